From an optimization exercise on the open Yosys and OpenROAD flow, aimed at small area; shortcuts taken in it are not production practice.
Where RTL was checked, it was by simulation tests only, not by an equivalence proof against the original.
Runs are listed by start time; runs that overlapped did not see each other's results, and the first one shown may already differ from the original design.
Some runs may be left out. An edit can pass the tests and still lose a function that they never use.
Function not checked in runs 2 to 4 and 11: the RTL went through the layout flow alone.
No activity file was given, so power comes from the tool's default toggle rates.

File: flow/run.sh
#!/bin/bash
# synth_recipe.tcl (not shown) runs the flow's synth.tcl, then flattens the netlist and writes it again
# the make line also repeats each setting of config.mk as NAME=value (left out here)
make -C /OpenROAD-flow-scripts/flow DESIGN_CONFIG=/design/flow/config.mk WORK_HOME=/design/flow/orfs CLKGATE_MAP_FILE= SYNTH_SCRIPT=/design/flow/synth_recipe.tcl finish
File: flow/config.mk
export PLATFORM = sky130hd
export DESIGN_NAME = cim_node
export DESIGN_NICKNAME = cim_node
export VERILOG_FILES = /design/flow/design.v
export SDC_FILE = /design/flow/constraint.sdc
export NUM_CORES = 4
export LEC_CHECK = 0
export CAP_MARGIN = 20
export CORE_MARGIN = 2
export CORE_UTILIZATION = 40
export PLACE_DENSITY = 0.6
export SLEW_MARGIN = 20
File: flow/constraint.sdc
create_clock -name core_clock -period 10.0 [get_ports {clk}]
set_input_delay 2.0000 -clock core_clock [delete_from_list [all_inputs] [get_ports {clk}]]
set_output_delay 2.0000 -clock core_clock [all_outputs]
set_load 0.01 [all_outputs]
File: flow/design.v
`timescale 1ns/1ps
`default_nettype none
module mac_engine (
    input  wire [15:0] x,
    input  wire [15:0] k,
    input  wire [15:0] acc,
    output wire [15:0] y
);
    wire one1;
    wire two2;
    wire neg3;
    wire one4;
    wire two5;
    wire neg6;
    wire one7;
    wire two8;
    wire neg9;
    wire one10;
    wire two11;
    wire neg12;
    wire one13;
    wire two14;
    wire neg15;
    wire one16;
    wire two17;
    wire neg18;
    wire one19;
    wire two20;
    wire neg21;
    wire one22;
    wire two23;
    wire neg24;
    wire pp25;
    wire pp26;
    wire pp27;
    wire pp28;
    wire pp29;
    wire pp30;
    wire pp31;
    wire pp32;
    wire pp33;
    wire pp34;
    wire pp35;
    wire pp36;
    wire pp37;
    wire pp38;
    wire pp39;
    wire pp40;
    wire pp41;
    wire pp42;
    wire pp43;
    wire pp44;
    wire pp45;
    wire pp46;
    wire pp47;
    wire pp48;
    wire pp49;
    wire pp50;
    wire pp51;
    wire pp52;
    wire pp53;
    wire pp54;
    wire pp55;
    wire pp56;
    wire pp57;
    wire pp58;
    wire pp59;
    wire pp60;
    wire pp61;
    wire pp62;
    wire pp63;
    wire pp64;
    wire pp65;
    wire pp66;
    wire pp67;
    wire pp68;
    wire pp69;
    wire pp70;
    wire pp71;
    wire pp72;
    wire pp73;
    wire pp74;
    wire pp75;
    wire pp76;
    wire pp77;
    wire pp78;
    wire pp79;
    wire pp80;
    wire pp81;
    wire pp82;
    wire pp83;
    wire pp84;
    wire pp85;
    wire pp86;
    wire pp87;
    wire pp88;
    wire pp89;
    wire pp90;
    wire pp91;
    wire pp92;
    wire pp93;
    wire pp94;
    wire pp95;
    wire pp96;
    wire pp97;
    wire pp98;
    wire pp99;
    wire pp100;
    wire pp101;
    wire pp102;
    wire pp103;
    wire pp104;
    wire pp105;
    wire pp106;
    wire pp107;
    wire pp108;
    wire pp109;
    wire pp110;
    wire pp111;
    wire pp112;
    wire pp113;
    wire pp114;
    wire pp115;
    wire pp116;
    wire pp117;
    wire pp118;
    wire pp119;
    wire pp120;
    wire pp121;
    wire pp122;
    wire pp123;
    wire pp124;
    wire pp125;
    wire pp126;
    wire pp127;
    wire pp128;
    wire pp129;
    wire pp130;
    wire pp131;
    wire pp132;
    wire pp133;
    wire pp134;
    wire pp135;
    wire pp136;
    wire pp137;
    wire pp138;
    wire pp139;
    wire pp140;
    wire pp141;
    wire pp142;
    wire pp143;
    wire pp144;
    wire pp145;
    wire pp146;
    wire pp147;
    wire pp148;
    wire pp149;
    wire pp150;
    wire pp151;
    wire s152;
    wire c153;
    wire s154;
    wire c155;
    wire s156;
    wire c157;
    wire s158;
    wire c159;
    wire s160;
    wire c161;
    wire s162;
    wire c163;
    wire s164;
    wire c165;
    wire s166;
    wire c167;
    wire s168;
    wire c169;
    wire s170;
    wire c171;
    wire s172;
    wire c173;
    wire s174;
    wire c175;
    wire s176;
    wire c177;
    wire s178;
    wire c179;
    wire s180;
    wire c181;
    wire s182;
    wire c183;
    wire s184;
    wire c185;
    wire s186;
    wire c187;
    wire s188;
    wire c189;
    wire s190;
    wire c191;
    wire s192;
    wire c193;
    wire s194;
    wire c195;
    wire s196;
    wire c197;
    wire s198;
    wire c199;
    wire s200;
    wire c201;
    wire s202;
    wire c203;
    wire s204;
    wire c205;
    wire s206;
    wire c207;
    wire s208;
    wire c209;
    wire s210;
    wire c211;
    wire s212;
    wire c213;
    wire s214;
    wire c215;
    wire s216;
    wire c217;
    wire s218;
    wire c219;
    wire s220;
    wire c221;
    wire s222;
    wire c223;
    wire s224;
    wire c225;
    wire s226;
    wire c227;
    wire s228;
    wire c229;
    wire s230;
    wire c231;
    wire s232;
    wire c233;
    wire s234;
    wire c235;
    wire s236;
    wire c237;
    wire s238;
    wire c239;
    wire s240;
    wire c241;
    wire s242;
    wire c243;
    wire s244;
    wire c245;
    wire s246;
    wire c247;
    wire s248;
    wire c249;
    wire s250;
    wire c251;
    wire s252;
    wire c253;
    wire s254;
    wire c255;
    wire s256;
    wire c257;
    wire s258;
    wire c259;
    wire s260;
    wire c261;
    wire s262;
    wire c263;
    wire s264;
    wire c265;
    wire s266;
    wire c267;
    wire s268;
    wire c269;
    wire s270;
    wire c271;
    wire s272;
    wire c273;
    wire s274;
    wire c275;
    wire s276;
    wire c277;
    wire s278;
    wire c279;
    wire s280;
    wire c281;
    wire s282;
    wire c283;
    wire s284;
    wire c285;
    wire s286;
    wire c287;
    wire s288;
    wire c289;
    wire s290;
    wire c291;
    wire s292;
    wire c293;
    wire s294;
    wire c295;
    wire s296;
    wire c297;
    wire s298;
    wire c299;
    wire s300;
    wire c301;
    wire s302;
    wire c303;
    wire s304;
    wire c305;
    wire s306;
    wire c307;
    wire s308;
    wire c309;
    wire s310;
    wire c311;
    wire s312;
    wire c313;
    wire s314;
    wire c315;
    wire s316;
    wire c317;
    wire s318;
    wire c319;
    wire s320;
    wire c321;
    wire s322;
    wire c323;
    wire s324;
    wire c325;
    wire s326;
    wire c327;
    wire s328;
    wire c329;
    wire s330;
    wire c331;
    wire s332;
    wire c333;
    wire s334;
    wire c335;
    wire s336;
    wire c337;
    wire s338;
    wire c339;
    wire s340;
    wire c341;
    wire s342;
    wire c343;
    wire s344;
    wire c345;
    wire s346;
    wire c347;
    wire s348;
    wire c349;
    wire s350;
    wire c351;
    wire s352;
    wire c353;
    wire s354;
    wire c355;
    wire s356;
    wire c357;
    wire s358;
    wire c359;
    wire s360;
    wire c361;
    wire s362;
    wire c363;
    wire s364;
    wire c365;
    wire s366;
    wire c367;
    wire s368;
    wire c369;
    wire s370;
    wire c371;
    wire s372;
    wire c373;
    wire s374;
    wire c375;
    wire s376;
    wire c377;
    wire s378;
    wire c379;
    wire s380;
    wire c381;
    wire s382;
    wire c383;
    wire s384;
    wire c385;
    wire s386;
    wire c387;
    wire [25:0] ra, rb;
    assign one1 = k[0] ^ 1'b0;
    assign two2 = (k[1] & ~k[0] & ~1'b0) | (~k[1] & k[0] & 1'b0);
    assign neg3 = k[1];
    assign one4 = k[2] ^ k[1];
    assign two5 = (k[3] & ~k[2] & ~k[1]) | (~k[3] & k[2] & k[1]);
    assign neg6 = k[3];
    assign one7 = k[4] ^ k[3];
    assign two8 = (k[5] & ~k[4] & ~k[3]) | (~k[5] & k[4] & k[3]);
    assign neg9 = k[5];
    assign one10 = k[6] ^ k[5];
    assign two11 = (k[7] & ~k[6] & ~k[5]) | (~k[7] & k[6] & k[5]);
    assign neg12 = k[7];
    assign one13 = k[8] ^ k[7];
    assign two14 = (k[9] & ~k[8] & ~k[7]) | (~k[9] & k[8] & k[7]);
    assign neg15 = k[9];
    assign one16 = k[10] ^ k[9];
    assign two17 = (k[11] & ~k[10] & ~k[9]) | (~k[11] & k[10] & k[9]);
    assign neg18 = k[11];
    assign one19 = k[12] ^ k[11];
    assign two20 = (k[13] & ~k[12] & ~k[11]) | (~k[13] & k[12] & k[11]);
    assign neg21 = k[13];
    assign one22 = k[14] ^ k[13];
    assign two23 = (k[15] & ~k[14] & ~k[13]) | (~k[15] & k[14] & k[13]);
    assign neg24 = k[15];
    assign pp25 = ((one1 & x[0]) | (two2 & 1'b0)) ^ neg3;
    assign pp26 = ((one1 & x[1]) | (two2 & x[0])) ^ neg3;
    assign pp27 = ((one1 & x[2]) | (two2 & x[1])) ^ neg3;
    assign pp28 = ((one1 & x[3]) | (two2 & x[2])) ^ neg3;
    assign pp29 = ((one1 & x[4]) | (two2 & x[3])) ^ neg3;
    assign pp30 = ((one1 & x[5]) | (two2 & x[4])) ^ neg3;
    assign pp31 = ((one1 & x[6]) | (two2 & x[5])) ^ neg3;
    assign pp32 = ((one1 & x[7]) | (two2 & x[6])) ^ neg3;
    assign pp33 = ((one1 & x[8]) | (two2 & x[7])) ^ neg3;
    assign pp34 = ((one1 & x[9]) | (two2 & x[8])) ^ neg3;
    assign pp35 = ((one1 & x[10]) | (two2 & x[9])) ^ neg3;
    assign pp36 = ((one1 & x[11]) | (two2 & x[10])) ^ neg3;
    assign pp37 = ((one1 & x[12]) | (two2 & x[11])) ^ neg3;
    assign pp38 = ((one1 & x[13]) | (two2 & x[12])) ^ neg3;
    assign pp39 = ((one1 & x[14]) | (two2 & x[13])) ^ neg3;
    assign pp40 = ((one1 & x[15]) | (two2 & x[14])) ^ neg3;
    assign pp41 = ~(((one1 & x[15]) | (two2 & x[15])) ^ neg3);
    assign pp42 = ((one4 & x[0]) | (two5 & 1'b0)) ^ neg6;
    assign pp43 = ((one4 & x[1]) | (two5 & x[0])) ^ neg6;
    assign pp44 = ((one4 & x[2]) | (two5 & x[1])) ^ neg6;
    assign pp45 = ((one4 & x[3]) | (two5 & x[2])) ^ neg6;
    assign pp46 = ((one4 & x[4]) | (two5 & x[3])) ^ neg6;
    assign pp47 = ((one4 & x[5]) | (two5 & x[4])) ^ neg6;
    assign pp48 = ((one4 & x[6]) | (two5 & x[5])) ^ neg6;
    assign pp49 = ((one4 & x[7]) | (two5 & x[6])) ^ neg6;
    assign pp50 = ((one4 & x[8]) | (two5 & x[7])) ^ neg6;
    assign pp51 = ((one4 & x[9]) | (two5 & x[8])) ^ neg6;
    assign pp52 = ((one4 & x[10]) | (two5 & x[9])) ^ neg6;
    assign pp53 = ((one4 & x[11]) | (two5 & x[10])) ^ neg6;
    assign pp54 = ((one4 & x[12]) | (two5 & x[11])) ^ neg6;
    assign pp55 = ((one4 & x[13]) | (two5 & x[12])) ^ neg6;
    assign pp56 = ((one4 & x[14]) | (two5 & x[13])) ^ neg6;
    assign pp57 = ((one4 & x[15]) | (two5 & x[14])) ^ neg6;
    assign pp58 = ~(((one4 & x[15]) | (two5 & x[15])) ^ neg6);
    assign pp59 = ((one7 & x[0]) | (two8 & 1'b0)) ^ neg9;
    assign pp60 = ((one7 & x[1]) | (two8 & x[0])) ^ neg9;
    assign pp61 = ((one7 & x[2]) | (two8 & x[1])) ^ neg9;
    assign pp62 = ((one7 & x[3]) | (two8 & x[2])) ^ neg9;
    assign pp63 = ((one7 & x[4]) | (two8 & x[3])) ^ neg9;
    assign pp64 = ((one7 & x[5]) | (two8 & x[4])) ^ neg9;
    assign pp65 = ((one7 & x[6]) | (two8 & x[5])) ^ neg9;
    assign pp66 = ((one7 & x[7]) | (two8 & x[6])) ^ neg9;
    assign pp67 = ((one7 & x[8]) | (two8 & x[7])) ^ neg9;
    assign pp68 = ((one7 & x[9]) | (two8 & x[8])) ^ neg9;
    assign pp69 = ((one7 & x[10]) | (two8 & x[9])) ^ neg9;
    assign pp70 = ((one7 & x[11]) | (two8 & x[10])) ^ neg9;
    assign pp71 = ((one7 & x[12]) | (two8 & x[11])) ^ neg9;
    assign pp72 = ((one7 & x[13]) | (two8 & x[12])) ^ neg9;
    assign pp73 = ((one7 & x[14]) | (two8 & x[13])) ^ neg9;
    assign pp74 = ((one7 & x[15]) | (two8 & x[14])) ^ neg9;
    assign pp75 = ~(((one7 & x[15]) | (two8 & x[15])) ^ neg9);
    assign pp76 = ((one10 & x[0]) | (two11 & 1'b0)) ^ neg12;
    assign pp77 = ((one10 & x[1]) | (two11 & x[0])) ^ neg12;
    assign pp78 = ((one10 & x[2]) | (two11 & x[1])) ^ neg12;
    assign pp79 = ((one10 & x[3]) | (two11 & x[2])) ^ neg12;
    assign pp80 = ((one10 & x[4]) | (two11 & x[3])) ^ neg12;
    assign pp81 = ((one10 & x[5]) | (two11 & x[4])) ^ neg12;
    assign pp82 = ((one10 & x[6]) | (two11 & x[5])) ^ neg12;
    assign pp83 = ((one10 & x[7]) | (two11 & x[6])) ^ neg12;
    assign pp84 = ((one10 & x[8]) | (two11 & x[7])) ^ neg12;
    assign pp85 = ((one10 & x[9]) | (two11 & x[8])) ^ neg12;
    assign pp86 = ((one10 & x[10]) | (two11 & x[9])) ^ neg12;
    assign pp87 = ((one10 & x[11]) | (two11 & x[10])) ^ neg12;
    assign pp88 = ((one10 & x[12]) | (two11 & x[11])) ^ neg12;
    assign pp89 = ((one10 & x[13]) | (two11 & x[12])) ^ neg12;
    assign pp90 = ((one10 & x[14]) | (two11 & x[13])) ^ neg12;
    assign pp91 = ((one10 & x[15]) | (two11 & x[14])) ^ neg12;
    assign pp92 = ~(((one10 & x[15]) | (two11 & x[15])) ^ neg12);
    assign pp93 = ((one13 & x[0]) | (two14 & 1'b0)) ^ neg15;
    assign pp94 = ((one13 & x[1]) | (two14 & x[0])) ^ neg15;
    assign pp95 = ((one13 & x[2]) | (two14 & x[1])) ^ neg15;
    assign pp96 = ((one13 & x[3]) | (two14 & x[2])) ^ neg15;
    assign pp97 = ((one13 & x[4]) | (two14 & x[3])) ^ neg15;
    assign pp98 = ((one13 & x[5]) | (two14 & x[4])) ^ neg15;
    assign pp99 = ((one13 & x[6]) | (two14 & x[5])) ^ neg15;
    assign pp100 = ((one13 & x[7]) | (two14 & x[6])) ^ neg15;
    assign pp101 = ((one13 & x[8]) | (two14 & x[7])) ^ neg15;
    assign pp102 = ((one13 & x[9]) | (two14 & x[8])) ^ neg15;
    assign pp103 = ((one13 & x[10]) | (two14 & x[9])) ^ neg15;
    assign pp104 = ((one13 & x[11]) | (two14 & x[10])) ^ neg15;
    assign pp105 = ((one13 & x[12]) | (two14 & x[11])) ^ neg15;
    assign pp106 = ((one13 & x[13]) | (two14 & x[12])) ^ neg15;
    assign pp107 = ((one13 & x[14]) | (two14 & x[13])) ^ neg15;
    assign pp108 = ((one13 & x[15]) | (two14 & x[14])) ^ neg15;
    assign pp109 = ~(((one13 & x[15]) | (two14 & x[15])) ^ neg15);
    assign pp110 = ((one16 & x[0]) | (two17 & 1'b0)) ^ neg18;
    assign pp111 = ((one16 & x[1]) | (two17 & x[0])) ^ neg18;
    assign pp112 = ((one16 & x[2]) | (two17 & x[1])) ^ neg18;
    assign pp113 = ((one16 & x[3]) | (two17 & x[2])) ^ neg18;
    assign pp114 = ((one16 & x[4]) | (two17 & x[3])) ^ neg18;
    assign pp115 = ((one16 & x[5]) | (two17 & x[4])) ^ neg18;
    assign pp116 = ((one16 & x[6]) | (two17 & x[5])) ^ neg18;
    assign pp117 = ((one16 & x[7]) | (two17 & x[6])) ^ neg18;
    assign pp118 = ((one16 & x[8]) | (two17 & x[7])) ^ neg18;
    assign pp119 = ((one16 & x[9]) | (two17 & x[8])) ^ neg18;
    assign pp120 = ((one16 & x[10]) | (two17 & x[9])) ^ neg18;
    assign pp121 = ((one16 & x[11]) | (two17 & x[10])) ^ neg18;
    assign pp122 = ((one16 & x[12]) | (two17 & x[11])) ^ neg18;
    assign pp123 = ((one16 & x[13]) | (two17 & x[12])) ^ neg18;
    assign pp124 = ((one16 & x[14]) | (two17 & x[13])) ^ neg18;
    assign pp125 = ((one16 & x[15]) | (two17 & x[14])) ^ neg18;
    assign pp126 = ((one19 & x[0]) | (two20 & 1'b0)) ^ neg21;
    assign pp127 = ((one19 & x[1]) | (two20 & x[0])) ^ neg21;
    assign pp128 = ((one19 & x[2]) | (two20 & x[1])) ^ neg21;
    assign pp129 = ((one19 & x[3]) | (two20 & x[2])) ^ neg21;
    assign pp130 = ((one19 & x[4]) | (two20 & x[3])) ^ neg21;
    assign pp131 = ((one19 & x[5]) | (two20 & x[4])) ^ neg21;
    assign pp132 = ((one19 & x[6]) | (two20 & x[5])) ^ neg21;
    assign pp133 = ((one19 & x[7]) | (two20 & x[6])) ^ neg21;
    assign pp134 = ((one19 & x[8]) | (two20 & x[7])) ^ neg21;
    assign pp135 = ((one19 & x[9]) | (two20 & x[8])) ^ neg21;
    assign pp136 = ((one19 & x[10]) | (two20 & x[9])) ^ neg21;
    assign pp137 = ((one19 & x[11]) | (two20 & x[10])) ^ neg21;
    assign pp138 = ((one19 & x[12]) | (two20 & x[11])) ^ neg21;
    assign pp139 = ((one19 & x[13]) | (two20 & x[12])) ^ neg21;
    assign pp140 = ((one22 & x[0]) | (two23 & 1'b0)) ^ neg24;
    assign pp141 = ((one22 & x[1]) | (two23 & x[0])) ^ neg24;
    assign pp142 = ((one22 & x[2]) | (two23 & x[1])) ^ neg24;
    assign pp143 = ((one22 & x[3]) | (two23 & x[2])) ^ neg24;
    assign pp144 = ((one22 & x[4]) | (two23 & x[3])) ^ neg24;
    assign pp145 = ((one22 & x[5]) | (two23 & x[4])) ^ neg24;
    assign pp146 = ((one22 & x[6]) | (two23 & x[5])) ^ neg24;
    assign pp147 = ((one22 & x[7]) | (two23 & x[6])) ^ neg24;
    assign pp148 = ((one22 & x[8]) | (two23 & x[7])) ^ neg24;
    assign pp149 = ((one22 & x[9]) | (two23 & x[8])) ^ neg24;
    assign pp150 = ((one22 & x[10]) | (two23 & x[9])) ^ neg24;
    assign pp151 = ((one22 & x[11]) | (two23 & x[10])) ^ neg24;
    assign s152 = pp39 ^ pp54;
    assign c153 = pp39 & pp54;
    assign s154 = pp40 ^ pp55;
    assign c155 = pp40 & pp55;
    assign s156 = pp41 ^ pp56 ^ pp71;
    assign c157 = (pp41 & pp56) | (pp71 & (pp41 ^ pp56));
    assign s158 = pp57 ^ pp72;
    assign c159 = pp57 & pp72;
    assign s160 = pp35 ^ pp50 ^ pp65;
    assign c161 = (pp35 & pp50) | (pp65 & (pp35 ^ pp50));
    assign s162 = pp36 ^ pp51 ^ pp66;
    assign c163 = (pp36 & pp51) | (pp66 & (pp36 ^ pp51));
    assign s164 = pp37 ^ pp52 ^ pp67;
    assign c165 = (pp37 & pp52) | (pp67 & (pp37 ^ pp52));
    assign s166 = pp82 ^ pp97 ^ pp112;
    assign c167 = (pp82 & pp97) | (pp112 & (pp82 ^ pp97));
    assign s168 = pp38 ^ pp53 ^ pp68;
    assign c169 = (pp38 & pp53) | (pp68 & (pp38 ^ pp53));
    assign s170 = pp83 ^ pp98 ^ pp113;
    assign c171 = (pp83 & pp98) | (pp113 & (pp83 ^ pp98));
    assign s172 = s152 ^ pp69 ^ pp84;
    assign c173 = (s152 & pp69) | (pp84 & (s152 ^ pp69));
    assign s174 = pp99 ^ pp114 ^ pp128;
    assign c175 = (pp99 & pp114) | (pp128 & (pp99 ^ pp114));
    assign s176 = pp140 ^ neg24;
    assign c177 = pp140 & neg24;
    assign s178 = s154 ^ pp70 ^ pp85;
    assign c179 = (s154 & pp70) | (pp85 & (s154 ^ pp70));
    assign s180 = pp100 ^ pp115 ^ pp129;
    assign c181 = (pp100 & pp115) | (pp129 & (pp100 ^ pp115));
    assign s182 = pp141 ^ acc[5] ^ c153;
    assign c183 = (pp141 & acc[5]) | (c153 & (pp141 ^ acc[5]));
    assign s184 = s156 ^ pp86 ^ pp101;
    assign c185 = (s156 & pp86) | (pp101 & (s156 ^ pp86));
    assign s186 = pp116 ^ pp130 ^ pp142;
    assign c187 = (pp116 & pp130) | (pp142 & (pp116 ^ pp130));
    assign s188 = 1'b1 ^ acc[6] ^ c155;
    assign c189 = (1'b1 & acc[6]) | (c155 & (1'b1 ^ acc[6]));
    assign s190 = s158 ^ pp87 ^ pp102;
    assign c191 = (s158 & pp87) | (pp102 & (s158 ^ pp87));
    assign s192 = pp117 ^ pp131 ^ pp143;
    assign c193 = (pp117 & pp131) | (pp143 & (pp117 ^ pp131));
    assign s194 = 1'b1 ^ acc[7] ^ c157;
    assign c195 = (1'b1 & acc[7]) | (c157 & (1'b1 ^ acc[7]));
    assign s196 = pp58 ^ pp73 ^ pp88;
    assign c197 = (pp58 & pp73) | (pp88 & (pp58 ^ pp73));
    assign s198 = pp103 ^ pp118 ^ pp132;
    assign c199 = (pp103 & pp118) | (pp132 & (pp103 ^ pp118));
    assign s200 = pp144 ^ acc[8] ^ c159;
    assign c201 = (pp144 & acc[8]) | (c159 & (pp144 ^ acc[8]));
    assign s202 = pp74 ^ pp89 ^ pp104;
    assign c203 = (pp74 & pp89) | (pp104 & (pp74 ^ pp89));
    assign s204 = pp119 ^ pp133 ^ pp145;
    assign c205 = (pp119 & pp133) | (pp145 & (pp119 ^ pp133));
    assign s206 = 1'b1 ^ acc[9];
    assign c207 = 1'b1 & acc[9];
    assign s208 = pp75 ^ pp90 ^ pp105;
    assign c209 = (pp75 & pp90) | (pp105 & (pp75 ^ pp90));
    assign s210 = pp120 ^ pp134 ^ pp146;
    assign c211 = (pp120 & pp134) | (pp146 & (pp120 ^ pp134));
    assign s212 = pp91 ^ pp106 ^ pp121;
    assign c213 = (pp91 & pp106) | (pp121 & (pp91 ^ pp106));
    assign s214 = pp135 ^ pp147;
    assign c215 = pp135 & pp147;
    assign s216 = pp92 ^ pp107 ^ pp122;
    assign c217 = (pp92 & pp107) | (pp122 & (pp92 ^ pp107));
    assign s218 = pp108 ^ pp123;
    assign c219 = pp108 & pp123;
    assign s220 = pp31 ^ pp46;
    assign c221 = pp31 & pp46;
    assign s222 = pp32 ^ pp47;
    assign c223 = pp32 & pp47;
    assign s224 = pp33 ^ pp48 ^ pp63;
    assign c225 = (pp33 & pp48) | (pp63 & (pp33 ^ pp48));
    assign s226 = pp78 ^ pp93;
    assign c227 = pp78 & pp93;
    assign s228 = pp34 ^ pp49 ^ pp64;
    assign c229 = (pp34 & pp49) | (pp64 & (pp34 ^ pp49));
    assign s230 = pp79 ^ pp94;
    assign c231 = pp79 & pp94;
    assign s232 = s160 ^ pp80 ^ pp95;
    assign c233 = (s160 & pp80) | (pp95 & (s160 ^ pp80));
    assign s234 = pp110 ^ neg18 ^ acc[0];
    assign c235 = (pp110 & neg18) | (acc[0] & (pp110 ^ neg18));
    assign s236 = s162 ^ pp81 ^ pp96;
    assign c237 = (s162 & pp81) | (pp96 & (s162 ^ pp81));
    assign s238 = pp111 ^ acc[1] ^ c161;
    assign c239 = (pp111 & acc[1]) | (c161 & (pp111 ^ acc[1]));
    assign s240 = s164 ^ s166 ^ pp126;
    assign c241 = (s164 & s166) | (pp126 & (s164 ^ s166));
    assign s242 = neg21 ^ acc[2] ^ c163;
    assign c243 = (neg21 & acc[2]) | (c163 & (neg21 ^ acc[2]));
    assign s244 = s168 ^ s170 ^ pp127;
    assign c245 = (s168 & s170) | (pp127 & (s168 ^ s170));
    assign s246 = acc[3] ^ c165 ^ c167;
    assign c247 = (acc[3] & c165) | (c167 & (acc[3] ^ c165));
    assign s248 = s172 ^ s174 ^ s176;
    assign c249 = (s172 & s174) | (s176 & (s172 ^ s174));
    assign s250 = acc[4] ^ c169 ^ c171;
    assign c251 = (acc[4] & c169) | (c171 & (acc[4] ^ c169));
    assign s252 = s178 ^ s180 ^ s182;
    assign c253 = (s178 & s180) | (s182 & (s178 ^ s180));
    assign s254 = c173 ^ c175 ^ c177;
    assign c255 = (c173 & c175) | (c177 & (c173 ^ c175));
    assign s256 = s184 ^ s186 ^ s188;
    assign c257 = (s184 & s186) | (s188 & (s184 ^ s186));
    assign s258 = c179 ^ c181 ^ c183;
    assign c259 = (c179 & c181) | (c183 & (c179 ^ c181));
    assign s260 = s190 ^ s192 ^ s194;
    assign c261 = (s190 & s192) | (s194 & (s190 ^ s192));
    assign s262 = c185 ^ c187 ^ c189;
    assign c263 = (c185 & c187) | (c189 & (c185 ^ c187));
    assign s264 = s196 ^ s198 ^ s200;
    assign c265 = (s196 & s198) | (s200 & (s196 ^ s198));
    assign s266 = c191 ^ c193 ^ c195;
    assign c267 = (c191 & c193) | (c195 & (c191 ^ c193));
    assign s268 = s202 ^ s204 ^ s206;
    assign c269 = (s202 & s204) | (s206 & (s202 ^ s204));
    assign s270 = c197 ^ c199 ^ c201;
    assign c271 = (c197 & c199) | (c201 & (c197 ^ c199));
    assign s272 = s208 ^ s210 ^ acc[10];
    assign c273 = (s208 & s210) | (acc[10] & (s208 ^ s210));
    assign s274 = c203 ^ c205 ^ c207;
    assign c275 = (c203 & c205) | (c207 & (c203 ^ c205));
    assign s276 = s212 ^ s214 ^ 1'b1;
    assign c277 = (s212 & s214) | (1'b1 & (s212 ^ s214));
    assign s278 = acc[11] ^ c209 ^ c211;
    assign c279 = (acc[11] & c209) | (c211 & (acc[11] ^ c209));
    assign s280 = s216 ^ pp136 ^ pp148;
    assign c281 = (s216 & pp136) | (pp148 & (s216 ^ pp136));
    assign s282 = acc[12] ^ c213 ^ c215;
    assign c283 = (acc[12] & c213) | (c215 & (acc[12] ^ c213));
    assign s284 = s218 ^ pp137 ^ pp149;
    assign c285 = (s218 & pp137) | (pp149 & (s218 ^ pp137));
    assign s286 = 1'b1 ^ acc[13] ^ c217;
    assign c287 = (1'b1 & acc[13]) | (c217 & (1'b1 ^ acc[13]));
    assign s288 = pp109 ^ pp124 ^ pp138;
    assign c289 = (pp109 & pp124) | (pp138 & (pp109 ^ pp124));
    assign s290 = pp150 ^ acc[14] ^ c219;
    assign c291 = (pp150 & acc[14]) | (c219 & (pp150 ^ acc[14]));
    assign s292 = pp125 ^ pp139 ^ pp151;
    assign c293 = (pp125 & pp139) | (pp151 & (pp125 ^ pp139));
    assign s294 = 1'b1 ^ acc[15];
    assign c295 = 1'b1 & acc[15];
    assign s296 = pp29 ^ pp44;
    assign c297 = pp29 & pp44;
    assign s298 = pp30 ^ pp45;
    assign c299 = pp30 & pp45;
    assign s300 = s220 ^ pp61 ^ pp76;
    assign c301 = (s220 & pp61) | (pp76 & (s220 ^ pp61));
    assign s302 = s222 ^ pp62 ^ pp77;
    assign c303 = (s222 & pp62) | (pp77 & (s222 ^ pp62));
    assign s304 = s224 ^ s226 ^ neg15;
    assign c305 = (s224 & s226) | (neg15 & (s224 ^ s226));
    assign s306 = s228 ^ s230 ^ c225;
    assign c307 = (s228 & s230) | (c225 & (s228 ^ s230));
    assign s308 = s232 ^ s234 ^ c229;
    assign c309 = (s232 & s234) | (c229 & (s232 ^ s234));
    assign s310 = s236 ^ s238 ^ c233;
    assign c311 = (s236 & s238) | (c233 & (s236 ^ s238));
    assign s312 = s240 ^ s242 ^ c237;
    assign c313 = (s240 & s242) | (c237 & (s240 ^ s242));
    assign s314 = s244 ^ s246 ^ c241;
    assign c315 = (s244 & s246) | (c241 & (s244 ^ s246));
    assign s316 = s248 ^ s250 ^ c245;
    assign c317 = (s248 & s250) | (c245 & (s248 ^ s250));
    assign s318 = s252 ^ s254 ^ c249;
    assign c319 = (s252 & s254) | (c249 & (s252 ^ s254));
    assign s320 = s256 ^ s258 ^ c253;
    assign c321 = (s256 & s258) | (c253 & (s256 ^ s258));
    assign s322 = s260 ^ s262 ^ c257;
    assign c323 = (s260 & s262) | (c257 & (s260 ^ s262));
    assign s324 = s264 ^ s266 ^ c261;
    assign c325 = (s264 & s266) | (c261 & (s264 ^ s266));
    assign s326 = s268 ^ s270 ^ c265;
    assign c327 = (s268 & s270) | (c265 & (s268 ^ s270));
    assign s328 = s272 ^ s274 ^ c269;
    assign c329 = (s272 & s274) | (c269 & (s272 ^ s274));
    assign s330 = s276 ^ s278 ^ c273;
    assign c331 = (s276 & s278) | (c273 & (s276 ^ s278));
    assign s332 = s280 ^ s282 ^ c277;
    assign c333 = (s280 & s282) | (c277 & (s280 ^ s282));
    assign s334 = s284 ^ s286 ^ c281;
    assign c335 = (s284 & s286) | (c281 & (s284 ^ s286));
    assign s336 = s288 ^ s290 ^ c285;
    assign c337 = (s288 & s290) | (c285 & (s288 ^ s290));
    assign s338 = s292 ^ s294 ^ c289;
    assign c339 = (s292 & s294) | (c289 & (s292 ^ s294));
    assign s340 = pp27 ^ pp42;
    assign c341 = pp27 & pp42;
    assign s342 = pp28 ^ pp43;
    assign c343 = pp28 & pp43;
    assign s344 = s296 ^ pp59 ^ neg9;
    assign c345 = (s296 & pp59) | (neg9 & (s296 ^ pp59));
    assign s346 = s298 ^ pp60 ^ c297;
    assign c347 = (s298 & pp60) | (c297 & (s298 ^ pp60));
    assign s348 = s300 ^ neg12 ^ c299;
    assign c349 = (s300 & neg12) | (c299 & (s300 ^ neg12));
    assign s350 = s302 ^ c221 ^ c301;
    assign c351 = (s302 & c221) | (c301 & (s302 ^ c221));
    assign s352 = s304 ^ c223 ^ c303;
    assign c353 = (s304 & c223) | (c303 & (s304 ^ c223));
    assign s354 = s306 ^ c227 ^ c305;
    assign c355 = (s306 & c227) | (c305 & (s306 ^ c227));
    assign s356 = s308 ^ c231 ^ c307;
    assign c357 = (s308 & c231) | (c307 & (s308 ^ c231));
    assign s358 = s310 ^ c235 ^ c309;
    assign c359 = (s310 & c235) | (c309 & (s310 ^ c235));
    assign s360 = s312 ^ c239 ^ c311;
    assign c361 = (s312 & c239) | (c311 & (s312 ^ c239));
    assign s362 = s314 ^ c243 ^ c313;
    assign c363 = (s314 & c243) | (c313 & (s314 ^ c243));
    assign s364 = s316 ^ c247 ^ c315;
    assign c365 = (s316 & c247) | (c315 & (s316 ^ c247));
    assign s366 = s318 ^ c251 ^ c317;
    assign c367 = (s318 & c251) | (c317 & (s318 ^ c251));
    assign s368 = s320 ^ c255 ^ c319;
    assign c369 = (s320 & c255) | (c319 & (s320 ^ c255));
    assign s370 = s322 ^ c259 ^ c321;
    assign c371 = (s322 & c259) | (c321 & (s322 ^ c259));
    assign s372 = s324 ^ c263 ^ c323;
    assign c373 = (s324 & c263) | (c323 & (s324 ^ c263));
    assign s374 = s326 ^ c267 ^ c325;
    assign c375 = (s326 & c267) | (c325 & (s326 ^ c267));
    assign s376 = s328 ^ c271 ^ c327;
    assign c377 = (s328 & c271) | (c327 & (s328 ^ c271));
    assign s378 = s330 ^ c275 ^ c329;
    assign c379 = (s330 & c275) | (c329 & (s330 ^ c275));
    assign s380 = s332 ^ c279 ^ c331;
    assign c381 = (s332 & c279) | (c331 & (s332 ^ c279));
    assign s382 = s334 ^ c283 ^ c333;
    assign c383 = (s334 & c283) | (c333 & (s334 ^ c283));
    assign s384 = s336 ^ c287 ^ c335;
    assign c385 = (s336 & c287) | (c335 & (s336 ^ c287));
    assign s386 = s338 ^ c291 ^ c337;
    assign c387 = (s338 & c291) | (c337 & (s338 ^ c291));
    assign ra = {s386, s384, s382, s380, s378, s376, s374, s372, s370, s368, s366, s364, s362, s360, s358, s356, s354, s352, s350, s348, s346, s344, s342, s340, pp26, pp25};
    assign rb = {c385, c383, c381, c379, c377, c375, c373, c371, c369, c367, c365, c363, c361, c359, c357, c355, c353, c351, c349, c347, c345, c343, c341, neg6, 1'b0, neg3};
    wire [25:0] sum = ra + rb;
    assign y = sum[25:10];
endmodule
`default_nettype wire
`timescale 1ns/1ps
`default_nettype none
module cim_node #(
    parameter logic [1:0] NODE_ID = 2'd0
) (
    input  logic clk,
    input  logic rst_n,
    input  logic [3:0] bus_op,
    input  logic [47:0] bus_data,
    input  logic [1:0] bus_target_or_sender,
    output logic [3:0] bus_out_op,
    output logic [47:0] bus_out_data,
    output logic [1:0] bus_out_target_or_sender,
    output logic bus_drive,
    output logic is_ready
);
    logic to_me;
    logic op_load_start;
    logic op_load;
    logic op_send;
    logic op_par_start;
    logic op_par;
    assign to_me = (bus_target_or_sender == NODE_ID);
    assign op_load_start = (bus_op == 4'd1);
    assign op_load = (bus_op == 4'd2);
    assign op_send = (bus_op == 4'd3) & to_me;
    assign op_par_start = (bus_op == 4'd5);
    assign op_par = (bus_op == 4'd6) & to_me;
    assign bus_out_target_or_sender = NODE_ID;
    logic [5:0] par_ptr;
    logic [1:0] par_lane;
    logic [15:0] lane_data;
    logic [15:0] kern [8];
    logic [15:0] bias;
    always_comb begin
        case (par_lane)
            2'd1: lane_data = bus_data[31:16];
            2'd2: lane_data = bus_data[47:32];
            default: lane_data = bus_data[15:0];
        endcase
    end
    always_ff @(posedge clk) begin
        if (op_par_start) begin
            par_ptr <= bus_data[5:0];
            par_lane <= 2'd0;
        end else if (op_par) begin
            par_ptr <= par_ptr + 6'd1;
            par_lane <= (par_lane == 2'd2) ? 2'd0 : par_lane + 2'd1;
        end
    end
    always_ff @(posedge clk) begin
        for (int j = 0; j < 8; j++) begin
            if (op_par && par_ptr == 6'(j)) kern[j] <= lane_data;
        end
        if (op_par && par_ptr == 6'd8) bias <= lane_data;
    end
    logic [4:0] wcnt;
    logic [7:0] ksel;
    logic [15:0] k_cur;
    logic [15:0] acc;
    logic [15:0] acc_base;
    logic [15:0] acc_next;
    always_ff @(posedge clk) begin
        if (op_load_start) begin
            wcnt <= '0;
        end else if (op_load) begin
            wcnt <= wcnt + 5'd1;
        end
    end
    always_comb begin
        for (int j = 0; j < 8; j++) ksel[j] = op_load & (wcnt[2:0] == 3'(j));
        k_cur = '0;
        for (int j = 0; j < 8; j++) k_cur = k_cur | (kern[j] & {16{ksel[j]}});
    end
    assign acc_base = ksel[0] ? bias : acc;
    mac_engine u_mac (
        .x(bus_data[15:0]),
        .k(k_cur),
        .acc(acc_base),
        .y(acc_next)
    );
    always_ff @(posedge clk) begin
        acc <= acc_next;
    end
    logic [1:0] phase;
    logic [15:0] ring [4];
    logic ins_pend;
    logic ins;
    logic ready;
    assign ins = ins_pend & (phase == wcnt[4:3]);
    always_ff @(posedge clk) begin
        ring[0] <= ring[1];
        ring[1] <= ring[2];
        ring[2] <= ring[3];
        ring[3] <= ins ? acc : ring[0];
    end
    always_ff @(posedge clk) begin
        if (!rst_n) begin
            phase <= 2'd0;
            ins_pend <= 1'b0;
            ready <= 1'b0;
        end else begin
            phase <= phase + 2'd1;
            if (op_load && wcnt[2:0] == 3'd7) begin
                ins_pend <= 1'b1;
            end else if (ins) begin
                ins_pend <= 1'b0;
            end
            if (op_load_start) begin
                ready <= 1'b0;
            end else if (ins && wcnt[4:3] == 2'd0) begin
                ready <= 1'b1;
            end
        end
    end
    assign is_ready = ready;
    logic send_pend;
    logic [1:0] send_phase;
    logic lane1_on;
    logic lane0_on;
    logic send_fire;
    assign send_fire = send_pend & (phase == send_phase);
    always_ff @(posedge clk) begin
        if (op_send) begin
            send_phase <= bus_data[1:0] + bus_data[17:16] + 2'd1;
            lane1_on <= bus_data[17];
            lane0_on <= bus_data[17] & bus_data[16];
        end
    end
    always_ff @(posedge clk) begin
        if (!rst_n) begin
            send_pend <= 1'b0;
            bus_drive <= 1'b0;
        end else begin
            bus_drive <= send_fire;
            if (op_send) begin
                send_pend <= 1'b1;
            end else if (send_fire) begin
                send_pend <= 1'b0;
            end
        end
    end
    assign bus_out_op = {1'b0, bus_drive, 2'b00};
    assign bus_out_data = {ring[2], ring[1] & {16{lane1_on}}, ring[0] & {16{lane0_on}}};
endmodule
`default_nettype wire
==> metrics.md, run 1 <==
| Metric | Value |
|---|---|
| Crit path time final | `9220 ps` |
| Initial antenna violation count | `0` |
| Die Y | `204.9 um` |
| Maximum VDD drop | `0.0002180 V` |
| WP data required | `10430 ps` |
| Fraction of layout cells with a size suffix above 1 | `11.08%` |
| Final wirelength | `47.36 mm` |
| Vias in the first global route | `11840` |
| Max FO, Critical Path | `15` |
| Post-CTS sizing | `0` |
| Mean Syn Cell Area | `10.31 um^2` |
| H-tree depth | `1` |
| Initial DRT Pass Iterations | `6` |
| First-pass GRT wire length | `71.84 mm` |
| CP Launch Type | `input port` |
| Async set-reset flop share out of synthesis | `0%` |
| CTS tree | `done` |
| Tot Pwr | `4626 uW` |
| Core outline area | `39820 um^2` |
| Gr usage total | `22.44%` |
| Rel. slew slack | `27.65%` |
| # diodes | `0` |
| Cell Pwr Density | `247.4 nW/um^2` |
| MaxCap Viol Count | `0` |
| Starting density of the core | `40.55%` |
| Root Driver | `clkbuf_16` |
| Ys flop type | `edfxtp_1` |
| Crit Path Class | `in2reg` |
| Largest family of logic cells by synthesized area | `compound AO/OA/AOI/OAI gates` |
| Clock sink total | `247` |
| Fillers | `3761` |
| Overflow after GRT | `0` |
| Setup repair bufs after CTS | `0` |
| #FFs+latches synth | `247` |
| Number of port buffers | `106` |
| Setup WS post-layout | `780.2 ps` |
| Peak Freq | `0.1085 GHz` |
| Antenna Violating Nets Remaining | `0` |
| Final HPWL DP | `35.39 mm` |
| Post-synth top area share | `28.64%` |
| Num rows | `73` |
| Slew Limit Fails | `0` |
| # hold bufs at CTS | `0` |
| Clk pin slew, worst setup/hold paths | `60 ps` |
| Commonest cells post-synth | `edfxtp_1 (154), inv_1 (132), a21oi_1 (115), nor2_1 (105)` |
| Run status | `timing/DRC/antenna clean` |
| Worst EP arrival | `9650 ps` |
| Pre-CTS WS | `368.5 ps` |
| Die Area | `41990 um^2` |
| I/O pin count | `112` |
| Yosys Warn Count | `3` |
| Lkg Pwr | `0.007250 uW` |
| RSZ-0062 raised after global routing | `no` |
| DR iter-0 viols | `1328` |
| Total vias in the final route | `12410` |
| Fin nets | `1849` |
| Hold/Removal Path Class | `reg2reg` |
| Final Skew | `5.988 ps` |
| Adder-cell share of the synthesized area | `15.87%` |
| Finished Layout Cells | `2186` |
| Cell taking the most area after synthesis | `edfxtp_1` |
| CTS max path bufs | `3` |
| Drt via density | `5.676` |
| Gate Count Post-Synth | `1566` |
| Post-synthesis sequential area ratio | `40.17%` |
| Die X | `204.9 um` |
| Xor/xnor share of the synthesized area | `2.635%` |
| Cell area after synthesis | `16150 um^2` |
| Post-Place Cells | `2141` |
| Simple-Gate Fraction of Synth Area | `9.686%` |
| Post-synthesis mux area share | `5.122%` |
| Finish-stage setup viols | `0` |
| Clk Latency, worst-skew pair | `560 ps` |
| # DRC | `0` |
| Area grow syn2layout | `15.78%` |
| Top post-synthesis cells by area | `edfxtp_1 (29%), dfxtp_1 (12%), fa_1 (12%), ha_1 (4.3%), a22oi_1 (3.9%)` |
| Routed length per instance | `21.67 um` |
| Count leader, synth | `edfxtp_1` |
| Fin crit share | `92.20%` |
| RePlAce Congestion | `0.9146` |
| Netlist cell types | `71` |
| Hold Fails Final Rpt | `0` |
| Setup TNS | `0 ps` |
| Area fraction in compound gates after synthesis | `19.54%` |
| Largest net degree at the start of global routing | `33` |
| Post-synth EDFFs | `154` |
| Crit path capture type | `register` |
| Worst-margin pin slew | `1085 ps` |
| Total CTS buffers | `26` |
cell usage in the layout, fill, tap and decap left out, types with 8 or more instances in the layout:
cell type | synthesis | layout
nor2b_1 | 8 | 8
nand2_1 | 73 | 73
a21oi_1 | 115 | 115
xor2_1 | 24 | 24
buf_4 | 7 | 73
fa_1 | 93 | 93
a221oi_1 | 37 | 37
ha_1 | 56 | 56
clkbuf_16 | 0 | 26
and2_1 | 45 | 45
a211oi_1 | 29 | 29
a21o_1 | 8 | 8
o21ai_0 | 86 | 86
a22oi_1 | 84 | 84
inv_1 | 132 | 132
xnor2_1 | 22 | 22
nor2_1 | 105 | 102
edfxtp_1 | 154 | 154
mux2i_1 | 41 | 41
a22o_1 | 26 | 26
and3_1 | 23 | 23
mux2_2 | 36 | 36
o21ai_1 | 24 | 24
clkdlybuf4s50_1 | 0 | 106
a222oi_1 | 11 | 11
dfxtp_1 | 93 | 93
a22oi_2 | 10 | 10
nand3_1 | 10 | 10
path summary, 6_finish.rpt:
path | depth (start not counted) | start | to | slack (ps)
max reg2reg | 25 | wcnt[2] | acc[10] | 2320
min | 0 | ring[3][5] | ring[2][5] | 330
max | 25 | bus_op[0] | acc[10] | 780
min reg2reg | 0 | ring[3][5] | ring[2][5] | 330
through the flow:
stage / area [um^2] / util [%] / hold slack, ps
global route: 18700 / 46.95 / 329.6
finish: 18700 / 46.95 / 325.4
global placement: 17850 / 44.83 / 311.3
floorplan: 16160 / - / 309.6
detailed placement: 17850 / 44.83 / 312.1
CTS: 18700 / 46.95 / 325.4
power by group:
part,internal (uW),switching (uW)
Sequential,1200,55.5
Combinational,1040,1380
Clock,554,397
Total,2800,1830
layer usage:
metal  vias to the layer above  global-route usage (%)  wire length [um]
li1                       5754                       -                 -
met1                      6034                   30.57             20300
met2                       536                   37.02             22180
met3                        84                   3.882              3572
met4                         0                   5.730              1311
met5                         -                       0                 0
layout make-up:
cell class | count | area [um^2] | share of cell area [%]
flip-flops and latches | 247 | 6486 | 34.69
repair buffers | 179 | 1609 | 8.607
multi-input cells | 1053 | 8587 | 45.93
inverters | 137 | 514.2 | 2.751
well taps | 525 | 656.9 | 3.514
clock buffers | 35 | 714.4 | 3.821
clock inverters | 10 | 127.6 | 0.6826
worst max-delay path: stages:
cell and delay [ps]:
clkdlybuf4s50_1 750, nand4bb_1 250, nor2_1 80, buf_4 180, a2111oi_0 820, and4_1 420, inv_2 160, nor2_1 780
a21oi_1 160, a21oi_1 180, a221oi_1 90, fa_1 520, inv_1 60, fa_1 500, inv_1 60, fa_1 500
fa_1 550, inv_1 40, ha_1 340, o21a_1 120, o31ai_1 80, o211ai_2 230, a211o_1 360, a221oi_1 320
a221oi_1 80
kinds of logic after synthesis:
kind of cell | count (synthesis)
other | 1
AOI/OAI and AO/OA | 462
adders and majority gates | 149
DFF | 247
muxes | 78
buffers and inverters | 270
xor gates and xnor gates | 47
and+or+nand+nor | 312
state kept, by name, indices dropped and copies added, names as in the netlist:
signal	count
ring	64
wcnt	5
bias	16
kern	128
lane0_on	1
ins_pend	1
acc	16
send_pend	1
ready	1
bus_drive	1
phase	2
send_phase	2
lane1_on	1
par_ptr	6
par_lane	2
==> run 2: changes to the inputs <==
--- a/flow/design.v
+++ b/flow/design.v
@@ -785,3 +785,10 @@
     assign rb = {c385, c383, c381, c379, c377, c375, c373, c371, c369, c367, c365, c363, c361, c359, c357, c355, c353, c351, c349, c347, c345, c343, c341, neg6, 1'b0, neg3};
-    wire [25:0] sum = ra + rb;
+    wire [26:0] cy;
+    wire [25:0] sum;
+    assign cy[0] = 1'b0;
+    genvar gi;
+    for (gi = 0; gi < 26; gi = gi + 1) begin : g_rc
+        assign sum[gi] = ra[gi] ^ rb[gi] ^ cy[gi];
+        assign cy[gi+1] = (ra[gi] & rb[gi]) | (cy[gi] & (ra[gi] ^ rb[gi]));
+    end
     assign y = sum[25:10];
--- a/flow/config.mk
+++ b/flow/config.mk
@@ -7,2 +7,3 @@
 export LEC_CHECK = 0
+export ABC_AREA = 1
 export CAP_MARGIN = 20
==> run 2 against run 1 <==
  * The layout now fails its checks (negative setup slack)
  * Area after synthesis is 8.2% lower
  * Sequential cell count stayed put
  * Clock skew grew 6.7 ps
  * Combinational power is 23% lower
  * Final area increased by 0.19%
  * Power is 9.8% lower
  * Count of clock-buffer cells in the layout fell by 3
  * Largest cell class unchanged
==> metrics.md, run 2 <==
| Metric | Value |
|---|---|
| Total vias in the final route | `11120` |
| Worst path slowest cell | `fa_1` |
| Post-synthesis sequential area ratio | `43.77%` |
| Simple-Gate Fraction of Synth Area | `12.37%` |
| MaxCap Viol Count | `0` |
| Layout check faults | `negative setup slack` |
| Finish-stage setup viols | `5` |
| Count leader, synth | `nand2_1` |
| Sequential fraction of design power | `30.5%` |
| Lkg Pwr | `0.008080 uW` |
| # diodes | `0` |
| Peak Freq | `0.08712 GHz` |
| Int Pwr | `2662 uW` |
| Initial DRT Pass Iterations | `7` |
| Starting density of the core | `40.57%` |
| Switch share | `36.21%` |
| Hold Fails Final Rpt | `0` |
| Die Area | `38600 um^2` |
| CP most frequent cell | `fa_2` |
| Max FFs per register | `128` |
| Setup WS post-layout | `-1478 ps` |
| Ys flop type | `edfxtp_1` |
| Xor/xnor share of the synthesized area | `7.718%` |
| Cell taking the most area after synthesis | `edfxtp_1` |
| Maximum VDD drop | `0.0001329 V` |
| Vias in the first global route | `11250` |
| Post-synth EDFFs | `154` |
| Worst EP arrival | `11910 ps` |
| Clock power frac | `25.0%` |
| Largest family of logic cells by synthesized area | `adder cells` |
| H-tree depth | `1` |
| Biggest register | `kern` |
| Crit Path Class | `in2reg` |
| CP Launch Type | `input port` |
| Hold/Removal Path Class | `reg2reg` |
| Fraction of layout cells with a size suffix above 1 | `20.19%` |
| Final Skew | `12.71 ps` |
| Area grow syn2layout | `26.40%` |
| Gate Count Post-Synth | `1462` |
| Final Hold Slack | `324.5 ps` |
| Adder-cell share of the synthesized area | `18.05%` |
| Commonest cells post-synth | `nand2_1 (283), inv_1 (203), edfxtp_1 (154), xor2_1 (120), fa_1 (108)` |
| Cell Pwr Density | `222.8 nW/um^2` |
| CTS tree | `done` |
| CP delay by family, top | `adder cells` |
| Netlist cell types | `43` |
| # DRC | `0` |
| Max FO, Critical Path | `6` |
| Number of port buffers | `106` |
| Util after Layout | `51.28%` |
| Crit path capture type | `register` |
| Mean Syn Cell Area | `10.14 um^2` |
| Clock sink total | `247` |
| Die X | `196.5 um` |
| Rel. slew slack | `22.57%` |
| Cell area after synthesis | `14820 um^2` |
| RSZ-0062 raised after global routing | `yes` |
| RePlAce Congestion | `0.9103` |
| I/O pin count | `112` |
| Logic pwr share | `44.5%` |
| Post-synth top area share | `31.21%` |
| Yosys Warn Count | `3` |
| Post-synthesis mux area share | `0%` |
| Routed length per instance | `18.73 um` |
| Top post-synthesis cells by area | `edfxtp_1 (31%), fa_1 (15%), dfxtp_1 (13%), nand2_1 (7.2%), xor2_1 (7.1%)` |
| Antenna Violating Nets Remaining | `0` |
| Clk Latency, worst-skew pair | `550 ps` |
| Num rows | `70` |
| Root Driver | `clkbuf_16` |
| Initial antenna violation count | `0` |
| Total CTS buffers | `27` |
| Fillers | `3294` |
| Net Switching | `1511 uW` |
| Final wirelength | `41.07 mm` |
| Worst-margin pin slew | `1156 ps` |
| Run status | `finished with violations` |
| Biggest registers after layout | `kern (128), ring (64)` |
| WP data required | `10440 ps` |
| #FFs+latches synth | `247` |
| Crit path time final | `11480 ps` |
| Core outline area | `36520 um^2` |
| WP buf/inv | `7` |
| CTS max path bufs | `3` |
| Slew Limit Fails | `0` |
| Largest net degree at the start of global routing | `33` |
| Fin crit share | `114.8%` |
| Async set-reset flop share out of synthesis | `0%` |
| Crit path largest cell delay | `570 ps` |
| Area fraction in compound gates after synthesis | `9.913%` |
| Most frequent cells in the layout | `nand2_1 (270), inv_1 (198), buf_4 (157), edfxtp_1 (154), xor2_1 (119)` |
| Clk pin slew, worst setup/hold paths | `60 ps` |
| DR iter-0 viols | `818` |
| Commonest non-fill, non-tap cell in the layout | `nand2_1` |
| Drt via density | `5.075` |
| Final HPWL DP | `31.64 mm` |
| Overflow after GRT | `0` |
| Die Y | `196.5 um` |
| Gr usage total | `21.51%` |
| Fin nets | `1908` |
| First-pass GRT wire length | `63.49 mm` |
run 2: cell types whose count changed after synthesis, sizes merged, moves of 45 or more:
cell	before	now
xor2	24	120
o21ai	110	52
and2	46	1
o22ai	0	109
a21oi	115	13
nand2	74	297
clkbuf	84	33
a22oi	94	0
inv	133	216
run 2: repair_timing:
item                                    in CTS  in global routing
setup buffers                               12                  4
cloned                                       1                  0
hold buffers                                 0                  0
resized for setup                           67                  7
pin swaps                                   36                 15
endpoints found under the setup margin       6                  5
run 2: kinds of logic after synthesis:
group                      after synthesis
adders and majority gates              149
xor gates and xnor gates               129
DFF                                    247
buffers and inverters                  291
other                                    1
and+or+nand+nor                        430
AOI/OAI and AO/OA                      215
run 2: through the flow:
stage / power [uW] / worst slack [ps] / area [um^2] / TNS [ps] / cells
5_1_grt: 4558 / -1794 / 18730 / -5007 / 2192
3_3_place_gp: 3085 / -2654 / 17390 / -10550 / 2124
2_1_floorplan: 2634 / -1720 / 14900 / -4716 / 1466
4_1_cts: 4238 / -1447 / 18660 / -3459 / 2188
3_5_place_dp: 3171 / -2717 / 17400 / -10940 / 2125
6_report: 4172 / -1478 / 18730 / -3630 / 2192
run 2: metal layers:
layer	GRT usage, %	share of wire (%)	wire, um
met1	29.61	45	18420
met2	34.95	46	18860
met3	2.772	5.5	2251
met4	7.941	3.7	1538
met5	0	0	0
run 2: worst reg2reg max path, delay by kind of cell (launching register included):
family | cells | cell delay, ps
AO/OA/AOI/OAI | 2 | 310
XOR/XNOR | 4 | 700
adder cells (fa/ha/maj) | 21 | 7800
buffers and inverters | 6 | 620
flip-flops | 1 | 330
AND/OR/NAND/NOR | 4 | 610
run 2: layout make-up:
type	instances	area [um^2]	area share (%)
Clock inverter	18	206.4	1.102
Clock buffer	32	725.7	3.874
Timing Repair Buffer	280	2469	13.18
Inverter	218	830.8	4.436
Multi-Input combinational cell	929	7427	39.65
Tap cell	468	585.6	3.126
Sequential cell	247	6486	34.63
run 2: final timing paths:
path	start	to	slack, ps	cells past startpoint
hold reg to reg	ring[3][11]	ring[2][11]	320	0
hold / removal	ring[3][11]	ring[2][11]	320	0
setup reg to reg	wcnt[0]	acc[15]	-480	37
setup / recovery	bus_op[1]	acc[15]	-1480	39
run 2: power by group through the flow:
stage / sequential, uW / combinational (uW) / clock [uW]
after floorplan: 1290 / 1350 / 0
after global placement: 1290 / 1790 / 0
after detailed placement: 1300 / 1880 / 0
after CTS: 1270 / 1900 / 1060
after global routing: 1280 / 2180 / 1100
final: 1270 / 1860 / 1040
==> run 3: changes to the inputs <==
--- a/flow/design.v
+++ b/flow/design.v
@@ -785,11 +785,68 @@
     assign rb = {c385, c383, c381, c379, c377, c375, c373, c371, c369, c367, c365, c363, c361, c359, c357, c355, c353, c351, c349, c347, c345, c343, c341, neg6, 1'b0, neg3};
-    wire [26:0] cy;
-    wire [25:0] sum;
-    assign cy[0] = 1'b0;
+    wire [10:0] lc;
+    assign lc[0] = 1'b0;
     genvar gi;
-    for (gi = 0; gi < 26; gi = gi + 1) begin : g_rc
-        assign sum[gi] = ra[gi] ^ rb[gi] ^ cy[gi];
-        assign cy[gi+1] = (ra[gi] & rb[gi]) | (cy[gi] & (ra[gi] ^ rb[gi]));
+    for (gi = 0; gi < 10; gi = gi + 1) begin : g_lc
+        assign lc[gi+1] = (ra[gi] & rb[gi]) | (lc[gi] & (ra[gi] | rb[gi]));
     end
-    assign y = sum[25:10];
+    wire [8:0] b0c;
+    wire [7:0] b0s;
+    assign b0c[0] = lc[10];
+    assign b0s[0] = ra[10] ^ rb[10] ^ b0c[0];
+    assign b0c[1] = (ra[10] & rb[10]) | (b0c[0] & (ra[10] ^ rb[10]));
+    assign b0s[1] = ra[11] ^ rb[11] ^ b0c[1];
+    assign b0c[2] = (ra[11] & rb[11]) | (b0c[1] & (ra[11] ^ rb[11]));
+    assign b0s[2] = ra[12] ^ rb[12] ^ b0c[2];
+    assign b0c[3] = (ra[12] & rb[12]) | (b0c[2] & (ra[12] ^ rb[12]));
+    assign b0s[3] = ra[13] ^ rb[13] ^ b0c[3];
+    assign b0c[4] = (ra[13] & rb[13]) | (b0c[3] & (ra[13] ^ rb[13]));
+    assign b0s[4] = ra[14] ^ rb[14] ^ b0c[4];
+    assign b0c[5] = (ra[14] & rb[14]) | (b0c[4] & (ra[14] ^ rb[14]));
+    assign b0s[5] = ra[15] ^ rb[15] ^ b0c[5];
+    assign b0c[6] = (ra[15] & rb[15]) | (b0c[5] & (ra[15] ^ rb[15]));
+    assign b0s[6] = ra[16] ^ rb[16] ^ b0c[6];
+    assign b0c[7] = (ra[16] & rb[16]) | (b0c[6] & (ra[16] ^ rb[16]));
+    assign b0s[7] = ra[17] ^ rb[17] ^ b0c[7];
+    assign b0c[8] = (ra[17] & rb[17]) | (b0c[7] & (ra[17] | rb[17]));
+    wire [8:0] b1c0;
+    wire [7:0] b1s0;
+    assign b1c0[0] = 1'b0;
+    assign b1s0[0] = ra[18] ^ rb[18] ^ b1c0[0];
+    assign b1c0[1] = (ra[18] & rb[18]) | (b1c0[0] & (ra[18] | rb[18]));
+    assign b1s0[1] = ra[19] ^ rb[19] ^ b1c0[1];
+    assign b1c0[2] = (ra[19] & rb[19]) | (b1c0[1] & (ra[19] | rb[19]));
+    assign b1s0[2] = ra[20] ^ rb[20] ^ b1c0[2];
+    assign b1c0[3] = (ra[20] & rb[20]) | (b1c0[2] & (ra[20] | rb[20]));
+    assign b1s0[3] = ra[21] ^ rb[21] ^ b1c0[3];
+    assign b1c0[4] = (ra[21] & rb[21]) | (b1c0[3] & (ra[21] | rb[21]));
+    assign b1s0[4] = ra[22] ^ rb[22] ^ b1c0[4];
+    assign b1c0[5] = (ra[22] & rb[22]) | (b1c0[4] & (ra[22] | rb[22]));
+    assign b1s0[5] = ra[23] ^ rb[23] ^ b1c0[5];
+    assign b1c0[6] = (ra[23] & rb[23]) | (b1c0[5] & (ra[23] | rb[23]));
+    assign b1s0[6] = ra[24] ^ rb[24] ^ b1c0[6];
+    assign b1c0[7] = (ra[24] & rb[24]) | (b1c0[6] & (ra[24] | rb[24]));
+    assign b1s0[7] = ra[25] ^ rb[25] ^ b1c0[7];
+    assign b1c0[8] = (ra[25] & rb[25]) | (b1c0[7] & (ra[25] | rb[25]));
+    wire [8:0] b1c1;
+    wire [7:0] b1s1;
+    assign b1c1[0] = 1'b1;
+    assign b1s1[0] = ra[18] ^ rb[18] ^ b1c1[0];
+    assign b1c1[1] = (ra[18] & rb[18]) | (b1c1[0] & (ra[18] | rb[18]));
+    assign b1s1[1] = ra[19] ^ rb[19] ^ b1c1[1];
+    assign b1c1[2] = (ra[19] & rb[19]) | (b1c1[1] & (ra[19] | rb[19]));
+    assign b1s1[2] = ra[20] ^ rb[20] ^ b1c1[2];
+    assign b1c1[3] = (ra[20] & rb[20]) | (b1c1[2] & (ra[20] | rb[20]));
+    assign b1s1[3] = ra[21] ^ rb[21] ^ b1c1[3];
+    assign b1c1[4] = (ra[21] & rb[21]) | (b1c1[3] & (ra[21] | rb[21]));
+    assign b1s1[4] = ra[22] ^ rb[22] ^ b1c1[4];
+    assign b1c1[5] = (ra[22] & rb[22]) | (b1c1[4] & (ra[22] | rb[22]));
+    assign b1s1[5] = ra[23] ^ rb[23] ^ b1c1[5];
+    assign b1c1[6] = (ra[23] & rb[23]) | (b1c1[5] & (ra[23] | rb[23]));
+    assign b1s1[6] = ra[24] ^ rb[24] ^ b1c1[6];
+    assign b1c1[7] = (ra[24] & rb[24]) | (b1c1[6] & (ra[24] | rb[24]));
+    assign b1s1[7] = ra[25] ^ rb[25] ^ b1c1[7];
+    assign b1c1[8] = (ra[25] & rb[25]) | (b1c1[7] & (ra[25] | rb[25]));
+    wire [7:0] b1s;
+    assign b1s = b0c[8] ? b1s1 : b1s0;
+    assign y = {b1s, b0s};
 endmodule
@@ -858,2 +915,3 @@
     logic [15:0] acc_next;
+    logic [15:0] x_in;
     always_ff @(posedge clk) begin
@@ -866,3 +924,3 @@
     always_comb begin
-        for (int j = 0; j < 8; j++) ksel[j] = op_load & (wcnt[2:0] == 3'(j));
+        for (int j = 0; j < 8; j++) ksel[j] = (wcnt[2:0] == 3'(j));
         k_cur = '0;
@@ -870,5 +928,6 @@
     end
-    assign acc_base = ksel[0] ? bias : acc;
+    assign acc_base = (op_load & ksel[0]) ? bias : acc;
+    assign x_in = bus_data[15:0] & {16{op_load}};
     mac_engine u_mac (
-        .x(bus_data[15:0]),
+        .x(x_in),
         .k(k_cur),
--- a/flow/config.mk
+++ b/flow/config.mk
@@ -7,3 +7,2 @@
 export LEC_CHECK = 0
-export ABC_AREA = 1
 export CAP_MARGIN = 20
==> run 3 against run 2 <==
  * Register-to-register slack worse by 220 ps
  * Global-route usage up 3.0 points
  * Still fails the layout checks on negative setup slack
  * Synthesized cell count increased by 8.6%
  * Cell count up 6.1%
  * Die area increased by 9.1%
  * Routed wire length grew 26%
  * Critical endpoint unchanged
  * Via count is 23% higher
==> metrics.md, run 3 <==
| Metric | Value |
|---|---|
| Run status | `finished with violations` |
| Layout check faults | `negative setup slack` |
| Yosys Warn Count | `3` |
| Design area | `20160 um^2` |
| Peak Freq | `0.09200 GHz` |
| Post-synth top area share | `28.55%` |
| Core outline area | `39820 um^2` |
| Clk Latency, worst-skew pair | `560 ps` |
| Mean Syn Cell Area | `10.20 um^2` |
| Clk pin slew, worst setup/hold paths | `60 ps` |
| H-tree depth | `1` |
| Hold Path Sink | `ring[2][1]` |
| Worst EP arrival | `11360 ps` |
| Max FO, Critical Path | `5` |
| Gr usage total | `24.52%` |
| Starting density of the core | `40.67%` |
| Fraction of layout cells with a size suffix above 1 | `20.29%` |
| Count leader, synth | `edfxtp_1` |
| # hold bufs at CTS | `0` |
| DR iter-0 viols | `1957` |
| R2r worst-path depth | `40` |
| Die Area | `42120 um^2` |
| Clock sink total | `247` |
| Hold/Removal Path Class | `reg2reg` |
| Crit Path Class | `in2reg` |
| CP most frequent cell | `fa_2` |
| Initial antenna violation count | `1` |
| Cell area after synthesis | `16200 um^2` |
| Num rows | `73` |
| Die X | `205.2 um` |
| Slew Limit Fails | `0` |
| Vias in the first global route | `13030` |
| Crit path capture type | `register` |
| CTS tree | `done` |
| Hold Path Depth | `0` |
| CP Launch Type | `input port` |
| DP Area | `19020 um^2` |
| Fillers | `3627` |
| Util after Layout | `50.63%` |
| Worst-margin pin slew | `1050 ps` |
| Biggest registers after layout | `kern (128), ring (64)` |
| Top post-synthesis cells by area | `edfxtp_1 (29%), fa_1 (13%), dfxtp_1 (11%), o22ai_1 (3.4%), a21oi_1 (3.2%)` |
| Min-delay src | `ring[3][1]` |
| Most frequent cells in the layout | `buf_4 (203), edfxtp_1 (154), a21oi_1 (99), clkdlybuf4s50_1 (99), nor2_1 (96)` |
| Netlist cell types | `64` |
| Biggest register | `kern` |
| Overflow after GRT | `0` |
| RSZ-0062 raised after global routing | `yes` |
| Final wirelength | `51.86 mm` |
| Cell taking the most area after synthesis | `edfxtp_1` |
| Ys flop type | `edfxtp_1` |
| # DRC | `0` |
| Crit path largest cell delay | `540 ps` |
| Root Driver | `clkbuf_16` |
| Flop-to-flop setup slack | `-700 ps` |
| Final Skew | `9.759 ps` |
| Fin nets | `1978` |
| Hold Fails Final Rpt | `0` |
| Reg-to-reg startpoint | `wcnt[1]` |
| End of the worst register-to-register path | `acc[15]` |
| Setup WS post-layout | `-869.2 ps` |
| Total CTS buffers | `26` |
| #FFs+latches synth | `247` |
| Final HPWL DP | `39.21 mm` |
| Worst path slowest cell | `fa_1` |
| Post-synthesis sequential area ratio | `40.05%` |
| First-pass GRT wire length | `78.51 mm` |
| Total vias in the final route | `13670` |
| Antenna Violating Nets Remaining | `0` |
| RePlAce Congestion | `0.9372` |
| Pre-CTS WS | `-2116 ps` |
| Initial DRT Pass Iterations | `7` |
| Largest net degree at the start of global routing | `55` |
| CTS max path bufs | `3` |
| WP data required | `10500 ps` |
| Gate Count Post-Synth | `1588` |
| Number of port buffers | `106` |
| Finish-stage setup viols | `2` |
| Rel. slew slack | `29.78%` |
| Commonest cells post-synth | `edfxtp_1 (154), clkbuf_1 (121), fa_1 (107), a21oi_1 (103), nor2_1 (99)` |
| Fin crit share | `108.7%` |
| Post-synth EDFFs | `154` |
| Async set-reset flop share out of synthesis | `0%` |
| MaxCap Viol Count | `0` |
| Area grow syn2layout | `24.48%` |
| Commonest non-fill, non-tap cell in the layout | `buf_4` |
| Drt via density | `5.878` |
| Die Y | `205.2 um` |
| Routed length per instance | `22.30 um` |
| Crit path time final | `10870 ps` |
| Max FFs per register | `128` |
| I/O pin count | `112` |
[run 3: changes by cell type after synthesis, moves of 31 or more]
cell | before | now
nor2_1 | 68 | 99
maj3_1 | 0 | 42
clkbuf_1 | 33 | 121
a21oi_1 | 13 | 103
a222oi_1 | 0 | 37
o221ai_1 | 0 | 55
inv_1 | 203 | 86
o21ai_1 | 4 | 45
nand2_1 | 283 | 81
xor2_1 | 120 | 11
and2_1 | 1 | 50
[run 3: metrics by stage]
stage,cells,hold WS (ps),setup TNS [ps]
3_5_place_dp,2269,313.2,-5239
5_1_grt,2324,331.8,-1660
6_report,2325,325.4,-960.0
2_1_floorplan,1592,309.6,-2086
4_1_cts,2324,327.9,-1212
3_3_place_gp,2269,310.4,-4735
[run 3: how the worst max path moves through the flow]
stage              start       to  slack, ps  depth (start not counted)
2_1_floorplan  bus_op[3]  acc[15]      -1310                         41
3_3_place_gp   bus_op[3]  acc[15]      -2000                         41
3_5_place_dp   bus_op[3]  acc[15]      -2120                         41
4_1_cts        bus_op[0]  acc[15]      -1000                         42
5_1_grt        bus_op[0]  acc[15]      -1290                         43
6_report       bus_op[0]  acc[15]       -870                         40
[run 3: final cells by class]
type                       count  area (um^2)  share of cell area (%)
clock buffer                  33        696.9                   3.457
tap                          525        656.9                   3.258
inverter                      89        334.1                   1.657
multi-input combinational   1089         8989                   44.59
timing repair buffer         327         2840                   14.09
antenna                        1        2.502                 0.01241
clock inverter                14        155.1                  0.7696
sequential                   247         6486                   32.17
[run 3: per-layer routing]
| metal | routed length [um] | vias to the layer above | part of all wire [%] | GRT usage, % |
|---|---|---|---|---|
| met5 | 0 | - | 0 | 0 |
| met1 | 22180 | 6709 | 43 | 33.85 |
| li1 | - | 6245 | - | - |
| met3 | 4012 | 75 | 7.7 | 3.057 |
| met2 | 24690 | 637 | 48 | 41.64 |
| met4 | 981 | 0 | 1.9 | 4.753 |
[run 3: what timing repair did]
action                                  in CTS  in global routing
hold endpoints to repair                     0                  0
gates resized for setup                     56                 26
endpoints found under the setup margin       4                  3
pin swaps                                   22                 21
setup buffers                                7                  1
cloned                                       1                  0
[run 3: cell families (layout without fill, tap and decap cells)]
| kind of cell | Yosys count | count (layout) | synth area share, % |
|---|---|---|---|
| other cells | 1 | 6 | 0.02315 |
| fa+ha+maj | 184 | 184 | 18.53 |
| buf+inv | 256 | 463 | 6.412 |
| flops | 247 | 247 | 40.05 |
| xor+xnor | 39 | 39 | 2.109 |
| mux | 44 | 44 | 2.913 |
| compound gates | 489 | 489 | 20.44 |
| simple gates | 328 | 328 | 9.526 |
[run 3: worst max-delay path: cells and delay by family]
family / cells / cell delay [ps]
and+or+nand+nor: 3 / 440
xor gates and xnor gates: 7 / 1050
buffers and inverters: 8 / 720
AOI/OAI and AO/OA: 4 / 410
adders and majority gates: 18 / 6740
Power of run 3 is not shown: default switching activity piles up to over one toggle a cycle in this logic, so the estimate is an artifact.
==> run 4: changes to the inputs <==
--- a/flow/config.mk
+++ b/flow/config.mk
@@ -7,2 +7,3 @@
 export LEC_CHECK = 0
+export ABC_AREA = 1
 export CAP_MARGIN = 20
==> run 4 against run 3 <==
  * Still fails the layout checks on negative setup slack
  * Final area decreased by 7.5%
  * Area after synthesis decreased by 6.2%
  * Synthesized cell count decreased by 3.3%
  * Non-clock buffer count decreased by 71
  * Highest routed layer unchanged
  * Utilization decreased by 0.89 points
  * Largest cell class unchanged
  * Hold slack got worse by 2.7 ps
  * Critical path depth increased by 1
  * Register-to-register slack improved by 640 ps
  * Sequential cell count unchanged
  * Count of clock-buffer cells in the layout increased by 3
==> metrics.md, run 4 <==
| Metric | Value |
|---|---|
| First-pass GRT wire length | `65.38 mm` |
| Starting density of the core | `40.51%` |
| Hold Path Depth | `0` |
| Fraction of layout cells with a size suffix above 1 | `18.37%` |
| Largest net degree at the start of global routing | `33` |
| Worst-margin pin slew | `1129 ps` |
| Multi-input logic area | `7589 um^2` |
| Min-delay src | `ring[3][10]` |
| Post-synthesis sequential area ratio | `42.71%` |
| Crit path largest cell delay | `560 ps` |
| Reg area | `6486 um^2` |
| WP buf/inv | `9` |
| CTS tree | `done` |
| CP Launch Type | `input port` |
| WP data required | `10440 ps` |
| Max FFs per register | `128` |
| Total CTS buffers | `25` |
| Crit Path Class | `in2reg` |
| CP delay by family, top | `adder cells` |
| Die X | `198.9 um` |
| Overflow after GRT | `0` |
| Mean Syn Cell Area | `9.895 um^2` |
| Final wirelength | `42.76 mm` |
| H-tree depth | `1` |
| # diodes | `0` |
| Fin crit share | `102.0%` |
| Setup TNS | `-205.0 ps` |
| Fillers | `3496` |
| CTS max path bufs | `3` |
| Hold Fails Final Rpt | `0` |
| Util after Layout | `49.74%` |
| Ys flop type | `edfxtp_1` |
| Total vias in the final route | `11320` |
| Worst path slowest cell | `fa_1` |
| Biggest register | `kern` |
| Final Hold Slack | `322.7 ps` |
| # hold bufs at CTS | `0` |
| Clk pin slew, worst setup/hold paths | `60 ps` |
| Number of port buffers | `106` |
| Run status | `finished with violations` |
| Top post-synthesis cells by area | `edfxtp_1 (30%), fa_1 (14%), dfxtp_1 (12%), nand2_1 (7.2%), xor2_1 (6.3%)` |
| Setup WS post-layout | `-205.0 ps` |
| Crit path time final | `10200 ps` |
| Yosys Warn Count | `3` |
| Antenna Violating Nets Remaining | `0` |
| Core outline area | `37490 um^2` |
| Post-synth top area share | `30.45%` |
| Fin nets | `1944` |
| I/O pin count | `112` |
| Layout check faults | `negative setup slack` |
| Cell taking the most area after synthesis | `edfxtp_1` |
| Final HPWL DP | `33.32 mm` |
| Die Y | `198.9 um` |
| Netlist cell types | `54` |
| Post-Place Cells | `2224` |
| Vias in the first global route | `11420` |
| MaxCap Viol Count | `0` |
| RePlAce Congestion | `0.9215` |
| Routed length per instance | `18.79 um` |
| Hold Path Sink | `ring[2][10]` |
| Biggest registers after layout | `kern (128), ring (64)` |
| Commonest cells post-synth | `nand2_1 (293), inv_1 (228), edfxtp_1 (154), xor2_1 (110), fa_1 (107)` |
| Finish-stage setup viols | `1` |
| Commonest non-fill, non-tap cell in the layout | `nand2_1` |
| Initial DRT Pass Iterations | `5` |
| Gate Count Post-Synth | `1535` |
| Flop-to-flop setup slack | `-60 ps` |
| Gr usage total | `22.04%` |
| # DRC | `0` |
| Cell area after synthesis | `15190 um^2` |
| End of the worst register-to-register path | `acc[15]` |
| Slew Limit Fails | `0` |
| Drt via density | `4.976` |
| Max FO, Critical Path | `5` |
| R2r worst-path depth | `45` |
| Async set-reset flop share out of synthesis | `0%` |
| Peak Freq | `0.09799 GHz` |
| Initial antenna violation count | `0` |
| DR iter-0 viols | `816` |
| Num rows | `71` |
| Die Area | `39550 um^2` |
| Area grow syn2layout | `22.76%` |
| Count leader, synth | `nand2_1` |
| Rel. slew slack | `24.36%` |
| #FFs+latches synth | `247` |
| Root Driver | `clkbuf_16` |
| CP most frequent cell | `fa_2` |
| Final Skew | `17.01 ps` |
| Clk Latency, worst-skew pair | `540 ps` |
| RSZ-0062 raised after global routing | `yes` |
| Worst EP arrival | `10640 ps` |
| Post-synth EDFFs | `154` |
| Crit path capture type | `register` |
| Reg-to-reg startpoint | `wcnt[1]` |
| Finished Layout Cells | `2275` |
| Hold/Removal Path Class | `reg2reg` |
| Most frequent cells in the layout | `nand2_1 (293), inv_1 (215), edfxtp_1 (154), buf_4 (146), xor2_1 (109)` |
| Clock sink total | `247` |
-- run 4: how the worst max path moves through the flow --
stage	endpoint	start	slack [ps]	cells after the start
after global routing	acc[15]	bus_op[1]	-550	40
after CTS	acc[15]	bus_op[3]	-330	41
final	acc[15]	bus_op[1]	-200	41
after global placement	acc[15]	bus_op[2]	-1150	42
after floorplan	acc[15]	bus_op[2]	-450	42
after detailed placement	acc[15]	bus_op[2]	-1180	42
-- run 4: cell families (layout without fill, tap and decap cells) --
kind of cell               count (synthesis)  in the layout  share of synthesized area, %
and+or+nand+nor                          491            491                         14.18
buffers and inverters                    313            538                         8.773
DFF                                      247            247                         42.71
other                                      1              5                       0.02469
xor gates and xnor gates                 124            124                         7.200
adders and majority gates                142            142                         16.99
muxes                                      5              5                        0.3707
AOI/OAI and AO/OA                        212            212                         9.762
-- run 4: stage by stage --
step	worst slack, ps	area (um^2)
floorplan	-446.6	15310
global placement	-1149	17670
detailed placement	-1176	17690
CTS	-330.3	18550
global route	-546.1	18650
finish	-205.0	18650
-- run 4: layout make-up --
type	count	share of cell area (%)
multi-input combinational	979	40.70
sequential	247	34.79
timing repair buffer	256	12.03
inverter	237	4.785
clock buffer	36	3.684
tap	511	3.429
clock inverter	9	0.5905
-- run 4: timing repair --
action,CTS,global route
endpoints found under the setup margin,2,2
gates cloned,1,0
pin swaps,8,9
setup buffers,3,2
resized for setup,13,36
-- run 4: per-layer routing --
metal | GRT usage [%] | vias to the layer above | routed length (um)
met1 | 29.31 | 5488 | 18590
met3 | 2.526 | 62 | 2288
li1 | - | 5401 | -
met5 | 0 | - | 0
met2 | 37.89 | 370 | 20650
met4 | 6.523 | 0 | 1233
Power of run 4 is left out for the same reason.
==> run 5: changes to the inputs <==
--- a/flow/design.v
+++ b/flow/design.v
@@ -785,68 +785,251 @@
     assign rb = {c385, c383, c381, c379, c377, c375, c373, c371, c369, c367, c365, c363, c361, c359, c357, c355, c353, c351, c349, c347, c345, c343, c341, neg6, 1'b0, neg3};
-    wire [10:0] lc;
-    assign lc[0] = 1'b0;
-    genvar gi;
-    for (gi = 0; gi < 10; gi = gi + 1) begin : g_lc
-        assign lc[gi+1] = (ra[gi] & rb[gi]) | (lc[gi] & (ra[gi] | rb[gi]));
-    end
-    wire [8:0] b0c;
-    wire [7:0] b0s;
-    assign b0c[0] = lc[10];
-    assign b0s[0] = ra[10] ^ rb[10] ^ b0c[0];
-    assign b0c[1] = (ra[10] & rb[10]) | (b0c[0] & (ra[10] ^ rb[10]));
-    assign b0s[1] = ra[11] ^ rb[11] ^ b0c[1];
-    assign b0c[2] = (ra[11] & rb[11]) | (b0c[1] & (ra[11] ^ rb[11]));
-    assign b0s[2] = ra[12] ^ rb[12] ^ b0c[2];
-    assign b0c[3] = (ra[12] & rb[12]) | (b0c[2] & (ra[12] ^ rb[12]));
-    assign b0s[3] = ra[13] ^ rb[13] ^ b0c[3];
-    assign b0c[4] = (ra[13] & rb[13]) | (b0c[3] & (ra[13] ^ rb[13]));
-    assign b0s[4] = ra[14] ^ rb[14] ^ b0c[4];
-    assign b0c[5] = (ra[14] & rb[14]) | (b0c[4] & (ra[14] ^ rb[14]));
-    assign b0s[5] = ra[15] ^ rb[15] ^ b0c[5];
-    assign b0c[6] = (ra[15] & rb[15]) | (b0c[5] & (ra[15] ^ rb[15]));
-    assign b0s[6] = ra[16] ^ rb[16] ^ b0c[6];
-    assign b0c[7] = (ra[16] & rb[16]) | (b0c[6] & (ra[16] ^ rb[16]));
-    assign b0s[7] = ra[17] ^ rb[17] ^ b0c[7];
-    assign b0c[8] = (ra[17] & rb[17]) | (b0c[7] & (ra[17] | rb[17]));
-    wire [8:0] b1c0;
-    wire [7:0] b1s0;
-    assign b1c0[0] = 1'b0;
-    assign b1s0[0] = ra[18] ^ rb[18] ^ b1c0[0];
-    assign b1c0[1] = (ra[18] & rb[18]) | (b1c0[0] & (ra[18] | rb[18]));
-    assign b1s0[1] = ra[19] ^ rb[19] ^ b1c0[1];
-    assign b1c0[2] = (ra[19] & rb[19]) | (b1c0[1] & (ra[19] | rb[19]));
-    assign b1s0[2] = ra[20] ^ rb[20] ^ b1c0[2];
-    assign b1c0[3] = (ra[20] & rb[20]) | (b1c0[2] & (ra[20] | rb[20]));
-    assign b1s0[3] = ra[21] ^ rb[21] ^ b1c0[3];
-    assign b1c0[4] = (ra[21] & rb[21]) | (b1c0[3] & (ra[21] | rb[21]));
-    assign b1s0[4] = ra[22] ^ rb[22] ^ b1c0[4];
-    assign b1c0[5] = (ra[22] & rb[22]) | (b1c0[4] & (ra[22] | rb[22]));
-    assign b1s0[5] = ra[23] ^ rb[23] ^ b1c0[5];
-    assign b1c0[6] = (ra[23] & rb[23]) | (b1c0[5] & (ra[23] | rb[23]));
-    assign b1s0[6] = ra[24] ^ rb[24] ^ b1c0[6];
-    assign b1c0[7] = (ra[24] & rb[24]) | (b1c0[6] & (ra[24] | rb[24]));
-    assign b1s0[7] = ra[25] ^ rb[25] ^ b1c0[7];
-    assign b1c0[8] = (ra[25] & rb[25]) | (b1c0[7] & (ra[25] | rb[25]));
-    wire [8:0] b1c1;
-    wire [7:0] b1s1;
-    assign b1c1[0] = 1'b1;
-    assign b1s1[0] = ra[18] ^ rb[18] ^ b1c1[0];
-    assign b1c1[1] = (ra[18] & rb[18]) | (b1c1[0] & (ra[18] | rb[18]));
-    assign b1s1[1] = ra[19] ^ rb[19] ^ b1c1[1];
-    assign b1c1[2] = (ra[19] & rb[19]) | (b1c1[1] & (ra[19] | rb[19]));
-    assign b1s1[2] = ra[20] ^ rb[20] ^ b1c1[2];
-    assign b1c1[3] = (ra[20] & rb[20]) | (b1c1[2] & (ra[20] | rb[20]));
-    assign b1s1[3] = ra[21] ^ rb[21] ^ b1c1[3];
-    assign b1c1[4] = (ra[21] & rb[21]) | (b1c1[3] & (ra[21] | rb[21]));
-    assign b1s1[4] = ra[22] ^ rb[22] ^ b1c1[4];
-    assign b1c1[5] = (ra[22] & rb[22]) | (b1c1[4] & (ra[22] | rb[22]));
-    assign b1s1[5] = ra[23] ^ rb[23] ^ b1c1[5];
-    assign b1c1[6] = (ra[23] & rb[23]) | (b1c1[5] & (ra[23] | rb[23]));
-    assign b1s1[6] = ra[24] ^ rb[24] ^ b1c1[6];
-    assign b1c1[7] = (ra[24] & rb[24]) | (b1c1[6] & (ra[24] | rb[24]));
-    assign b1s1[7] = ra[25] ^ rb[25] ^ b1c1[7];
-    assign b1c1[8] = (ra[25] & rb[25]) | (b1c1[7] & (ra[25] | rb[25]));
-    wire [7:0] b1s;
-    assign b1s = b0c[8] ? b1s1 : b1s0;
-    assign y = {b1s, b0s};
+    wire g388;
+    wire p389;
+    wire g390;
+    wire p391;
+    wire g392;
+    wire p393;
+    wire g394;
+    wire p395;
+    wire g396;
+    wire p397;
+    wire g398;
+    wire p399;
+    wire g400;
+    wire p401;
+    wire g402;
+    wire p403;
+    wire g404;
+    wire p405;
+    wire g406;
+    wire p407;
+    wire G408;
+    wire P409;
+    wire G410;
+    wire P411;
+    wire G412;
+    wire P413;
+    wire G414;
+    wire P415;
+    wire G416;
+    wire P417;
+    wire G418;
+    wire P419;
+    wire G420;
+    wire P421;
+    wire G422;
+    wire P423;
+    wire G424;
+    wire P425;
+    wire g426;
+    wire p427;
+    wire g428;
+    wire p429;
+    wire g430;
+    wire p431;
+    wire g432;
+    wire p433;
+    wire g434;
+    wire p435;
+    wire g436;
+    wire p437;
+    wire g438;
+    wire p439;
+    wire g440;
+    wire p441;
+    wire g442;
+    wire p443;
+    wire g444;
+    wire p445;
+    wire g446;
+    wire p447;
+    wire g448;
+    wire p449;
+    wire g450;
+    wire p451;
+    wire g452;
+    wire p453;
+    wire g454;
+    wire p455;
+    wire g456;
+    wire p457;
+    wire G458;
+    wire P459;
+    wire G460;
+    wire P461;
+    wire G462;
+    wire P463;
+    wire G464;
+    wire P465;
+    wire G466;
+    wire P467;
+    wire G468;
+    wire P469;
+    wire G470;
+    wire P471;
+    wire G472;
+    wire P473;
+    wire G474;
+    wire P475;
+    wire G476;
+    wire P477;
+    wire G478;
+    wire P479;
+    wire G480;
+    wire P481;
+    wire G482;
+    wire P483;
+    wire G484;
+    wire P485;
+    wire G486;
+    wire P487;
+    wire G488;
+    wire P489;
+    wire G490;
+    wire P491;
+    wire G492;
+    wire P493;
+    wire G494;
+    wire P495;
+    wire G496;
+    wire P497;
+    wire G498;
+    wire P499;
+    wire G500;
+    wire P501;
+    wire G502;
+    wire P503;
+    wire G504;
+    wire P505;
+    wire G506;
+    wire P507;
+    wire G508;
+    wire P509;
+    wire G510;
+    wire P511;
+    assign g388 = ra[0] & rb[0];
+    assign p389 = ra[0] | rb[0];
+    assign g390 = ra[1] & rb[1];
+    assign p391 = ra[1] | rb[1];
+    assign g392 = ra[2] & rb[2];
+    assign p393 = ra[2] | rb[2];
+    assign g394 = ra[3] & rb[3];
+    assign p395 = ra[3] | rb[3];
+    assign g396 = ra[4] & rb[4];
+    assign p397 = ra[4] | rb[4];
+    assign g398 = ra[5] & rb[5];
+    assign p399 = ra[5] | rb[5];
+    assign g400 = ra[6] & rb[6];
+    assign p401 = ra[6] | rb[6];
+    assign g402 = ra[7] & rb[7];
+    assign p403 = ra[7] | rb[7];
+    assign g404 = ra[8] & rb[8];
+    assign p405 = ra[8] | rb[8];
+    assign g406 = ra[9] & rb[9];
+    assign p407 = ra[9] | rb[9];
+    assign G408 = g390 | (p391 & g388);
+    assign P409 = p391 & p389;
+    assign G410 = g396 | (p397 & g394);
+    assign P411 = p397 & p395;
+    assign G412 = G410 | (P411 & g392);
+    assign P413 = P411 & p393;
+    assign G414 = G412 | (P413 & G408);
+    assign P415 = P413 & P409;
+    assign G416 = g400 | (p401 & g398);
+    assign P417 = p401 & p399;
+    assign G418 = g406 | (p407 & g404);
+    assign P419 = p407 & p405;
+    assign G420 = G418 | (P419 & g402);
+    assign P421 = P419 & p403;
+    assign G422 = G420 | (P421 & G416);
+    assign P423 = P421 & P417;
+    assign G424 = G422 | (P423 & G414);
+    assign P425 = P423 & P415;
+    assign g426 = ra[10] & rb[10];
+    assign p427 = ra[10] ^ rb[10];
+    assign g428 = ra[11] & rb[11];
+    assign p429 = ra[11] ^ rb[11];
+    assign g430 = ra[12] & rb[12];
+    assign p431 = ra[12] ^ rb[12];
+    assign g432 = ra[13] & rb[13];
+    assign p433 = ra[13] ^ rb[13];
+    assign g434 = ra[14] & rb[14];
+    assign p435 = ra[14] ^ rb[14];
+    assign g436 = ra[15] & rb[15];
+    assign p437 = ra[15] ^ rb[15];
+    assign g438 = ra[16] & rb[16];
+    assign p439 = ra[16] ^ rb[16];
+    assign g440 = ra[17] & rb[17];
+    assign p441 = ra[17] ^ rb[17];
+    assign g442 = ra[18] & rb[18];
+    assign p443 = ra[18] ^ rb[18];
+    assign g444 = ra[19] & rb[19];
+    assign p445 = ra[19] ^ rb[19];
+    assign g446 = ra[20] & rb[20];
+    assign p447 = ra[20] ^ rb[20];
+    assign g448 = ra[21] & rb[21];
+    assign p449 = ra[21] ^ rb[21];
+    assign g450 = ra[22] & rb[22];
+    assign p451 = ra[22] ^ rb[22];
+    assign g452 = ra[23] & rb[23];
+    assign p453 = ra[23] ^ rb[23];
+    assign g454 = ra[24] & rb[24];
+    assign p455 = ra[24] ^ rb[24];
+    assign g456 = ra[25] & rb[25];
+    assign p457 = ra[25] ^ rb[25];
+    assign G458 = g426 | (p427 & G424);
+    assign P459 = p427 & 1'b0;
+    assign G460 = g430 | (p431 & g428);
+    assign P461 = p431 & p429;
+    assign G462 = g434 | (p435 & g432);
+    assign P463 = p435 & p433;
+    assign G464 = g438 | (p439 & g436);
+    assign P465 = p439 & p437;
+    assign G466 = g442 | (p443 & g440);
+    assign P467 = p443 & p441;
+    assign G468 = g446 | (p447 & g444);
+    assign P469 = p447 & p445;
+    assign G470 = g450 | (p451 & g448);
+    assign P471 = p451 & p449;
+    assign G472 = g454 | (p455 & g452);
+    assign P473 = p455 & p453;
+    assign G474 = G460 | (P461 & G458);
+    assign P475 = P461 & P459;
+    assign G476 = G464 | (P465 & G462);
+    assign P477 = P465 & P463;
+    assign G478 = G468 | (P469 & G466);
+    assign P479 = P469 & P467;
+    assign G480 = G472 | (P473 & G470);
+    assign P481 = P473 & P471;
+    assign G482 = G476 | (P477 & G474);
+    assign P483 = P477 & P475;
+    assign G484 = G480 | (P481 & G478);
+    assign P485 = P481 & P479;
+    assign G486 = G484 | (P485 & G482);
+    assign P487 = P485 & P483;
+    assign G488 = G478 | (P479 & G482);
+    assign P489 = P479 & P483;
+    assign G490 = G462 | (P463 & G474);
+    assign P491 = P463 & P475;
+    assign G492 = G466 | (P467 & G482);
+    assign P493 = P467 & P483;
+    assign G494 = G470 | (P471 & G488);
+    assign P495 = P471 & P489;
+    assign G496 = g428 | (p429 & G458);
+    assign P497 = p429 & P459;
+    assign G498 = g432 | (p433 & G474);
+    assign P499 = p433 & P475;
+    assign G500 = g436 | (p437 & G490);
+    assign P501 = p437 & P491;
+    assign G502 = g440 | (p441 & G482);
+    assign P503 = p441 & P483;
+    assign G504 = g444 | (p445 & G492);
+    assign P505 = p445 & P493;
+    assign G506 = g448 | (p449 & G488);
+    assign P507 = p449 & P489;
+    assign G508 = g452 | (p453 & G494);
+    assign P509 = p453 & P495;
+    assign G510 = g456 | (p457 & G486);
+    assign P511 = p457 & P487;
+    assign y = {(p457 ^ G486), (p455 ^ G508), (p453 ^ G494), (p451 ^ G506), (p449 ^ G488), (p447 ^ G504), (p445 ^ G492), (p443 ^ G502), (p441 ^ G482), (p439 ^ G500), (p437 ^ G490), (p435 ^ G498), (p433 ^ G474), (p431 ^ G496), (p429 ^ G458), (p427 ^ G424)};
 endmodule
==> run 5 against run 4 <==
  * Now clean on timing, DRC and antenna
  * Via count decreased by 1.4%
  * Utilization decreased by 3.3 points
  * First-iteration DRC count decreased by 3.1%
  * Area after synthesis increased by 2.5%
  * Synthesized cell count increased by 5.5%
==> metrics.md, run 5 <==
| Metric | Value |
|---|---|
| Final HPWL DP | `30.20 mm` |
| RePlAce Congestion | `0.8987` |
| Finish-stage setup viols | `0` |
| Clock sink total | `247` |
| Max FO, Critical Path | `19` |
| End of the worst register-to-register path | `acc[14]` |
| Hold Fails Final Rpt | `0` |
| Num rows | `72` |
| Commonest non-fill, non-tap cell in the layout | `nand2_1` |
| Cell area after synthesis | `15570 um^2` |
| Die Y | `201.3 um` |
| Top post-synthesis cells by area | `edfxtp_1 (30%), fa_1 (13%), dfxtp_1 (12%), nand2_1 (8.7%), xor2_1 (6.9%)` |
| Min-delay src | `ring[3][11]` |
| Clk pin slew, worst setup/hold paths | `60 ps` |
| Worst-margin pin slew | `1070 ps` |
| Setup repair bufs after CTS | `0` |
| Area grow syn2layout | `14.90%` |
| Crit Path Class | `in2reg` |
| Crit path time final | `8323 ps` |
| Total vias in the final route | `11160` |
| Starting density of the core | `40.39%` |
| Most frequent cells in the layout | `nand2_1 (360), inv_1 (210), edfxtp_1 (154), xor2_1 (123), clkdlybuf4s50_1 (106)` |
| Setup TNS | `0 ps` |
| DR iter-0 viols | `791` |
| Biggest registers after layout | `kern (128), ring (64)` |
| Run status | `timing/DRC/antenna clean` |
| Fin nets | `1900` |
| Initial DRT Pass Iterations | `7` |
| Hold/Removal Path Class | `reg2reg` |
| Worst EP arrival | `8760 ps` |
| Routed length per instance | `18.20 um` |
| CTS max path bufs | `3` |
| Post-synth EDFFs | `154` |
| # DRC | `0` |
| Reg-to-reg startpoint | `wcnt[2]` |
| Largest net degree at the start of global routing | `33` |
| #FFs+latches synth | `247` |
| Hold Path Depth | `0` |
| Max FFs per register | `128` |
| Overflow after GRT | `0` |
| Mean Syn Cell Area | `9.619 um^2` |
| Fraction of layout cells with a size suffix above 1 | `10.56%` |
| Post-synthesis sequential area ratio | `41.65%` |
| CP most frequent cell | `fa_1` |
| Crit path largest cell delay | `560 ps` |
| Core outline area | `38560 um^2` |
| I/O pin count | `112` |
| Clk Latency, worst-skew pair | `560 ps` |
| Fillers | `3675` |
| CTS tree | `done` |
| Fin crit share | `83.23%` |
| Cell taking the most area after synthesis | `edfxtp_1` |
| Final Skew | `15.58 ps` |
| MaxCap Viol Count | `0` |
| CP Launch Type | `input port` |
| Crit path capture type | `register` |
| Drt via density | `4.999` |
| Post-CTS sizing | `0` |
| Antenna Violating Nets Remaining | `0` |
| Netlist cell types | `52` |
| Slew Limit Fails | `0` |
| Gate Count Post-Synth | `1619` |
| # hold bufs at CTS | `0` |
| Final wirelength | `40.65 mm` |
| WP data required | `10440 ps` |
| Hold Path Sink | `ring[2][11]` |
| RSZ-0062 raised after global routing | `no` |
| Die X | `201.3 um` |
| Die Area | `40530 um^2` |
| Biggest register | `kern` |
| Yosys Warn Count | `3` |
| Root Driver | `clkbuf_16` |
| Async set-reset flop share out of synthesis | `0%` |
| Worst path slowest cell | `fa_1` |
| Initial antenna violation count | `2` |
| Post-synth top area share | `29.70%` |
| First-pass GRT wire length | `63.18 mm` |
| Count leader, synth | `nand2_1` |
| H-tree depth | `1` |
| Commonest cells post-synth | `nand2_1 (360), inv_1 (210), edfxtp_1 (154), xor2_1 (123), fa_1 (101)` |
| Gr usage total | `20.04%` |
| Vias in the first global route | `11070` |
| Rel. slew slack | `28.60%` |
| Number of port buffers | `106` |
| Flop-to-flop setup slack | `1940 ps` |
| R2r worst-path depth | `29` |
| Total CTS buffers | `26` |
| Ys flop type | `edfxtp_1` |
| Peak Freq | `0.1202 GHz` |
==> run 5: changes by cell type after synthesis, sizes merged, moves of 10 or more <==
cell and delta:
o21ai +22, o22ai -17, nor2 +10, nand2 +63, nand3 +17, xor2 +13, ha +12
==> run 5: layout make-up <==
| class | count | area, um^2 | area share [%] |
|---|---|---|---|
| tap | 518 | 648.1 | 3.622 |
| inverter | 234 | 885.9 | 4.951 |
| sequential | 247 | 6486 | 36.25 |
| timing repair buffer | 120 | 1167 | 6.524 |
| clock inverter | 13 | 142.6 | 0.7971 |
| clock buffer | 33 | 706.9 | 3.951 |
| multi-input combinational | 1067 | 7854 | 43.89 |
| antenna | 1 | 2.502 | 0.01399 |
==> run 5: logic make-up (layout without fill, tap and decap cells) <==
| group | Yosys count | in the layout | synth area share (%) |
|---|---|---|---|
| AO/OA/AOI/OAI | 215 | 215 | 10.25 |
| buffers and inverters | 309 | 400 | 8.461 |
| AND/OR/NAND/NOR | 566 | 566 | 15.37 |
| XOR/XNOR | 133 | 133 | 7.480 |
| adder cells (fa/ha/maj) | 148 | 148 | 16.76 |
| other | 1 | 6 | 0.02408 |
| flip-flops | 247 | 247 | 41.65 |
==> run 5: critical path: cells and delay by family <==
family,cells,cell delay (ps)
AOI/OAI and AO/OA,4,910
xor gates and xnor gates,2,390
adders and majority gates,7,3330
buffers and inverters,5,1050
and+or+nand+nor,7,1070
==> run 5: worst max path at each step <==
stage,start,endpoint,slack [ps],cells past startpoint
floorplan,bus_op[1],acc[14],2440,25
global placement,bus_op[1],acc[14],1240,25
detailed placement,bus_op[1],acc[14],1100,25
CTS,bus_op[1],acc[14],1680,25
global route,bus_op[1],acc[14],1160,25
finish,bus_op[1],acc[14],1680,25
==> run 5: metal layers <==
layer,share of wire (%),GRT usage [%]
met5,0,0
met4,3.0,5.646
met3,5.7,3.029
met2,46,33.04
met1,46,27.52
==> run 5: stage by stage <==
| step | instance area, um^2 | instances | worst slack (ps) | util [%] | hold WS, ps |
|---|---|---|---|---|---|
| 2_1_floorplan | 15590 | 1623 | 2444 | - | 309.6 |
| 3_3_place_gp | 16980 | 2184 | 1244 | 44.05 | 310.1 |
| 3_5_place_dp | 17000 | 2184 | 1103 | 44.08 | 312.1 |
| 4_1_cts | 17840 | 2230 | 1679 | 46.28 | 326.8 |
| 5_1_grt | 17890 | 2233 | 1158 | 46.41 | 329.9 |
| 6_report | 17890 | 2233 | 1677 | 46.41 | 324.8 |
Power of run 5 is left out for the same reason.
==> run 6: changes to the inputs <==
==> flow/flow/run.sh (new file) <==
#!/bin/bash
# Own flow: the standard layout (standard.sh, unchanged synthesis), with
# small port buffers and a clock tree of smaller buffers without dummy loads.
# Every input and output port still gets its buffer; the clock still reaches
# the registers only through clock buffers.
set -euo pipefail
here=$(pwd)
log=$here/flow_make.log
CTS="-sink_clustering_enable -repair_clock_nets -dont_use_dummy_load"
CTS="$CTS -buf_list sky130_fd_sc_hd__clkbuf_8"
CTS="$CTS -sink_clustering_size 16 -sink_clustering_max_diameter 80"
bash standard.sh \
  "BUFFER_PORTS_ARGS=-buffer_cell sky130_fd_sc_hd__buf_1" \
  "CTS_ARGS=$CTS" \
  finish > "$log" 2>&1
test -f out/final.def
==> flow/standard.sh (new file) <==
#!/bin/bash
# synth_recipe.tcl (not shown) runs the flow's synth.tcl, then flattens the netlist and writes it again
# the make line also repeats each setting of config.mk as NAME=value (left out here)
make -C /OpenROAD-flow-scripts/flow DESIGN_CONFIG=/design/flow/config.mk WORK_HOME=/design/flow/orfs CLKGATE_MAP_FILE= SYNTH_SCRIPT=/design/flow/synth_recipe.tcl "${@:-finish}"
--- a/flow/config.mk
+++ b/flow/config.mk
@@ -8,6 +8,6 @@
 export ABC_AREA = 1
-export CAP_MARGIN = 20
+export CAP_MARGIN = 0
 export CORE_MARGIN = 2
-export CORE_UTILIZATION = 40
-export PLACE_DENSITY = 0.6
-export SLEW_MARGIN = 20
+export CORE_UTILIZATION = 60
+export PLACE_DENSITY = 0.75
+export SLEW_MARGIN = 0
removed: flow/run.sh
==> run 6 against run 5 <==
  * Sequential share of layout area is 3.5 points higher
  * Count of clock-buffer cells in the layout down 14
  * Die area fell by 33%
  * Area after synthesis unchanged
  * Register-to-register slack got worse by 400 ps
  * Sequential cell count stayed put
  * Clock skew grew 12 ps
  * First-iteration DRC count grew 56%
  * Maximum frequency shrank 1.7%
  * Cell count fell by 9.9%
==> metrics.md, run 6 <==
| Metric | Value |
|---|---|
| CTS max path bufs | `3` |
| DR iter-0 viols | `1235` |
| Core outline area | `25330 um^2` |
| Run status | `timing/DRC/antenna clean` |
| Netlist cell types | `52` |
| Max FO, Critical Path | `19` |
| Clock sink total | `247` |
| Commonest non-fill, non-tap cell in the layout | `nand2_1` |
| Most frequent cells in the layout | `nand2_1 (360), inv_1 (210), edfxtp_1 (154), xor2_1 (123), buf_1 (106)` |
| Crit Path Class | `reg2reg` |
| Total CTS buffers | `19` |
| WP buf/inv | `6` |
| Num rows | `58` |
| Die Y | `165.1 um` |
| Die Area | `27260 um^2` |
| Ys flop type | `edfxtp_1` |
| I/O pin count | `112` |
| Commonest cells post-synth | `nand2_1 (360), inv_1 (210), edfxtp_1 (154), xor2_1 (123), fa_1 (101)` |
| RePlAce Congestion | `0.9710` |
| CP Launch Type | `register` |
| #FFs+latches synth | `247` |
| Routed length per instance | `19.28 um` |
| Post-synth EDFFs | `154` |
| Initial DRT Pass Iterations | `6` |
| Post-synthesis sequential area ratio | `41.65%` |
| CP delay by family, top | `adder cells` |
| CP most frequent cell | `nand2_1` |
| Clk Latency, worst-skew pair | `550 ps` |
| Fin nets | `1889` |
| Fraction of layout cells with a size suffix above 1 | `9.031%` |
| Clk pin slew, worst setup/hold paths | `100 ps` |
| Fin crit share | `84.64%` |
| Largest net degree at the start of global routing | `33` |
| Cell area after synthesis | `15570 um^2` |
| Setup repair bufs after CTS | `0` |
| Yosys Warn Count | `3` |
| Die X | `165.1 um` |
| Crit path capture type | `register` |
| Drt via density | `5.591` |
| Root Driver | `clkbuf_8` |
| Crit path largest cell delay | `930 ps` |
| Final HPWL DP | `29.26 mm` |
| Final Skew | `27.98 ps` |
| Area grow syn2layout | `4.861%` |
| Reg area | `6486 um^2` |
| Total vias in the final route | `11250` |
| Worst-margin pin slew | `1190 ps` |
| Mean Syn Cell Area | `9.619 um^2` |
| Multi-input logic area | `7810 um^2` |
| Biggest registers after layout | `kern (128), ring (64)` |
| Gr usage total | `29.09%` |
| MaxCap Viol Count | `0` |
| Worst EP arrival | `8880 ps` |
| Cell taking the most area after synthesis | `edfxtp_1` |
| # hold bufs at CTS | `0` |
| Count leader, synth | `nand2_1` |
| Starting density of the core | `61.49%` |
| Fillers | `2080` |
| Final wirelength | `38.81 mm` |
| First-pass GRT wire length | `59.75 mm` |
| Top post-synthesis cells by area | `edfxtp_1 (30%), fa_1 (13%), dfxtp_1 (12%), nand2_1 (8.7%), xor2_1 (6.9%)` |
| Gate Count Post-Synth | `1619` |
| Initial antenna violation count | `1` |
| Setup TNS | `0 ps` |
| Rel. slew slack | `20.33%` |
| Max FFs per register | `128` |
| Antenna Violating Nets Remaining | `0` |
| Overflow after GRT | `0` |
| Async set-reset flop share out of synthesis | `0%` |
| Post-CTS sizing | `0` |
| Crit path time final | `8464 ps` |
| Hold Fails Final Rpt | `0` |
| Post-synth top area share | `29.70%` |
| H-tree depth | `1` |
| Peak Freq | `0.1181 GHz` |
| CTS tree | `done` |
| Hold/Removal Path Class | `reg2reg` |
| Worst path slowest cell | `dfxtp_1` |
| Slew Limit Fails | `0` |
| # DRC | `0` |
| RSZ-0062 raised after global routing | `no` |
| Number of port buffers | `106` |
| Vias in the first global route | `10810` |
| Finish-stage setup viols | `0` |
| # diodes | `0` |
| Biggest register | `kern` |
| WP data required | `10410 ps` |
## run 6: routing by layer
metal	vias up	global-route usage (%)	wire, um
li1	5323	-	-
met1	5388	39.78	16280
met3	65	3.322	2823
met5	-	0	13
met4	2	8.577	1138
met2	476	49.26	18550
## run 6: worst paths after layout
path | startpoint | endpoint | slack, ps | depth (start not counted)
worst max-delay path | wcnt[2] | acc[14] | 1540 | 30
worst min-delay path | ring[3][11] | ring[2][11] | 330 | 0
worst max register to register | wcnt[2] | acc[14] | 1540 | 30
worst min register to register | ring[3][11] | ring[2][11] | 330 | 0
## run 6: logic make-up after synthesis
logic type,Yosys count,synth area share [%]
compound gates,215,10.25
flops,247,41.65
buf+inv,309,8.461
xor+xnor,133,7.480
simple gates,566,15.37
fa+ha+maj,148,16.76
other cells,1,0.02408
## run 6: area by class of cell
type	count	share of cell area [%]
Sequential cell	247	39.72
Tap cell	330	2.529
Inverter	234	5.425
Clock buffer	19	1.601
Timing Repair Buffer	116	2.896
Multi-Input combinational cell	1067	47.83
## run 6: stage by stage
step	instances	hold slack [ps]	area [um^2]	worst slack, ps	utilization, %
3_5_place_dp	1994	314.3	16070	1457	63.44
3_3_place_gp	1994	310.9	16070	1617	63.44
6_report	2013	331.8	16330	1536	64.47
4_1_cts	2013	333.0	16330	1594	64.47
2_1_floorplan	1623	309.6	15590	2444	-
5_1_grt	2013	338.6	16330	1125	64.47
## run 6: worst register-to-register path: cells and delay by family (launching register included)
kind | cells | cell delay [ps]
adders and majority gates | 7 | 3280
buffers and inverters | 6 | 1030
xor gates and xnor gates | 2 | 390
and+or+nand+nor | 10 | 1250
DFF | 1 | 930
AOI/OAI and AO/OA | 5 | 1440
Power of run 6 is left out for the same reason.
==> run 7: changes to the inputs <==
--- a/flow/config.mk
+++ b/flow/config.mk
@@ -10,4 +10,4 @@
 export CORE_MARGIN = 2
-export CORE_UTILIZATION = 60
-export PLACE_DENSITY = 0.75
+export CORE_UTILIZATION = 40
+export PLACE_DENSITY = 0.6
 export SLEW_MARGIN = 0
==> run 7 against run 6 <==
  * Sequential share of layout area shrank 0.62 points
  * Highest routed layer is now met4
  * Clock skew down 1.8 ps
  * Routed wire length is 3.6% higher
  * Worst setup slack improved by 170 ps
  * Final area rose by 1.6%
  * Still clean
  * Area after synthesis did not move
  * Hold slack lost 2.1 ps
  * Count of clock-buffer cells in the layout is the same
  * Global-route usage is 9.2 points lower
  * Maximum frequency rose by 2.0%
  * Synthesized cell count is the same
  * Register-to-register slack better by 170 ps
==> metrics.md, run 7 <==
| Metric | Value |
|---|---|
| Total CTS buffers | `19` |
| Yosys Warn Count | `3` |
| Fin nets | `1893` |
| Die Y | `201.3 um` |
| WP data required | `10440 ps` |
| Num rows | `72` |
| CTS max path bufs | `3` |
| Fin crit share | `82.96%` |
| Biggest register | `kern` |
| Setup TNS | `0 ps` |
| Crit path largest cell delay | `550 ps` |
| Post-synth EDFFs | `154` |
| Commonest non-fill, non-tap cell in the layout | `nand2_1` |
| Commonest cells post-synth | `nand2_1 (360), inv_1 (210), edfxtp_1 (154), xor2_1 (123), fa_1 (101)` |
| Min-delay src | `ring[3][5]` |
| Netlist cell types | `52` |
| H-tree depth | `1` |
| Flop-to-flop setup slack | `1700 ps` |
| I/O pin count | `112` |
| Starting density of the core | `40.39%` |
| Util after Layout | `43.02%` |
| Ys flop type | `edfxtp_1` |
| Clk Latency, worst-skew pair | `570 ps` |
| Final Skew | `26.21 ps` |
| Rel. slew slack | `10.51%` |
| # DRC | `0` |
| Cell area after synthesis | `15570 um^2` |
| Slew Limit Fails | `0` |
| Top post-synthesis cells by area | `edfxtp_1 (30%), fa_1 (13%), dfxtp_1 (12%), nand2_1 (8.7%), xor2_1 (6.9%)` |
| # diodes | `0` |
| First-pass GRT wire length | `62.56 mm` |
| Clk pin slew, worst setup/hold paths | `100 ps` |
| Drt via density | `5.048` |
| Core outline area | `38560 um^2` |
| Number of port buffers | `106` |
| Crit Path Class | `reg2reg` |
| Antenna Violating Nets Remaining | `0` |
| Max FFs per register | `128` |
| Post-CTS sizing | `0` |
| Root Driver | `clkbuf_8` |
| Area grow syn2layout | `6.516%` |
| Cell taking the most area after synthesis | `edfxtp_1` |
| # hold bufs at CTS | `0` |
| Die Area | `40530 um^2` |
| Run status | `timing/DRC/antenna clean` |
| Fraction of layout cells with a size suffix above 1 | `9.069%` |
| Final Hold Slack | `329.7 ps` |
| #FFs+latches synth | `247` |
| Count leader, synth | `nand2_1` |
| Gr usage total | `19.88%` |
| Clock sink total | `247` |
| Worst EP arrival | `8740 ps` |
| DR iter-0 viols | `788` |
| Biggest registers after layout | `kern (128), ring (64)` |
| Worst-margin pin slew | `1336 ps` |
| Async set-reset flop share out of synthesis | `0%` |
| Hold Fails Final Rpt | `0` |
| Reg-to-reg startpoint | `wcnt[2]` |
| Finish-stage setup viols | `0` |
| MaxCap Viol Count | `0` |
| Worst path slowest cell | `nor2_4` |
| Peak Freq | `0.1205 GHz` |
| RSZ-0062 raised after global routing | `no` |
| Crit path capture type | `register` |
| Gate Count Post-Synth | `1619` |
| Max FO, Critical Path | `19` |
| R2r worst-path depth | `29` |
| Initial DRT Pass Iterations | `5` |
| Total vias in the final route | `11130` |
| CP Launch Type | `register` |
| Most frequent cells in the layout | `nand2_1 (360), inv_1 (210), edfxtp_1 (154), xor2_1 (123), buf_1 (106)` |
| RePlAce Congestion | `0.8817` |
| Post-synth top area share | `29.70%` |
| Largest net degree at the start of global routing | `33` |
| Hold Path Depth | `0` |
| Post-synthesis sequential area ratio | `41.65%` |
| CP most frequent cell | `fa_1` |
| CTS tree | `done` |
| Hold/Removal Path Class | `reg2reg` |
| Routed length per instance | `18.24 um` |
| Vias in the first global route | `11010` |
| End of the worst register-to-register path | `acc[14]` |
| Die X | `201.3 um` |
| Fillers | `3841` |
| Final HPWL DP | `30.31 mm` |
| Crit path time final | `8296 ps` |
| Hold Path Sink | `ring[2][5]` |
| Setup repair bufs after CTS | `0` |
| Overflow after GRT | `0` |
| Mean Syn Cell Area | `9.619 um^2` |
| Final wirelength | `40.21 mm` |
| Initial antenna violation count | `0` |
## run 7: changes by cell type in the layout (fill, tap and decap cells not counted)
| cell | previous run | this run |
|---|---|---|
| nor2_2 | 12 | 9 |
| buf_4 | 10 | 14 |
| nor2_1 | 92 | 95 |
## run 7: worst max path at each step
| stage | from | slack, ps | cells after the start | endpoint |
|---|---|---|---|---|
| finish | wcnt[2] | 1700 | 29 | acc[14] |
| global route | wcnt[2] | 1190 | 29 | acc[14] |
| CTS | wcnt[2] | 1680 | 29 | acc[14] |
| detailed placement | bus_op[1] | 1420 | 25 | acc[14] |
| global placement | bus_op[1] | 1550 | 25 | acc[14] |
| floorplan | bus_op[1] | 2440 | 25 | acc[14] |
## run 7: logic make-up after synthesis
family / after synthesis / synth area share, %
XOR/XNOR: 133 / 7.480
buffers and inverters: 309 / 8.461
AO/OA/AOI/OAI: 215 / 10.25
flip-flops: 247 / 41.65
other: 1 / 0.02408
adder cells (fa/ha/maj): 148 / 16.76
AND/OR/NAND/NOR: 566 / 15.37
## run 7: metrics by stage
stage                     cells  cell area [um^2]  worst slack, ps
final                      2205             16590             1704
after global routing       2205             16590             1192
after CTS                  2205             16590             1677
after detailed placement   2186             16330             1415
after global placement     2186             16330             1545
after floorplan            1623             15590             2444
## run 7: layer usage
layer	wire length [um]	GRT usage [%]
met1	18650	27.76
met2	18300	32.18
met3	2276	3.110
met4	988	5.541
met5	0	0
## run 7: layout make-up
class | count | area [um^2] | area share, %
repair buffers | 120 | 503.0 | 3.032
multi-input cells | 1067 | 7802 | 47.04
well taps | 518 | 648.1 | 3.907
inverters | 234 | 885.9 | 5.341
flip-flops and latches | 247 | 6486 | 39.10
clock buffers | 19 | 261.5 | 1.577
## run 7: critical path: cells and delay by family, from the launching register on
kind,cells,cell delay [ps]
simple gates,10,1910
flops,1,320
fa+ha+maj,8,3810
xor+xnor,2,370
buf+inv,5,840
compound gates,4,900
Power of run 7 is left out for the same reason.
==> run 8: changes to the inputs <==
--- a/flow/config.mk
+++ b/flow/config.mk
@@ -13 +13,2 @@
 export SLEW_MARGIN = 0
+export SYNTH_HIERARCHICAL = 1
==> run 8 against run 7 <==
  * Count of clock-buffer cells in the layout is the same
  * Maximum frequency grew 3.8%
  * Hold slack gained 4.8 ps
  * Worst setup slack gained 300 ps
  * Area after synthesis shrank 0.77%
  * Non-clock buffer count grew 8
  * Utilization grew 0.34 points
  * Critical endpoint unchanged
==> metrics.md, run 8 <==
| Metric | Value |
|---|---|
| Initial antenna violation count | `2` |
| Fin crit share | `79.95%` |
| Mean Syn Cell Area | `9.628 um^2` |
| Hold Fails Final Rpt | `0` |
| Most frequent cells in the layout | `nand2_1 (322), inv_1 (231), edfxtp_1 (154), xor2_1 (122), buf_1 (106)` |
| Worst EP arrival | `8430 ps` |
| I/O pin count | `112` |
| Ys flop type | `edfxtp_1` |
| Worst-margin pin slew | `1346 ps` |
| Final wirelength | `39.01 mm` |
| Final HPWL DP | `28.83 mm` |
| CP most frequent cell | `fa_1` |
| DR iter-0 viols | `941` |
| # DRC | `0` |
| Number of port buffers | `106` |
| Async set-reset flop share out of synthesis | `0%` |
| Worst path slowest cell | `ha_1` |
| Yosys Warn Count | `9` |
| Netlist cell types | `46` |
| Gr usage total | `19.29%` |
| Total vias in the final route | `11100` |
| Count leader, synth | `nand2_1` |
| First-pass GRT wire length | `60.64 mm` |
| # hold bufs at CTS | `0` |
| Cell area after synthesis | `15450 um^2` |
| Antenna Violating Nets Remaining | `0` |
| Num rows | `71` |
| Post-synthesis sequential area ratio | `41.98%` |
| Routed length per instance | `17.86 um` |
| Die X | `200.5 um` |
| Hold/Removal Path Class | `reg2reg` |
| Clock sink total | `247` |
| WP data required | `10430 ps` |
| Worst Setup EP | `acc[14]` |
| Run status | `timing/DRC/antenna clean` |
| Fin nets | `1879` |
| Peak Freq | `0.1251 GHz` |
| CP Launch Type | `register` |
| Gate Count Post-Synth | `1605` |
| Flop-to-flop setup slack | `2010 ps` |
| CTS max path bufs | `3` |
| Rel. slew slack | `9.825%` |
| Setup repair bufs after CTS | `0` |
| Setup TNS | `0 ps` |
| #FFs+latches synth | `247` |
| H-tree depth | `1` |
| MaxCap Viol Count | `0` |
| Reg-to-reg startpoint | `wcnt[0]` |
| Fraction of layout cells with a size suffix above 1 | `7.890%` |
| Finish-stage setup viols | `0` |
| Starting density of the core | `40.83%` |
| Crit Path Class | `reg2reg` |
| Post-CTS sizing | `0` |
| Max FO, Critical Path | `18` |
| Core outline area | `37840 um^2` |
| Largest net degree at the start of global routing | `33` |
| RePlAce Congestion | `0.8974` |
| Clk Latency, worst-skew pair | `560 ps` |
| Cell taking the most area after synthesis | `edfxtp_1` |
| Biggest registers after layout | `kern (128), ring (64)` |
| RSZ-0062 raised after global routing | `no` |
| Crit path largest cell delay | `780 ps` |
| Total CTS buffers | `19` |
| Die Y | `200.5 um` |
| Max FFs per register | `128` |
| Top post-synthesis cells by area | `edfxtp_1 (30%), fa_1 (13%), dfxtp_1 (12%), nand2_1 (7.8%), xor2_1 (6.9%)` |
| Drt via density | `5.082` |
| # diodes | `0` |
| Die Area | `40220 um^2` |
| Worst Setup SP | `wcnt[0]` |
| Post-synth top area share | `29.93%` |
| Fillers | `3753` |
| Clk pin slew, worst setup/hold paths | `100 ps` |
| Crit path time final | `7995 ps` |
| Slew Limit Fails | `0` |
| Commonest non-fill, non-tap cell in the layout | `nand2_1` |
| End of the worst register-to-register path | `acc[14]` |
| Biggest register | `kern` |
| Final Skew | `30.83 ps` |
| Post-synth EDFFs | `154` |
| Commonest cells post-synth | `nand2_1 (322), inv_1 (231), edfxtp_1 (154), xor2_1 (122), fa_1 (101)` |
| Overflow after GRT | `0` |
| Initial DRT Pass Iterations | `5` |
| CTS tree | `done` |
| R2r worst-path depth | `28` |
| Vias in the first global route | `10790` |
| Area grow syn2layout | `6.202%` |
| Crit path capture type | `register` |
| Root Driver | `clkbuf_8` |
[run 8: cell types whose count changed in the layout (fill, tap and decap cells not counted), sizes merged, moves of 4 or more]
cell / before / now
a22o: 5 / 0
a21oi: 19 / 46
nor2: 109 / 114
inv: 233 / 244
nand3: 59 / 63
o22ai: 94 / 109
nand2: 378 / 330
buf: 120 / 128
o21ai: 64 / 43
nor3: 5 / 1
[run 8: logic make-up after synthesis]
| logic type | count (synthesis) | synth area share [%] |
|---|---|---|
| muxes | 1 | 0.06478 |
| adders and majority gates | 148 | 16.89 |
| AOI/OAI and AO/OA | 227 | 10.02 |
| and+or+nand+nor | 522 | 14.10 |
| buffers and inverters | 327 | 9.401 |
| other | 1 | 0.02427 |
| DFF | 247 | 41.98 |
| xor gates and xnor gates | 132 | 7.530 |
[run 8: how the worst min path moves through the flow]
stage / from / endpoint / slack [ps] / depth (start not counted)
after floorplan: ring[3][0] / ring[2][0] / 310 / 0
after global placement: ring[3][5] / ring[2][5] / 310 / 0
after detailed placement: ring[3][11] / ring[2][11] / 310 / 0
after CTS: ring[3][15] / ring[2][15] / 330 / 0
after global routing: ring[3][3] / ring[2][3] / 340 / 0
final: ring[3][15] / ring[2][15] / 330 / 0
[run 8: critical path: cells and delay by family, from the launching register on]
kind                     cells  cell delay (ps)
adder cells (fa/ha/maj)      8             3890
XOR/XNOR                     2              390
AND/OR/NAND/NOR              8             1190
flip-flops                   1              350
buffers and inverters        5              790
AO/OA/AOI/OAI                5             1270
[run 8: per-stage QoR]
step	util, %	hold WS (ps)	area (um^2)	setup slack [ps]	cells
after floorplan	-	309.6	15470	2755	1609
after global placement	42.65	309.8	16140	1874	2164
after detailed placement	42.65	312.1	16140	1665	2164
after CTS	43.34	334.6	16400	1972	2183
after global routing	43.36	341.8	16410	1439	2184
final	43.36	334.5	16410	2005	2184
[run 8: final cells by class]
class                   count  area (um^2)  area share [%]
repair buffers            128        563.0           3.431
inverters                 244        925.9           5.642
well taps                 511        639.4           3.896
clock buffers              19        261.5           1.593
multi-input cells        1035         7535           45.91
flip-flops and latches    247         6486           39.52
[run 8: modules after synthesis (local to each module, per instance)]
module	cell area, um^2	flops+latches
mac_engine	5898	0
cim_node	9554	247
[run 8: routing by layer]
metal | wire length, um | vias to the layer above | track usage, % | share of wire, %
met3 | 2478 | 46 | 2.744 | 6.4
met5 | 0 | - | 0 | 0
li1 | - | 5295 | - | -
met2 | 18500 | 385 | 32.55 | 47
met1 | 17130 | 5373 | 26.38 | 44
met4 | 897 | 0 | 4.365 | 2.3
Power of run 8 is left out for the same reason.
==> run 9: changes to the inputs <==
==> flow/flow/run.sh (replaced) <==
#!/bin/bash
# Own flow: the standard layout (standard.sh and its synthesis script),
# with three changes to how the layout is made:
#  - ABC maps for area only (map -a, twice) without its buffering and upsizing;
#    flip-flops are mapped before ABC runs, so the registers are unchanged;
#  - every port gets a buf_1 as its port buffer;
#  - the clock tree uses clkbuf_8 on clusters of up to 16 sinks, with no dummy loads.
set -euo pipefail
here=$(pwd)
cp -r "$FLOW_HOME/scripts" "$here/scripts_abc"
printf 'strash\ndch\nmap -a\nstrash\ndch\nmap -a\ntopo\ndnsize -c\n' > "$here/scripts_abc/abc_area.script"
CTS="-sink_clustering_enable -repair_clock_nets -dont_use_dummy_load"
CTS="$CTS -buf_list sky130_fd_sc_hd__clkbuf_8"
CTS="$CTS -sink_clustering_size 16 -sink_clustering_max_diameter 80"
bash standard.sh \
  "SCRIPTS_DIR=$here/scripts_abc" \
  "BUFFER_PORTS_ARGS=-buffer_cell sky130_fd_sc_hd__buf_1" \
  "CTS_ARGS=$CTS" \
  finish > "$here/flow_make.log" 2>&1
test -f out/final.def
==> run 9 against run 8 <==
  * Cell count is 14% lower
  * Synthesized cell count is 21% lower
  * Area after synthesis is 9.0% lower
  * Count of clock-buffer cells in the layout is 2 higher
  * First-iteration DRC count is 26% lower
  * Final area is 4.7% lower
  * Utilization is 1.9 points higher
  * Die area is 8.9% lower
  * Critical path depth is 5 higher
  * Sequential share of layout area is 1.9 points higher
  * Register-to-register slack worse by 750 ps
==> metrics.md, run 9 <==
| Metric | Value |
|---|---|
| Run status | `timing/DRC/antenna clean` |
| Cell taking the most area after synthesis | `edfxtp_1` |
| End of the worst register-to-register path | `acc[14]` |
| MaxCap Viol Count | `0` |
| Worst Setup EP | `acc[14]` |
| Async set-reset flop share out of synthesis | `0%` |
| Starting density of the core | `40.69%` |
| RePlAce Congestion | `0.8964` |
| Crit path largest cell delay | `500 ps` |
| Gate Count Post-Synth | `1265` |
| Post-synthesis sequential area ratio | `46.15%` |
| CP delay by family, top | `adder cells` |
| # DRC | `0` |
| Biggest register | `kern` |
| Top post-synthesis cells by area | `edfxtp_1 (33%), fa_1 (14%), dfxtp_1 (13%), xor2_1 (8.4%), clkinv_1 (5.4%)` |
| I/O pin count | `112` |
| WP buf/inv | `8` |
| Initial DRT Pass Iterations | `5` |
| Number of port buffers | `106` |
| Met3 wire len | `2.210 mm` |
| Worst path slowest cell | `fa_1` |
| Slew Limit Fails | `0` |
| Fin crit share | `89.77%` |
| Clk Latency, worst-skew pair | `570 ps` |
| CTS tree | `done` |
| #FFs+latches synth | `247` |
| Final Hold Slack | `311.9 ps` |
| Post-synth EDFFs | `154` |
| CTS max path bufs | `3` |
| Post-synth top area share | `32.90%` |
| Overflow after GRT | `0` |
| R2r worst-path depth | `34` |
| Setup repair bufs after CTS | `0` |
| Ys flop type | `edfxtp_1` |
| Worst Setup SP | `bus_op[2]` |
| Max FFs per register | `128` |
| Worst path depth | `33` |
| Max FO, Critical Path | `16` |
| Yosys Warn Count | `9` |
| Worst-margin pin slew | `1107 ps` |
| Final wirelength | `35.85 mm` |
| Routed length per instance | `18.99 um` |
| Finish-stage setup viols | `0` |
| Vias in the first global route | `9797` |
| Flop-to-flop setup slack | `1260 ps` |
| Clk pin slew, worst setup/hold paths | `100 ps` |
| Setup TNS | `0 ps` |
| Cell area after synthesis | `14050 um^2` |
| Worst EP arrival | `9450 ps` |
| Post-CTS sizing | `0` |
| Largest net degree at the start of global routing | `33` |
| DR iter-0 viols | `701` |
| RSZ-0062 raised after global routing | `no` |
| Hold/Removal Path Class | `reg2reg` |
| Netlist cell types | `32` |
| Die Y | `191.5 um` |
| Rel. slew slack | `26.19%` |
| Num rows | `68` |
| Most frequent cells in the layout | `clkinv_1 (203), edfxtp_1 (154), xor2_1 (135), o22ai_1 (119)` |
| Hold Fails Final Rpt | `0` |
| Count leader, synth | `clkinv_1` |
| Gr usage total | `19.91%` |
| First-pass GRT wire length | `55.61 mm` |
| WP data required | `10470 ps` |
| Reg-to-reg startpoint | `wcnt[1]` |
| Commonest cells post-synth | `clkinv_1 (203), edfxtp_1 (154), xor2_1 (135), o22ai_1 (119), nor2_1 (113)` |
| Total vias in the final route | `9915` |
| Min-delay src | `ring[3][0]` |
| Final Skew | `54.45 ps` |
| Root Driver | `clkbuf_8` |
| Commonest non-fill, non-tap cell in the layout | `clkinv_1` |
| Crit Path Class | `in2reg` |
| CP Launch Type | `input port` |
| Area grow syn2layout | `11.30%` |
| # diodes | `0` |
| Initial antenna violation count | `0` |
| Die X | `191.5 um` |
| Final HPWL DP | `26.57 mm` |
| Clock sink total | `247` |
| Core outline area | `34540 um^2` |
| H-tree depth | `1` |
| Fraction of layout cells with a size suffix above 1 | `6.420%` |
| Antenna Violating Nets Remaining | `0` |
| DR top layer | `met5` |
| CP most frequent cell | `clkinv_1` |
| Die Area | `36650 um^2` |
| Peak Freq | `0.1114 GHz` |
| Fin nets | `1639` |
| Metal2 WL | `16.68 mm` |
| Mean Syn Cell Area | `11.11 um^2` |
| Biggest registers after layout | `kern (128), ring (64)` |
| Crit path capture type | `register` |
| # hold bufs at CTS | `0` |
| Crit path time final | `8977 ps` |
| Total CTS buffers | `21` |
| Met1 WL | `15.98 mm` |
| Drt via density | `5.252` |
## run 9: cell count changes after synthesis, sizes merged, moves of 13 or more
cell    previous run  this run
nand2            330        61
clkinv             0       203
clkbuf            20         0
a22oi              0        77
nand3             63        13
a31oi             16         2
xor2             122       135
buf               63         6
inv              244         0
mux2               0        16
## run 9: worst min path at each step
stage / to / slack, ps / cells past startpoint
final: ring[2][0] / 310 / 0
after CTS: ring[2][0] / 310 / 0
after global placement: ring[2][8] / 310 / 0
after global routing: ring[2][0] / 320 / 0
after detailed placement: ring[2][9] / 310 / 0
after floorplan: ring[2][0] / 310 / 0
## run 9: area by class of cell
type | instances | area [um^2]
clock buffers | 21 | 289.0
well taps | 455 | 569.3
multi-input cells | 813 | 6815
fillers | 3278 | 18900
repair buffers | 149 | 720.7
inverters | 203 | 762.0
flip-flops and latches | 247 | 6486
## run 9: kinds of logic after synthesis
family	after synthesis	synth area share [%]
AOI/OAI and AO/OA	287	13.02
DFF	247	46.15
and+or+nand+nor	212	6.169
buffers and inverters	209	5.742
adders and majority gates	148	18.57
xor gates and xnor gates	144	8.974
muxes	17	1.353
other	1	0.02668
## run 9: per-stage QoR
stage | worst slack, ps | std cells | instance area, um^2 | utilization (%)
5_1_grt | 259.1 | 1888 | 15640 | 45.28
6_report | 1023 | 1888 | 15640 | 45.28
4_1_cts | 1010 | 1888 | 15640 | 45.28
3_3_place_gp | 503.0 | 1867 | 15350 | 44.45
3_5_place_dp | 391.0 | 1867 | 15350 | 44.45
2_1_floorplan | 1178 | 1269 | 14070 | -
## run 9: modules after synthesis, one instance, submodules excluded
module,flip-flops and latches,area [um^2],cells
mac_engine,0,5239,600
cim_node,247,8816,665
## run 9: routing by layer
| layer | up-vias | GRT usage (%) |
|---|---|---|
| li1 | 4719 | - |
| met1 | 4814 | 27.13 |
| met2 | 318 | 33.07 |
| met3 | 62 | 3.231 |
| met4 | 2 | 4.822 |
| met5 | - | 0.9615 |
Power of run 9 is left out for the same reason.
==> run 10: changes to the inputs <==
--- a/flow/flow/run.sh
+++ b/flow/flow/run.sh
@@ -2,5 +2,8 @@
 # Own flow: the standard layout (standard.sh and its synthesis script),
-# with three changes to how the layout is made:
+# with these changes to how the layout is made:
 #  - ABC maps for area only (map -a, twice) without its buffering and upsizing;
-#    flip-flops are mapped before ABC runs, so the registers are unchanged;
+#  - Yosys's quick ABC pass before adder extraction is skipped for the
+#    arithmetic module mac_engine only (it has no registers; the top module,
+#    which holds every register, is synthesized exactly as before);
+#    flip-flops are mapped before the final ABC runs, so the registers are unchanged;
 #  - every port gets a buf_1 as its port buffer;
@@ -11,2 +14,14 @@
 printf 'strash\ndch\nmap -a\nstrash\ndch\nmap -a\ntopo\ndnsize -c\n' > "$here/scripts_abc/abc_area.script"
+python3 - "$here/scripts_abc/synth.tcl" <<'PY'
+import sys
+p = sys.argv[1]
+s = open(p).read()
+old = "  synth -top $::env(DESIGN_NAME) -run fine: {*}$synth_full_args\n"
+new = ("  synth -top $::env(DESIGN_NAME) -run fine:check -noabc {*}$synth_full_args\n"
+       "  abc -fast $::env(DESIGN_NAME)\n"
+       "  opt -fast\n"
+       "  synth -top $::env(DESIGN_NAME) -run check: {*}$synth_full_args\n")
+assert s.count(old) == 1
+open(p, "w").write(s.replace(old, new))
+PY
 CTS="-sink_clustering_enable -repair_clock_nets -dont_use_dummy_load"
==> run 10 against run 9 <==
  * Final area shrank 1.6%
  * Clock skew up 17 ps
  * Die area is 1.1% lower
  * Global-route usage is 1.2 points higher
  * First-iteration DRC count grew 8.1%
  * Via count increased by 0.46%
  * Worst setup slack improved by 260 ps
  * Sequential share of layout area rose by 0.65 points
  * Highest routed layer is now met4
  * Non-clock buffer count is 9 lower
  * Cell count fell by 2.6%
==> metrics.md, run 10 <==
| Metric | Value |
|---|---|
| Die Y | `190.4 um` |
| Mean Syn Cell Area | `11.36 um^2` |
| Setup repair bufs after CTS | `0` |
| Die X | `190.4 um` |
| Root Driver | `clkbuf_8` |
| Worst Setup EP | `acc[14]` |
| Max FFs per register | `128` |
| # DRC | `0` |
| Peak Freq | `0.1147 GHz` |
| Post-synth EDFFs | `154` |
| Initial DRT Pass Iterations | `5` |
| Overflow after GRT | `0` |
| Util after Layout | `44.80%` |
| First-pass GRT wire length | `58.59 mm` |
| R2r worst-path depth | `26` |
| Yosys Warn Count | `9` |
| CTS max path bufs | `3` |
| CTS tree | `done` |
| Crit path capture type | `register` |
| Worst path depth | `24` |
| WP buf/inv | `5` |
| H-tree depth | `1` |
| Slew Limit Fails | `0` |
| Biggest register | `kern` |
| Initial antenna violation count | `0` |
| Crit-path cells | `buf_1 > clkinv_1 > nor2_1 > clkinv_1 > nor2_1 > clkinv_1 > nor2_1 > clkinv_1 > o22ai_1 > xor2_1 > ha_1 > fa_1 > fa_1 > fa_1 > fa_1 > ha_1 > a21oi_1 > nor2_1 > a211oi_1 > o21ai_0 > nand3_1 > nand2_1 > fa_1 > xor2_1` |
| Total vias in the final route | `9961` |
| Pre-CTS WS | `903.0 ps` |
| Flop-to-flop setup slack | `1980 ps` |
| Clock sink total | `247` |
| Gr usage total | `21.15%` |
| Setup WS post-layout | `1280 ps` |
| Setup TNS | `0 ps` |
| Max FO, Critical Path | `20` |
| Post-synth top area share | `33.27%` |
| Crit Path Class | `in2reg` |
| MaxCap Viol Count | `0` |
| WP data required | `10430 ps` |
| Netlist cell types | `30` |
| Post-CTS sizing | `0` |
| Final HPWL DP | `27.09 mm` |
| Post-synthesis sequential area ratio | `46.66%` |
| Fin nets | `1593` |
| Async set-reset flop share out of synthesis | `0%` |
| Vias in the first global route | `10050` |
| Most frequent cells in the layout | `edfxtp_1 (154), clkinv_1 (134), xor2_1 (132), o22ai_1 (120), nor2_1 (113)` |
| Total CTS buffers | `20` |
| Crit path time final | `8720 ps` |
| Reg area | `6486 um^2` |
| Worst EP arrival | `9150 ps` |
| Cell area after synthesis | `13900 um^2` |
| Rel. slew slack | `6.902%` |
| Ys flop type | `edfxtp_1` |
| Commonest cells post-synth | `edfxtp_1 (154), clkinv_1 (134), xor2_1 (132), o22ai_1 (120), nor2_1 (118)` |
| CP delay by family, top | `adder cells` |
| Core outline area | `34370 um^2` |
| Final wirelength | `37.91 mm` |
| RePlAce Congestion | `0.8772` |
| CP Launch Type | `input port` |
| End of the worst register-to-register path | `acc[13]` |
| Die Area | `36260 um^2` |
| Fillers | `3283` |
| Num rows | `68` |
| CP most frequent cell | `fa_1` |
| Clk pin slew, worst setup/hold paths | `90 ps` |
| Top post-synthesis cells by area | `edfxtp_1 (33%), fa_1 (15%), dfxtp_1 (13%), xor2_1 (8.3%), o22ai_1 (5.4%)` |
| Area grow syn2layout | `10.78%` |
| Routed length per instance | `20.62 um` |
| DR iter-0 viols | `758` |
| Starting density of the core | `40.44%` |
| Largest net degree at the start of global routing | `34` |
| Worst path slowest cell | `nor2_1` |
| Number of port buffers | `106` |
| Clk Latency, worst-skew pair | `560 ps` |
| Antenna Violating Nets Remaining | `0` |
| Reg-to-reg startpoint | `wcnt[2]` |
| Gate Count Post-Synth | `1224` |
| # hold bufs at CTS | `0` |
| I/O pin count | `112` |
| Worst Setup SP | `bus_op[1]` |
| Commonest non-fill, non-tap cell in the layout | `edfxtp_1` |
| Fin crit share | `87.20%` |
| Hold Fails Final Rpt | `0` |
| Biggest registers after layout | `kern (128), ring (64)` |
| Crit path largest cell delay | `890 ps` |
| #FFs+latches synth | `247` |
| Hold/Removal Path Class | `reg2reg` |
| RSZ-0062 raised after global routing | `no` |
| Multi-input logic area | `6910 um^2` |
| Cell taking the most area after synthesis | `edfxtp_1` |
| Count leader, synth | `edfxtp_1` |
| Fraction of layout cells with a size suffix above 1 | `5.861%` |
| Drt via density | `5.419` |
| Finish-stage setup viols | `0` |
| Final Skew | `71.25 ps` |
| Run status | `timing/DRC/antenna clean` |
| Worst-margin pin slew | `1396 ps` |
run 10: changes by cell type after synthesis, moves of 5 or more:
cell | previous run | this run
a221oi_1 | 1 | 7
a22oi_1 | 77 | 61
clkinv_1 | 203 | 134
nand2_1 | 61 | 90
nand3_1 | 13 | 22
nand4_1 | 16 | 9
nor2_1 | 113 | 118
run 10: layout make-up:
class / count / share of cell area, %
flip-flops and latches: 247 / 42.12
multi-input cells: 841 / 44.87
clock buffers: 20 / 1.787
well taps: 455 / 3.697
inverters: 134 / 3.266
diodes: 1 / 0.01625
repair buffers: 140 / 4.241
run 10: per-module statistics from Yosys, one instance, submodules excluded:
module	area, um^2	flops+latches	times used
cim_node	8853	247	1
mac_engine	5047	0	1
run 10: worst reg2reg max path, delay by kind of cell, from the launching register on:
kind | cells | cell delay, ps
flops | 1 | 600
fa+ha+maj | 8 | 3680
simple gates | 7 | 1370
xor+xnor | 1 | 200
buf+inv | 5 | 910
compound gates | 5 | 1120
run 10: cell families after synthesis:
family / count (synthesis) / synth area share, %
compound gates: 278 / 12.73
simple gates: 250 / 7.255
flops: 247 / 46.66
fa+ha+maj: 153 / 19.33
buf+inv: 140 / 3.942
xor+xnor: 139 / 8.758
mux: 16 / 1.296
other cells: 1 / 0.02698
run 10: per-stage QoR:
stage          cells  cell area, um^2  hold WS, ps
6_report        1838            15400        332.8
3_3_place_gp    1817            15120        310.9
5_1_grt         1837            15400        341.3
2_1_floorplan   1228            13920        309.6
3_5_place_dp    1817            15120        312.1
4_1_cts         1837            15400        334.8
run 10: worst min-delay path by stage:
stage	depth (start not counted)	slack, ps	end	from
global placement	0	310	ring[2][3]	ring[3][3]
global route	0	340	ring[2][14]	ring[3][14]
floorplan	0	310	ring[2][0]	ring[3][0]
detailed placement	0	310	ring[2][11]	ring[3][11]
CTS	0	330	ring[2][11]	ring[3][11]
finish	0	330	ring[2][4]	ring[3][4]
run 10: metal layers:
layer	GRT usage [%]	vias to the layer above	share of wire (%)
met5	0	-	0
met4	5.397	0	2.4
met3	3.018	64	6.5
met2	34.71	393	46
met1	29.50	4885	45
li1	-	4619	-
Power of run 10 is left out for the same reason.
==> run 11: changes to the inputs <==
--- a/flow/design.v
+++ b/flow/design.v
@@ -1066,3 +1066,3 @@
     logic [5:0] par_ptr;
-    logic [1:0] par_lane;
+    logic [2:0] par_lane;
     logic [15:0] lane_data;
@@ -1070,9 +1070,5 @@
     logic [15:0] bias;
-    always_comb begin
-        case (par_lane)
-            2'd1: lane_data = bus_data[31:16];
-            2'd2: lane_data = bus_data[47:32];
-            default: lane_data = bus_data[15:0];
-        endcase
-    end
+    assign lane_data = (bus_data[15:0] & {16{par_lane[0]}})
+                     | (bus_data[31:16] & {16{par_lane[1]}})
+                     | (bus_data[47:32] & {16{par_lane[2]}});
     always_ff @(posedge clk) begin
@@ -1080,6 +1076,6 @@
             par_ptr <= bus_data[5:0];
-            par_lane <= 2'd0;
+            par_lane <= 3'b001;
         end else if (op_par) begin
             par_ptr <= par_ptr + 6'd1;
-            par_lane <= (par_lane == 2'd2) ? 2'd0 : par_lane + 2'd1;
+            par_lane <= {par_lane[1:0], par_lane[2]};
         end
--- a/flow/flow/run.sh
+++ b/flow/flow/run.sh
@@ -3,3 +3,3 @@
 # with these changes to how the layout is made:
-#  - ABC maps for area only (map -a, twice) without its buffering and upsizing;
+#  - ABC maps for area only (map -a, four rounds) without its buffering and upsizing;
 #  - Yosys's quick ABC pass before adder extraction is skipped for the
@@ -13,3 +13,3 @@
 cp -r "$FLOW_HOME/scripts" "$here/scripts_abc"
-printf 'strash\ndch\nmap -a\nstrash\ndch\nmap -a\ntopo\ndnsize -c\n' > "$here/scripts_abc/abc_area.script"
+printf 'strash\ndch -f\nmap -a\nstrash\ndch -f\nmap -a\nstrash\ndch -f\nmap -a\nstrash\ndch -f\nmap -a\ntopo\ndnsize -c\n' > "$here/scripts_abc/abc_area.script"
 python3 - "$here/scripts_abc/synth.tcl" <<'PY'
==> run 11 against run 10 <==
  * Global-route usage is 0.46 points higher
  * Worst setup slack better by 500 ps
  * Area after synthesis is 0.34% lower
  * Die area is 0.34% lower
  * Final area hardly changed
  * Maximum frequency is 6.1% higher
  * Count of clock-buffer cells in the layout stayed put
  * Largest cell class unchanged
==> metrics.md, run 11 <==
| Metric | Value |
|---|---|
| DP Area | `15120 um^2` |
| Cell taking the most area after synthesis | `edfxtp_1` |
| Max FFs per register | `128` |
| Crit path capture type | `register` |
| Commonest cells post-synth | `edfxtp_1 (154), clkinv_1 (143), o22ai_1 (115), xor2_1 (113), nor2_1 (108)` |
| Post-synth top area share | `33.38%` |
| Drt via density | `5.361` |
| # DRC | `0` |
| Yosys Warn Count | `9` |
| Adder-cell share of the synthesized area | `19.04%` |
| Setup repair bufs after CTS | `0` |
| CP delay by family, top | `adder cells` |
| Root Driver | `clkbuf_8` |
| RSZ-0062 raised after global routing | `no` |
| Post-Place Cells | `1827` |
| Post-CTS sizing | `0` |
| Setup TNS | `0 ps` |
| Die Area | `36140 um^2` |
| Gate Count Post-Synth | `1226` |
| #FFs+latches synth | `248` |
| Gr usage total | `21.60%` |
| Initial antenna violation count | `1` |
| Largest net degree at the start of global routing | `34` |
| Number of port buffers | `106` |
| Fin nets | `1599` |
| WP data required | `10450 ps` |
| CTS max path bufs | `3` |
| I/O pin count | `112` |
| # diodes | `0` |
| Crit path largest cell delay | `530 ps` |
| Antenna Violating Nets Remaining | `0` |
| WP buf/inv | `6` |
| # hold bufs at CTS | `0` |
| Slew Limit Fails | `0` |
| Post-synthesis sequential area ratio | `46.97%` |
| Count leader, synth | `edfxtp_1` |
| Routed length per instance | `21.02 um` |
| Ys flop type | `edfxtp_1` |
| DR iter-0 viols | `811` |
| Post-synth EDFFs | `154` |
| First-pass GRT wire length | `58.28 mm` |
| Fraction of layout cells with a size suffix above 1 | `5.891%` |
| Worst-margin pin slew | `1144 ps` |
| Final Skew | `72.41 ps` |
| CP most frequent cell | `fa_1` |
| CTS tree | `done` |
| Hold/Removal Path Class | `reg2reg` |
| Total CTS buffers | `20` |
| Clock sink total | `248` |
| Biggest register | `kern` |
| Die X | `190.1 um` |
| Clk Latency, worst-skew pair | `560 ps` |
| Post-synthesis mux area share | `1.301%` |
| Cell area after synthesis | `13850 um^2` |
| Async set-reset flop share out of synthesis | `0%` |
| Crit path time final | `8218 ps` |
| Area fraction in compound gates after synthesis | `13.15%` |
| Top post-synthesis cells by area | `edfxtp_1 (33%), fa_1 (15%), dfxtp_1 (14%), xor2_1 (7.1%), o22ai_1 (5.2%)` |
| Max FO, Critical Path | `20` |
| Netlist cell types | `32` |
| Hold Fails Final Rpt | `0` |
| H-tree depth | `1` |
| Core outline area | `34290 um^2` |
| Commonest non-fill, non-tap cell in the layout | `edfxtp_1` |
| Total vias in the final route | `9902` |
| Overflow after GRT | `0` |
| Worst EP arrival | `8670 ps` |
| Most frequent cells in the layout | `edfxtp_1 (154), clkinv_1 (143), o22ai_1 (115), xor2_1 (113), nor2_1 (107)` |
| Initial DRT Pass Iterations | `5` |
| Peak Freq | `0.1217 GHz` |
| Design area | `15390 um^2` |
| Final HPWL DP | `28.92 mm` |
| Finish-stage setup viols | `0` |
| Area grow syn2layout | `11.12%` |
| Worst path slowest cell | `fa_1` |
| Reg area | `6506 um^2` |
| Multi-input logic area | `6793 um^2` |
| Xor/xnor share of the synthesized area | `7.903%` |
| Finished Layout Cells | `1847` |
| Fin crit share | `82.18%` |
| Run status | `timing/DRC/antenna clean` |
| Mean Syn Cell Area | `11.30 um^2` |
| Final wirelength | `38.82 mm` |
| Final Hold Slack | `330.8 ps` |
| MaxCap Viol Count | `0` |
| Biggest registers after layout | `kern (128), ring (64)` |
| RePlAce Congestion | `0.9381` |
| Crit Path Class | `in2reg` |
| Fillers | `3234` |
| Clk pin slew, worst setup/hold paths | `100 ps` |
| Die Y | `190.1 um` |
| Simple-Gate Fraction of Synth Area | `7.415%` |
| Num rows | `68` |
| Vias in the first global route | `9727` |
| CP Launch Type | `input port` |
| Largest family of logic cells by synthesized area | `adder cells` |
| Rel. slew slack | `23.65%` |
| Starting density of the core | `40.40%` |
[run 11: changes by cell type in the layout (fill, tap and decap cells not counted), moves of 6 or more]
cell,before,now
a21oi_1,38,31
a221oi_1,7,1
a32oi_1,0,12
buf_4,34,42
clkinv_1,134,143
nand2_1,90,102
nand3_1,22,15
nand4_1,9,17
nor2_1,113,107
o21ai_0,36,44
xor2_1,132,113
[run 11: layer usage]
metal | track usage (%) | routed length (um) | part of all wire [%]
met1 | 28.62 | 16720 | 43
met2 | 35.53 | 18350 | 47
met3 | 5.442 | 2870 | 7.4
met4 | 5.456 | 864 | 2.2
met5 | 0 | 13 | 0.033
[run 11: cell type report]
cell class | instances | area share [%]
repair buffers | 148 | 4.633
multi-input cells | 833 | 44.13
flip-flops and latches | 248 | 42.27
well taps | 455 | 3.698
inverters | 143 | 3.487
clock buffers | 20 | 1.788
[run 11: logic make-up after synthesis]
kind of cell | count (synthesis)
AO/OA/AOI/OAI | 285
AND/OR/NAND/NOR | 253
flip-flops | 248
adder cells (fa/ha/maj) | 149
buffers and inverters | 149
XOR/XNOR | 125
multiplexers | 16
other | 1
[run 11: modules after synthesis, one instance, submodules excluded]
module,area (um^2),cells inside,flip-flops and latches
mac_engine,5054,557,0
cim_node,8800,669,248
[run 11: worst paths after layout]
kind | startpoint | end | slack [ps] | cells past startpoint
min reg2reg | ring[3][7] | ring[2][7] | 330 | 0
max reg2reg | wcnt[2] | acc[13] | 1910 | 28
max | bus_op[2] | acc[13] | 1780 | 26
min | ring[3][7] | ring[2][7] | 330 | 0
[run 11: metrics by stage]
step | utilization, % | setup slack [ps]
2_1_floorplan | - | 1738
3_3_place_gp | 44.09 | 1419
3_5_place_dp | 44.09 | 1170
4_1_cts | 44.89 | 1803
5_1_grt | 44.89 | 1138
6_report | 44.89 | 1782
[run 11: worst register-to-register path, delay by kind of cell, from the launching register on]
kind	cells	cell delay [ps]
AOI/OAI and AO/OA	8	1590
adders and majority gates	7	3260
buffers and inverters	5	1210
and+or+nand+nor	7	1330
xor gates and xnor gates	1	210
DFF	1	430
Power of run 11 is left out for the same reason.
==> run 12: changes to the inputs <==
--- a/flow/design.v
+++ b/flow/design.v
@@ -1066,3 +1066,3 @@
     logic [5:0] par_ptr;
-    logic [2:0] par_lane;
+    logic [1:0] par_lane;
     logic [15:0] lane_data;
@@ -1070,5 +1070,9 @@
     logic [15:0] bias;
-    assign lane_data = (bus_data[15:0] & {16{par_lane[0]}})
-                     | (bus_data[31:16] & {16{par_lane[1]}})
-                     | (bus_data[47:32] & {16{par_lane[2]}});
+    always_comb begin
+        case (par_lane)
+            2'd1: lane_data = bus_data[31:16];
+            2'd2: lane_data = bus_data[47:32];
+            default: lane_data = bus_data[15:0];
+        endcase
+    end
     always_ff @(posedge clk) begin
@@ -1076,6 +1080,6 @@
             par_ptr <= bus_data[5:0];
-            par_lane <= 3'b001;
+            par_lane <= 2'd0;
         end else if (op_par) begin
             par_ptr <= par_ptr + 6'd1;
-            par_lane <= {par_lane[1:0], par_lane[2]};
+            par_lane <= (par_lane == 2'd2) ? 2'd0 : par_lane + 2'd1;
         end
--- a/flow/flow/run.sh
+++ b/flow/flow/run.sh
@@ -3,3 +3,3 @@
 # with these changes to how the layout is made:
-#  - ABC maps for area only (map -a, four rounds) without its buffering and upsizing;
+#  - ABC maps for area only (map -a, twice) without its buffering and upsizing;
 #  - Yosys's quick ABC pass before adder extraction is skipped for the
@@ -9,2 +9,3 @@
 #  - every port gets a buf_1 as its port buffer;
+#  - the resizer may change a cell's footprint when it repairs slew and load;
 #  - the clock tree uses clkbuf_8 on clusters of up to 16 sinks, with no dummy loads.
@@ -13,3 +14,3 @@
 cp -r "$FLOW_HOME/scripts" "$here/scripts_abc"
-printf 'strash\ndch -f\nmap -a\nstrash\ndch -f\nmap -a\nstrash\ndch -f\nmap -a\nstrash\ndch -f\nmap -a\ntopo\ndnsize -c\n' > "$here/scripts_abc/abc_area.script"
+printf 'strash\ndch\nmap -a\nstrash\ndch\nmap -a\ntopo\ndnsize -c\n' > "$here/scripts_abc/abc_area.script"
 python3 - "$here/scripts_abc/synth.tcl" <<'PY'
@@ -33,2 +34,3 @@
   "CTS_ARGS=$CTS" \
+  "MATCH_CELL_FOOTPRINT=0" \
   finish > "$here/flow_make.log" 2>&1
==> run 12 against run 11 <==
  * Maximum frequency is 5.8% lower
  * First-iteration DRC count down 6.5%
  * Cell count decreased by 0.49%
  * Count of clock-buffer cells in the layout unchanged
  * Synthesized cell count shrank 0.16%
  * Non-clock buffer count down 8
  * Die area increased by 0.34%
  * Sequential cell count down 1
  * Critical path type unchanged
==> metrics.md, run 12 <==
| Metric | Value |
|---|---|
| Run status | `timing/DRC/antenna clean` |
| Post-synthesis sequential area ratio | `46.66%` |
| R2r worst-path depth | `26` |
| Fillers | `3283` |
| Setup repair bufs after CTS | `0` |
| Post-synth top area share | `33.27%` |
| Clock sink total | `247` |
| Crit Path Class | `in2reg` |
| Num rows | `68` |
| Cell taking the most area after synthesis | `edfxtp_1` |
| RePlAce Congestion | `0.8772` |
| Flop-to-flop setup slack | `1980 ps` |
| Overflow after GRT | `0` |
| Number of port buffers | `106` |
| Max FO, Critical Path | `20` |
| I/O pin count | `112` |
| MaxCap Viol Count | `0` |
| Initial DRT Pass Iterations | `5` |
| Crit-path cells | `buf_1 > clkinv_1 > nor2_1 > clkinv_1 > nor2_1 > clkinv_1 > nor2_1 > clkinv_1 > o22ai_1 > xor2_1 > ha_1 > fa_1 > fa_1 > fa_1 > fa_1 > ha_1 > a21oi_1 > nor2_1 > a211oi_1 > o21ai_0 > nand3_1 > nand2_1 > fa_1 > xor2_1` |
| Largest net degree at the start of global routing | `34` |
| Count leader, synth | `edfxtp_1` |
| WP data required | `10430 ps` |
| H-tree depth | `1` |
| First-pass GRT wire length | `58.59 mm` |
| End of the worst register-to-register path | `acc[13]` |
| RSZ-0062 raised after global routing | `no` |
| Final Hold Slack | `332.8 ps` |
| Biggest registers after layout | `kern (128), ring (64)` |
| Routed length per instance | `20.62 um` |
| CP most frequent cell | `fa_1` |
| Ys flop type | `edfxtp_1` |
| Fin crit share | `87.20%` |
| Async set-reset flop share out of synthesis | `0%` |
| Total vias in the final route | `9961` |
| Antenna Violating Nets Remaining | `0` |
| Fin nets | `1593` |
| Peak Freq | `0.1147 GHz` |
| Biggest register | `kern` |
| Most frequent cells in the layout | `edfxtp_1 (154), clkinv_1 (134), xor2_1 (132), o22ai_1 (120), nor2_1 (113)` |
| Vias in the first global route | `10050` |
| Clk Latency, worst-skew pair | `560 ps` |
| Drt via density | `5.419` |
| Fraction of layout cells with a size suffix above 1 | `5.861%` |
| WP buf/inv | `5` |
| CTS max path bufs | `3` |
| Reg-to-reg startpoint | `wcnt[2]` |
| Worst Setup SP | `bus_op[1]` |
| Die Area | `36260 um^2` |
| Post-CTS sizing | `0` |
| Worst Setup EP | `acc[14]` |
| Gr usage total | `21.15%` |
| Clk pin slew, worst setup/hold paths | `90 ps` |
| Setup TNS | `0 ps` |
| Rel. slew slack | `6.902%` |
| # DRC | `0` |
| Commonest cells post-synth | `edfxtp_1 (154), clkinv_1 (134), xor2_1 (132), o22ai_1 (120), nor2_1 (118)` |
| Post-synth EDFFs | `154` |
| #FFs+latches synth | `247` |
| Final Skew | `71.25 ps` |
| Root Driver | `clkbuf_8` |
| DR iter-0 viols | `758` |
| Core outline area | `34370 um^2` |
| Finish-stage setup viols | `0` |
| Cell area after synthesis | `13900 um^2` |
| Hold Fails Final Rpt | `0` |
| Netlist cell types | `30` |
| Starting density of the core | `40.44%` |
| Worst EP arrival | `9150 ps` |
| Area grow syn2layout | `10.78%` |
| Top post-synthesis cells by area | `edfxtp_1 (33%), fa_1 (15%), dfxtp_1 (13%), xor2_1 (8.3%), o22ai_1 (5.4%)` |
| # hold bufs at CTS | `0` |
| Yosys Warn Count | `9` |
| Mean Syn Cell Area | `11.36 um^2` |
| Die Y | `190.4 um` |
| Final HPWL DP | `27.09 mm` |
| Die X | `190.4 um` |
| Crit path time final | `8720 ps` |
| Crit path capture type | `register` |
| CP Launch Type | `input port` |
| Commonest non-fill, non-tap cell in the layout | `edfxtp_1` |
| Gate Count Post-Synth | `1224` |
| Max FFs per register | `128` |
| Hold/Removal Path Class | `reg2reg` |
| CP delay by family, top | `adder cells` |
| Worst-margin pin slew | `1396 ps` |
| Worst path depth | `24` |
| Crit path largest cell delay | `890 ps` |
| Total CTS buffers | `20` |
| Final wirelength | `37.91 mm` |
| Slew Limit Fails | `0` |
| CTS tree | `done` |
| Worst path slowest cell | `nor2_1` |
| Initial antenna violation count | `0` |
==> run 12: cell families after synthesis <==
group | share of synthesized area, %
AND/OR/NAND/NOR | 7.255
multiplexers | 1.296
flip-flops | 46.66
AO/OA/AOI/OAI | 12.73
XOR/XNOR | 8.758
other | 0.02698
adder cells (fa/ha/maj) | 19.33
buffers and inverters | 3.942
==> run 12: worst min path at each step <==
| stage | start | end | slack, ps | cells past startpoint |
|---|---|---|---|---|
| after floorplan | ring[3][0] | ring[2][0] | 310 | 0 |
| after global placement | ring[3][3] | ring[2][3] | 310 | 0 |
| after detailed placement | ring[3][11] | ring[2][11] | 310 | 0 |
| after CTS | ring[3][11] | ring[2][11] | 330 | 0 |
| after global routing | ring[3][14] | ring[2][14] | 340 | 0 |
| final | ring[3][4] | ring[2][4] | 330 | 0 |
==> run 12: cell type report <==
class                      count  area (um^2)  share of cell area [%]
multi-input combinational    841         6910                   44.87
sequential                   247         6486                   42.12
timing repair buffer         140        653.1                   4.241
tap                          455        569.3                   3.697
inverter                     134        503.0                   3.266
clock buffer                  20        275.3                   1.787
antenna                        1        2.502                 0.01625
==> run 12: worst register-to-register path, stage by stage (launching register included) <==
cell	delay, ps
dfxtp_1	600
clkinv_1	240
ha_1	430
buf_4	270
a22oi_1	180
nand2_1	80
a221oi_1	220
nand2_1	90
buf_4	250
or2_2	340
nand2_1	480
o22ai_1	180
xor2_1	200
fa_1	560
clkinv_1	80
fa_1	470
fa_1	510
fa_1	560
fa_1	420
ha_1	320
clkinv_1	70
o21bai_1	210
nand3_1	160
o21ai_0	330
nand3_1	110
nand2_1	110
fa_1	410
==> run 12: Yosys stat by module, one instance, submodules excluded <==
module / flops+latches / times used
cim_node: 247 / 1
mac_engine: 0 / 1
==> run 12: routing by layer <==
metal	track usage [%]	routed length [um]
met5	0	0
met4	5.397	916
met3	3.018	2456
met2	34.71	17510
met1	29.50	17030
==> run 12: metrics by stage <==
stage          cells  utilization (%)  worst slack [ps]  cell area, um^2
6_report        1838            44.80              1280            15400
5_1_grt         1837            44.79             918.9            15400
4_1_cts         1837            44.79              1471            15400
3_5_place_dp    1817            43.99             903.0            15120
3_3_place_gp    1817            43.99              1038            15120
2_1_floorplan   1228                -              1891            13920
Power of run 12 is left out for the same reason.
==> run 13: changes to the inputs <==
--- a/flow/design.v
+++ b/flow/design.v
@@ -391,6 +391,2 @@
     wire c383;
-    wire s384;
-    wire c385;
-    wire s386;
-    wire c387;
     wire [25:0] ra, rb;
@@ -547,10 +543,10 @@
     assign pp151 = ((one22 & x[11]) | (two23 & x[10])) ^ neg24;
-    assign s152 = pp39 ^ pp54;
-    assign c153 = pp39 & pp54;
-    assign s154 = pp40 ^ pp55;
-    assign c155 = pp40 & pp55;
+    assign s152 = pp39 ^ pp54 ^ pp69;
+    assign c153 = (pp39 & pp54) | (pp69 & (pp39 ^ pp54));
+    assign s154 = pp40 ^ pp55 ^ pp70;
+    assign c155 = (pp40 & pp55) | (pp70 & (pp40 ^ pp55));
     assign s156 = pp41 ^ pp56 ^ pp71;
     assign c157 = (pp41 & pp56) | (pp71 & (pp41 ^ pp56));
-    assign s158 = pp57 ^ pp72;
-    assign c159 = pp57 & pp72;
+    assign s158 = pp57 ^ pp72 ^ pp87;
+    assign c159 = (pp57 & pp72) | (pp87 & (pp57 ^ pp72));
     assign s160 = pp35 ^ pp50 ^ pp65;
@@ -567,220 +563,220 @@
     assign c171 = (pp83 & pp98) | (pp113 & (pp83 ^ pp98));
-    assign s172 = s152 ^ pp69 ^ pp84;
-    assign c173 = (s152 & pp69) | (pp84 & (s152 ^ pp69));
-    assign s174 = pp99 ^ pp114 ^ pp128;
-    assign c175 = (pp99 & pp114) | (pp128 & (pp99 ^ pp114));
-    assign s176 = pp140 ^ neg24;
-    assign c177 = pp140 & neg24;
-    assign s178 = s154 ^ pp70 ^ pp85;
-    assign c179 = (s154 & pp70) | (pp85 & (s154 ^ pp70));
-    assign s180 = pp100 ^ pp115 ^ pp129;
-    assign c181 = (pp100 & pp115) | (pp129 & (pp100 ^ pp115));
-    assign s182 = pp141 ^ acc[5] ^ c153;
-    assign c183 = (pp141 & acc[5]) | (c153 & (pp141 ^ acc[5]));
-    assign s184 = s156 ^ pp86 ^ pp101;
-    assign c185 = (s156 & pp86) | (pp101 & (s156 ^ pp86));
-    assign s186 = pp116 ^ pp130 ^ pp142;
-    assign c187 = (pp116 & pp130) | (pp142 & (pp116 ^ pp130));
-    assign s188 = 1'b1 ^ acc[6] ^ c155;
-    assign c189 = (1'b1 & acc[6]) | (c155 & (1'b1 ^ acc[6]));
-    assign s190 = s158 ^ pp87 ^ pp102;
-    assign c191 = (s158 & pp87) | (pp102 & (s158 ^ pp87));
-    assign s192 = pp117 ^ pp131 ^ pp143;
-    assign c193 = (pp117 & pp131) | (pp143 & (pp117 ^ pp131));
-    assign s194 = 1'b1 ^ acc[7] ^ c157;
-    assign c195 = (1'b1 & acc[7]) | (c157 & (1'b1 ^ acc[7]));
-    assign s196 = pp58 ^ pp73 ^ pp88;
-    assign c197 = (pp58 & pp73) | (pp88 & (pp58 ^ pp73));
-    assign s198 = pp103 ^ pp118 ^ pp132;
-    assign c199 = (pp103 & pp118) | (pp132 & (pp103 ^ pp118));
-    assign s200 = pp144 ^ acc[8] ^ c159;
-    assign c201 = (pp144 & acc[8]) | (c159 & (pp144 ^ acc[8]));
-    assign s202 = pp74 ^ pp89 ^ pp104;
-    assign c203 = (pp74 & pp89) | (pp104 & (pp74 ^ pp89));
-    assign s204 = pp119 ^ pp133 ^ pp145;
-    assign c205 = (pp119 & pp133) | (pp145 & (pp119 ^ pp133));
-    assign s206 = 1'b1 ^ acc[9];
-    assign c207 = 1'b1 & acc[9];
-    assign s208 = pp75 ^ pp90 ^ pp105;
-    assign c209 = (pp75 & pp90) | (pp105 & (pp75 ^ pp90));
-    assign s210 = pp120 ^ pp134 ^ pp146;
-    assign c211 = (pp120 & pp134) | (pp146 & (pp120 ^ pp134));
-    assign s212 = pp91 ^ pp106 ^ pp121;
-    assign c213 = (pp91 & pp106) | (pp121 & (pp91 ^ pp106));
-    assign s214 = pp135 ^ pp147;
-    assign c215 = pp135 & pp147;
-    assign s216 = pp92 ^ pp107 ^ pp122;
-    assign c217 = (pp92 & pp107) | (pp122 & (pp92 ^ pp107));
-    assign s218 = pp108 ^ pp123;
-    assign c219 = pp108 & pp123;
-    assign s220 = pp31 ^ pp46;
-    assign c221 = pp31 & pp46;
-    assign s222 = pp32 ^ pp47;
-    assign c223 = pp32 & pp47;
-    assign s224 = pp33 ^ pp48 ^ pp63;
-    assign c225 = (pp33 & pp48) | (pp63 & (pp33 ^ pp48));
-    assign s226 = pp78 ^ pp93;
-    assign c227 = pp78 & pp93;
-    assign s228 = pp34 ^ pp49 ^ pp64;
-    assign c229 = (pp34 & pp49) | (pp64 & (pp34 ^ pp49));
-    assign s230 = pp79 ^ pp94;
-    assign c231 = pp79 & pp94;
-    assign s232 = s160 ^ pp80 ^ pp95;
-    assign c233 = (s160 & pp80) | (pp95 & (s160 ^ pp80));
-    assign s234 = pp110 ^ neg18 ^ acc[0];
-    assign c235 = (pp110 & neg18) | (acc[0] & (pp110 ^ neg18));
-    assign s236 = s162 ^ pp81 ^ pp96;
-    assign c237 = (s162 & pp81) | (pp96 & (s162 ^ pp81));
-    assign s238 = pp111 ^ acc[1] ^ c161;
-    assign c239 = (pp111 & acc[1]) | (c161 & (pp111 ^ acc[1]));
-    assign s240 = s164 ^ s166 ^ pp126;
-    assign c241 = (s164 & s166) | (pp126 & (s164 ^ s166));
-    assign s242 = neg21 ^ acc[2] ^ c163;
-    assign c243 = (neg21 & acc[2]) | (c163 & (neg21 ^ acc[2]));
-    assign s244 = s168 ^ s170 ^ pp127;
-    assign c245 = (s168 & s170) | (pp127 & (s168 ^ s170));
-    assign s246 = acc[3] ^ c165 ^ c167;
-    assign c247 = (acc[3] & c165) | (c167 & (acc[3] ^ c165));
-    assign s248 = s172 ^ s174 ^ s176;
-    assign c249 = (s172 & s174) | (s176 & (s172 ^ s174));
-    assign s250 = acc[4] ^ c169 ^ c171;
-    assign c251 = (acc[4] & c169) | (c171 & (acc[4] ^ c169));
-    assign s252 = s178 ^ s180 ^ s182;
-    assign c253 = (s178 & s180) | (s182 & (s178 ^ s180));
-    assign s254 = c173 ^ c175 ^ c177;
-    assign c255 = (c173 & c175) | (c177 & (c173 ^ c175));
-    assign s256 = s184 ^ s186 ^ s188;
-    assign c257 = (s184 & s186) | (s188 & (s184 ^ s186));
-    assign s258 = c179 ^ c181 ^ c183;
-    assign c259 = (c179 & c181) | (c183 & (c179 ^ c181));
-    assign s260 = s190 ^ s192 ^ s194;
-    assign c261 = (s190 & s192) | (s194 & (s190 ^ s192));
-    assign s262 = c185 ^ c187 ^ c189;
-    assign c263 = (c185 & c187) | (c189 & (c185 ^ c187));
-    assign s264 = s196 ^ s198 ^ s200;
-    assign c265 = (s196 & s198) | (s200 & (s196 ^ s198));
-    assign s266 = c191 ^ c193 ^ c195;
-    assign c267 = (c191 & c193) | (c195 & (c191 ^ c193));
-    assign s268 = s202 ^ s204 ^ s206;
-    assign c269 = (s202 & s204) | (s206 & (s202 ^ s204));
-    assign s270 = c197 ^ c199 ^ c201;
-    assign c271 = (c197 & c199) | (c201 & (c197 ^ c199));
-    assign s272 = s208 ^ s210 ^ acc[10];
-    assign c273 = (s208 & s210) | (acc[10] & (s208 ^ s210));
-    assign s274 = c203 ^ c205 ^ c207;
-    assign c275 = (c203 & c205) | (c207 & (c203 ^ c205));
-    assign s276 = s212 ^ s214 ^ 1'b1;
-    assign c277 = (s212 & s214) | (1'b1 & (s212 ^ s214));
-    assign s278 = acc[11] ^ c209 ^ c211;
-    assign c279 = (acc[11] & c209) | (c211 & (acc[11] ^ c209));
-    assign s280 = s216 ^ pp136 ^ pp148;
-    assign c281 = (s216 & pp136) | (pp148 & (s216 ^ pp136));
-    assign s282 = acc[12] ^ c213 ^ c215;
-    assign c283 = (acc[12] & c213) | (c215 & (acc[12] ^ c213));
-    assign s284 = s218 ^ pp137 ^ pp149;
-    assign c285 = (s218 & pp137) | (pp149 & (s218 ^ pp137));
-    assign s286 = 1'b1 ^ acc[13] ^ c217;
-    assign c287 = (1'b1 & acc[13]) | (c217 & (1'b1 ^ acc[13]));
-    assign s288 = pp109 ^ pp124 ^ pp138;
-    assign c289 = (pp109 & pp124) | (pp138 & (pp109 ^ pp124));
-    assign s290 = pp150 ^ acc[14] ^ c219;
-    assign c291 = (pp150 & acc[14]) | (c219 & (pp150 ^ acc[14]));
-    assign s292 = pp125 ^ pp139 ^ pp151;
-    assign c293 = (pp125 & pp139) | (pp151 & (pp125 ^ pp139));
-    assign s294 = 1'b1 ^ acc[15];
-    assign c295 = 1'b1 & acc[15];
-    assign s296 = pp29 ^ pp44;
-    assign c297 = pp29 & pp44;
-    assign s298 = pp30 ^ pp45;
-    assign c299 = pp30 & pp45;
-    assign s300 = s220 ^ pp61 ^ pp76;
-    assign c301 = (s220 & pp61) | (pp76 & (s220 ^ pp61));
-    assign s302 = s222 ^ pp62 ^ pp77;
-    assign c303 = (s222 & pp62) | (pp77 & (s222 ^ pp62));
-    assign s304 = s224 ^ s226 ^ neg15;
-    assign c305 = (s224 & s226) | (neg15 & (s224 ^ s226));
-    assign s306 = s228 ^ s230 ^ c225;
-    assign c307 = (s228 & s230) | (c225 & (s228 ^ s230));
-    assign s308 = s232 ^ s234 ^ c229;
-    assign c309 = (s232 & s234) | (c229 & (s232 ^ s234));
-    assign s310 = s236 ^ s238 ^ c233;
-    assign c311 = (s236 & s238) | (c233 & (s236 ^ s238));
-    assign s312 = s240 ^ s242 ^ c237;
-    assign c313 = (s240 & s242) | (c237 & (s240 ^ s242));
-    assign s314 = s244 ^ s246 ^ c241;
-    assign c315 = (s244 & s246) | (c241 & (s244 ^ s246));
-    assign s316 = s248 ^ s250 ^ c245;
-    assign c317 = (s248 & s250) | (c245 & (s248 ^ s250));
-    assign s318 = s252 ^ s254 ^ c249;
-    assign c319 = (s252 & s254) | (c249 & (s252 ^ s254));
-    assign s320 = s256 ^ s258 ^ c253;
-    assign c321 = (s256 & s258) | (c253 & (s256 ^ s258));
-    assign s322 = s260 ^ s262 ^ c257;
-    assign c323 = (s260 & s262) | (c257 & (s260 ^ s262));
-    assign s324 = s264 ^ s266 ^ c261;
-    assign c325 = (s264 & s266) | (c261 & (s264 ^ s266));
-    assign s326 = s268 ^ s270 ^ c265;
-    assign c327 = (s268 & s270) | (c265 & (s268 ^ s270));
-    assign s328 = s272 ^ s274 ^ c269;
-    assign c329 = (s272 & s274) | (c269 & (s272 ^ s274));
-    assign s330 = s276 ^ s278 ^ c273;
-    assign c331 = (s276 & s278) | (c273 & (s276 ^ s278));
-    assign s332 = s280 ^ s282 ^ c277;
-    assign c333 = (s280 & s282) | (c277 & (s280 ^ s282));
-    assign s334 = s284 ^ s286 ^ c281;
-    assign c335 = (s284 & s286) | (c281 & (s284 ^ s286));
-    assign s336 = s288 ^ s290 ^ c285;
-    assign c337 = (s288 & s290) | (c285 & (s288 ^ s290));
-    assign s338 = s292 ^ s294 ^ c289;
-    assign c339 = (s292 & s294) | (c289 & (s292 ^ s294));
-    assign s340 = pp27 ^ pp42;
-    assign c341 = pp27 & pp42;
-    assign s342 = pp28 ^ pp43;
-    assign c343 = pp28 & pp43;
-    assign s344 = s296 ^ pp59 ^ neg9;
-    assign c345 = (s296 & pp59) | (neg9 & (s296 ^ pp59));
-    assign s346 = s298 ^ pp60 ^ c297;
-    assign c347 = (s298 & pp60) | (c297 & (s298 ^ pp60));
-    assign s348 = s300 ^ neg12 ^ c299;
-    assign c349 = (s300 & neg12) | (c299 & (s300 ^ neg12));
-    assign s350 = s302 ^ c221 ^ c301;
-    assign c351 = (s302 & c221) | (c301 & (s302 ^ c221));
-    assign s352 = s304 ^ c223 ^ c303;
-    assign c353 = (s304 & c223) | (c303 & (s304 ^ c223));
-    assign s354 = s306 ^ c227 ^ c305;
-    assign c355 = (s306 & c227) | (c305 & (s306 ^ c227));
-    assign s356 = s308 ^ c231 ^ c307;
-    assign c357 = (s308 & c231) | (c307 & (s308 ^ c231));
-    assign s358 = s310 ^ c235 ^ c309;
-    assign c359 = (s310 & c235) | (c309 & (s310 ^ c235));
-    assign s360 = s312 ^ c239 ^ c311;
-    assign c361 = (s312 & c239) | (c311 & (s312 ^ c239));
-    assign s362 = s314 ^ c243 ^ c313;
-    assign c363 = (s314 & c243) | (c313 & (s314 ^ c243));
-    assign s364 = s316 ^ c247 ^ c315;
-    assign c365 = (s316 & c247) | (c315 & (s316 ^ c247));
-    assign s366 = s318 ^ c251 ^ c317;
-    assign c367 = (s318 & c251) | (c317 & (s318 ^ c251));
-    assign s368 = s320 ^ c255 ^ c319;
-    assign c369 = (s320 & c255) | (c319 & (s320 ^ c255));
-    assign s370 = s322 ^ c259 ^ c321;
-    assign c371 = (s322 & c259) | (c321 & (s322 ^ c259));
-    assign s372 = s324 ^ c263 ^ c323;
-    assign c373 = (s324 & c263) | (c323 & (s324 ^ c263));
-    assign s374 = s326 ^ c267 ^ c325;
-    assign c375 = (s326 & c267) | (c325 & (s326 ^ c267));
-    assign s376 = s328 ^ c271 ^ c327;
-    assign c377 = (s328 & c271) | (c327 & (s328 ^ c271));
-    assign s378 = s330 ^ c275 ^ c329;
-    assign c379 = (s330 & c275) | (c329 & (s330 ^ c275));
-    assign s380 = s332 ^ c279 ^ c331;
-    assign c381 = (s332 & c279) | (c331 & (s332 ^ c279));
-    assign s382 = s334 ^ c283 ^ c333;
-    assign c383 = (s334 & c283) | (c333 & (s334 ^ c283));
-    assign s384 = s336 ^ c287 ^ c335;
-    assign c385 = (s336 & c287) | (c335 & (s336 ^ c287));
-    assign s386 = s338 ^ c291 ^ c337;
-    assign c387 = (s338 & c291) | (c337 & (s338 ^ c291));
-    assign ra = {s386, s384, s382, s380, s378, s376, s374, s372, s370, s368, s366, s364, s362, s360, s358, s356, s354, s352, s350, s348, s346, s344, s342, s340, pp26, pp25};
-    assign rb = {c385, c383, c381, c379, c377, c375, c373, c371, c369, c367, c365, c363, c361, c359, c357, c355, c353, c351, c349, c347, c345, c343, c341, neg6, 1'b0, neg3};
+    assign s172 = s152 ^ pp84 ^ pp99;
+    assign c173 = (s152 & pp84) | (pp99 & (s152 ^ pp84));
+    assign s174 = pp114 ^ pp128 ^ pp140;
+    assign c175 = (pp114 & pp128) | (pp140 & (pp114 ^ pp128));
+    assign s176 = s154 ^ pp85 ^ pp100;
+    assign c177 = (s154 & pp85) | (pp100 & (s154 ^ pp85));
+    assign s178 = pp115 ^ pp129 ^ pp141;
+    assign c179 = (pp115 & pp129) | (pp141 & (pp115 ^ pp129));
+    assign s180 = s156 ^ pp86 ^ pp101;
+    assign c181 = (s156 & pp86) | (pp101 & (s156 ^ pp86));
+    assign s182 = pp116 ^ pp130 ^ pp142;
+    assign c183 = (pp116 & pp130) | (pp142 & (pp116 ^ pp130));
+    assign s184 = 1'b1 ^ acc[6] ^ c155;
+    assign c185 = (1'b1 & acc[6]) | (c155 & (1'b1 ^ acc[6]));
+    assign s186 = s158 ^ pp102 ^ pp117;
+    assign c187 = (s158 & pp102) | (pp117 & (s158 ^ pp102));
+    assign s188 = pp131 ^ pp143 ^ 1'b1;
+    assign c189 = (pp131 & pp143) | (1'b1 & (pp131 ^ pp143));
+    assign s190 = acc[7] ^ c157;
+    assign c191 = acc[7] & c157;
+    assign s192 = pp58 ^ pp73 ^ pp88;
+    assign c193 = (pp58 & pp73) | (pp88 & (pp58 ^ pp73));
+    assign s194 = pp103 ^ pp118 ^ pp132;
+    assign c195 = (pp103 & pp118) | (pp132 & (pp103 ^ pp118));
+    assign s196 = pp144 ^ acc[8] ^ c159;
+    assign c197 = (pp144 & acc[8]) | (c159 & (pp144 ^ acc[8]));
+    assign s198 = pp74 ^ pp89 ^ pp104;
+    assign c199 = (pp74 & pp89) | (pp104 & (pp74 ^ pp89));
+    assign s200 = pp119 ^ pp133 ^ pp145;
+    assign c201 = (pp119 & pp133) | (pp145 & (pp119 ^ pp133));
+    assign s202 = 1'b1 ^ acc[9];
+    assign c203 = 1'b1 & acc[9];
+    assign s204 = pp75 ^ pp90 ^ pp105;
+    assign c205 = (pp75 & pp90) | (pp105 & (pp75 ^ pp90));
+    assign s206 = pp120 ^ pp134 ^ pp146;
+    assign c207 = (pp120 & pp134) | (pp146 & (pp120 ^ pp134));
+    assign s208 = pp91 ^ pp106 ^ pp121;
+    assign c209 = (pp91 & pp106) | (pp121 & (pp91 ^ pp106));
+    assign s210 = pp135 ^ pp147 ^ 1'b1;
+    assign c211 = (pp135 & pp147) | (1'b1 & (pp135 ^ pp147));
+    assign s212 = pp92 ^ pp107 ^ pp122;
+    assign c213 = (pp92 & pp107) | (pp122 & (pp92 ^ pp107));
+    assign s214 = pp108 ^ pp123 ^ pp137;
+    assign c215 = (pp108 & pp123) | (pp137 & (pp108 ^ pp123));
+    assign s216 = pp31 ^ pp46 ^ pp61;
+    assign c217 = (pp31 & pp46) | (pp61 & (pp31 ^ pp46));
+    assign s218 = pp32 ^ pp47 ^ pp62;
+    assign c219 = (pp32 & pp47) | (pp62 & (pp32 ^ pp47));
+    assign s220 = pp33 ^ pp48 ^ pp63;
+    assign c221 = (pp33 & pp48) | (pp63 & (pp33 ^ pp48));
+    assign s222 = pp78 ^ pp93 ^ neg15;
+    assign c223 = (pp78 & pp93) | (neg15 & (pp78 ^ pp93));
+    assign s224 = pp34 ^ pp49 ^ pp64;
+    assign c225 = (pp34 & pp49) | (pp64 & (pp34 ^ pp49));
+    assign s226 = pp79 ^ pp94;
+    assign c227 = pp79 & pp94;
+    assign s228 = s160 ^ pp80 ^ pp95;
+    assign c229 = (s160 & pp80) | (pp95 & (s160 ^ pp80));
+    assign s230 = pp110 ^ neg18 ^ acc[0];
+    assign c231 = (pp110 & neg18) | (acc[0] & (pp110 ^ neg18));
+    assign s232 = s162 ^ pp81 ^ pp96;
+    assign c233 = (s162 & pp81) | (pp96 & (s162 ^ pp81));
+    assign s234 = pp111 ^ acc[1] ^ c161;
+    assign c235 = (pp111 & acc[1]) | (c161 & (pp111 ^ acc[1]));
+    assign s236 = s164 ^ s166 ^ pp126;
+    assign c237 = (s164 & s166) | (pp126 & (s164 ^ s166));
+    assign s238 = neg21 ^ acc[2] ^ c163;
+    assign c239 = (neg21 & acc[2]) | (c163 & (neg21 ^ acc[2]));
+    assign s240 = s168 ^ s170 ^ pp127;
+    assign c241 = (s168 & s170) | (pp127 & (s168 ^ s170));
+    assign s242 = acc[3] ^ c165 ^ c167;
+    assign c243 = (acc[3] & c165) | (c167 & (acc[3] ^ c165));
+    assign s244 = s172 ^ s174 ^ neg24;
+    assign c245 = (s172 & s174) | (neg24 & (s172 ^ s174));
+    assign s246 = acc[4] ^ c169 ^ c171;
+    assign c247 = (acc[4] & c169) | (c171 & (acc[4] ^ c169));
+    assign s248 = s176 ^ s178 ^ acc[5];
+    assign c249 = (s176 & s178) | (acc[5] & (s176 ^ s178));
+    assign s250 = c153 ^ c173 ^ c175;
+    assign c251 = (c153 & c173) | (c175 & (c153 ^ c173));
+    assign s252 = s180 ^ s182 ^ s184;
+    assign c253 = (s180 & s182) | (s184 & (s180 ^ s182));
+    assign s254 = c177 ^ c179;
+    assign c255 = c177 & c179;
+    assign s256 = s186 ^ s188 ^ s190;
+    assign c257 = (s186 & s188) | (s190 & (s186 ^ s188));
+    assign s258 = c181 ^ c183 ^ c185;
+    assign c259 = (c181 & c183) | (c185 & (c181 ^ c183));
+    assign s260 = s192 ^ s194 ^ s196;
+    assign c261 = (s192 & s194) | (s196 & (s192 ^ s194));
+    assign s262 = c187 ^ c189 ^ c191;
+    assign c263 = (c187 & c189) | (c191 & (c187 ^ c189));
+    assign s264 = s198 ^ s200 ^ s202;
+    assign c265 = (s198 & s200) | (s202 & (s198 ^ s200));
+    assign s266 = c193 ^ c195 ^ c197;
+    assign c267 = (c193 & c195) | (c197 & (c193 ^ c195));
+    assign s268 = s204 ^ s206 ^ acc[10];
+    assign c269 = (s204 & s206) | (acc[10] & (s204 ^ s206));
+    assign s270 = c199 ^ c201 ^ c203;
+    assign c271 = (c199 & c201) | (c203 & (c199 ^ c201));
+    assign s272 = s208 ^ s210 ^ acc[11];
+    assign c273 = (s208 & s210) | (acc[11] & (s208 ^ s210));
+    assign s274 = c205 ^ c207;
+    assign c275 = c205 & c207;
+    assign s276 = s212 ^ pp136 ^ pp148;
+    assign c277 = (s212 & pp136) | (pp148 & (s212 ^ pp136));
+    assign s278 = acc[12] ^ c209 ^ c211;
+    assign c279 = (acc[12] & c209) | (c211 & (acc[12] ^ c209));
+    assign s280 = s214 ^ pp149 ^ 1'b1;
+    assign c281 = (s214 & pp149) | (1'b1 & (s214 ^ pp149));
+    assign s282 = acc[13] ^ c213;
+    assign c283 = acc[13] & c213;
+    assign s284 = pp109 ^ pp124 ^ pp138;
+    assign c285 = (pp109 & pp124) | (pp138 & (pp109 ^ pp124));
+    assign s286 = pp150 ^ acc[14] ^ c215;
+    assign c287 = (pp150 & acc[14]) | (c215 & (pp150 ^ acc[14]));
+    assign s288 = pp125 ^ pp139 ^ pp151;
+    assign c289 = (pp125 & pp139) | (pp151 & (pp125 ^ pp139));
+    assign s290 = 1'b1 ^ acc[15];
+    assign c291 = 1'b1 & acc[15];
+    assign s292 = pp29 ^ pp44 ^ pp59;
+    assign c293 = (pp29 & pp44) | (pp59 & (pp29 ^ pp44));
+    assign s294 = pp30 ^ pp45 ^ pp60;
+    assign c295 = (pp30 & pp45) | (pp60 & (pp30 ^ pp45));
+    assign s296 = s216 ^ pp76 ^ neg12;
+    assign c297 = (s216 & pp76) | (neg12 & (s216 ^ pp76));
+    assign s298 = s218 ^ pp77 ^ c217;
+    assign c299 = (s218 & pp77) | (c217 & (s218 ^ pp77));
+    assign s300 = s220 ^ s222 ^ c219;
+    assign c301 = (s220 & s222) | (c219 & (s220 ^ s222));
+    assign s302 = s224 ^ s226 ^ c221;
+    assign c303 = (s224 & s226) | (c221 & (s224 ^ s226));
+    assign s304 = s228 ^ s230 ^ c225;
+    assign c305 = (s228 & s230) | (c225 & (s228 ^ s230));
+    assign s306 = s232 ^ s234 ^ c229;
+    assign c307 = (s232 & s234) | (c229 & (s232 ^ s234));
+    assign s308 = s236 ^ s238 ^ c233;
+    assign c309 = (s236 & s238) | (c233 & (s236 ^ s238));
+    assign s310 = s240 ^ s242 ^ c237;
+    assign c311 = (s240 & s242) | (c237 & (s240 ^ s242));
+    assign s312 = s244 ^ s246 ^ c241;
+    assign c313 = (s244 & s246) | (c241 & (s244 ^ s246));
+    assign s314 = s248 ^ s250 ^ c245;
+    assign c315 = (s248 & s250) | (c245 & (s248 ^ s250));
+    assign s316 = s252 ^ s254 ^ c249;
+    assign c317 = (s252 & s254) | (c249 & (s252 ^ s254));
+    assign s318 = s256 ^ s258 ^ c253;
+    assign c319 = (s256 & s258) | (c253 & (s256 ^ s258));
+    assign s320 = s260 ^ s262 ^ c257;
+    assign c321 = (s260 & s262) | (c257 & (s260 ^ s262));
+    assign s322 = s264 ^ s266 ^ c261;
+    assign c323 = (s264 & s266) | (c261 & (s264 ^ s266));
+    assign s324 = s268 ^ s270 ^ c265;
+    assign c325 = (s268 & s270) | (c265 & (s268 ^ s270));
+    assign s326 = s272 ^ s274 ^ c269;
+    assign c327 = (s272 & s274) | (c269 & (s272 ^ s274));
+    assign s328 = s276 ^ s278 ^ c273;
+    assign c329 = (s276 & s278) | (c273 & (s276 ^ s278));
+    assign s330 = s280 ^ s282 ^ c277;
+    assign c331 = (s280 & s282) | (c277 & (s280 ^ s282));
+    assign s332 = s284 ^ s286 ^ c281;
+    assign c333 = (s284 & s286) | (c281 & (s284 ^ s286));
+    assign s334 = s288 ^ s290 ^ c285;
+    assign c335 = (s288 & s290) | (c285 & (s288 ^ s290));
+    assign s336 = pp27 ^ pp42 ^ neg6;
+    assign c337 = (pp27 & pp42) | (neg6 & (pp27 ^ pp42));
+    assign s338 = pp28 ^ pp43;
+    assign c339 = pp28 & pp43;
+    assign s340 = s292 ^ neg9;
+    assign c341 = s292 & neg9;
+    assign s342 = s294 ^ c293;
+    assign c343 = s294 & c293;
+    assign s344 = s296 ^ c295;
+    assign c345 = s296 & c295;
+    assign s346 = s298 ^ c297;
+    assign c347 = s298 & c297;
+    assign s348 = s300 ^ c299;
+    assign c349 = s300 & c299;
+    assign s350 = s302 ^ c223 ^ c301;
+    assign c351 = (s302 & c223) | (c301 & (s302 ^ c223));
+    assign s352 = s304 ^ c227 ^ c303;
+    assign c353 = (s304 & c227) | (c303 & (s304 ^ c227));
+    assign s354 = s306 ^ c231 ^ c305;
+    assign c355 = (s306 & c231) | (c305 & (s306 ^ c231));
+    assign s356 = s308 ^ c235 ^ c307;
+    assign c357 = (s308 & c235) | (c307 & (s308 ^ c235));
+    assign s358 = s310 ^ c239 ^ c309;
+    assign c359 = (s310 & c239) | (c309 & (s310 ^ c239));
+    assign s360 = s312 ^ c243 ^ c311;
+    assign c361 = (s312 & c243) | (c311 & (s312 ^ c243));
+    assign s362 = s314 ^ c247 ^ c313;
+    assign c363 = (s314 & c247) | (c313 & (s314 ^ c247));
+    assign s364 = s316 ^ c251 ^ c315;
+    assign c365 = (s316 & c251) | (c315 & (s316 ^ c251));
+    assign s366 = s318 ^ c255 ^ c317;
+    assign c367 = (s318 & c255) | (c317 & (s318 ^ c255));
+    assign s368 = s320 ^ c259 ^ c319;
+    assign c369 = (s320 & c259) | (c319 & (s320 ^ c259));
+    assign s370 = s322 ^ c263 ^ c321;
+    assign c371 = (s322 & c263) | (c321 & (s322 ^ c263));
+    assign s372 = s324 ^ c267 ^ c323;
+    assign c373 = (s324 & c267) | (c323 & (s324 ^ c267));
+    assign s374 = s326 ^ c271 ^ c325;
+    assign c375 = (s326 & c271) | (c325 & (s326 ^ c271));
+    assign s376 = s328 ^ c275 ^ c327;
+    assign c377 = (s328 & c275) | (c327 & (s328 ^ c275));
+    assign s378 = s330 ^ c279 ^ c329;
+    assign c379 = (s330 & c279) | (c329 & (s330 ^ c279));
+    assign s380 = s332 ^ c283 ^ c331;
+    assign c381 = (s332 & c283) | (c331 & (s332 ^ c283));
+    assign s382 = s334 ^ c287 ^ c333;
+    assign c383 = (s334 & c287) | (c333 & (s334 ^ c287));
+    assign ra = {s382, s380, s378, s376, s374, s372, s370, s368, s366, s364, s362, s360, s358, s356, s354, s352, s350, s348, s346, s344, s342, s340, s338, s336, pp26, pp25};
+    assign rb = {c381, c379, c377, c375, c373, c371, c369, c367, c365, c363, c361, c359, c357, c355, c353, c351, c349, c347, c345, c343, c341, c339, c337, 1'b0, 1'b0, neg3};
+    wire g384;
+    wire p385;
+    wire g386;
+    wire p387;
     wire g388;
@@ -801,6 +797,6 @@
     wire p403;
-    wire g404;
-    wire p405;
-    wire g406;
-    wire p407;
+    wire G404;
+    wire P405;
+    wire G406;
+    wire P407;
     wire G408;
@@ -819,6 +815,6 @@
     wire P421;
-    wire G422;
-    wire P423;
-    wire G424;
-    wire P425;
+    wire g422;
+    wire p423;
+    wire g424;
+    wire p425;
     wire g426;
@@ -851,6 +847,6 @@
     wire p453;
-    wire g454;
-    wire p455;
-    wire g456;
-    wire p457;
+    wire G454;
+    wire P455;
+    wire G456;
+    wire P457;
     wire G458;
@@ -905,131 +901,127 @@
     wire P507;
-    wire G508;
-    wire P509;
-    wire G510;
-    wire P511;
-    assign g388 = ra[0] & rb[0];
-    assign p389 = ra[0] | rb[0];
-    assign g390 = ra[1] & rb[1];
-    assign p391 = ra[1] | rb[1];
-    assign g392 = ra[2] & rb[2];
-    assign p393 = ra[2] | rb[2];
-    assign g394 = ra[3] & rb[3];
-    assign p395 = ra[3] | rb[3];
-    assign g396 = ra[4] & rb[4];
-    assign p397 = ra[4] | rb[4];
-    assign g398 = ra[5] & rb[5];
-    assign p399 = ra[5] | rb[5];
-    assign g400 = ra[6] & rb[6];
-    assign p401 = ra[6] | rb[6];
-    assign g402 = ra[7] & rb[7];
-    assign p403 = ra[7] | rb[7];
-    assign g404 = ra[8] & rb[8];
-    assign p405 = ra[8] | rb[8];
-    assign g406 = ra[9] & rb[9];
-    assign p407 = ra[9] | rb[9];
-    assign G408 = g390 | (p391 & g388);
-    assign P409 = p391 & p389;
-    assign G410 = g396 | (p397 & g394);
-    assign P411 = p397 & p395;
-    assign G412 = G410 | (P411 & g392);
-    assign P413 = P411 & p393;
-    assign G414 = G412 | (P413 & G408);
-    assign P415 = P413 & P409;
-    assign G416 = g400 | (p401 & g398);
-    assign P417 = p401 & p399;
-    assign G418 = g406 | (p407 & g404);
-    assign P419 = p407 & p405;
-    assign G420 = G418 | (P419 & g402);
-    assign P421 = P419 & p403;
-    assign G422 = G420 | (P421 & G416);
-    assign P423 = P421 & P417;
-    assign G424 = G422 | (P423 & G414);
-    assign P425 = P423 & P415;
-    assign g426 = ra[10] & rb[10];
-    assign p427 = ra[10] ^ rb[10];
-    assign g428 = ra[11] & rb[11];
-    assign p429 = ra[11] ^ rb[11];
-    assign g430 = ra[12] & rb[12];
-    assign p431 = ra[12] ^ rb[12];
-    assign g432 = ra[13] & rb[13];
-    assign p433 = ra[13] ^ rb[13];
-    assign g434 = ra[14] & rb[14];
-    assign p435 = ra[14] ^ rb[14];
-    assign g436 = ra[15] & rb[15];
-    assign p437 = ra[15] ^ rb[15];
-    assign g438 = ra[16] & rb[16];
-    assign p439 = ra[16] ^ rb[16];
-    assign g440 = ra[17] & rb[17];
-    assign p441 = ra[17] ^ rb[17];
-    assign g442 = ra[18] & rb[18];
-    assign p443 = ra[18] ^ rb[18];
-    assign g444 = ra[19] & rb[19];
-    assign p445 = ra[19] ^ rb[19];
-    assign g446 = ra[20] & rb[20];
-    assign p447 = ra[20] ^ rb[20];
-    assign g448 = ra[21] & rb[21];
-    assign p449 = ra[21] ^ rb[21];
-    assign g450 = ra[22] & rb[22];
-    assign p451 = ra[22] ^ rb[22];
-    assign g452 = ra[23] & rb[23];
-    assign p453 = ra[23] ^ rb[23];
-    assign g454 = ra[24] & rb[24];
-    assign p455 = ra[24] ^ rb[24];
-    assign g456 = ra[25] & rb[25];
-    assign p457 = ra[25] ^ rb[25];
-    assign G458 = g426 | (p427 & G424);
-    assign P459 = p427 & 1'b0;
-    assign G460 = g430 | (p431 & g428);
-    assign P461 = p431 & p429;
-    assign G462 = g434 | (p435 & g432);
-    assign P463 = p435 & p433;
-    assign G464 = g438 | (p439 & g436);
-    assign P465 = p439 & p437;
-    assign G466 = g442 | (p443 & g440);
-    assign P467 = p443 & p441;
-    assign G468 = g446 | (p447 & g444);
-    assign P469 = p447 & p445;
-    assign G470 = g450 | (p451 & g448);
-    assign P471 = p451 & p449;
-    assign G472 = g454 | (p455 & g452);
-    assign P473 = p455 & p453;
-    assign G474 = G460 | (P461 & G458);
-    assign P475 = P461 & P459;
-    assign G476 = G464 | (P465 & G462);
-    assign P477 = P465 & P463;
-    assign G478 = G468 | (P469 & G466);
-    assign P479 = P469 & P467;
-    assign G480 = G472 | (P473 & G470);
-    assign P481 = P473 & P471;
-    assign G482 = G476 | (P477 & G474);
-    assign P483 = P477 & P475;
-    assign G484 = G480 | (P481 & G478);
-    assign P485 = P481 & P479;
-    assign G486 = G484 | (P485 & G482);
-    assign P487 = P485 & P483;
-    assign G488 = G478 | (P479 & G482);
-    assign P489 = P479 & P483;
-    assign G490 = G462 | (P463 & G474);
-    assign P491 = P463 & P475;
-    assign G492 = G466 | (P467 & G482);
-    assign P493 = P467 & P483;
-    assign G494 = G470 | (P471 & G488);
-    assign P495 = P471 & P489;
-    assign G496 = g428 | (p429 & G458);
-    assign P497 = p429 & P459;
-    assign G498 = g432 | (p433 & G474);
-    assign P499 = p433 & P475;
-    assign G500 = g436 | (p437 & G490);
-    assign P501 = p437 & P491;
-    assign G502 = g440 | (p441 & G482);
-    assign P503 = p441 & P483;
-    assign G504 = g444 | (p445 & G492);
-    assign P505 = p445 & P493;
-    assign G506 = g448 | (p449 & G488);
-    assign P507 = p449 & P489;
-    assign G508 = g452 | (p453 & G494);
-    assign P509 = p453 & P495;
-    assign G510 = g456 | (p457 & G486);
-    assign P511 = p457 & P487;
-    assign y = {(p457 ^ G486), (p455 ^ G508), (p453 ^ G494), (p451 ^ G506), (p449 ^ G488), (p447 ^ G504), (p445 ^ G492), (p443 ^ G502), (p441 ^ G482), (p439 ^ G500), (p437 ^ G490), (p435 ^ G498), (p433 ^ G474), (p431 ^ G496), (p429 ^ G458), (p427 ^ G424)};
+    assign g384 = ra[0] & rb[0];
+    assign p385 = ra[0] | rb[0];
+    assign g386 = ra[1] & rb[1];
+    assign p387 = ra[1] | rb[1];
+    assign g388 = ra[2] & rb[2];
+    assign p389 = ra[2] | rb[2];
+    assign g390 = ra[3] & rb[3];
+    assign p391 = ra[3] | rb[3];
+    assign g392 = ra[4] & rb[4];
+    assign p393 = ra[4] | rb[4];
+    assign g394 = ra[5] & rb[5];
+    assign p395 = ra[5] | rb[5];
+    assign g396 = ra[6] & rb[6];
+    assign p397 = ra[6] | rb[6];
+    assign g398 = ra[7] & rb[7];
+    assign p399 = ra[7] | rb[7];
+    assign g400 = ra[8] & rb[8];
+    assign p401 = ra[8] | rb[8];
+    assign g402 = ra[9] & rb[9];
+    assign p403 = ra[9] | rb[9];
+    assign G404 = g386 | (p387 & g384);
+    assign P405 = p387 & p385;
+    assign G406 = g392 | (p393 & g390);
+    assign P407 = p393 & p391;
+    assign G408 = G406 | (P407 & g388);
+    assign P409 = P407 & p389;
+    assign G410 = G408 | (P409 & G404);
+    assign P411 = P409 & P405;
+    assign G412 = g396 | (p397 & g394);
+    assign P413 = p397 & p395;
+    assign G414 = g402 | (p403 & g400);
+    assign P415 = p403 & p401;
+    assign G416 = G414 | (P415 & g398);
+    assign P417 = P415 & p399;
+    assign G418 = G416 | (P417 & G412);
+    assign P419 = P417 & P413;
+    assign G420 = G418 | (P419 & G410);
+    assign P421 = P419 & P411;
+    assign g422 = ra[10] & rb[10];
+    assign p423 = ra[10] ^ rb[10];
+    assign g424 = ra[11] & rb[11];
+    assign p425 = ra[11] ^ rb[11];
+    assign g426 = ra[12] & rb[12];
+    assign p427 = ra[12] ^ rb[12];
+    assign g428 = ra[13] & rb[13];
+    assign p429 = ra[13] ^ rb[13];
+    assign g430 = ra[14] & rb[14];
+    assign p431 = ra[14] ^ rb[14];
+    assign g432 = ra[15] & rb[15];
+    assign p433 = ra[15] ^ rb[15];
+    assign g434 = ra[16] & rb[16];
+    assign p435 = ra[16] ^ rb[16];
+    assign g436 = ra[17] & rb[17];
+    assign p437 = ra[17] ^ rb[17];
+    assign g438 = ra[18] & rb[18];
+    assign p439 = ra[18] ^ rb[18];
+    assign g440 = ra[19] & rb[19];
+    assign p441 = ra[19] ^ rb[19];
+    assign g442 = ra[20] & rb[20];
+    assign p443 = ra[20] ^ rb[20];
+    assign g444 = ra[21] & rb[21];
+    assign p445 = ra[21] ^ rb[21];
+    assign g446 = ra[22] & rb[22];
+    assign p447 = ra[22] ^ rb[22];
+    assign g448 = ra[23] & rb[23];
+    assign p449 = ra[23] ^ rb[23];
+    assign g450 = ra[24] & rb[24];
+    assign p451 = ra[24] ^ rb[24];
+    assign g452 = ra[25] & rb[25];
+    assign p453 = ra[25] ^ rb[25];
+    assign G454 = g422 | (p423 & G420);
+    assign P455 = p423 & 1'b0;
+    assign G456 = g426 | (p427 & g424);
+    assign P457 = p427 & p425;
+    assign G458 = g430 | (p431 & g428);
+    assign P459 = p431 & p429;
+    assign G460 = g434 | (p435 & g432);
+    assign P461 = p435 & p433;
+    assign G462 = g438 | (p439 & g436);
+    assign P463 = p439 & p437;
+    assign G464 = g442 | (p443 & g440);
+    assign P465 = p443 & p441;
+    assign G466 = g446 | (p447 & g444);
+    assign P467 = p447 & p445;
+    assign G468 = g450 | (p451 & g448);
+    assign P469 = p451 & p449;
+    assign G470 = G456 | (P457 & G454);
+    assign P471 = P457 & P455;
+    assign G472 = G460 | (P461 & G458);
+    assign P473 = P461 & P459;
+    assign G474 = G464 | (P465 & G462);
+    assign P475 = P465 & P463;
+    assign G476 = G468 | (P469 & G466);
+    assign P477 = P469 & P467;
+    assign G478 = G472 | (P473 & G470);
+    assign P479 = P473 & P471;
+    assign G480 = G476 | (P477 & G474);
+    assign P481 = P477 & P475;
+    assign G482 = G480 | (P481 & G478);
+    assign P483 = P481 & P479;
+    assign G484 = G474 | (P475 & G478);
+    assign P485 = P475 & P479;
+    assign G486 = G458 | (P459 & G470);
+    assign P487 = P459 & P471;
+    assign G488 = G462 | (P463 & G478);
+    assign P489 = P463 & P479;
+    assign G490 = G466 | (P467 & G484);
+    assign P491 = P467 & P485;
+    assign G492 = g424 | (p425 & G454);
+    assign P493 = p425 & P455;
+    assign G494 = g428 | (p429 & G470);
+    assign P495 = p429 & P471;
+    assign G496 = g432 | (p433 & G486);
+    assign P497 = p433 & P487;
+    assign G498 = g436 | (p437 & G478);
+    assign P499 = p437 & P479;
+    assign G500 = g440 | (p441 & G488);
+    assign P501 = p441 & P489;
+    assign G502 = g444 | (p445 & G484);
+    assign P503 = p445 & P485;
+    assign G504 = g448 | (p449 & G490);
+    assign P505 = p449 & P491;
+    assign G506 = g452 | (p453 & G482);
+    assign P507 = p453 & P483;
+    assign y = {(p453 ^ G482), (p451 ^ G504), (p449 ^ G490), (p447 ^ G502), (p445 ^ G484), (p443 ^ G500), (p441 ^ G488), (p439 ^ G498), (p437 ^ G478), (p435 ^ G496), (p433 ^ G486), (p431 ^ G494), (p429 ^ G470), (p427 ^ G492), (p425 ^ G454), (p423 ^ G420)};
 endmodule
@@ -1066,3 +1058,3 @@
     logic [5:0] par_ptr;
-    logic [1:0] par_lane;
+    logic [2:0] par_lane;
     logic [15:0] lane_data;
@@ -1070,9 +1062,5 @@
     logic [15:0] bias;
-    always_comb begin
-        case (par_lane)
-            2'd1: lane_data = bus_data[31:16];
-            2'd2: lane_data = bus_data[47:32];
-            default: lane_data = bus_data[15:0];
-        endcase
-    end
+    assign lane_data = (bus_data[15:0] & {16{par_lane[0]}})
+                     | (bus_data[31:16] & {16{par_lane[1]}})
+                     | (bus_data[47:32] & {16{par_lane[2]}});
     always_ff @(posedge clk) begin
@@ -1080,6 +1068,6 @@
             par_ptr <= bus_data[5:0];
-            par_lane <= 2'd0;
+            par_lane <= 3'b001;
         end else if (op_par) begin
             par_ptr <= par_ptr + 6'd1;
-            par_lane <= (par_lane == 2'd2) ? 2'd0 : par_lane + 2'd1;
+            par_lane <= {par_lane[1:0], par_lane[2]};
         end
--- a/flow/flow/run.sh
+++ b/flow/flow/run.sh
@@ -3,3 +3,3 @@
 # with these changes to how the layout is made:
-#  - ABC maps for area only (map -a, twice) without its buffering and upsizing;
+#  - ABC maps for area only (map -a, four rounds) without its buffering and upsizing;
 #  - Yosys's quick ABC pass before adder extraction is skipped for the
@@ -9,3 +9,2 @@
 #  - every port gets a buf_1 as its port buffer;
-#  - the resizer may change a cell's footprint when it repairs slew and load;
 #  - the clock tree uses clkbuf_8 on clusters of up to 16 sinks, with no dummy loads.
@@ -14,3 +13,3 @@
 cp -r "$FLOW_HOME/scripts" "$here/scripts_abc"
-printf 'strash\ndch\nmap -a\nstrash\ndch\nmap -a\ntopo\ndnsize -c\n' > "$here/scripts_abc/abc_area.script"
+printf 'strash\ndch -f\nmap -a\nstrash\ndch -f\nmap -a\nstrash\ndch -f\nmap -a\nstrash\ndch -f\nmap -a\ntopo\ndnsize -c\n' > "$here/scripts_abc/abc_area.script"
 python3 - "$here/scripts_abc/synth.tcl" <<'PY'
@@ -34,3 +33,2 @@
   "CTS_ARGS=$CTS" \
-  "MATCH_CELL_FOOTPRINT=0" \
   finish > "$here/flow_make.log" 2>&1
==> run 13 against run 12 <==
  * Global-route usage down 0.87 points
  * Non-clock buffer count up 2
  * Area after synthesis down 0.31%
  * Utilization about the same
  * Synthesized cell count up 0.49%
  * Largest cell class unchanged
  * Die area down 0.30%
  * Sequential cell count up 1
  * Final area down 0.28%
  * Critical path type unchanged
  * Cell count up 0.38%
  * Via count up 0.21%
  * Routed wire length down 5.0%
==> metrics.md, run 13 <==
| Metric | Value |
|---|---|
| Run status | `timing/DRC/antenna clean` |
| Overflow after GRT | `0` |
| Total vias in the final route | `9982` |
| Async set-reset flop share out of synthesis | `0%` |
| Crit path time final | `8580 ps` |
| Die Y | `190.1 um` |
| Netlist cell types | `33` |
| Fillers | `3214` |
| Starting density of the core | `40.42%` |
| First-pass GRT wire length | `56.70 mm` |
| Rel. slew slack | `27.74%` |
| Routed length per instance | `19.51 um` |
| Biggest register | `kern` |
| Finish-stage setup viols | `0` |
| Clk pin slew, worst setup/hold paths | `90 ps` |
| Post-synth EDFFs | `154` |
| Mean Syn Cell Area | `11.27 um^2` |
| Clk Latency, worst-skew pair | `570 ps` |
| Area grow syn2layout | `10.81%` |
| Ys flop type | `edfxtp_1` |
| Final Skew | `97.31 ps` |
| Post-synthesis sequential area ratio | `46.95%` |
| Worst-margin pin slew | `1083 ps` |
| Num rows | `68` |
| CP Launch Type | `input port` |
| Final wirelength | `35.99 mm` |
| RSZ-0062 raised after global routing | `no` |
| Die X | `190.1 um` |
| Core outline area | `34290 um^2` |
| Yosys Warn Count | `9` |
| Root Driver | `clkbuf_8` |
| Setup TNS | `0 ps` |
| Drt via density | `5.410` |
| Top post-synthesis cells by area | `edfxtp_1 (33%), fa_1 (15%), dfxtp_1 (14%), xor2_1 (7.6%), o22ai_1 (5.1%)` |
| Total CTS buffers | `20` |
| Gate Count Post-Synth | `1230` |
| Die Area | `36150 um^2` |
| Antenna Violating Nets Remaining | `0` |
| Vias in the first global route | `9893` |
| Final HPWL DP | `26.81 mm` |
| Hold/Removal Path Class | `reg2reg` |
| Initial DRT Pass Iterations | `5` |
| H-tree depth | `1` |
| Count leader, synth | `edfxtp_1` |
| Setup repair bufs after CTS | `0` |
| CTS max path bufs | `3` |
| Gr usage total | `20.28%` |
| Fin crit share | `85.80%` |
| Clock sink total | `248` |
| Final Hold Slack | `311.0 ps` |
| Worst EP arrival | `8950 ps` |
| WP data required | `10370 ps` |
| Biggest registers after layout | `kern (128), ring (64)` |
| Flop-to-flop setup slack | `1870 ps` |
| Commonest non-fill, non-tap cell in the layout | `edfxtp_1` |
| DR iter-0 viols | `812` |
| #FFs+latches synth | `248` |
| Commonest cells post-synth | `edfxtp_1 (154), clkinv_1 (148), xor2_1 (120), o22ai_1 (114)` |
| Post-synth top area share | `33.37%` |
| Largest net degree at the start of global routing | `34` |
| Initial antenna violation count | `1` |
| Peak Freq | `0.1166 GHz` |
| Post-CTS sizing | `0` |
| Cell taking the most area after synthesis | `edfxtp_1` |
| Fraction of layout cells with a size suffix above 1 | `5.683%` |
| Crit Path Class | `in2reg` |
| # DRC | `0` |
| Crit path capture type | `register` |
| Most frequent cells in the layout | `edfxtp_1 (154), clkinv_1 (148), xor2_1 (120), o22ai_1 (114)` |
| CTS tree | `done` |
| Slew Limit Fails | `0` |
| Max FFs per register | `128` |
| Number of port buffers | `106` |
| # hold bufs at CTS | `0` |
| Cell area after synthesis | `13860 um^2` |
| Hold Fails Final Rpt | `0` |
| I/O pin count | `112` |
| # diodes | `0` |
| MaxCap Viol Count | `0` |
| Max FO, Critical Path | `20` |
| RePlAce Congestion | `0.8783` |
| Fin nets | `1594` |
==> run 13: cell count changes in the layout (fill, tap and decap cells not counted), sizes merged, moves of 7 or more <==
cell	change
a21oi	-7
a32oi	+12
clkinv	+14
ha	-8
nand2	+16
nand3	-8
nand4	+8
nor2	-12
o21ai	+8
xor2	-12
==> run 13: kinds of logic (layout without fill, tap and decap cells) <==
family,count (synthesis),after routing,synth area share (%)
compound gates,281,281,12.98
xor+xnor,126,126,7.963
fa+ha+maj,146,146,18.82
buf+inv,154,310,4.334
flops,248,248,46.95
mux,17,17,1.381
other cells,1,5,0.02706
simple gates,257,257,7.548
==> run 13: Yosys stat by module, one instance, submodules excluded <==
module,flip-flops and latches,cell area [um^2],copies in the design,cells
cim_node,248,8800,1,669
mac_engine,0,5059,1,561
==> run 13: area by class of cell <==
type	instances	area (um^2)	area share [%]
flip-flops and latches	248	6506	42.37
inverters	148	555.5	3.618
repair buffers	142	668.1	4.351
well taps	455	569.3	3.707
clock buffers	20	275.3	1.793
multi-input cells	832	6782	44.16
==> run 13: final timing paths <==
path | from | endpoint | cells past startpoint
worst min-delay path | ring[1][13] | ring[0][13] | 0
worst max-delay path | bus_op[2] | acc[14] | 28
worst max register to register | wcnt[1] | acc[14] | 32
worst min register to register | ring[1][13] | ring[0][13] | 0
==> run 13: through the flow <==
stage               util [%]  instance area (um^2)  setup slack, ps  std cells
CTS                    44.79                 15360             1502       1845
detailed placement     43.98                 15080            986.1       1825
global placement       43.98                 15080             1214       1825
finish                 44.79                 15360             1420       1845
floorplan                  -                 13870             1672       1234
global route           44.79                 15360            846.6       1845
==> run 13: routing by layer <==
layer / vias to the layer above / global-route usage (%) / part of all wire [%]
li1: 4656 / - / -
met1: 4899 / 28.99 / 46
met2: 388 / 32.93 / 46
met3: 37 / 2.988 / 7.0
met4: 2 / 4.114 / 1.5
met5: - / 0 / 0.047
==> run 13: worst max-delay path, stage by stage <==
cell and delay [ps]:
buf_1 80, nor2_1 120, clkinv_1 110, nor3_1 150, buf_4 170, clkinv_1 500, nor2_1 350, clkinv_1 420
o22ai_1 330, xor2_1 210, fa_1 460, fa_1 560, fa_1 470, fa_1 540, fa_1 420, ha_1 330
a21oi_1 140, nand2_1 110, a21oi_1 160, o21bai_1 110, nand3_1 90, nand2_1 90, a31oi_1 150, clkinv_1 130
nand3_1 120, nand2_1 80, fa_1 380, xor2_1 150
Power of run 13 is left out for the same reason.
==> run 14: changes to the inputs <==
--- a/flow/design.v
+++ b/flow/design.v
@@ -3,7 +3,17 @@
 module mac_engine (
-    input  wire [15:0] x,
-    input  wire [15:0] k,
-    input  wire [15:0] acc,
+    input  wire [15:0] x_raw,
+    input  wire v,
+    input  wire [127:0] kern,
+    input  wire [2:0] widx,
+    input  wire [15:0] bias,
+    input  wire [15:0] acc_q,
     output wire [15:0] y
 );
+    wire [15:0] x = x_raw & {16{v}};
+    wire [7:0] ksel = 8'b1 << widx;
+    wire [15:0] k = (kern[15:0] & {16{ksel[0]}}) | (kern[31:16] & {16{ksel[1]}})
+                  | (kern[47:32] & {16{ksel[2]}}) | (kern[63:48] & {16{ksel[3]}})
+                  | (kern[79:64] & {16{ksel[4]}}) | (kern[95:80] & {16{ksel[5]}})
+                  | (kern[111:96] & {16{ksel[6]}}) | (kern[127:112] & {16{ksel[7]}});
+    wire [15:0] acc = (v & ksel[0]) ? bias : acc_q;
     wire one1;
@@ -1081,8 +1091,4 @@
     logic [4:0] wcnt;
-    logic [7:0] ksel;
-    logic [15:0] k_cur;
     logic [15:0] acc;
-    logic [15:0] acc_base;
     logic [15:0] acc_next;
-    logic [15:0] x_in;
     always_ff @(posedge clk) begin
@@ -1094,13 +1100,9 @@
     end
-    always_comb begin
-        for (int j = 0; j < 8; j++) ksel[j] = (wcnt[2:0] == 3'(j));
-        k_cur = '0;
-        for (int j = 0; j < 8; j++) k_cur = k_cur | (kern[j] & {16{ksel[j]}});
-    end
-    assign acc_base = (op_load & ksel[0]) ? bias : acc;
-    assign x_in = bus_data[15:0] & {16{op_load}};
     mac_engine u_mac (
-        .x(x_in),
-        .k(k_cur),
-        .acc(acc_base),
+        .x_raw(bus_data[15:0]),
+        .v(op_load),
+        .kern({kern[7], kern[6], kern[5], kern[4], kern[3], kern[2], kern[1], kern[0]}),
+        .widx(wcnt[2:0]),
+        .bias(bias),
+        .acc_q(acc),
         .y(acc_next)
==> run 14 against run 13 <==
  * Critical path depth fell by 2
  * Die area fell by 0.73%
  * Clock skew fell by 50 ps
  * Routed wire length barely moved
  * Sequential share of layout area rose by 0.14 points
  * Largest cell class unchanged
  * Via count fell by 2.1%
  * Critical path type is now reg2reg
  * Worst setup slack improved by 370 ps
  * Cell count fell by 1.6%
  * First-iteration DRC count fell by 0.12%
==> metrics.md, run 14 <==
| Metric | Value |
|---|---|
| Setup TNS | `0 ps` |
| Slew Limit Fails | `0` |
| DR iter-0 viols | `811` |
| Area grow syn2layout | `11.28%` |
| Routed length per instance | `19.84 um` |
| Worst-margin pin slew | `1037 ps` |
| Gr usage total | `19.97%` |
| Die X | `189.4 um` |
| # DRC | `0` |
| Fin crit share | `82.06%` |
| Max FO, Critical Path | `16` |
| Biggest registers after layout | `kern (128), ring (64)` |
| Largest net degree at the start of global routing | `33` |
| Yosys Warn Count | `9` |
| Crit path capture type | `register` |
| Cell taking the most area after synthesis | `edfxtp_1` |
| RSZ-0062 raised after global routing | `no` |
| Final Skew | `47.50 ps` |
| CP most frequent cell | `fa_1` |
| Drt via density | `5.382` |
| Num rows | `67` |
| Finish-stage setup viols | `0` |
| Cell area after synthesis | `13750 um^2` |
| # hold bufs at CTS | `0` |
| Worst EP arrival | `8640 ps` |
| Core outline area | `33700 um^2` |
| #FFs+latches synth | `248` |
| Vias in the first global route | `9693` |
| CTS max path bufs | `3` |
| Starting density of the core | `40.81%` |
| # diodes | `0` |
| Async set-reset flop share out of synthesis | `0%` |
| Initial antenna violation count | `0` |
| Worst path slowest cell | `nor3_4` |
| Crit Path Class | `reg2reg` |
| Commonest cells post-synth | `edfxtp_1 (154), nand2_1 (144), xor2_1 (138), o22ai_1 (116), clkinv_1 (112)` |
| MaxCap Viol Count | `0` |
| Crit path time final | `8206 ps` |
| Biggest register | `kern` |
| Post-CTS sizing | `0` |
| Post-synthesis sequential area ratio | `47.30%` |
| Final wirelength | `36.00 mm` |
| I/O pin count | `112` |
| Mean Syn Cell Area | `11.42 um^2` |
| RePlAce Congestion | `0.8945` |
| Max FFs per register | `128` |
| Gate Count Post-Synth | `1204` |
| Antenna Violating Nets Remaining | `0` |
| Post-synth EDFFs | `154` |
| Most frequent cells in the layout | `edfxtp_1 (154), nand2_1 (144), xor2_1 (138), o22ai_1 (116), clkinv_1 (112)` |
| WP data required | `10430 ps` |
| Die Area | `35890 um^2` |
| Peak Freq | `0.1219 GHz` |
| Run status | `timing/DRC/antenna clean` |
| Fin nets | `1567` |
| Overflow after GRT | `0` |
| H-tree depth | `1` |
| Hold Fails Final Rpt | `0` |
| Number of port buffers | `106` |
| Rel. slew slack | `30.16%` |
| Count leader, synth | `edfxtp_1` |
| Clk Latency, worst-skew pair | `550 ps` |
| Ys flop type | `edfxtp_1` |
| Die Y | `189.4 um` |
| Total CTS buffers | `20` |
| Netlist cell types | `27` |
| Crit path largest cell delay | `830 ps` |
| Clock sink total | `248` |
| CTS tree | `done` |
| Hold/Removal Path Class | `reg2reg` |
| Initial DRT Pass Iterations | `6` |
| Setup repair bufs after CTS | `0` |
| CP Launch Type | `register` |
| Post-synth top area share | `33.62%` |
| Commonest non-fill, non-tap cell in the layout | `edfxtp_1` |
| First-pass GRT wire length | `55.83 mm` |
| Fraction of layout cells with a size suffix above 1 | `6.291%` |
| WP buf/inv | `3` |
| Top post-synthesis cells by area | `edfxtp_1 (34%), fa_1 (15%), dfxtp_1 (14%), xor2_1 (8.8%), o22ai_1 (5.3%)` |
| Final HPWL DP | `25.59 mm` |
| CP delay by family, top | `adder cells` |
| Root Driver | `clkbuf_8` |
| Clk pin slew, worst setup/hold paths | `110 ps` |
| Total vias in the final route | `9769` |
## run 14: Yosys stat by module, one instance, submodules excluded
module | cells | times used | flip-flops and latches
cim_node | 522 | 1 | 248
mac_engine | 682 | 1 | 0
## run 14: worst reg2reg max path: cells and delay by family (launching register included)
family | cells | cell delay, ps
adder cells (fa/ha/maj) | 7 | 3170
AO/OA/AOI/OAI | 5 | 1160
XOR/XNOR | 1 | 210
flip-flops | 1 | 570
AND/OR/NAND/NOR | 10 | 1930
buffers and inverters | 3 | 1050
## run 14: kinds of logic (layout without fill, tap and decap cells)
group	after synthesis	count (layout)	share of synthesized area, %
buffers and inverters	118	277	3.384
other	1	5	0.02726
DFF	248	248	47.30
AOI/OAI and AO/OA	262	262	12.24
adders and majority gates	142	142	18.59
muxes	16	16	1.292
xor gates and xnor gates	144	144	9.169
and+or+nand+nor	273	273	7.996
## run 14: stage by stage
| stage | setup slack (ps) | std cells | utilization, % | cell area (um^2) | hold WS (ps) |
|---|---|---|---|---|---|
| 4_1_cts | 1803 | 1815 | 45.42 | 15310 | 329.8 |
| 3_3_place_gp | 1866 | 1795 | 44.60 | 15030 | 310.1 |
| 5_1_grt | 1144 | 1815 | 45.42 | 15310 | 335.1 |
| 3_5_place_dp | 1725 | 1795 | 44.60 | 15030 | 312.1 |
| 2_1_floorplan | 1431 | 1208 | - | 13770 | 309.6 |
| 6_report | 1794 | 1815 | 45.42 | 15310 | 326.6 |
## run 14: path summary, 6_finish.rpt
check / endpoint / slack [ps] / depth (start not counted) / start
min reg2reg: ring[2][9] / 330 / 0 / ring[3][9]
min: ring[2][9] / 330 / 0 / ring[3][9]
max: acc[13] / 1790 / 26 / wcnt[2]
max reg2reg: acc[13] / 1790 / 26 / wcnt[2]
## run 14: metal layers
metal / vias to the layer above / wire (um) / track usage, %
li1: 4572 / - / -
met1: 4805 / 15690 / 27.22
met2: 344 / 17580 / 34.59
met3: 48 / 2128 / 2.187
met4: 0 / 602 / 4.055
met5: - / 0 / 0
## run 14: cell type report
type,count,area [um^2]
fillers,3137,18390
multi-input cells,842,6853
flip-flops and latches,248,6506
repair buffers,145,690.7
well taps,448,560.5
inverters,112,420.4
clock buffers,20,275.3
Power of run 14 is left out for the same reason.

what the ideal ports hide:
How much do the figures lean on ideal ports? The routed layouts below were timed once more, with nothing changed but the port constraints. Step 1 assumes that a clkbuf_16 drives the clock port and a buf_2 every other input. Step 2 adds t to the input delays and takes it off the output delays; t is the mean of the earliest and latest rising clock arrival at the registers after step 1. Input paths then give back, and output paths get back, about the clock's delay inside the block. Slacks: ideal / step 1 / step 2; pairs: ideal / step 1.
run | t (ns) | setup slack, ns | hold WS [ns]
run 1 | 0.609 | 0.780 / 0.809 / 0.201 | 0.325 / 0.325 / 0.325
run 2 | 0.596 | -1.478 / -1.466 / -2.062 | 0.324 / 0.324 / 0.324
run 3 | 0.615 | -0.869 / -0.851 / -1.467 | 0.325 / 0.325 / 0.325
run 4 | 0.589 | -0.205 / -0.183 / -0.772 | 0.323 / 0.323 / 0.323
run 5 | 0.601 | 1.677 / 1.692 / 1.091 | 0.325 / 0.325 / 0.325
run 6 | 0.575 | 1.536 / 1.536 / 1.468 | 0.332 / 0.332 / 0.332
run 7 | 0.602 | 1.704 / 1.704 / 1.428 | 0.330 / 0.330 / 0.330
run 8 | 0.591 | 2.005 / 2.005 / 1.634 | 0.335 / 0.335 / 0.335
run 9 | 0.595 | 1.023 / 1.045 / 0.451 | 0.312 / 0.312 / 0.312
run 10 | 0.572 | 1.280 / 1.298 / 0.726 | 0.333 / 0.333 / 0.333
run 11 | 0.576 | 1.782 / 1.810 / 1.234 | 0.331 / 0.331 / 0.331
run 12 | 0.572 | 1.280 / 1.298 / 0.726 | 0.333 / 0.333 / 0.333
run 13 | 0.568 | 1.420 / 1.443 / 0.875 | 0.311 / 0.311 / 0.311
run 14 | 0.578 | 1.794 / 1.794 / 1.793 | 0.327 / 0.327 / 0.327
For run 3, which loses most, drivers alone change the setup slack by +0.018 ns; drivers and shift together by -0.598 ns.
